This is an optimization exercise on Yosys and OpenROAD, whose aim is small area and few clock cycles, not a production implementation. In this exercise RTL edits were held to simulation tests only and were not proved equivalent to the original. The runs stand in the order in which they began. Some may have run side by side, so a run need not build on the results above it, and the first need not be the original design. Some runs may be left out. An edit can pass the tests and still lose a function that they never use. No activity file was given, so power comes from the tool's default toggle rates.

==> flow/design.v <==
`timescale 1ns/1ps
`default_nettype none
package cache_geom_pkg;
  localparam int ADDR_W         = 32;
  localparam int DATA_W         = 32;
  localparam int BYTE_OFF_W     = 2;      
  localparam int OFFSET_W       = 2;      
  localparam int INDEX_W        = 4;
  localparam int TAG_W          = ADDR_W - INDEX_W - OFFSET_W - BYTE_OFF_W;   
  localparam int NUM_LINES      = 16;
  localparam int WORDS_PER_LINE = 4;
  typedef struct packed {
    logic [TAG_W-1:0]      tag;
    logic [INDEX_W-1:0]    index;
    logic [OFFSET_W-1:0]   offset;
    logic [BYTE_OFF_W-1:0] byte_off;
  } cache_addr_fields_t;
  typedef union packed {
    logic [ADDR_W-1:0]  flat;
    cache_addr_fields_t f;
  } cache_addr_u;
endpackage
`default_nettype wire
`timescale 1ns/1ps
`default_nettype none
package cache_msg_pkg;
  localparam int OPAQUE_W = 8;            
  localparam int ADDR_W   = 32;                    
  localparam int DATA_W   = 32;                    
  typedef enum logic {
    MSG_READ  = 1'b0,
    MSG_WRITE = 1'b1
  } msg_type_e;
  typedef struct packed {
    msg_type_e                           mtype;    
    logic [OPAQUE_W-1:0]                 opaque;   
    logic [ADDR_W-1:0]                   addr;     
    logic [DATA_W-1:0]                   data;     
  } mem_req_t;
  typedef struct packed {
    msg_type_e                           mtype;
    logic [OPAQUE_W-1:0]                 opaque;
    logic [DATA_W-1:0]                   data;     
  } mem_resp_t;
endpackage
`default_nettype wire
`timescale 1ns/1ps
`default_nettype none
module cache_ctrl (
  input  logic                      clk,
  input  logic                      reset,
  input  logic                      memreq_val,
  output logic                      memreq_rdy,
  output logic                      memresp_val,
  input  logic                      memresp_rdy,
  output logic                      cache_req_val,
  input  logic                      cache_req_rdy,
  output cache_msg_pkg::msg_type_e  cache_req_type,
  input  logic                      cache_resp_val,
  output logic                      cache_resp_rdy,
  output logic                      reg_en_m0,
  output logic                      reg_en_m1,
  output logic                      tarray_wen,
  output logic                      darray_wen,
  output logic                      dirty_set,
  output logic                      dirty_clear,
  output logic                      mem_addr_sel,        
  output logic                      word_cnt_clear,
  output logic                      spill_word_sent,
  output logic                      refill_word_sent,
  output logic                      refill_word_recv,    
  input  logic                      tarray_match,
  input  logic                      victim_dirty,
  input  cache_msg_pkg::msg_type_e  m0_type,
  input  logic                      m1_valid,
  input  logic                      req_count_done,
  input  logic                      resp_count_done
);
  typedef enum logic [1:0] {
    PIPE,
    SPILL,
    REFILL
  } state_e;
  state_e state;
  state_e state_next;
  logic   m0_val;                            
  logic   m1_stall;
  logic   m0_hit;
  logic   m0_go;
  logic   m0_miss;
  logic   req_go;
  logic   write_go;
  assign memresp_val = m1_valid;
  assign m1_stall    = m1_valid && !memresp_rdy;    
  assign reg_en_m1   = !m1_stall;
  assign m0_hit  = m0_val && tarray_match && (state == PIPE);
  assign m0_miss = m0_val && !tarray_match && (state == PIPE);
  assign m0_go   = m0_hit && !m1_stall;             
  assign memreq_rdy = !m1_stall && (!m0_val || m0_hit);
  assign reg_en_m0  = memreq_val && memreq_rdy;
  always_ff @(posedge clk) begin
    if (reset) begin
      m0_val <= 1'b0;
    end else if (reg_en_m0) begin
      m0_val <= 1'b1;
    end else if (m0_go) begin
      m0_val <= 1'b0;                               
    end
  end
  assign write_go   = m0_go && (m0_type == cache_msg_pkg::MSG_WRITE);
  assign dirty_set  = write_go;
  always_ff @(posedge clk) begin
    if (reset) begin
      state <= PIPE;
    end else begin
      state <= state_next;
    end
  end
  always_comb begin
    state_next = state;
    case (state)
      PIPE:    if (m0_miss) state_next = victim_dirty ? SPILL : REFILL;
      SPILL:   if (resp_count_done) state_next = REFILL;    
      REFILL:  if (resp_count_done) state_next = PIPE;      
      default: state_next = PIPE;
    endcase
  end
  always_comb begin
    cache_req_val  = 1'b0;
    cache_req_type = cache_msg_pkg::MSG_READ;
    cache_resp_rdy = 1'b0;
    mem_addr_sel   = 1'b0;
    tarray_wen     = 1'b0;
    dirty_clear    = 1'b0;
    word_cnt_clear = 1'b0;
    case (state)
      PIPE: begin
        word_cnt_clear = m0_miss;                   
      end
      SPILL: begin
        cache_req_val  = !req_count_done;           
        cache_req_type = cache_msg_pkg::MSG_WRITE;
        cache_resp_rdy = 1'b1;
        mem_addr_sel   = 1'b1;
        word_cnt_clear = resp_count_done;           
      end
      REFILL: begin
        cache_req_val  = !req_count_done;
        cache_resp_rdy = 1'b1;
        tarray_wen     = resp_count_done;           
        dirty_clear    = resp_count_done;
      end
      default: begin
        cache_req_val  = 1'b0;
      end
    endcase
  end
  assign req_go           = cache_req_val && cache_req_rdy;
  assign spill_word_sent  = req_go && (state == SPILL);
  assign refill_word_sent = req_go && (state == REFILL);
  assign refill_word_recv = cache_resp_val && cache_resp_rdy;
  assign darray_wen = write_go || (refill_word_recv && (state == REFILL));
endmodule
`default_nettype wire
`timescale 1ns/1ps
`default_nettype none
module cache_dpath (
  input  logic                      clk,
  input  logic                      reset,
  input  cache_msg_pkg::mem_req_t   memreq,
  output cache_msg_pkg::mem_resp_t  memresp,
  input  logic                      reg_en_m0,
  input  logic                      reg_en_m1,
  input  logic                      tarray_wen,
  input  logic                      darray_wen,
  input  logic                      dirty_set,
  input  logic                      dirty_clear,
  input  logic                      mem_addr_sel,
  input  logic                      word_cnt_clear,
  input  logic                      spill_word_sent,
  input  logic                      refill_word_sent,
  input  logic                      refill_word_recv,
  input  cache_msg_pkg::msg_type_e  cache_req_type,
  output cache_msg_pkg::mem_req_t   cache_req,
  input  cache_msg_pkg::mem_resp_t  cache_resp,
  output logic                      tarray_match,
  output logic                      victim_dirty,
  output cache_msg_pkg::msg_type_e  m0_type,
  output logic                      m1_valid,
  output logic                      req_count_done,
  output logic                      resp_count_done
);
  cache_msg_pkg::mem_req_t                     m0_req;
  logic                         m0_valid;
  cache_geom_pkg::cache_addr_u                  m0_addr;
  cache_geom_pkg::cache_addr_u                  mem_addr;
  cache_msg_pkg::mem_resp_t                    m1_resp;
  logic [cache_geom_pkg::TAG_W-1:0]             tag_array [cache_geom_pkg::NUM_LINES];
  logic [cache_geom_pkg::DATA_W-1:0]            data_array [cache_geom_pkg::NUM_LINES*cache_geom_pkg::WORDS_PER_LINE];
  logic [cache_geom_pkg::NUM_LINES-1:0]         valid_bits;
  logic [cache_geom_pkg::NUM_LINES-1:0]         dirty_bits;
  logic [cache_geom_pkg::OFFSET_W-1:0]          req_cnt;
  logic [cache_geom_pkg::OFFSET_W-1:0]          resp_cnt;
  logic [cache_geom_pkg::INDEX_W-1:0]           idx;
  logic [cache_geom_pkg::INDEX_W+cache_geom_pkg::OFFSET_W-1:0]  wr_word;
  logic [cache_geom_pkg::DATA_W-1:0]            wr_data;
  logic [cache_geom_pkg::DATA_W-1:0]            hit_rdata;
  always_ff @(posedge clk) begin
    if (reg_en_m0) m0_req <= memreq;
  end
  always_ff @(posedge clk) begin
    if (reset) begin
      m0_valid <= 1'b0;
    end else if (reg_en_m0) begin
      m0_valid <= 1'b1;
    end else if (reg_en_m1 && tarray_match) begin
      m0_valid <= 1'b0;
    end
  end
  assign m0_addr      = cache_geom_pkg::cache_addr_u'(m0_req.addr);    
  assign idx          = m0_addr.f.index;
  assign m0_type      = m0_req.mtype;
  assign tarray_match = valid_bits[idx] && (tag_array[idx] == m0_addr.f.tag);
  assign victim_dirty = valid_bits[idx] && dirty_bits[idx];
  assign hit_rdata    = data_array[{idx, m0_addr.f.offset}];
  always_ff @(posedge clk) begin
    if (tarray_wen) tag_array[idx] <= m0_addr.f.tag;
  end
  always_ff @(posedge clk) begin
    if (reset) begin
      valid_bits <= '0;
      dirty_bits <= '0;
    end else begin
      if (tarray_wen) valid_bits[idx] <= 1'b1;
      if (dirty_set) begin
        dirty_bits[idx] <= 1'b1;
      end else if (dirty_clear) begin
        dirty_bits[idx] <= 1'b0;                      
      end
    end
  end
  assign wr_word = refill_word_recv ? {idx, resp_cnt} : {idx, m0_addr.f.offset};
  assign wr_data = refill_word_recv ? cache_resp.data : m0_req.data;
  always_ff @(posedge clk) begin
    if (darray_wen) data_array[wr_word] <= wr_data;
  end
  always_ff @(posedge clk) begin
    if (reset) begin
      m1_valid <= 1'b0;
    end else if (reg_en_m1) begin
      m1_valid <= m0_valid && tarray_match;           
    end
  end
  always_ff @(posedge clk) begin
    if (reg_en_m1) begin
      m1_resp.mtype  <= m0_req.mtype;
      m1_resp.opaque <= m0_req.opaque;
      m1_resp.data   <= (m0_req.mtype == cache_msg_pkg::MSG_WRITE) ? '0 : hit_rdata;
    end
  end
  assign memresp = m1_resp;
  always_ff @(posedge clk) begin
    if (reset || word_cnt_clear) begin
      req_cnt        <= '0;
      req_count_done <= 1'b0;
    end else if (spill_word_sent || refill_word_sent) begin
      req_cnt <= req_cnt + 1'b1;
      if (req_cnt == cache_geom_pkg::OFFSET_W'(cache_geom_pkg::WORDS_PER_LINE - 1)) req_count_done <= 1'b1;
    end
  end
  always_ff @(posedge clk) begin
    if (reset || word_cnt_clear) begin
      resp_cnt        <= '0;
      resp_count_done <= 1'b0;
    end else if (refill_word_recv) begin
      resp_cnt <= resp_cnt + 1'b1;
      if (resp_cnt == cache_geom_pkg::OFFSET_W'(cache_geom_pkg::WORDS_PER_LINE - 1)) resp_count_done <= 1'b1;
    end
  end
  always_comb begin
    mem_addr            = '0;
    mem_addr.f.tag      = mem_addr_sel ? tag_array[idx] : m0_addr.f.tag;   
    mem_addr.f.index    = idx;
    mem_addr.f.offset   = req_cnt;
  end
  assign cache_req.mtype  = cache_req_type;
  assign cache_req.opaque = m0_req.opaque;
  assign cache_req.addr   = mem_addr.flat;           
  assign cache_req.data   = (cache_req_type == cache_msg_pkg::MSG_WRITE) ? data_array[{idx, req_cnt}] : '0;
endmodule
`default_nettype wire
`timescale 1ns/1ps
`default_nettype none
module cache_base (
  input  logic                      clk,
  input  logic                      reset,
  input  cache_msg_pkg::mem_req_t   memreq,
  input  logic                      memreq_val,
  output logic                      memreq_rdy,
  output cache_msg_pkg::mem_resp_t  memresp,
  output logic                      memresp_val,
  input  logic                      memresp_rdy,
  output cache_msg_pkg::mem_req_t   cache_req,
  output logic                      cache_req_val,
  input  logic                      cache_req_rdy,
  input  cache_msg_pkg::mem_resp_t  cache_resp,
  input  logic                      cache_resp_val,
  output logic                      cache_resp_rdy
);
  logic       reg_en_m0;
  logic       reg_en_m1;
  logic       tarray_wen;
  logic       darray_wen;
  logic       dirty_set;
  logic       dirty_clear;
  logic       mem_addr_sel;
  logic       word_cnt_clear;
  logic       spill_word_sent;
  logic       refill_word_sent;
  logic       refill_word_recv;
  cache_msg_pkg::msg_type_e  cache_req_type;
  logic       tarray_match;
  logic       victim_dirty;
  cache_msg_pkg::msg_type_e  m0_type;
  logic       m1_valid;
  logic       req_count_done;
  logic       resp_count_done;
  cache_ctrl ctrl_i (.*);
  cache_dpath dpath_i (.*);
endmodule
`default_nettype wire
`timescale 1ns/1ps
`default_nettype none
module cache_top (
  input  wire         clk,
  input  wire         reset,
  input  wire         memreq_type,
  input  wire  [7:0]  memreq_opaque,
  input  wire  [31:0] memreq_addr,
  input  wire  [31:0] memreq_data,
  input  wire         memreq_val,
  output wire         memreq_rdy,
  output wire         memresp_type,
  output wire  [7:0]  memresp_opaque,
  output wire  [31:0] memresp_data,
  output wire         memresp_val,
  input  wire         memresp_rdy,
  output wire         cache_req_type,
  output wire  [7:0]  cache_req_opaque,
  output wire  [31:0] cache_req_addr,
  output wire  [31:0] cache_req_data,
  output wire         cache_req_val,
  input  wire         cache_req_rdy,
  input  wire         cache_resp_type,
  input  wire  [7:0]  cache_resp_opaque,
  input  wire  [31:0] cache_resp_data,
  input  wire         cache_resp_val,
  output wire         cache_resp_rdy
);
  cache_msg_pkg::mem_req_t  memreq;
  cache_msg_pkg::mem_resp_t memresp;
  cache_msg_pkg::mem_req_t  cache_req;
  cache_msg_pkg::mem_resp_t cache_resp;
  assign memreq     = {memreq_type, memreq_opaque, memreq_addr, memreq_data};
  assign cache_resp = {cache_resp_type, cache_resp_opaque, cache_resp_data};
  assign {memresp_type, memresp_opaque, memresp_data} = memresp;
  assign {cache_req_type, cache_req_opaque, cache_req_addr, cache_req_data} = cache_req;
  cache_base base_i (
    .clk            (clk),
    .reset          (reset),
    .memreq         (memreq),
    .memreq_val     (memreq_val),
    .memreq_rdy     (memreq_rdy),
    .memresp        (memresp),
    .memresp_val    (memresp_val),
    .memresp_rdy    (memresp_rdy),
    .cache_req      (cache_req),
    .cache_req_val  (cache_req_val),
    .cache_req_rdy  (cache_req_rdy),
    .cache_resp     (cache_resp),
    .cache_resp_val (cache_resp_val),
    .cache_resp_rdy (cache_resp_rdy)
  );
endmodule
`default_nettype wire
==> flow/run.sh <==
#!/bin/bash
# synth_recipe.tcl (not shown) runs the flow's synth.tcl, then flattens the netlist and writes it again
# the make line also repeats each setting of config.mk as NAME=value (left out here)
make -C /OpenROAD-flow-scripts/flow DESIGN_CONFIG=/design/flow/config.mk WORK_HOME=/design/flow/orfs CLKGATE_MAP_FILE= SYNTH_SCRIPT=/design/flow/synth_recipe.tcl finish
==> flow/config.mk <==
export PLATFORM = sky130hd
export DESIGN_NAME = cache_top
export DESIGN_NICKNAME = cache_top
export VERILOG_FILES = /design/flow/design.v
export SDC_FILE = /design/flow/constraint.sdc
export NUM_CORES = 4
export LEC_CHECK = 0
export CAP_MARGIN = 20
export CORE_MARGIN = 2
export CORE_UTILIZATION = 40
export SLEW_MARGIN = 20
==> flow/constraint.sdc <==
create_clock -name core_clock -period 10.0 [get_ports {clk}]
set_input_delay 2.0000 -clock core_clock [delete_from_list [all_inputs] [get_ports {clk}]]
set_output_delay 2.0000 -clock core_clock [all_outputs]
set_load 0.01 [all_outputs]
==> results of run 1 <==
## synthesized netlist by cell type (11+ instances only)
cell type     n  share of area [%]
o21ai_0      15              0.065
clkbuf_1    241               0.78
a21oi_1      42               0.18
xor2_1       16               0.12
buf_1       116               0.38
nand2_1     244               0.79
mux2_2       25               0.24
buf_2        18              0.078
nor2_1      136               0.44
nor2b_1      71               0.38
edfxtp_1   2544                 66
nand3_1      21              0.091
buf_4        25               0.16
a22oi_1      18               0.12
inv_1        16              0.052
mux2i_1      82               0.71
dfxtp_1      47               0.81
a211oi_1     54               0.35
mux4_2     1372                 27
a311oi_1     49               0.37
buf_6        11               0.11
nor3_1       14              0.061
## kinds of logic (layout without fill, tap and decap cells)
kind of cell | after synthesis | in the layout | share of synthesized area (%)
and+or+nand+nor | 548 | 548 | 2.164
xor gates and xnor gates | 25 | 25 | 0.1891
muxes | 1479 | 1479 | 27.63
other | 1 | 9 | 0.003238
buffers and inverters | 431 | 931 | 1.569
adders and majority gates | 10 | 10 | 0.1080
AOI/OAI and AO/OA | 234 | 234 | 1.554
DFF | 2591 | 2591 | 66.78
## sequential cells by signal, indices dropped and copies added, names as in the netlist, named ones only
signal	flops
base_i.dpath_i.tag_array	384
base_i.dpath_i.m0_valid	1
base_i.dpath_i.m1_resp	41
base_i.dpath_i.req_count_done	1
base_i.ctrl_i.m0_val	1
base_i.dpath_i.m1_valid	1
base_i.dpath_i.data_array	2048
base_i.dpath_i.resp_count_done	1
base_i.ctrl_i.state	2
base_i.dpath_i.valid_bits	16
base_i.dpath_i.resp_cnt	2
base_i.dpath_i.req_cnt	2
base_i.dpath_i.m0_req	71
## area by class of cell
class | instances | area, um2
sequential | 2591 | 77350
inverter | 20 | 86.33
fill | 23630 | 155200
antenna | 7 | 17.52
tap | 3781 | 4731
timing repair buffer | 410 | 4135
clock buffer | 352 | 7669
multi-input combinational | 2298 | 37470
clock inverter | 149 | 1449
## cells in the final DEF, fill, tap and decap left out, drive strengths merged, types with 6 or more instances in the layout
cell           netlist  layout
edfxtp            2544    2544
a221oi               9       9
diode                0       7
xnor2                9       9
a211oi              55      55
clkdlybuf4s50        0     224
dfxtp               47      47
nor3                14      14
ha                  10      10
buf                170     185
xor2                16      16
nand3b               8       8
bufinv               0      22
mux4              1372    1372
a22o                 6       6
a22oi               22      22
clkinv               4     112
nand3               21      21
a21oi               42      42
a311oi              49      49
a31oi               10      10
nand2              244     244
nor2               136     136
mux2i               82      82
and2                 9       9
nand4               10      10
nor2b               71      71
nand2b               8       8
clkinvlp             0       7
mux2                25      25
inv                 16      28
clkbuf             241     353
o21ai               15      15
## how the worst max path moves through the flow
stage | from | end | slack (ns) | cells after the start
2_1_floorplan | memresp_rdy | base_i.dpath_i.data_array[28][0]$_DFFE_PP_ | 3.70 | 6
3_3_place_gp | flop | base_i.dpath_i.data_array[56][15]$_DFFE_PP_ | 2.87 | 11
3_5_place_dp | flop | base_i.dpath_i.data_array[58][15]$_DFFE_PP_ | 2.81 | 11
4_1_cts | flop | memreq_rdy | 2.14 | 11
5_1_grt | flop | memreq_rdy | 1.91 | 11
6_report | flop | memreq_rdy | 2.30 | 11
## worst max-delay path: cells and delay by family (launching register included)
family                    cells  cell delay (ns)
buffers and inverters         2             1.40
muxes                         3             0.85
DFF                           1             0.80
AOI/OAI and AO/OA             1             0.23
xor gates and xnor gates      1             0.17
and+or+nand+nor               4             1.35
## metal layers
metal | wire (um) | track usage (%)
met5 | 27 | 0
met3 | 30010 | 4.294
met4 | 12560 | 7.565
met2 | 168100 | 37.71
met1 | 135500 | 32.30
## power groups by stage
stage               clock (mW)  combinational (mW)  sequential, mW
floorplan                    0                1.09            12.5
global placement             0                1.73            12.5
detailed placement           0                1.76            12.5
CTS                       10.6                1.76            12.3
global route              11.0                1.86            12.3
finish                    10.4                1.75            12.3
## through the flow
| step | power [mW] | instances |
|---|---|---|
| after floorplan | 13.57 | 5320 |
| after global placement | 14.23 | 9089 |
| after detailed placement | 14.26 | 9094 |
| after CTS | 24.60 | 9595 |
| after global routing | 25.09 | 9603 |
| final | 24.46 | 9608 |
==> key figures, run 1 <==
Run status
  – Status: no timing/DRC/antenna violations

Clock tree
  – Cells resized by post-CTS repair: 0
  – Clock sink count: 2591
  – Reg clk slew, reported paths: 0.06 ns
  – Max clock buf depth: 4
  – CTS tree: done
  – CTS buffer count: 290
  – Worst skew pair latency: just under 0.9 ns
  – Clk Tree Root Cell: clkbuf_16
  – Number of H-tree levels: 5
  – Setup bufs post-CTS: 0
  – Hold buffer count at CTS: 0

Synth
  – Syn Inst Count: roughly 5300
  – Flops & latches, synth: 2591
  – Post-synth EDFFs: ~2500
  – Sequential fraction of the synthesis area: 66.78%
  – Ys flop type: edfxtp_1
  – Synth Cell Area: approximately 120000 um2
  – Async SR Flop Fraction: 0%
  – Synthesized area per cell: approximately 22 um2
  – Unique cell type count in the Yosys netlist: 65
  – Ys Warns: 2

Detailed routing
  – Post-DR wirelength/cell: between 30 and 40 um
  – ANT nets after route: 0
  – First-pass DRT Iterations: 5
  – DRC: 0
  – Wirelength, routed: 346200 um
  – Via density per instance: ~6.3
  – Vias post-DR: ~61000
  – Initial DRC Count: between 7000 and 8000

STA
  – Hold_ws: around 0.45 ns
  – Final Hold Fails: 0
  – Period utilisation layout: ~77%
  – Worst-Margin Slew: approximately 1.2 ns
  – Crit path time final: 7.700 ns
  – Slew headroom: 21.14%
  – RSZ-0062 raised after global routing: no
  – Final setup violation count: 0
  – Sum Neg Setup Slack: 0 ns
  – Max-slew violation count: 0
  – F_max: 129.9 MHz
  – Worst setup margin: about 2.3 ns
  – Skew final: 0.08074 ns

Power
  – Power per Cell Area: approximately 180 nW/um2
  – Switch share: between 20% and 30%
  – Part of the power in the clock network: a little over two fifths
  – Sequential power share: between 50% and 60%
  – Gate power share: under 10%
  – Max IR drop VDD: around 0.18 mV
  – Internal: 18.92 mW
  – Pleak: ~40 nW
  – Switch Pwr: 5.540 mW

Setup path
  – Worst Path Required: around 8.0 ns
  – Worst path cell trace: buf_4 > mux4_2 > mux2i_1 > mux2i_1 > xor2_1 > nor4_1 > nand4_2 > nor3_1 > nand2_1 > a21boi_0 > clkdlybuf4s50_1
  – CP startpoint kind: flop
  – Cells on worst reg2reg path: 12
  – Setup CP Type: flop to primary output
  – CP most frequent cell: mux2i_1
  – R2r setup slk: 3.13 ns
  – CP max FO: between 40 and 50
  – CP peak stage delay: 0.80 ns
  – WP data arrival: approximately 5.7 ns
  – Setup crit end kind: primary output
  – Critical R2R Capture: base_i.dpath_i.data_array[56][15]$_DFFE_PP_
  – Slowest-stage cell, CP: dfxtp_4

Worst hold path
  – Hold EP: base_i.dpath_i.m1_resp[35]$_DFFE_PN_
  – Cells on Worst Hold Path: 0
  – Worst min path class: flop to flop
  – Worst Min Path Start: base_i.dpath_i.m0_req[67]$_DFFE_PP_

Placed design
  – Final Wtd Congestion: 0.8119
  – Area post-placement: approximately 120000 um2
  – Dpl hpwl: roughly 200000 um
  – Port buffer count: about 220
  – Worst slack, placed: about 2.8 ns

Global route
  – Vias in the first global route: ~60000
  – Global-route wire length before repair: just under 500000 um
  – Initial antenna violation count: 9
  – Gr usage total: between 20% and 30%
  – GRT overflow: 0
  – Maximum number of pins on one net before global-route repair: about 140

Final layout
  – Area growth, synth to finish: 14.77%
  – Post-route cell area: roughly 130000 um2
  – Final-stage net count: roughly 5700
  – Final core utilization: between 40% and 50%
  – Layout cell share with drive strength beyond 1: 36.55%

Die
  – Chip width: approximately 540 um
  – Core area: roughly 290000 um2
  – Starting density of the core: about two fifths
  – Die height: roughly 540 um
  – Num ports: between 200 and 250
  – Row count: a little under 200
  – Die area: 293800 um2

Job
  – Max-cap violations: 0
Testbench counts, summed over its fixed seeds: cycles 24,848.
==> inputs of run 2 (changes only) <==
==> flow/design.v (replaced) <==
`timescale 1ns/1ps
`default_nettype none
package cache_geom_pkg;
  localparam int ADDR_W         = 32;
  localparam int DATA_W         = 32;
  localparam int BYTE_OFF_W     = 2;      
  localparam int OFFSET_W       = 2;      
  localparam int INDEX_W        = 4;
  localparam int TAG_W          = ADDR_W - INDEX_W - OFFSET_W - BYTE_OFF_W;   
  localparam int NUM_LINES      = 16;
  localparam int WORDS_PER_LINE = 4;
  typedef struct packed {
    logic [TAG_W-1:0]      tag;
    logic [INDEX_W-1:0]    index;
    logic [OFFSET_W-1:0]   offset;
    logic [BYTE_OFF_W-1:0] byte_off;
  } cache_addr_fields_t;
  typedef union packed {
    logic [ADDR_W-1:0]  flat;
    cache_addr_fields_t f;
  } cache_addr_u;
endpackage
`default_nettype wire
`timescale 1ns/1ps
`default_nettype none
package cache_msg_pkg;
  localparam int OPAQUE_W = 8;            
  localparam int ADDR_W   = 32;                    
  localparam int DATA_W   = 32;                    
  typedef enum logic {
    MSG_READ  = 1'b0,
    MSG_WRITE = 1'b1
  } msg_type_e;
  typedef struct packed {
    msg_type_e                           mtype;    
    logic [OPAQUE_W-1:0]                 opaque;   
    logic [ADDR_W-1:0]                   addr;     
    logic [DATA_W-1:0]                   data;     
  } mem_req_t;
  typedef struct packed {
    msg_type_e                           mtype;
    logic [OPAQUE_W-1:0]                 opaque;
    logic [DATA_W-1:0]                   data;     
  } mem_resp_t;
endpackage
`default_nettype wire
`timescale 1ns/1ps
`default_nettype none
module cache_base (
  input  logic                      clk,
  input  logic                      reset,
  input  cache_msg_pkg::mem_req_t   memreq,
  input  logic                      memreq_val,
  output logic                      memreq_rdy,
  output cache_msg_pkg::mem_resp_t  memresp,
  output logic                      memresp_val,
  input  logic                      memresp_rdy,
  output cache_msg_pkg::mem_req_t   cache_req,
  output logic                      cache_req_val,
  input  logic                      cache_req_rdy,
  input  cache_msg_pkg::mem_resp_t  cache_resp,
  input  logic                      cache_resp_val,
  output logic                      cache_resp_rdy
);
  localparam int TAG_W = cache_geom_pkg::TAG_W;
  logic              m0_val;
  logic              m0_type;
  logic [7:0]        m0_opq;
  logic [TAG_W-1:0]  m0_tag;
  logic [3:0]        m0_idx;
  logic [1:0]        m0_off;
  logic [31:0]       m0_data;
  logic [31:0]       data_q [64];
  logic [TAG_W-1:0]  tag_q  [16];
  logic [15:0]       valid_q;
  logic [15:0]       dirty_q;
  logic              busy;
  logic [2:0]        k;
  logic              s1_v;
  logic [3:0]        s1_idx;
  logic [1:0]        s1_base;
  logic [1:0]        s1_c;
  logic              s2_v;
  logic [3:0]        s2_idx;
  logic [1:0]        s2_base;
  logic [TAG_W-1:0]  tag_rd;
  logic              tag_eq;
  logic              vd;
  logic              resp_rd;
  logic [1:0]        wo;
  logic              in1, in2;
  logic              arriving;
  logic              present1;
  logic              word_ok;
  logic              hit;
  logic              fire_resp;
  logic              cpu_wr;
  logic              miss;
  logic              can_start;
  logic              is_wr;
  logic [1:0]        req_off;
  logic [31:0]       rdata;
  logic              req_fire;
  logic              seq_last;
  logic              push;
  logic [2:0]        wdone;
  logic              wbblk;
  logic              conflict;
  logic              take;
  logic              pop;
  assign tag_rd   = tag_q[m0_idx];
  assign tag_eq   = valid_q[m0_idx] && (tag_rd == m0_tag);
  assign vd       = valid_q[m0_idx] && dirty_q[m0_idx];
  assign resp_rd  = cache_resp_val && (cache_resp.mtype == cache_msg_pkg::MSG_READ) && s1_v;
  assign wo       = s1_base + s1_c;                   
  assign in1      = s1_v && (m0_idx == s1_idx);
  assign in2      = s2_v && (m0_idx == s2_idx);
  assign arriving = resp_rd && in1 && (m0_off == wo);
  assign present1 = 2'(m0_off - s1_base) < s1_c;
  assign word_ok  = !(in1 && !present1 && !arriving) && !in2;
  assign hit       = m0_val && !busy && tag_eq && word_ok && (memreq_val || !s1_v);
  assign fire_resp = hit && memresp_rdy;
  assign cpu_wr    = fire_resp && m0_type;
  assign memresp_val = hit;
  assign memreq_rdy  = !m0_val || fire_resp;
  assign miss      = m0_val && !busy && !tag_eq;
  assign can_start = !in1 && !in2 && !s2_v;
  assign is_wr     = busy && k[2];
  assign req_off   = m0_off + k[1:0];
  assign rdata     = data_q[{m0_idx, req_off}];
  assign cache_req_val    = busy || (miss && can_start);
  assign cache_req.mtype  = is_wr ? cache_msg_pkg::MSG_WRITE : cache_msg_pkg::MSG_READ;
  assign cache_req.opaque = m0_opq;
  assign cache_req.addr   = {(is_wr ? tag_rd : m0_tag), m0_idx, req_off, 2'b00};
  assign cache_req.data   = rdata;
  assign memresp.mtype  = m0_type ? cache_msg_pkg::MSG_WRITE : cache_msg_pkg::MSG_READ;
  assign memresp.opaque = m0_opq;
  assign memresp.data   = m0_type ? '0 : (arriving ? cache_resp.data : rdata);
  assign req_fire = cache_req_val && cache_req_rdy;
  assign seq_last = (k == (vd ? 3'd7 : 3'd3));
  assign push     = req_fire && !busy;
  assign wdone    = (k[2] ? {1'b0, k[1:0]} : 3'd0) + {2'b0, (req_fire && is_wr)};
  assign wbblk    = busy && vd && !s2_v && ({1'b0, s1_c} >= wdone);
  assign conflict = cpu_wr && !(in1 && (m0_off == wo));
  assign take     = resp_rd && !conflict && !wbblk;
  assign pop      = take && (s1_c == 2'd3);
  assign cache_resp_rdy = (cache_resp.mtype == cache_msg_pkg::MSG_WRITE) || (!conflict && !wbblk);
  always_ff @(posedge clk) begin
    if (memreq_val && memreq_rdy) begin
      m0_type <= memreq.mtype;
      m0_opq  <= memreq.opaque;
      m0_tag  <= memreq.addr[31:8];
      m0_idx  <= memreq.addr[7:4];
      m0_off  <= memreq.addr[3:2];
      m0_data <= memreq.data;
    end
  end
  always_ff @(posedge clk) begin
    if (reset) begin
      m0_val <= 1'b0;
    end else if (memreq_val && memreq_rdy) begin
      m0_val <= 1'b1;
    end else if (fire_resp) begin
      m0_val <= 1'b0;
    end
  end
  always_ff @(posedge clk) begin
    if (reset) begin
      busy <= 1'b0;
      k    <= '0;
    end else if (req_fire) begin
      if (busy && seq_last) begin
        busy <= 1'b0;
        k    <= '0;
      end else begin
        busy <= 1'b1;
        k    <= k + 3'd1;
      end
    end
  end
  always_ff @(posedge clk) begin
    if (req_fire && busy && seq_last) tag_q[m0_idx] <= m0_tag;
  end
  always_ff @(posedge clk) begin
    if (reset) begin
      valid_q <= '0;
    end else if (req_fire && busy && seq_last) begin
      valid_q[m0_idx] <= 1'b1;
    end
  end
  always_ff @(posedge clk) begin
    if (cpu_wr) begin
      dirty_q[m0_idx] <= 1'b1;
    end else if (req_fire && busy && seq_last) begin
      dirty_q[m0_idx] <= 1'b0;
    end
  end
  always_ff @(posedge clk) begin
    if (cpu_wr) begin
      data_q[{m0_idx, m0_off}] <= m0_data;
    end else if (take) begin
      data_q[{s1_idx, wo}] <= cache_resp.data;
    end
  end
  always_ff @(posedge clk) begin
    if (reset) begin
      s1_v <= 1'b0;
      s2_v <= 1'b0;
    end else begin
      if (pop) begin
        s1_v <= s2_v;
        s2_v <= 1'b0;
      end
      if (push) begin
        if (s1_v && !pop) s2_v <= 1'b1;
        else              s1_v <= 1'b1;
      end
    end
  end
  always_ff @(posedge clk) begin
    if (pop) begin
      s1_idx  <= s2_idx;
      s1_base <= s2_base;
      s1_c    <= '0;
    end else if (take) begin
      s1_c    <= s1_c + 2'd1;
    end
    if (push) begin
      if (s1_v && !pop) begin
        s2_idx  <= m0_idx;
        s2_base <= m0_off;
      end else begin
        s1_idx  <= m0_idx;
        s1_base <= m0_off;
        s1_c    <= '0;
      end
    end
  end
endmodule
`default_nettype wire
`timescale 1ns/1ps
`default_nettype none
module cache_top (
  input  wire         clk,
  input  wire         reset,
  input  wire         memreq_type,
  input  wire  [7:0]  memreq_opaque,
  input  wire  [31:0] memreq_addr,
  input  wire  [31:0] memreq_data,
  input  wire         memreq_val,
  output wire         memreq_rdy,
  output wire         memresp_type,
  output wire  [7:0]  memresp_opaque,
  output wire  [31:0] memresp_data,
  output wire         memresp_val,
  input  wire         memresp_rdy,
  output wire         cache_req_type,
  output wire  [7:0]  cache_req_opaque,
  output wire  [31:0] cache_req_addr,
  output wire  [31:0] cache_req_data,
  output wire         cache_req_val,
  input  wire         cache_req_rdy,
  input  wire         cache_resp_type,
  input  wire  [7:0]  cache_resp_opaque,
  input  wire  [31:0] cache_resp_data,
  input  wire         cache_resp_val,
  output wire         cache_resp_rdy
);
  cache_msg_pkg::mem_req_t  memreq;
  cache_msg_pkg::mem_resp_t memresp;
  cache_msg_pkg::mem_req_t  cache_req;
  cache_msg_pkg::mem_resp_t cache_resp;
  assign memreq     = {memreq_type, memreq_opaque, memreq_addr, memreq_data};
  assign cache_resp = {cache_resp_type, cache_resp_opaque, cache_resp_data};
  assign {memresp_type, memresp_opaque, memresp_data} = memresp;
  assign {cache_req_type, cache_req_opaque, cache_req_addr, cache_req_data} = cache_req;
  cache_base base_i (
    .clk            (clk),
    .reset          (reset),
    .memreq         (memreq),
    .memreq_val     (memreq_val),
    .memreq_rdy     (memreq_rdy),
    .memresp        (memresp),
    .memresp_val    (memresp_val),
    .memresp_rdy    (memresp_rdy),
    .cache_req      (cache_req),
    .cache_req_val  (cache_req_val),
    .cache_req_rdy  (cache_req_rdy),
    .cache_resp     (cache_resp),
    .cache_resp_val (cache_resp_val),
    .cache_resp_rdy (cache_resp_rdy)
  );
endmodule
`default_nettype wire
==> run 2 against run 1 <==
  * Largest power group unchanged
  * Still clean
  * Final cell count fell by 14%
  * Clock-buffer cell count down 6
  * Highest routed layer unchanged
  * Power down 3.1%
==> key figures, run 2 <==
Detailed routing
  – Initial DRC Count: 5049 (-32%)
  – DRC: 0 (unchanged)
  – WL met1: 100000 um (-26%)
  – DR top layer: met5
  – First-pass DRT Iterations: 5 (unchanged)
  – Vias post-DR: 47130 (-23%)
  – Via density per instance: 5.683 (-10%)
  – Post-DR wirelength/cell: 30.01 um (-17%)
  – Met3 WL: 16050 um (-47%)
  – Wirelength, routed: 248800 um (-28%)
  – ANT nets after route: 0 (unchanged)
  – Met2 routed WL: 125900 um (-25%)

Setup path
  – Setup CP Type: flop to primary output
  – Worst Path Required: 8.00 ns (about the same)
  – CP max FO: 31 (-31%)
  – WP data arrival: 6.33 ns (+0.63 ns)
  – Slowest-stage cell, CP: o21ai_0
  – CP startpoint kind: flop
  – Worst path cell trace: buf_4 > mux4_2 > a22oi_1 > nand2_1 > xor2_1 > or4_1 > a2111oi_2 > nand3_1 > o21ai_0 > nand2b_1 > clkdlybuf4s50_1
  – CP peak stage delay: 0.71 ns (-0.09 ns)
  – Setup crit end kind: primary output
  – R2r setup slk: 2.56 ns (-0.57 ns)

Final layout
  – Filler instances: 20360 (-14%)
  – Final-stage net count: 4908 (-15%)
  – Final core utilization: 46.46% (+0.34 points)
  – Max reg flops: 2048 (unchanged)
  – Layout cell share with drive strength beyond 1: 28.45% (-8.1 points)
  – Top reg by flops: base_i.data_q
  – Commonest non-fill, non-tap cell in the layout: edfxtp_1
  – Biggest regs: base_i.data_q (2048), base_i.tag_q (384), base_i.m0_data (32)
  – Commonest non-fill, non-tap cells in the layout: edfxtp_1, mux4_2, clkbuf_16, clkdlybuf4s50_1, nand2_1
  – Area growth, synth to finish: 15.76%

Die
  – Core area: 248200 um2 (-14%)
  – Row count: 183 (-7.1%)
  – Chip width: 503.1 um (-7.2%)
  – Die area: 253100 um2 (-14%)
  – Die height: 503.1 um (-7.2%)
  – Starting density of the core: 40.14% (-0.053 points)
  – Num ports: 238 (unchanged)

Synth
  – Ranking of synthesized cells by area: edfxtp_1, mux4_2, mux2i_1, dfxtp_1, clkbuf_1
  – Sequential fraction of the synthesis area: 76.81% (+10 points)
  – Commonest cells in the netlist: edfxtp_1, mux4_2, clkbuf_1
  – Ys flop type: edfxtp_1
  – Most common cell in the netlist: edfxtp_1
  – Syn Inst Count: 4363 (-18%)
  – Synthesized area per cell: 22.83 um2 (+4.9%)
  – Largest area contributor in the netlist: edfxtp_1
  – Async SR Flop Fraction: 0% (unchanged)
  – Flops & latches, synth: 2560 (-1.2%)
  – Post-synth EDFFs: 2525 (-0.75%)
  – Synth Cell Area: 99620 um2 (-14%)
  – Top cell type's share of synthesized area: 76.11% (+10 points)
  – Ys Warns: 1 (-1)
  – Unique cell type count in the Yosys netlist: 72 (+11%)

STA
  – RSZ-0062 raised after global routing: no
  – Max-slew violation count: 0 (unchanged)
  – Sum Neg Setup Slack: 0 ns (unchanged)
  – Crit path time final: 8.326 ns (+0.6258 ns)
  – Final setup violation count: 0 (unchanged)
  – F_max: 120.1 MHz (-7.5%)
  – Hold_ws: 0.4684 ns (+0.01917 ns)
  – Final Hold Fails: 0 (unchanged)
  – Slew headroom: 24.08% (+2.9 points)
  – Period utilisation layout: 83.26% (+6.3 points)
  – Worst-Margin Slew: 1.135 ns (-0.04492 ns)
  – Skew final: 0.07489 ns (-0.005850 ns)

Worst hold path
  – Worst Min Path Start: base_i.valid_q[15]$_SDFFE_PP0P_
  – Worst min path class: flop to flop

Global route
  – GRT overflow: 0 (unchanged)
  – Global-route wire length before repair: 354500 um (-27%)
  – Vias in the first global route: 48220 (-22%)
  – Initial antenna violation count: 12 (+3)
  – Maximum number of pins on one net before global-route repair: 120 (-16%)
  – Gr usage total: 19.66% (-3.7 points)

Clock tree
  – CTS buffer count: 278 (-4.1%)
  – Clk Tree Root Cell: clkbuf_16
  – Hold buffer count at CTS: 0 (unchanged)
  – CTS tree: done
  – Clock sink count: 2560 (-1.2%)
  – Reg clk slew, reported paths: 0.06 ns (about the same)
  – Cells resized by post-CTS repair: 0 (unchanged)
  – Number of H-tree levels: 5 (unchanged)
  – Setup bufs post-CTS: 0 (unchanged)
  – Worst skew pair latency: 0.95 ns (+0.06 ns)
  – Max clock buf depth: 4 (unchanged)

Power
  – Switch share: 22.05% (-0.60 points)
  – Part of the power in the clock network: 40.7% (-2.0 points)
  – Internal: 18.48 mW (-2.3%)
  – Gate power share: 9.0% (+1.8 points)
  – Pleak: 35.88 nW (-11%)
  – Power per Cell Area: 205.5 nW/um2 (+12%)
  – Max IR drop VDD: 0.1866 mV (+4.1%)
  – Sequential power share: 50.3% (about the same)
  – Switch Pwr: 5.227 mW (-5.6%)

Run status
  – Status: no timing/DRC/antenna violations

Placed design
  – Port buffer count: 225 (+0.45%)
  – Dpl hpwl: 140300 um (-30%)
  – Final Wtd Congestion: 0.7739 (-4.7%)

Job
  – Max-cap violations: 0 (unchanged)
-- run 2: area by class of cell --
class                           instances  area, um2  area share [%]
Multi-Input combinational cell       1538      22630           19.63
Timing Repair Buffer                  369       3521           3.053
Antenna cell                            6      15.01         0.01302
Clock inverter                        117      978.4          0.8484
Inverter                               26      107.6         0.09330
Sequential cell                      2560      76530           66.36
Tap cell                             3330       4167           3.613
Clock buffer                          346       7371           6.391
-- run 2: cell families (layout without fill, tap and decap cells) --
group	after synthesis	in the layout	share of synthesized area (%)
simple gates	405	405	1.815
flops	2560	2560	76.81
fa+ha+maj	15	15	0.1884
buf+inv	266	858	1.134
other cells	1	8	0.003764
compound gates	182	182	1.246
mux	887	887	18.39
xor+xnor	47	47	0.4132
-- run 2: worst paths after layout --
check,endpoint,cells past startpoint
setup / recovery,cache_resp_rdy,11
hold / removal,base_i.valid_q[15]$_SDFFE_PP0P_,2
setup reg to reg,base_i.data_q[63][13]$_DFFE_PP_,13
hold reg to reg,base_i.valid_q[15]$_SDFFE_PP0P_,2
-- run 2: per-layer routing --
metal,vias up,GRT usage (%)
met5,-,0
met4,4,5.532
met3,344,3.530
met2,1565,33.22
met1,25910,26.22
li1,19300,-
-- run 2: power by group through the flow --
stage	Sequential [mW]	Combinational [mW]	Clock, mW
floorplan	12.1	1.38	0
finish	11.9	2.13	9.65
global route	11.9	2.26	10.2
global placement	12.2	2.13	0
CTS	11.9	2.16	9.80
detailed placement	12.2	2.15	0
-- run 2: metrics by stage --
step | cell area (um2) | cells | power, mW | worst slack, ns
floorplan | 99630 | 4364 | 13.50 | 4.027
global placement | 106900 | 7822 | 14.29 | 2.588
detailed placement | 106900 | 7822 | 14.31 | 2.537
CTS | 115200 | 8285 | 23.89 | 1.594
global route | 115300 | 8287 | 24.40 | 1.331
finish | 115300 | 8292 | 23.70 | 1.674
-- run 2: worst max-delay path, delay by kind of cell, from the launching register on --
kind                   cells  cell delay, ns
AO/OA/AOI/OAI              3            1.50
AND/OR/NAND/NOR            4            1.41
buffers and inverters      2            1.08
flip-flops                 1            0.63
multiplexers               1            0.58
XOR/XNOR                   1            0.16
Testbench counts for the RTL of run 2, summed over its fixed seeds: cycles 13,271.
==> inputs of run 3 (changes only) <==
--- a/flow/design.v
+++ b/flow/design.v
@@ -129,3 +129,8 @@
   assign req_off   = m0_off + k[1:0];
-  assign rdata     = data_q[{m0_idx, req_off}];
+  logic [63:0]       rsel;
+  assign rsel = 64'd1 << {m0_idx, req_off};
+  always_comb begin
+    rdata = '0;
+    for (int i = 0; i < 64; i++) rdata = rdata | (data_q[i] & {32{rsel[i]}});
+  end
   assign cache_req_val    = busy || (miss && can_start);
--- a/flow/config.mk
+++ b/flow/config.mk
@@ -9,3 +9,4 @@
 export CORE_MARGIN = 2
-export CORE_UTILIZATION = 40
+export CORE_UTILIZATION = 60
+export CTS_BUF_LIST = sky130_fd_sc_hd__clkbuf_4 sky130_fd_sc_hd__clkbuf_8
 export SLEW_MARGIN = 20
==> run 3 against run 2 <==
  * Final cell count fell by 0.96%
  * Clock skew rose by 0.0047 ns
  * Combinational power fell by 32%
  * Sequential power barely moved
  * Flip-flop and latch count did not move
  * Non-clock buffer count rose by 134
  * Still clean on timing, DRC and antenna
  * Clock-buffer cell count rose by 214
  * Synthesized cell count rose by 20%
  * Routed wire length rose by 37%
  * Design area fell by 4.6%
  * Register-to-register slack improved by 0.32 ns
==> key figures, run 3 <==
Run status
  – Status: no timing/DRC/antenna violations

Placed design
  – Area post-placement: 102400 um2 (-4.2%)
  – Dpl hpwl: 197600 um (+41%)
  – Final Wtd Congestion: 0.8930 (+15%)
  – Worst slack, placed: 2.083 ns (-0.4535 ns)
  – Port buffer count: 225 (unchanged)

Setup path
  – Setup crit end kind: primary output
  – Crit path capture: memresp_data[8]
  – Critical R2R Capture: base_i.data_q[5][9]$_DFFE_PP_
  – WP data arrival: 7.33 ns (+1.00 ns)
  – Worst Path Required: 8.00 ns (about the same)
  – Crit. Startpoint: base_i.m0_off[0]$_DFFE_PP_
  – R2r setup slk: 2.88 ns (+0.32 ns)
  – CP startpoint kind: flop
  – Setup CP Type: flop to primary output
  – CP max FO: 25 (-19%)
  – Cells on worst reg2reg path: 15 (+2)

Detailed routing
  – Met3 WL: 53550 um (+230%)
  – Initial DRC Count: 10600 (+110%)
  – Met2 routed WL: 149500 um (+19%)
  – ANT nets after route: 0 (unchanged)
  – Via density per instance: 7.323 (+29%)
  – DRC: 0 (unchanged)
  – DR top layer: met5
  – WL met1: 116500 um (+16%)
  – Vias post-DR: 60130 (+28%)
  – Wirelength, routed: 341400 um (+37%)
  – First-pass DRT Iterations: 9 (+4)
  – Post-DR wirelength/cell: 41.58 um (+39%)

Power
  – Part of the power in the clock network: 38.6% (-2.1 points)
  – Switch share: 23.32% (+1.3 points)
  – Internal: 16.72 mW (-9.5%)
  – Sequential power share: 54.7% (+4.4 points)
  – Power per Cell Area: 198.3 nW/um2 (-3.5%)
  – Switch Pwr: 5.087 mW (-2.7%)
  – Gate power share: 6.7% (-2.3 points)
  – Pleak: 34.97 nW (-2.6%)
  – Max IR drop VDD: 0.1701 mV (-8.8%)

Clock tree
  – Clk Tree Root Cell: clkbuf_8
  – Hold buffer count at CTS: 0 (unchanged)
  – Max clock buf depth: 4 (unchanged)
  – Worst skew pair latency: 1.12 ns (+0.17 ns)
  – Clock sink count: 2560 (unchanged)
  – Number of H-tree levels: 5 (unchanged)
  – Reg clk slew, reported paths: 0.06 ns (about the same)
  – Setup bufs post-CTS: 0 (unchanged)
  – Cells resized by post-CTS repair: 0 (unchanged)
  – CTS buffer count: 409 (+47%)
  – CTS tree: done

STA
  – Max-slew violation count: 0 (unchanged)
  – Sum Neg Setup Slack: 0 ns (unchanged)
  – Worst setup margin: 0.6681 ns (-1.006 ns)
  – Final Hold Fails: 0 (unchanged)
  – Worst-Margin Slew: 1.348 ns (+0.2124 ns)
  – Skew final: 0.07959 ns (+0.004706 ns)
  – Slew headroom: 10.16% (-14 points)
  – Period utilisation layout: 93.32% (+10 points)
  – Hold_ws: 0.4687 ns (+0.0003150 ns)
  – Final setup violation count: 0 (unchanged)
  – RSZ-0062 raised after global routing: no
  – F_max: 107.2 MHz (-11%)
  – Crit path time final: 9.332 ns (+1.006 ns)

Die
  – Starting density of the core: 60.38% (+20 points)
  – Chip width: 403.0 um (-20%)
  – Core area: 158200 um2 (-36%)
  – Die height: 403.0 um (-20%)
  – Num ports: 238 (unchanged)
  – Die area: 162400 um2 (-36%)
  – Row count: 146 (-20%)

Synth
  – Unique cell type count in the Yosys netlist: 77 (+6.9%)
  – Sequential fraction of the synthesis area: 80.11% (+3.3 points)
  – Ranking of synthesized cells by area: edfxtp_1, a22oi_1, mux4_2, a221oi_1, a22o_1
  – Top cell type's share of synthesized area: 79.38% (+3.3 points)
  – Commonest cells in the netlist: edfxtp_1, a22oi_1, nor2_1
  – Most common cell in the netlist: edfxtp_1
  – Post-synth EDFFs: 2525 (unchanged)
  – Synthesized area per cell: 18.26 um2 (-20%)
  – Syn Inst Count: 5231 (+20%)
  – Flops & latches, synth: 2560 (unchanged)
  – Largest area contributor in the netlist: edfxtp_1
  – Ys Warns: 1 (unchanged)
  – Async SR Flop Fraction: 0% (unchanged)
  – Ys flop type: edfxtp_1
  – Synth Cell Area: 95520 um2 (-4.1%)

Global route
  – Global-route wire length before repair: 461000 um (+30%)
  – Vias in the first global route: 56680 (+18%)
  – Maximum number of pins on one net before global-route repair: 65 (-46%)
  – Gr usage total: 42.00% (+22 points)
  – Initial antenna violation count: 9 (-3)
  – GRT overflow: 0 (unchanged)

Final layout
  – Commonest non-fill, non-tap cells in the layout: edfxtp_1, a22oi_1, clkbuf_8, buf_4, clkdlybuf4s50_1
  – Final core utilization: 69.52% (+23 points)
  – Post-route cell area: 110000 um2 (-4.6%)
  – Top reg by flops: base_i.data_q
  – Area growth, synth to finish: 15.14%
  – Commonest non-fill, non-tap cell in the layout: edfxtp_1
  – Biggest regs: base_i.data_q (2048), base_i.tag_q (384), base_i.m0_data (32)
  – Max reg flops: 2048 (unchanged)
  – Layout cell share with drive strength beyond 1: 19.86% (-8.6 points)
  – Final-stage net count: 5985 (+22%)

Job
  – Max-cap violations: 0 (unchanged)

Worst hold path
  – Worst min path class: flop to flop
run 3: cell count changes after synthesis, moves of 81 or more:
| cell | delta |
|---|---|
| nor3_1 | +84 |
| nand3_1 | +81 |
| a22oi_1 | +515 |
| nor2_1 | +154 |
| a22o_1 | +168 |
| mux4_2 | -669 |
| nand4_1 | +138 |
| a221oi_1 | +169 |
run 3: metrics by stage:
step | power [mW] | cells
after floorplan | 12.78 | 5232
after global placement | 13.54 | 7502
after detailed placement | 13.56 | 7506
after CTS | 21.74 | 8195
after global routing | 22.26 | 8201
final | 21.81 | 8212
run 3: worst max-delay path, cell delays in order (launching register included):
cell,delay [ns]
edfxtp_1,0.53
ha_2,0.39
buf_4,0.38
inv_1,0.36
nand2_1,0.81
nor2_4,0.41
a221oi_1,0.40
nand3_1,0.13
nor2_1,0.68
nand4_1,0.31
or4_1,0.63
nor2_1,0.54
nor3_1,0.11
clkdlybuf4s50_1,0.54
run 3: worst min path at each step:
stage	from	end	slack, ns	depth (start not counted)
6_report	base_i.valid_q[11]$_SDFFE_PP0P_	base_i.valid_q[11]$_SDFFE_PP0P_	0.47	2
3_3_place_gp	base_i.valid_q[6]$_SDFFE_PP0P_	base_i.valid_q[6]$_SDFFE_PP0P_	0.44	2
4_1_cts	base_i.valid_q[11]$_SDFFE_PP0P_	base_i.valid_q[11]$_SDFFE_PP0P_	0.47	2
5_1_grt	base_i.valid_q[13]$_SDFFE_PP0P_	base_i.valid_q[13]$_SDFFE_PP0P_	0.49	2
2_1_floorplan	base_i.m0_off[1]$_DFFE_PP_	base_i.s2_base[1]$_DFFE_PP_	0.42	0
3_5_place_dp	base_i.valid_q[11]$_SDFFE_PP0P_	base_i.valid_q[11]$_SDFFE_PP0P_	0.46	2
run 3: cell families (layout without fill, tap and decap cells):
family | after synthesis | after routing | share of synthesized area [%]
flip-flops | 2560 | 2560 | 80.11
multiplexers | 256 | 256 | 3.846
other | 1 | 14 | 0.003926
AO/OA/AOI/OAI | 1125 | 1125 | 9.310
XOR/XNOR | 39 | 39 | 0.3864
AND/OR/NAND/NOR | 915 | 915 | 4.718
adder cells (fa/ha/maj) | 15 | 15 | 0.1965
buffers and inverters | 320 | 1216 | 1.425
run 3: power by group through the flow:
stage	Combinational, mW	Sequential [mW]	Clock [mW]
6_report	1.45	11.9	8.42
5_1_grt	1.48	11.9	8.83
4_1_cts	1.40	11.9	8.40
3_5_place_dp	1.39	12.2	0
3_3_place_gp	1.38	12.2	0
2_1_floorplan	0.667	12.1	0
run 3: final cells by class:
cell class / instances / area, um2
antenna: 12 / 30.03
clock buffer: 560 / 6825
clock inverter: 129 / 573.1
fill: 10430 / 48210
inverter: 24 / 92.59
multi-input combinational: 2352 / 18800
sequential: 2560 / 76540
tap: 2072 / 2592
timing repair buffer: 503 / 4529
run 3: per-layer routing:
metal	track usage, %	vias to the layer above
li1	-	23120
met1	57.08	30530
met2	61.33	5445
met3	13.02	1029
met4	22.72	8
met5	0	-
Testbench counts for the RTL of run 3, summed over its fixed seeds: cycles 13,271.
==> inputs of run 4 (changes only) <==
--- a/flow/config.mk
+++ b/flow/config.mk
@@ -9,4 +9,6 @@
 export CORE_MARGIN = 2
-export CORE_UTILIZATION = 60
-export CTS_BUF_LIST = sky130_fd_sc_hd__clkbuf_4 sky130_fd_sc_hd__clkbuf_8
+export CORE_UTILIZATION = 50
+export CTS_BUF_LIST = sky130_fd_sc_hd__clkbuf_16
+export CTS_CLUSTER_DIAMETER = 120
+export CTS_CLUSTER_SIZE = 26
 export SLEW_MARGIN = 20
==> run 4 against run 3 <==
  * Final cell count decreased by 1.7%
  * Critical path depth decreased by 2
  * Largest cell class unchanged
  * Critical path type unchanged
  * Still clean
  * Sequential power about the same
  * Largest power group unchanged
==> key figures, run 4 <==
Power
  – Pleak: 32.43 nW (-7.3%)
  – Power per Cell Area: 175.2 nW/um2 (-12%)
  – Max IR drop VDD: 0.1494 mV (-12%)
  – Part of the power in the clock network: 28.1% (-10 points)
  – Switch Pwr: 4.256 mW (-16%)
  – Switch share: 22.93% (-0.39 points)
  – Internal: 14.30 mW (-14%)
  – Sequential power share: 64.2% (+9.5 points)
  – Gate power share: 7.6% (+0.9 points)

Synth
  – Flops & latches, synth: 2560 (unchanged)
  – Synthesized-area fraction occupied by adder cells: 0.1965% (unchanged)
  – Compound-Gate Fraction of Synth Area: 9.310% (unchanged)
  – Commonest cells in the netlist: edfxtp_1, a22oi_1, nor2_1
  – Ranking of synthesized cells by area: edfxtp_1, a22oi_1, mux4_2, a221oi_1, a22o_1
  – Simple-Gate Fraction of Synth Area: 4.718% (unchanged)
  – Unique cell type count in the Yosys netlist: 77 (unchanged)
  – Largest family of logic cells by synthesized area: compound AO/OA/AOI/OAI gates
  – Syn Inst Count: 5231 (unchanged)
  – Ys flop type: edfxtp_1
  – Post-synth EDFFs: 2525 (unchanged)
  – Synthesized area per cell: 18.26 um2 (unchanged)
  – Ys Warns: 1 (unchanged)
  – Mux contribution to synthesized area: 3.846% (unchanged)
  – Async SR Flop Fraction: 0% (unchanged)
  – Most common cell in the netlist: edfxtp_1
  – Synth Cell Area: 95520 um2 (unchanged)
  – Largest area contributor in the netlist: edfxtp_1
  – Top cell type's share of synthesized area: 79.38% (unchanged)
  – Post-synthesis xor/xnor area fraction: 0.3864% (unchanged)
  – Sequential fraction of the synthesis area: 80.11% (unchanged)

Global route
  – Gr usage total: 34.40% (-7.6 points)
  – Global-route wire length before repair: 453500 um (-1.6%)
  – Initial antenna violation count: 11 (+2)
  – GRT overflow: 0 (unchanged)
  – Maximum number of pins on one net before global-route repair: 65 (unchanged)
  – Vias in the first global route: 53180 (-6.2%)

Final layout
  – Max reg flops: 2048 (unchanged)
  – Commonest non-fill, non-tap cell in the layout: edfxtp_1
  – Post-route cell area: 105900 um2 (-3.7%)
  – Layout cell share with drive strength beyond 1: 13.12% (-6.7 points)
  – Area growth, synth to finish: 10.88%
  – Final-stage net count: 5678 (-5.1%)
  – Top reg by flops: base_i.data_q
  – Biggest regs: base_i.data_q (2048), base_i.tag_q (384), base_i.m0_data (32)
  – Commonest non-fill, non-tap cells in the layout: edfxtp_1, a22oi_1, buf_4, clkdlybuf4s50_1, a221oi_1

Setup path
  – CP startpoint kind: flop
  – Crit. Startpoint: base_i.m0_off[0]$_DFFE_PP_
  – Setup CP Type: flop to primary output
  – Worst Path Required: 8.00 ns (about the same)
  – CP max FO: 20 (-20%)
  – Setup crit end kind: primary output
  – WP data arrival: 6.78 ns (-0.55 ns)

STA
  – RSZ-0062 raised after global routing: no
  – Final Hold Fails: 0 (unchanged)
  – Sum Neg Setup Slack: 0 ns (unchanged)
  – Skew final: 0.06413 ns (-0.01546 ns)
  – Max-slew violation count: 0 (unchanged)
  – Period utilisation layout: 87.79% (-5.5 points)
  – Crit path time final: 8.779 ns (-0.5528 ns)
  – Worst-Margin Slew: 1.255 ns (-0.09233 ns)
  – F_max: 113.9 MHz (+6.3%)
  – Slew headroom: 16.11% (+6.0 points)
  – Final setup violation count: 0 (unchanged)

Die
  – Chip width: 441.1 um (+9.4%)
  – Starting density of the core: 50.28% (-10 points)
  – Num ports: 238 (unchanged)
  – Die area: 194500 um2 (+20%)
  – Row count: 160 (+9.6%)
  – Core area: 190000 um2 (+20%)
  – Die height: 441.1 um (+9.4%)

Clock tree
  – Number of H-tree levels: 3 (-2)
  – CTS tree: done
  – Max clock buf depth: 3 (-1)
  – CTS buffer count: 108 (-74%)
  – Clock sink count: 2560 (unchanged)
  – Reg clk slew, reported paths: 0.11 ns (+0.05 ns)
  – Cells resized by post-CTS repair: 0 (unchanged)
  – Clk Tree Root Cell: clkbuf_16
  – Worst skew pair latency: 0.83 ns (-0.29 ns)
  – Setup bufs post-CTS: 0 (unchanged)
  – Hold buffer count at CTS: 0 (unchanged)

Detailed routing
  – DRC: 0 (unchanged)
  – First-pass DRT Iterations: 8 (-1)
  – Initial DRC Count: 9960 (-6.1%)
  – Post-DR wirelength/cell: 41.92 um (+0.82%)
  – Vias post-DR: 57240 (-4.8%)
  – ANT nets after route: 0 (unchanged)
  – Via density per instance: 7.093 (-3.1%)
  – Wirelength, routed: 338200 um (-0.94%)

Run status
  – Status: no timing/DRC/antenna violations

Worst hold path
  – Worst Min Path Start: base_i.valid_q[15]$_SDFFE_PP0P_
  – Worst min path class: flop to flop

Placed design
  – Final Wtd Congestion: 0.9012 (+0.92%)
  – Area post-placement: 103000 um2 (+0.51%)
  – Dpl hpwl: 197600 um (about the same)
  – Port buffer count: 225 (unchanged)

Job
  – Max-cap violations: 0 (unchanged)
==> run 4: cell counts after synthesis <==
Identical to the previous run, type by type.
==> run 4: power by group through the flow <==
stage	clock network (mW)	registers, mW	logic, mW
floorplan	0	12.1	0.667
global placement	0	12.2	1.37
detailed placement	0	12.2	1.38
CTS	5.21	11.9	1.39
global route	5.53	11.9	1.46
finish	5.22	11.9	1.42
==> run 4: worst paths after layout <==
kind,cells past startpoint,endpoint,slack (ns)
min reg2reg,2,base_i.valid_q[15]$_SDFFE_PP0P_,0.48
min,2,base_i.valid_q[15]$_SDFFE_PP0P_,0.48
max reg2reg,12,base_i.data_q[28][30]$_DFFE_PP_,2.86
max,11,cache_req_data[8],1.22
==> run 4: final cells by class <==
type,count,area [um2]
diodes,3,7.507
clock buffers,111,2778
clock inverters,11,85.08
fillers,14560,84070
inverters,24,92.59
multi-input cells,2352,18810
flip-flops and latches,2560,76540
well taps,2511,3142
repair buffers,497,4466
==> run 4: critical path: stages (launching register included) <==
cell	delay, ns
edfxtp_1	0.53
ha_2	0.24
xnor3_2	0.39
buf_4	0.26
nand2_1	0.95
nor2_4	0.40
a221oi_1	0.39
nand3_1	0.13
nor2_1	0.66
nand4_1	0.38
or4_1	0.76
clkdlybuf4s50_1	0.86
==> run 4: routing by layer <==
| layer | up-vias | part of all wire (%) | wire (um) | global-route usage (%) |
|---|---|---|---|---|
| li1 | 22240 | - | - | - |
| met1 | 29830 | 36 | 120900 | 46.99 |
| met2 | 4391 | 45 | 151900 | 52.31 |
| met3 | 768 | 13 | 43540 | 7.281 |
| met4 | 8 | 6.5 | 21830 | 18.06 |
| met5 | - | 0.014 | 49 | 0 |
==> run 4: metrics by stage <==
stage,hold WS [ns],utilization (%),instances,setup slack [ns],power [mW]
global route,0.5100,55.75,8066,1.320,18.92
CTS,0.4797,55.70,8063,1.436,18.51
detailed placement,0.4545,54.19,7941,2.209,13.55
floorplan,0.4244,-,5232,4.131,12.78
finish,0.4789,55.75,8069,1.221,18.56
global placement,0.4430,54.12,7936,2.305,13.53
==> run 4: cells by family (layout without fill, tap and decap cells) <==
family / after synthesis / after routing
AOI/OAI and AO/OA: 1125 / 1125
xor gates and xnor gates: 39 / 39
adders and majority gates: 15 / 15
buffers and inverters: 320 / 643
DFF: 2560 / 2560
muxes: 256 / 256
other: 1 / 5
and+or+nand+nor: 915 / 915
==> inputs of run 5 (changes only) <==
==> flow/flow/run.sh (new file) <==
#!/bin/bash
# Standard ORFS layout with two changes: the port buffers are the smallest
# plain buffer, and the clock tree is built from clkbuf_16 leaf clusters of up
# to 26 sinks without dummy loads. Each tool's output goes to the ORFS logs
# under orfs/logs and the whole make output to flow_make.log here.
set -euo pipefail
cat >> config.mk <<'EOT'
export BUFFER_PORTS_ARGS = -buffer_cell sky130_fd_sc_hd__buf_1
export CTS_ARGS = -sink_clustering_enable -repair_clock_nets -dont_use_dummy_load -buf_list sky130_fd_sc_hd__clkbuf_16 -sink_clustering_size 26 -sink_clustering_max_diameter 120
EOT
bash standard.sh > flow_make.log 2>&1
==> flow/standard.sh (new file) <==
#!/bin/bash
# synth_recipe.tcl (not shown) runs the flow's synth.tcl, then flattens the netlist and writes it again
# the make line also repeats each setting of config.mk as NAME=value (left out here)
make -C /OpenROAD-flow-scripts/flow DESIGN_CONFIG=/design/flow/config.mk WORK_HOME=/design/flow/orfs CLKGATE_MAP_FILE= SYNTH_SCRIPT=/design/flow/synth_recipe.tcl "${@:-finish}"
--- a/flow/config.mk
+++ b/flow/config.mk
@@ -10,5 +10,4 @@
 export CORE_UTILIZATION = 50
-export CTS_BUF_LIST = sky130_fd_sc_hd__clkbuf_16
-export CTS_CLUSTER_DIAMETER = 120
-export CTS_CLUSTER_SIZE = 26
 export SLEW_MARGIN = 20
+export BUFFER_PORTS_ARGS = -buffer_cell sky130_fd_sc_hd__buf_1
+export CTS_ARGS = -sink_clustering_enable -repair_clock_nets -dont_use_dummy_load -buf_list sky130_fd_sc_hd__clkbuf_16 -sink_clustering_size 26 -sink_clustering_max_diameter 120
removed: flow/run.sh
==> run 5 against run 4 <==
  * Die area unchanged
  * Utilization shrank 0.72 points
  * Power fell by 1.2%
  * Clock power shrank 2%
  * Final cell count about the same
  * Non-clock buffer count up 4
  * Critical path depth up 4
  * Flip-flop and latch count is the same
  * Setup slack improved by 0.14 ns
  * Critical endpoint is now memresp_data[15]
  * Largest power group unchanged
==> key figures, run 5 <==
Synth
  – Ranking of synthesized cells by area: edfxtp_1, a22oi_1, mux4_2, a221oi_1, a22o_1
  – Async SR Flop Fraction: 0% (unchanged)
  – Most common cell in the netlist: edfxtp_1
  – Synthesized area per cell: 18.26 um2 (unchanged)
  – Sequential fraction of the synthesis area: 80.11% (unchanged)
  – Ys Warns: 1 (unchanged)
  – Flops & latches, synth: 2560 (unchanged)
  – Commonest cells in the netlist: edfxtp_1, a22oi_1, nor2_1
  – Top cell type's share of synthesized area: 79.38% (unchanged)
  – Ys flop type: edfxtp_1
  – Post-synth EDFFs: 2525 (unchanged)
  – Unique cell type count in the Yosys netlist: 77 (unchanged)
  – Largest area contributor in the netlist: edfxtp_1
  – Synth Cell Area: 95520 um2 (unchanged)
  – Syn Inst Count: 5231 (unchanged)

Final layout
  – Register area: 76540 um2 (unchanged)
  – Area of the multi-input gates: 18830 um2 (+0.12%)
  – Commonest non-fill, non-tap cells in the layout: edfxtp_1, a22oi_1, buf_4, buf_1, a221oi_1
  – Area growth, synth to finish: 9.443%
  – Biggest regs: base_i.data_q (2048), base_i.tag_q (384), base_i.m0_data (32)
  – Max reg flops: 2048 (unchanged)
  – Layout cell share with drive strength beyond 1: 13.09% (-0.033 points)
  – Filler instances: 14550 (-0.048%)
  – Final-stage net count: 5683 (+0.088%)
  – Commonest non-fill, non-tap cell in the layout: edfxtp_1
  – Top reg by flops: base_i.data_q

Die
  – Row count: 160 (unchanged)
  – Die area: 194500 um2 (unchanged)
  – Die height: 441.1 um (unchanged)
  – Num ports: 238 (unchanged)
  – Chip width: 441.1 um (unchanged)
  – Starting density of the core: 50.28% (unchanged)
  – Core area: 190000 um2 (unchanged)

Power
  – Switch share: 22.84% (-0.088 points)
  – Max IR drop VDD: 0.1309 mV (-12%)
  – Internal: 14.14 mW (-1.1%)
  – Power per Cell Area: 175.3 nW/um2 (about the same)
  – Part of the power in the clock network: 27.8% (-0.3 points)
  – Sequential power share: 65.0% (+0.8 points)
  – Gate power share: 7.1% (-0.5 points)
  – Pleak: 31.83 nW (-1.8%)
  – Switch Pwr: 4.187 mW (-1.6%)

Clock tree
  – Worst skew pair latency: 0.85 ns (+0.02 ns)
  – Clk Tree Root Cell: clkbuf_16
  – Reg clk slew, reported paths: 0.10 ns (about the same)
  – Cells resized by post-CTS repair: 0 (unchanged)
  – CTS tree: done
  – Clock sink count: 2560 (unchanged)
  – CTS buffer count: 109 (+0.93%)
  – Number of H-tree levels: 3 (unchanged)
  – Max clock buf depth: 3 (unchanged)
  – Setup bufs post-CTS: 0 (unchanged)
  – Hold buffer count at CTS: 0 (unchanged)

Detailed routing
  – Via density per instance: 7.060 (-0.48%)
  – Met2 routed WL: 150800 um (-0.75%)
  – Vias post-DR: 56930 (-0.54%)
  – First-pass DRT Iterations: 6 (-2)
  – DR top layer: met4
  – WL met1: 118200 um (-2.3%)
  – DRC: 0 (unchanged)
  – Wirelength, routed: 335100 um (-0.92%)
  – Met3 WL: 43710 um (+0.41%)
  – ANT nets after route: 0 (unchanged)
  – Post-DR wirelength/cell: 41.56 um (-0.86%)
  – Initial DRC Count: 10020 (+0.55%)

Placed design
  – Worst slack, placed: 2.258 ns (+0.04905 ns)
  – Dpl hpwl: 197000 um (-0.31%)
  – Port buffer count: 225 (unchanged)
  – Final Wtd Congestion: 0.8693 (-3.5%)

STA
  – Slew headroom: 11.46% (-4.7 points)
  – RSZ-0062 raised after global routing: no
  – Worst-Margin Slew: 1.325 ns (+0.06973 ns)
  – Max-slew violation count: 0 (unchanged)
  – Sum Neg Setup Slack: 0 ns (unchanged)
  – Period utilisation layout: 86.40% (-1.4 points)
  – Skew final: 0.1393 ns (+0.07513 ns)
  – Worst setup margin: 1.360 ns (+0.1389 ns)
  – Final Hold Fails: 0 (unchanged)
  – Final setup violation count: 0 (unchanged)
  – Crit path time final: 8.640 ns (-0.1389 ns)
  – F_max: 115.7 MHz (+1.6%)

Global route
  – Initial antenna violation count: 7 (-4)
  – Gr usage total: 34.16% (-0.25 points)
  – Global-route wire length before repair: 449200 um (-0.96%)
  – Maximum number of pins on one net before global-route repair: 65 (unchanged)
  – GRT overflow: 0 (unchanged)
  – Vias in the first global route: 52190 (-1.9%)

Setup path
  – Crit. Startpoint: base_i.m0_off[0]$_DFFE_PP_
  – Setup crit end kind: primary output
  – Worst Path Required: 8.00 ns (about the same)
  – R2r setup slk: 3.13 ns (+0.27 ns)
  – Cells on worst reg2reg path: 12 (unchanged)
  – CP max FO: 18 (-10%)
  – Setup CP Type: flop to primary output
  – CP startpoint kind: flop
  – Critical R2R Capture: base_i.data_q[58][14]$_DFFE_PP_
  – WP data arrival: 6.64 ns (-0.14 ns)

Worst hold path
  – Cells on Worst Hold Path: 2 (unchanged)
  – Hold EP: base_i.valid_q[2]$_SDFFE_PP0P_
  – Worst Min Path Start: base_i.valid_q[2]$_SDFFE_PP0P_
  – Worst min path class: flop to flop

Job
  – Max-cap violations: 0 (unchanged)

Run status
  – Status: no timing/DRC/antenna violations
run 5: cell count changes in the layout (fill, tap and decap cells not counted), sizes merged:
cell,before,now
buf,272,500
clkbuf,111,110
clkdlybuf4s50,225,0
clkinv,2,0
diode,3,7
inv,33,24
run 5: routing by layer:
metal  track usage (%)  vias to the layer above
met5                 0                        -
li1                  -                    22250
met1             46.60                    29490
met4             18.28                        0
met2             51.79                     4420
met3             7.275                      774
run 5: worst max-delay path: stages (launching register included):
cell and delay, ns:
edfxtp_1 0.57, ha_2 0.25, xnor3_2 0.53, inv_2 0.44, buf_4 0.35, or3_1 0.52, nor2_4 0.38, buf_4 0.32
a22o_1 0.18, a221oi_1 0.22, nand3_1 0.40, nor4_2 0.91, nand2_1 0.33, nor2_1 0.18, nor3_1 0.07, buf_1 0.17
run 5: worst max-delay path by stage:
stage	depth (start not counted)	end
2_1_floorplan	14	base_i.data_q[10][0]$_DFFE_PP_
3_3_place_gp	15	memresp_data[15]
3_5_place_dp	15	memresp_data[15]
4_1_cts	15	memresp_data[15]
5_1_grt	15	memresp_data[15]
6_report	15	memresp_data[15]
run 5: final cells by class:
cell class	count	share of cell area (%)
Multi-Input combinational cell	2352	18.01
Timing Repair Buffer	501	3.053
Clock buffer	109	2.609
Inverter	24	0.08857
Sequential cell	2560	73.22
Tap cell	2511	3.005
Antenna cell	7	0.01676
run 5: logic make-up after synthesis:
kind of cell / synth area share [%]
buffers and inverters: 1.425
adders and majority gates: 0.1965
other: 0.003926
and+or+nand+nor: 4.718
AOI/OAI and AO/OA: 9.310
DFF: 80.11
muxes: 3.846
xor gates and xnor gates: 0.3864
run 5: power groups by stage:
stage                     combinational [mW]  clock, mW  sequential (mW)
final                                   1.30       5.10             11.9
after global routing                    1.34       5.41             11.9
after CTS                               1.27       5.10             11.9
after detailed placement                1.27          0             12.2
after global placement                  1.26          0             12.2
after floorplan                        0.667          0             12.1
run 5: per-stage QoR:
step	power (mW)	util, %	hold slack, ns	area, um2	instances
CTS	18.29	54.96	0.4732	104400	8054
floorplan	12.78	-	0.4244	95520	5232
global route	18.69	55.02	0.4987	104500	8058
detailed placement	13.44	53.52	0.4496	101700	7945
global placement	13.42	53.40	0.4435	101500	7937
finish	18.33	55.03	0.4679	104500	8064
==> inputs of run 6 (changes only) <==
--- a/flow/design.v
+++ b/flow/design.v
@@ -65,2 +65,3 @@
   localparam int TAG_W = cache_geom_pkg::TAG_W;
+  localparam int NQ    = 4;                         
   logic              m0_val;
@@ -76,4 +77,12 @@
   logic [15:0]       dirty_q;
-  logic              busy;
+  logic              te_busy;
   logic [2:0]        k;
+  logic              te_wb;
+  logic              te_type;
+  logic [7:0]        te_opq;
+  logic [3:0]        te_idx;
+  logic [1:0]        te_base;
+  logic [TAG_W-1:0]  te_ntag;
+  logic [TAG_W-1:0]  te_vtag;
+  logic [31:0]       te_data;
   logic              s1_v;
@@ -82,2 +91,3 @@
   logic [1:0]        s1_c;
+  logic [3:0]        s1_ovr;
   logic              s2_v;
@@ -85,2 +95,19 @@
   logic [1:0]        s2_base;
+  logic [3:0]        s2_ovr;
+  logic [NQ-1:0]     q_v;
+  logic [NQ-1:0]     q_type;
+  logic [NQ-1:0]     q_tm;                          
+  logic [7:0]        q_opq [NQ];
+  logic [3:0]        q_idx [NQ];
+  logic [1:0]        q_off [NQ];
+  localparam int QW  = (NQ > 4) ? 3 : (NQ > 2) ? 2 : 1;
+  logic [QW-1:0]     q_hd;
+  logic [QW-1:0]     q_tl;
+  logic              resp_hold;
+  logic              resp_rd;
+  logic [1:0]        wo;
+  logic              drop0;
+  assign resp_rd = cache_resp_val && (cache_resp.mtype == cache_msg_pkg::MSG_READ) && s1_v;
+  assign wo      = s1_base + s1_c;                  
+  assign drop0   = s1_ovr[wo];                      
   logic [TAG_W-1:0]  tag_rd;
@@ -88,24 +115,13 @@
   logic              vd;
-  logic              resp_rd;
-  logic [1:0]        wo;
-  logic              in1, in2;
-  logic              arriving;
-  logic              present1;
-  logic              word_ok;
-  logic              hit;
-  logic              fire_resp;
+  logic              m0_arr;
+  logic              m0_there;
+  logic              te_line;
+  logic              q_full;
+  logic              q_rd_line;
+  logic              q_rd_word;
+  logic              te_done;
+  logic              te_wr;
+  logic              rd_ok, wr_ok, miss_ok;
+  logic              m0_go;
   logic              cpu_wr;
-  logic              miss;
-  logic              can_start;
-  logic              is_wr;
-  logic [1:0]        req_off;
-  logic [31:0]       rdata;
-  logic              req_fire;
-  logic              seq_last;
-  logic              push;
-  logic [2:0]        wdone;
-  logic              wbblk;
-  logic              conflict;
-  logic              take;
-  logic              pop;
   assign tag_rd   = tag_q[m0_idx];
@@ -113,20 +129,77 @@
   assign vd       = valid_q[m0_idx] && dirty_q[m0_idx];
-  assign resp_rd  = cache_resp_val && (cache_resp.mtype == cache_msg_pkg::MSG_READ) && s1_v;
-  assign wo       = s1_base + s1_c;                   
-  assign in1      = s1_v && (m0_idx == s1_idx);
-  assign in2      = s2_v && (m0_idx == s2_idx);
-  assign arriving = resp_rd && in1 && (m0_off == wo);
-  assign present1 = 2'(m0_off - s1_base) < s1_c;
-  assign word_ok  = !(in1 && !present1 && !arriving) && !in2;
-  assign hit       = m0_val && !busy && tag_eq && word_ok && (memreq_val || !s1_v);
-  assign fire_resp = hit && memresp_rdy;
-  assign cpu_wr    = fire_resp && m0_type;
-  assign memresp_val = hit;
-  assign memreq_rdy  = !m0_val || fire_resp;
-  assign miss      = m0_val && !busy && !tag_eq;
-  assign can_start = !in1 && !in2 && !s2_v;
-  assign is_wr     = busy && k[2];
-  assign req_off   = m0_off + k[1:0];
+  assign m0_arr   = resp_rd && !drop0 && (m0_idx == s1_idx) && (m0_off == wo);
+  assign m0_there = !(s1_v && (m0_idx == s1_idx) && !m0_arr &&
+                      !((2'(m0_off - s1_base) < s1_c) || s1_ovr[m0_off])) &&
+                    !(s2_v && (m0_idx == s2_idx) && !s2_ovr[m0_off]);
+  assign te_line  = te_busy && (m0_idx == te_idx);
+  assign q_full   = &q_v;
+  always_comb begin
+    q_rd_line = 1'b0;
+    q_rd_word = 1'b0;
+    for (int i = 0; i < NQ; i++) begin
+      if (q_v[i] && !q_type[i] && (q_idx[i] == m0_idx)) begin
+        q_rd_line = 1'b1;
+        if (q_off[i] == m0_off) q_rd_word = 1'b1;
+      end
+    end
+  end
+  assign rd_ok   = m0_val && tag_eq && !m0_type && !q_full;
+  logic              te_line_ok;
+  assign te_line_ok = (k != 3'd0) && !(te_type && (m0_off == te_base)) &&
+                      (!te_wb || (k[2] && (k[1:0] > 2'(m0_off - te_base))));
+  assign wr_ok   = m0_val && tag_eq && m0_type && !q_full && (!te_line || te_line_ok) &&
+                   !q_rd_word && !te_wr;
+  assign miss_ok = m0_val && !tag_eq && !q_full && !te_busy && !q_rd_line &&
+                   !(s1_v && (m0_idx == s1_idx)) && !(s2_v && (m0_idx == s2_idx)) && !s2_v;
+  assign m0_go   = rd_ok || wr_ok || miss_ok;
+  assign cpu_wr  = wr_ok;
+  logic              vict_blk;
+  assign vict_blk   = (miss_ok && vd) ||
+                      (te_busy && te_wb && (memreq.mtype == cache_msg_pkg::MSG_WRITE) &&
+                       (memreq.addr[31:4] == {te_vtag, te_idx}));
+  assign memreq_rdy = (!m0_val || m0_go) && !vict_blk;
+  logic              is_wr;
+  logic              req_fire;
+  logic              first_fire;
+  logic [1:0]        req_off;
+  logic [31:0]       rdata;
+  logic [5:0]        rd_addr;
+  logic              wb_req;
+  assign is_wr   = te_busy && k[2];
+  assign wb_req  = is_wr && !resp_hold;            
+  assign req_off = te_busy ? (te_base + k[1:0]) : m0_off;
+  assign cache_req_val    = te_busy ? (!k[2] || !resp_hold) : miss_ok;
+  assign cache_req.mtype  = is_wr ? cache_msg_pkg::MSG_WRITE : cache_msg_pkg::MSG_READ;
+  assign cache_req.opaque = te_busy ? te_opq : m0_opq;
+  assign cache_req.addr   = {(te_busy ? (k[2] ? te_vtag : te_ntag) : m0_tag),
+                             (te_busy ? te_idx : m0_idx), req_off, 2'b00};
+  assign cache_req.data   = rdata;
+  assign req_fire   = cache_req_val && cache_req_rdy;
+  assign first_fire = req_fire && (!te_busy || (k == 3'd0));
+  assign te_done    = te_busy && req_fire && (k == (te_wb ? 3'd7 : 3'd3));
+  assign te_wr      = te_done && te_type;          
+  logic              h_v, h_type, h_tm;
+  logic [7:0]        h_opq;
+  logic [3:0]        h_idx;
+  logic [1:0]        h_off;
+  logic              h_arr;
+  logic              h_ready;
+  logic              resp_fire;
+  assign h_v    = q_v[q_hd];
+  assign h_type = q_type[q_hd];
+  assign h_tm   = q_tm[q_hd];
+  assign h_opq  = q_opq[q_hd];
+  assign h_idx  = q_idx[q_hd];
+  assign h_off  = q_off[q_hd];
+  assign h_arr   = resp_rd && !drop0 && (h_idx == s1_idx) && (h_off == wo);
+  logic              h_there;
+  assign h_there = !(s1_v && (h_idx == s1_idx) && !h_arr &&
+                     !((2'(h_off - s1_base) < s1_c) || s1_ovr[h_off])) &&
+                   !(s2_v && (h_idx == s2_idx) && !s2_ovr[h_off]);
+  assign h_ready = h_v && !h_tm && (h_type || h_there);
+  assign memresp_val = h_ready && !wb_req && (memreq_val || !s1_v || resp_hold);
+  assign resp_fire   = memresp_val && memresp_rdy;
+  assign rd_addr = wb_req ? {te_idx, req_off} : {h_idx, h_off};
   logic [63:0]       rsel;
-  assign rsel = 64'd1 << {m0_idx, req_off};
+  assign rsel = 64'd1 << rd_addr;
   always_comb begin
@@ -135,19 +208,17 @@
   end
-  assign cache_req_val    = busy || (miss && can_start);
-  assign cache_req.mtype  = is_wr ? cache_msg_pkg::MSG_WRITE : cache_msg_pkg::MSG_READ;
-  assign cache_req.opaque = m0_opq;
-  assign cache_req.addr   = {(is_wr ? tag_rd : m0_tag), m0_idx, req_off, 2'b00};
-  assign cache_req.data   = rdata;
-  assign memresp.mtype  = m0_type ? cache_msg_pkg::MSG_WRITE : cache_msg_pkg::MSG_READ;
-  assign memresp.opaque = m0_opq;
-  assign memresp.data   = m0_type ? '0 : (arriving ? cache_resp.data : rdata);
-  assign req_fire = cache_req_val && cache_req_rdy;
-  assign seq_last = (k == (vd ? 3'd7 : 3'd3));
-  assign push     = req_fire && !busy;
-  assign wdone    = (k[2] ? {1'b0, k[1:0]} : 3'd0) + {2'b0, (req_fire && is_wr)};
-  assign wbblk    = busy && vd && !s2_v && ({1'b0, s1_c} >= wdone);
-  assign conflict = cpu_wr && !(in1 && (m0_off == wo));
-  assign take     = resp_rd && !conflict && !wbblk;
-  assign pop      = take && (s1_c == 2'd3);
-  assign cache_resp_rdy = (cache_resp.mtype == cache_msg_pkg::MSG_WRITE) || (!conflict && !wbblk);
+  assign memresp.mtype  = h_type ? cache_msg_pkg::MSG_WRITE : cache_msg_pkg::MSG_READ;
+  assign memresp.opaque = h_opq;
+  assign memresp.data   = h_type ? '0 : (h_arr ? cache_resp.data : rdata);
+  logic [2:0]        wdone;
+  logic              wbblk;
+  logic              same;
+  logic              take;
+  logic              pop;
+  assign wdone = (k[2] ? {1'b0, k[1:0]} : 3'd0) + {2'b0, (req_fire && is_wr)};
+  assign wbblk = te_busy && te_wb && (k != 3'd0) && !s2_v && ({1'b0, s1_c} >= wdone);
+  assign same  = (m0_idx == s1_idx) && (m0_off == wo);
+  assign take  = resp_rd && !wbblk && !te_wr && !(cpu_wr && !same);
+  assign pop   = take && (s1_c == 2'd3);
+  assign cache_resp_rdy = (cache_resp.mtype == cache_msg_pkg::MSG_WRITE) ||
+                          (!wbblk && !te_wr && !(cpu_wr && !same));
   always_ff @(posedge clk) begin
@@ -167,3 +238,3 @@
       m0_val <= 1'b1;
-    end else if (fire_resp) begin
+    end else if (m0_go) begin
       m0_val <= 1'b0;
@@ -173,12 +244,24 @@
     if (reset) begin
-      busy <= 1'b0;
-      k    <= '0;
+      te_busy <= 1'b0;
+      k       <= '0;
+    end else if (miss_ok) begin
+      te_busy <= 1'b1;
+      k       <= req_fire ? 3'd1 : 3'd0;
+    end else if (te_done) begin
+      te_busy <= 1'b0;
+      k       <= '0;
     end else if (req_fire) begin
-      if (busy && seq_last) begin
-        busy <= 1'b0;
-        k    <= '0;
-      end else begin
-        busy <= 1'b1;
-        k    <= k + 3'd1;
-      end
+      k       <= k + 3'd1;
+    end
+  end
+  always_ff @(posedge clk) begin
+    if (miss_ok) begin
+      te_wb   <= vd;
+      te_type <= m0_type;
+      te_opq  <= m0_opq;
+      te_idx  <= m0_idx;
+      te_base <= m0_off;
+      te_ntag <= m0_tag;
+      te_vtag <= tag_rd;
+      te_data <= m0_data;
     end
@@ -186,3 +269,3 @@
   always_ff @(posedge clk) begin
-    if (req_fire && busy && seq_last) tag_q[m0_idx] <= m0_tag;
+    if (miss_ok) tag_q[m0_idx] <= m0_tag;
   end
@@ -191,3 +274,3 @@
       valid_q <= '0;
-    end else if (req_fire && busy && seq_last) begin
+    end else if (miss_ok) begin
       valid_q[m0_idx] <= 1'b1;
@@ -198,10 +281,13 @@
       dirty_q[m0_idx] <= 1'b1;
-    end else if (req_fire && busy && seq_last) begin
+    end else if (miss_ok) begin
       dirty_q[m0_idx] <= 1'b0;
     end
+    if (te_wr) dirty_q[te_idx] <= 1'b1;
   end
   always_ff @(posedge clk) begin
-    if (cpu_wr) begin
+    if (te_wr) begin
+      data_q[{te_idx, te_base}] <= te_data;
+    end else if (cpu_wr) begin
       data_q[{m0_idx, m0_off}] <= m0_data;
-    end else if (take) begin
+    end else if (take && !drop0) begin
       data_q[{s1_idx, wo}] <= cache_resp.data;
@@ -218,3 +304,3 @@
       end
-      if (push) begin
+      if (first_fire) begin
         if (s1_v && !pop) s2_v <= 1'b1;
@@ -224,2 +310,16 @@
   end
+  logic [3:0]        wr1, wr2;
+  logic [3:0]        m0_bit, te_bit;
+  assign m0_bit = 4'd1 << m0_off;
+  assign te_bit = 4'd1 << te_base;
+  always_comb begin
+    wr1 = '0;
+    wr2 = '0;
+    if (cpu_wr && s1_v && (m0_idx == s1_idx)) wr1 = wr1 | m0_bit;
+    if (cpu_wr && s2_v && (m0_idx == s2_idx)) wr2 = wr2 | m0_bit;
+    if (te_wr) begin
+      if (s2_v) wr2 = wr2 | te_bit;
+      else      wr1 = wr1 | te_bit;
+    end
+  end
   always_ff @(posedge clk) begin
@@ -228,13 +328,18 @@
       s1_base <= s2_base;
+      s1_ovr  <= s2_ovr | wr2;
       s1_c    <= '0;
-    end else if (take) begin
-      s1_c    <= s1_c + 2'd1;
+    end else begin
+      if (take) s1_c <= s1_c + 2'd1;
+      s1_ovr <= s1_ovr | wr1;
+      s2_ovr <= s2_ovr | wr2;
     end
-    if (push) begin
+    if (first_fire) begin
       if (s1_v && !pop) begin
-        s2_idx  <= m0_idx;
-        s2_base <= m0_off;
+        s2_idx  <= te_busy ? te_idx : m0_idx;
+        s2_base <= te_busy ? te_base : m0_off;
+        s2_ovr  <= '0;
       end else begin
-        s1_idx  <= m0_idx;
-        s1_base <= m0_off;
+        s1_idx  <= te_busy ? te_idx : m0_idx;
+        s1_base <= te_busy ? te_base : m0_off;
+        s1_ovr  <= '0;
         s1_c    <= '0;
@@ -243,2 +348,35 @@
   end
+  always_ff @(posedge clk) begin
+    if (reset) begin
+      q_v  <= '0;
+      q_hd <= '0;
+      q_tl <= '0;
+    end else begin
+      if (resp_fire) begin
+        q_v[q_hd] <= 1'b0;
+        q_hd      <= (q_hd == QW'(NQ-1)) ? '0 : q_hd + 1'b1;
+      end
+      if (m0_go) begin
+        q_v[q_tl] <= 1'b1;
+        q_tl      <= (q_tl == QW'(NQ-1)) ? '0 : q_tl + 1'b1;
+      end
+    end
+  end
+  always_ff @(posedge clk) begin
+    for (int i = 0; i < NQ; i++) begin
+      if (m0_go && (q_tl == QW'(i))) begin
+        q_type[i] <= m0_type;
+        q_opq[i]  <= m0_opq;
+        q_idx[i]  <= m0_idx;
+        q_off[i]  <= m0_off;
+        q_tm[i]   <= miss_ok;
+      end else if (te_done) begin
+        q_tm[i]   <= 1'b0;
+      end
+    end
+  end
+  always_ff @(posedge clk) begin
+    if (reset) resp_hold <= 1'b0;
+    else       resp_hold <= memresp_val && !memresp_rdy;
+  end
 endmodule
==> flow/run.sh (new file) <==
#!/bin/bash
# synth_recipe.tcl (not shown) runs the flow's synth.tcl, then flattens the netlist and writes it again
# the make line also repeats each setting of config.mk as NAME=value (left out here)
make -C /OpenROAD-flow-scripts/flow DESIGN_CONFIG=/design/flow/config.mk WORK_HOME=/design/flow/orfs CLKGATE_MAP_FILE= SYNTH_SCRIPT=/design/flow/synth_recipe.tcl finish
==> flow/config.mk (replaced) <==
export PLATFORM = sky130hd
export DESIGN_NAME = cache_top
export DESIGN_NICKNAME = cache_top
export VERILOG_FILES = /design/flow/design.v
export SDC_FILE = /design/flow/constraint.sdc
export NUM_CORES = 4
export LEC_CHECK = 0
export CAP_MARGIN = 20
export CORE_MARGIN = 2
export CORE_UTILIZATION = 45
export CTS_BUF_LIST = sky130_fd_sc_hd__clkbuf_16
export CTS_CLUSTER_DIAMETER = 120
export CTS_CLUSTER_SIZE = 20
export SLEW_MARGIN = 20
removed: flow/flow/run.sh
removed: flow/standard.sh
==> run 6 against run 5 <==
  * Still clean
  * Power rose by 20%
  * Combinational power up 73%
  * Critical endpoint is now memresp_data[31]
  * Critical path depth fell by 1
  * Highest routed layer is now met5
  * Setup slack got worse by 1.0 ns
  * Largest power group unchanged
  * Global-route usage decreased by 0.86 points
  * Final cell count grew 13%
  * Non-clock buffer count grew 17
  * Flip-flop and latch count increased by 177
  * Routed wire length up 19%
==> key figures, run 6 <==
Run status
  – Status: no timing/DRC/antenna violations

Setup path
  – R2r setup slk: 2.58 ns (-0.55 ns)
  – Worst Path Required: 8.00 ns (about the same)
  – Setup crit end kind: primary output
  – CP startpoint kind: flop
  – CP max FO: 32 (+14)
  – WP data arrival: 7.66 ns (+1.02 ns)
  – Critical R2R Capture: base_i.data_q[47][23]$_DFFE_PP_
  – Cells on worst reg2reg path: 13 (+1)
  – Setup CP Type: flop to primary output

Global route
  – Maximum number of pins on one net before global-route repair: 67 (+3.1%)
  – Gr usage total: 33.29% (-0.86 points)
  – Initial antenna violation count: 14 (+7)
  – Global-route wire length before repair: 529700 um (+18%)
  – Vias in the first global route: 60160 (+15%)
  – GRT overflow: 0 (unchanged)

Worst hold path
  – Worst Min Path Start: base_i.valid_q[1]$_SDFFE_PP0P_
  – Cells on Worst Hold Path: 2 (unchanged)
  – Worst min path class: flop to flop
  – Hold EP: base_i.valid_q[1]$_SDFFE_PP0P_

STA
  – F_max: 103.5 MHz (-11%)
  – Final Hold Fails: 0 (unchanged)
  – Skew final: 0.08995 ns (-0.04931 ns)
  – Sum Neg Setup Slack: 0 ns (unchanged)
  – RSZ-0062 raised after global routing: no
  – Max-slew violation count: 0 (unchanged)
  – Worst-Margin Slew: 1.250 ns (-0.07456 ns)
  – Final setup violation count: 0 (unchanged)
  – Crit path time final: 9.664 ns (+1.024 ns)
  – Period utilisation layout: 96.64% (+10 points)
  – Slew headroom: 16.64% (+5.2 points)

Synth
  – Top cell type's share of synthesized area: 77.18% (-2.2 points)
  – Unique cell type count in the Yosys netlist: 88 (+14%)
  – Flops & latches, synth: 2737 (+6.9%)
  – Ys Warns: 4 (+3)
  – Post-synth EDFFs: 2669 (+5.7%)
  – Largest area contributor in the netlist: edfxtp_1
  – Most common cell in the netlist: edfxtp_1
  – Ranking of synthesized cells by area: edfxtp_1, a22o_1, a221oi_1, mux2i_1, mux4_2
  – Synth Cell Area: 103800 um2 (+8.7%)
  – Ys flop type: edfxtp_1
  – Commonest cells in the netlist: edfxtp_1, a22o_1, a221oi_1
  – Async SR Flop Fraction: 0% (unchanged)
  – Synthesized area per cell: 18.11 um2 (-0.81%)
  – Sequential fraction of the synthesis area: 78.49% (-1.6 points)
  – Syn Inst Count: 5734 (+9.6%)

Power
  – Max IR drop VDD: 0.1799 mV (+37%)
  – Pleak: 36.63 nW (+15%)
  – Power per Cell Area: 187.1 nW/um2 (+6.7%)

Die
  – Die height: 484.4 um (+9.8%)
  – Row count: 176 (+10%)
  – Chip width: 484.4 um (+9.8%)
  – Starting density of the core: 45.21% (-5.1 points)
  – Num ports: 238 (unchanged)
  – Core area: 229700 um2 (+21%)
  – Die area: 234600 um2 (+21%)

Final layout
  – Max reg flops: 2048 (unchanged)
  – Commonest non-fill, non-tap cell in the layout: edfxtp_1
  – Filler instances: 18370 (+26%)
  – Final-stage net count: 6228 (+9.6%)
  – Top reg by flops: base_i.data_q
  – Commonest non-fill, non-tap cells in the layout: edfxtp_1, a22o_1, a221oi_1, buf_4, clkdlybuf4s50_1
  – Final core utilization: 51.02% (-4.0 points)
  – Layout cell share with drive strength beyond 1: 12.99% (-0.098 points)
  – Area growth, synth to finish: 12.83%
  – Biggest regs: base_i.data_q (2048), base_i.tag_q (384)

Clock tree
  – Worst skew pair latency: 0.88 ns (+0.03 ns)
  – Reg clk slew, reported paths: 0.09 ns (about the same)
  – Number of H-tree levels: 4 (+1)
  – Cells resized by post-CTS repair: 0 (unchanged)
  – CTS tree: done
  – Setup bufs post-CTS: 0 (unchanged)
  – Max clock buf depth: 3 (unchanged)
  – CTS buffer count: 156 (+43%)
  – Clk Tree Root Cell: clkbuf_16
  – Clock sink count: 2737 (+6.9%)
  – Hold buffer count at CTS: 0 (unchanged)

Placed design
  – Final Wtd Congestion: 0.8717 (+0.28%)
  – Dpl hpwl: 211500 um (+7.4%)
  – Port buffer count: 225 (unchanged)

Detailed routing
  – Via density per instance: 7.145 (+1.2%)
  – First-pass DRT Iterations: 8 (+2)
  – DRC: 0 (unchanged)
  – Initial DRC Count: 12180 (+22%)
  – Vias post-DR: 65370 (+15%)
  – ANT nets after route: 0 (unchanged)
  – Wirelength, routed: 399000 um (+19%)
  – Post-DR wirelength/cell: 43.61 um (+4.9%)

Job
  – Max-cap violations: 0 (unchanged)
run 6: cell types whose count changed after synthesis, sizes merged, moves of 51 or more:
cell	change
nor2	-58
edfxtp	+144
mux2i	+61
clkbuf	+51
nand3	-61
a221oi	+335
nor4	+67
a222oi	-65
a22o	+348
a22oi	-489
run 6: logic make-up after synthesis:
logic type      after synthesis  share of synthesized area, %
compound gates             1371                         11.00
xor+xnor                     98                        0.8410
fa+ha+maj                    37                        0.4458
buf+inv                     392                         1.593
flops                      2737                         78.49
mux                         271                         3.483
other cells                   1                      0.003611
simple gates                827                         4.143
run 6: layout make-up:
cell class              instances  area [um2]  area share [%]
inverters                      52       200.2          0.1709
flip-flops and latches       2737       81530           69.58
repair buffers                518        5097           4.350
clock inverters                46       409.1          0.3492
well taps                    3026        3786           3.231
multi-input cells            2606       22140           18.90
clock buffers                 160        4004           3.417
diodes                          4       10.01        0.008543
run 6: worst max-delay path by stage:
stage	from	depth (start not counted)	slack, ns	to
global placement	base_i.q_hd[0]$_SDFFE_PP0P_	14	1.36	memresp_data[31]
finish	base_i.q_hd[0]$_SDFFE_PP0P_	14	0.34	memresp_data[31]
global route	base_i.q_hd[0]$_SDFFE_PP0P_	14	0.15	memresp_data[31]
CTS	base_i.q_hd[0]$_SDFFE_PP0P_	14	0.44	memresp_data[31]
floorplan	cache_req_rdy	18	1.41	base_i.data_q[36][0]$_DFFE_PP_
detailed placement	base_i.q_hd[0]$_SDFFE_PP0P_	14	1.40	memresp_data[31]
run 6: metal layers:
metal / wire (um) / vias up / global-route usage, % / part of all wire, %
met4: 27580 / 12 / 17.69 / 6.9
met1: 140700 / 33960 / 43.94 / 35
li1: - / 24690 / - / -
met5: 97 / - / 0 / 0.024
met3: 53740 / 1270 / 8.615 / 13
met2: 176800 / 5434 / 50.80 / 44
run 6: metrics by stage:
stage / instance area (um2) / setup slack (ns) / power [mW] / hold WS (ns) / instances
after detailed placement: 112700 / 1.402 / 15.47 / 0.4344 / 8937
after global placement: 112600 / 1.364 / 15.44 / 0.4293 / 8933
after CTS: 117100 / 0.4442 / 21.88 / 0.4509 / 9143
final: 117200 / 0.3355 / 21.93 / 0.4508 / 9149
after floorplan: 103900 / 1.413 / 14.34 / 0.4204 / 5735
after global routing: 117200 / 0.1456 / 22.38 / 0.4672 / 9146
run 6: where the power goes:
group	total [mW]	switching [mW]	internal (mW)	leakage, nW
combinational	2.25	1.48	0.763	9.72
clock	6.67	3.75	2.92	2.27
sequential	13.0	0.148	12.9	24.6
total	21.9	5.39	16.5	36.6
run 6: critical path: stages (launching register included):
cell and delay (ns):
dfxtp_1 0.56, ha_1 0.66, a222oi_1 0.26, a21oi_1 0.78, mux2_2 1.01, nor4_2 0.22
buf_4 0.27, buf_4 0.39, a22o_1 0.31, a221oi_1 0.27, nand4_1 0.18, or4_1 0.97
nor2_1 0.21, nor3_1 0.07, clkdlybuf4s50_1 0.51
Testbench counts for the RTL of run 6, summed over its fixed seeds: cycles 10,899.
==> inputs of run 7 (changes only) <==
==> flow/flow/run.sh (new file) <==
#!/bin/bash
# Standard ORFS layout (standard.sh, synthesis included) with two
# changes: the port buffers are the smallest plain buffer, and the clock tree
# is built from clkbuf_16 leaf clusters of up to 22 sinks without dummy
# loads. Each ORFS step writes its full log under orfs/logs; the make output
# as a whole goes to flow_make.log in this folder.
set -euo pipefail
cat >> config.mk <<'EOT'
export BUFFER_PORTS_ARGS = -buffer_cell sky130_fd_sc_hd__buf_1
export CTS_ARGS = -sink_clustering_enable -repair_clock_nets -dont_use_dummy_load -buf_list sky130_fd_sc_hd__clkbuf_16 -sink_clustering_size 22 -sink_clustering_max_diameter 100
EOT
bash standard.sh > flow_make.log 2>&1
==> flow/standard.sh (new file) <==
#!/bin/bash
# synth_recipe.tcl (not shown) runs the flow's synth.tcl, then flattens the netlist and writes it again
# the make line also repeats each setting of config.mk as NAME=value (left out here)
make -C /OpenROAD-flow-scripts/flow DESIGN_CONFIG=/design/flow/config.mk WORK_HOME=/design/flow/orfs CLKGATE_MAP_FILE= SYNTH_SCRIPT=/design/flow/synth_recipe.tcl "${@:-finish}"
--- a/flow/config.mk
+++ b/flow/config.mk
@@ -10,5 +10,4 @@
 export CORE_UTILIZATION = 45
-export CTS_BUF_LIST = sky130_fd_sc_hd__clkbuf_16
-export CTS_CLUSTER_DIAMETER = 120
-export CTS_CLUSTER_SIZE = 20
 export SLEW_MARGIN = 20
+export BUFFER_PORTS_ARGS = -buffer_cell sky130_fd_sc_hd__buf_1
+export CTS_ARGS = -sink_clustering_enable -repair_clock_nets -dont_use_dummy_load -buf_list sky130_fd_sc_hd__clkbuf_16 -sink_clustering_size 22 -sink_clustering_max_diameter 100
removed: flow/run.sh
==> run 7 against run 6 <==
  * Clock skew up 0.018 ns
  * Hold slack better by 0.0011 ns
  * Synthesized cell count unchanged
  * Still clean
  * Sequential power about the same
  * Area after synthesis unchanged
  * Register-to-register slack worse by 0.24 ns
  * Global-route usage down 0.25 points
  * Design area down 2.0%
  * Critical path type unchanged
  * Final cell count down 0.54%
  * Critical path depth up 1
  * Flip-flop and latch count unchanged
==> key figures, run 7 <==
Global route
  – Gr usage total: 33.05% (-0.25 points)
  – Initial antenna violation count: 13 (-1)
  – GRT busiest layer: met2
  – Maximum number of pins on one net before global-route repair: 67 (unchanged)
  – Global-route wire length before repair: 526000 um (-0.68%)
  – Vias in the first global route: 59540 (-1.0%)
  – GRT overflow: 0 (unchanged)
  – Met1 GRT Util: 42.97% (-0.97 points)
  – Met2 Use GR: 50.70% (-0.097 points)
  – GR Layer Usage met3: 9.095% (+0.48 points)

Final layout
  – Top reg by flops: base_i.data_q
  – Max reg flops: 2048 (unchanged)
  – Post-route cell area: 114800 um2 (-2.0%)
  – Biggest regs: base_i.data_q (2048), base_i.tag_q (384)
  – Commonest non-fill, non-tap cell in the layout: edfxtp_1
  – Layout cell share with drive strength beyond 1: 12.67% (-0.33 points)
  – Commonest non-fill, non-tap cells in the layout: edfxtp_1, a22o_1, a221oi_1, buf_4, buf_1
  – Area growth, synth to finish: 10.57%
  – Finished Layout Cells: 9100 (-0.54%)
  – Filler instances: 18680 (+1.7%)
  – Final-stage net count: 6215 (-0.21%)

STA
  – Skew final: 0.1081 ns (+0.01813 ns)
  – Crit path time final: 9.197 ns (-0.4673 ns)
  – Max-slew violation count: 0 (unchanged)
  – Sum Neg Setup Slack: 0 ns (unchanged)
  – Final Hold Fails: 0 (unchanged)
  – F_max: 108.7 MHz (+5.1%)
  – RSZ-0062 raised after global routing: no
  – Worst setup margin: 0.8028 ns (+0.4673 ns)
  – Final setup violation count: 0 (unchanged)
  – Worst-Margin Slew: 1.249 ns (-0.001158 ns)
  – Period utilisation layout: 91.97% (-4.7 points)
  – Slew headroom: 16.71% (+0.077 points)

Die
  – Starting density of the core: 45.21% (unchanged)
  – Die height: 484.4 um (unchanged)
  – Row count: 176 (unchanged)
  – Core area: 229700 um2 (unchanged)
  – Num ports: 238 (unchanged)
  – Die area: 234600 um2 (unchanged)
  – Chip width: 484.4 um (unchanged)

Placed design
  – Dpl hpwl: 212600 um (+0.52%)
  – Placed cells: 8937 (unchanged)
  – Port buffer count: 225 (unchanged)
  – Worst slack, placed: 1.898 ns (+0.4961 ns)
  – Area post-placement: 111100 um2 (-1.4%)
  – Final Wtd Congestion: 0.8951 (+2.7%)

Setup path
  – Worst Path Required: 8.00 ns (about the same)
  – WP data arrival: 7.20 ns (-0.46 ns)
  – Cells on worst reg2reg path: 12 (-1)
  – CP max FO: 31 (-3.1%)
  – Critical R2R Capture: base_i.data_q[37][20]$_DFFE_PP_
  – CP startpoint kind: flop
  – Worst path cell trace: inv_1 > ha_1 > inv_1 > a211o_1 > nand2_1 > nor4_2 > buf_4 > buf_4 > a22o_1 > a221oi_1 > nand4_1 > or4_1 > nor2_1 > nor3_1 > buf_1
  – R2r setup slk: 2.34 ns (-0.24 ns)
  – CP peak stage delay: 1.09 ns (+0.08 ns)
  – Slowest-stage cell, CP: nor4_2
  – Setup CP Type: flop to primary output
  – Setup crit end kind: primary output

Synth
  – Sequential fraction of the synthesis area: 78.49% (unchanged)
  – Compound-Gate Fraction of Synth Area: 11.00% (unchanged)
  – Post-synth EDFFs: 2669 (unchanged)
  – Unique cell type count in the Yosys netlist: 88 (unchanged)
  – Ys flop type: edfxtp_1
  – Top cell type's share of synthesized area: 77.18% (unchanged)
  – Synth Cell Area: 103800 um2 (unchanged)
  – Ranking of synthesized cells by area: edfxtp_1, a22o_1, a221oi_1, mux2i_1, mux4_2
  – Async SR Flop Fraction: 0% (unchanged)
  – Syn Inst Count: 5734 (unchanged)
  – Simple-Gate Fraction of Synth Area: 4.143% (unchanged)
  – Largest family of logic cells by synthesized area: compound AO/OA/AOI/OAI gates
  – Synthesized-area fraction occupied by adder cells: 0.4458% (unchanged)
  – Flops & latches, synth: 2737 (unchanged)
  – Synthesized area per cell: 18.11 um2 (unchanged)
  – Ys Warns: 4 (unchanged)
  – Commonest cells in the netlist: edfxtp_1, a22o_1, a221oi_1
  – Largest area contributor in the netlist: edfxtp_1
  – Mux contribution to synthesized area: 3.483% (unchanged)
  – Most common cell in the netlist: edfxtp_1
  – Post-synthesis xor/xnor area fraction: 0.8410% (unchanged)

Detailed routing
  – First-pass DRT Iterations: 7 (-1)
  – Via density per instance: 7.152 (about the same)
  – DRC: 0 (unchanged)
  – Post-DR wirelength/cell: 43.52 um (-0.20%)
  – ANT nets after route: 0 (unchanged)
  – Wirelength, routed: 396000 um (-0.74%)
  – Vias post-DR: 65080 (-0.45%)
  – Initial DRC Count: 11350 (-6.8%)

Clock tree
  – Max clock buf depth: 3 (unchanged)
  – Reg clk slew, reported paths: 0.09 ns (about the same)
  – Hold buffer count at CTS: 0 (unchanged)
  – Cells resized by post-CTS repair: 0 (unchanged)
  – Number of H-tree levels: 4 (unchanged)
  – Clk Tree Root Cell: clkbuf_16
  – Setup bufs post-CTS: 0 (unchanged)
  – Worst skew pair latency: 0.87 ns (about the same)
  – CTS buffer count: 144 (-7.7%)
  – CTS tree: done
  – Clock sink count: 2737 (unchanged)

Worst hold path
  – Worst Min Path Start: base_i.valid_q[1]$_SDFFE_PP0P_
  – Worst min path class: flop to flop
  – Cells on Worst Hold Path: 2 (unchanged)
  – Hold EP: base_i.valid_q[1]$_SDFFE_PP0P_

Power
  – Switch share: 24.33% (-0.24 points)
  – Power, Total: 21.16 mW (-3.5%)
  – Max IR drop VDD: 0.1416 mV (-21%)
  – Pleak: 35.48 nW (-3.1%)
  – Switch Pwr: 5.148 mW (-4.4%)
  – Gate power share: 9.7% (-0.6 points)
  – Power per Cell Area: 184.3 nW/um2 (-1.5%)
  – Internal: 16.02 mW (-3.2%)
  – Part of the power in the clock network: 28.8% (-1.6 points)
  – Sequential power share: 61.5% (+2.2 points)

Job
  – Max-cap violations: 0 (unchanged)

Run status
  – Status: no timing/DRC/antenna violations
run 7: logic make-up (layout without fill, tap and decap cells):
logic type	after synthesis	in the layout
other	1	20
multiplexers	271	271
AO/OA/AOI/OAI	1371	1371
flip-flops	2737	2737
adder cells (fa/ha/maj)	37	37
XOR/XNOR	98	98
buffers and inverters	392	713
AND/OR/NAND/NOR	827	827
run 7: metal layers:
metal / vias to the layer above / part of all wire, %
met1: 33920 / 35
met4: 8 / 6.5
met2: 5318 / 45
met5: - / 0.028
li1: 24610 / -
met3: 1223 / 13
run 7: power by group through the flow:
stage	Sequential (mW)	Combinational, mW	Clock, mW
6_report	13.0	2.06	6.09
5_1_grt	13.0	2.13	6.44
4_1_cts	13.0	2.02	6.07
3_5_place_dp	13.3	2.01	0
3_3_place_gp	13.3	1.98	0
2_1_floorplan	13.2	1.10	0
run 7: worst max path at each step:
stage | depth (start not counted) | slack [ns] | from | endpoint
floorplan | 18 | 1.41 | cache_req_rdy | base_i.data_q[36][0]$_DFFE_PP_
global placement | 17 | 1.70 | cache_req_rdy | base_i.data_q[2][17]$_DFFE_PP_
detailed placement | 17 | 1.90 | base_i.q_hd[0]$_SDFFE_PP0P_ | memresp_data[2]
CTS | 17 | 0.93 | base_i.q_hd[0]$_SDFFE_PP0P_ | memresp_data[2]
global route | 18 | 0.72 | base_i.q_hd[0]$_SDFFE_PP0P_ | memresp_data[31]
finish | 15 | 0.80 | base_i.q_hd[0]$_SDFFE_PP0P_ | memresp_data[2]
run 7: worst max-delay path, delay by kind of cell (launching register included):
kind,cells,cell delay (ns)
buffers and inverters,5,2.21
DFF,1,0.55
adders and majority gates,1,0.34
and+or+nand+nor,6,2.57
AOI/OAI and AO/OA,3,0.59
run 7: area by class of cell:
type / count / area, um2 / share of cell area (%)
sequential: 2737 / 81530 / 71.00
multi-input combinational: 2606 / 22130 / 19.28
clock buffer: 144 / 3603 / 3.138
inverter: 52 / 200.2 / 0.1743
timing repair buffer: 517 / 3536 / 3.079
antenna: 18 / 45.04 / 0.03923
tap: 3026 / 3786 / 3.297
run 7: stage by stage:
| step | utilization (%) | hold WS [ns] |
|---|---|---|
| after floorplan | - | 0.4204 |
| after global placement | 48.32 | 0.4295 |
| after detailed placement | 48.39 | 0.4362 |
| after CTS | 49.96 | 0.4512 |
| after global routing | 49.98 | 0.4701 |
| final | 50.00 | 0.4519 |
==> inputs of run 8 (changes only) <==
--- a/flow/design.v
+++ b/flow/design.v
@@ -48,2 +48,12 @@
 `default_nettype none
+module cache_rd_ao3 (
+  input  logic [2:0] d,
+  input  logic [2:0] s,
+  output logic       y_n
+);
+  assign y_n = !((d[0] && s[0]) || (d[1] && s[1]) || (d[2] && s[2]));
+endmodule
+`default_nettype wire
+`timescale 1ns/1ps
+`default_nettype none
 module cache_base (
@@ -204,5 +214,13 @@
   assign rsel = 64'd1 << rd_addr;
-  always_comb begin
-    rdata = '0;
-    for (int i = 0; i < 64; i++) rdata = rdata | (data_q[i] & {32{rsel[i]}});
+  logic [21:0]       rsl_n [32];
+  for (genvar b = 0; b < 32; b++) begin : g_rd
+    for (genvar j = 0; j < 21; j++) begin : g_sl
+      cache_rd_ao3 sl_i (
+        .d   ({data_q[3*j+2][b], data_q[3*j+1][b], data_q[3*j][b]}),
+        .s   (rsel[3*j+2:3*j]),
+        .y_n (rsl_n[b][j])
+      );
+    end
+    assign rsl_n[b][21] = !(data_q[63][b] && rsel[63]);
+    assign rdata[b]     = !(&rsl_n[b]);
   end
--- a/flow/config.mk
+++ b/flow/config.mk
@@ -11,2 +11,3 @@
 export SLEW_MARGIN = 20
+export SYNTH_HIERARCHICAL = 1
 export BUFFER_PORTS_ARGS = -buffer_cell sky130_fd_sc_hd__buf_1
==> run 8 against run 7 <==
  * The layout now fails its checks (antenna violations)
  * Via count shrank 12%
  * Sequential power is essentially flat
  * Clock-buffer cell count shrank 2
  * Sequential share of layout area grew 1.6 points
  * Power shrank 1.7%
  * Area after synthesis shrank 2.0%
  * Register-to-register slack gained 0.13 ns
  * Design area shrank 2.2%
  * Global-route usage shrank 8.6 points
  * Critical path type unchanged
  * Largest power group unchanged
==> key figures, run 8 <==
Run status
  – Status: failed layout checks
  – Layout Check Fails: antenna violations

Power
  – Power per Cell Area: 185.3 nW/um2 (+0.53%)
  – Switch Pwr: 4.902 mW (-4.8%)
  – Internal: 15.90 mW (-0.69%)
  – Switch share: 23.56% (-0.77 points)
  – Part of the power in the clock network: 28.5% (-0.3 points)
  – Gate power share: 9.1% (-0.6 points)
  – Pleak: 35.03 nW (-1.3%)
  – Sequential power share: 62.5% (+1.0 points)
  – Max IR drop VDD: 0.1292 mV (-8.8%)

Setup path
  – Setup crit end kind: primary output
  – Crit path capture: memresp_data[2]
  – Setup CP Type: flop to primary output
  – Worst Path Required: 8.00 ns (about the same)
  – Critical R2R Capture: base_i.data_q[15][3]$_DFFE_PP_
  – CP startpoint kind: flop
  – Crit. Startpoint: base_i.q_hd[0]$_SDFFE_PP0P_
  – Cells on worst reg2reg path: 12 (unchanged)
  – R2r setup slk: 2.47 ns (+0.13 ns)
  – WP data arrival: 7.61 ns (+0.41 ns)
  – CP max FO: 20 (-35%)

STA
  – Worst setup margin: 0.3851 ns (-0.4177 ns)
  – Sum Neg Setup Slack: 0 ns (unchanged)
  – Slew headroom: 20.02% (+3.3 points)
  – Max-slew violation count: 0 (unchanged)
  – Worst-Margin Slew: 1.200 ns (-0.04962 ns)
  – Final setup violation count: 0 (unchanged)
  – Final Hold Fails: 0 (unchanged)
  – Crit path time final: 9.615 ns (+0.4177 ns)
  – Skew final: 0.06848 ns (-0.03960 ns)
  – F_max: 104.0 MHz (-4.3%)
  – RSZ-0062 raised after global routing: no
  – Period utilisation layout: 96.15% (+4.2 points)

Synth
  – Flops & latches, synth: 2737 (unchanged)
  – Async SR Flop Fraction: 0% (unchanged)
  – Simple-Gate Fraction of Synth Area: 4.433% (+0.29 points)
  – Post-synth EDFFs: 2669 (unchanged)
  – Syn Inst Count: 5339 (-6.9%)
  – Ys Warns: 15 (+11)
  – Most common cell in the netlist: edfxtp_1
  – Compound-Gate Fraction of Synth Area: 9.024% (-2.0 points)
  – Ranking of synthesized cells by area: edfxtp_1, a222oi_1, mux2i_1, mux4_2, dfxtp_1
  – Commonest cells in the netlist: edfxtp_1, a222oi_1, nor2_1
  – Sequential fraction of the synthesis area: 80.06% (+1.6 points)
  – Synth Cell Area: 101800 um2 (-2.0%)
  – Post-synthesis xor/xnor area fraction: 0.7829% (-0.058 points)
  – Synthesized area per cell: 19.07 um2 (+5.3%)
  – Synthesized-area fraction occupied by adder cells: 0.4547% (+0.0089 points)
  – Ys flop type: edfxtp_1
  – Mux contribution to synthesized area: 4.061% (+0.58 points)
  – Unique cell type count in the Yosys netlist: 88 (unchanged)
  – Largest family of logic cells by synthesized area: compound AO/OA/AOI/OAI gates
  – Top cell type's share of synthesized area: 78.72% (+1.5 points)
  – Largest area contributor in the netlist: edfxtp_1

Global route
  – Gr usage total: 24.41% (-8.6 points)
  – Vias in the first global route: 55140 (-7.4%)
  – Maximum number of pins on one net before global-route repair: 69 (+3.0%)
  – Global-route wire length before repair: 404900 um (-23%)
  – Initial antenna violation count: 12 (-1)
  – GRT overflow: 0 (unchanged)

Placed design
  – Dpl hpwl: 165900 um (-22%)
  – Worst slack, placed: 1.345 ns (-0.5534 ns)
  – Port buffer count: 225 (unchanged)
  – Final Wtd Congestion: 0.8460 (-5.5%)

Die
  – Starting density of the core: 45.27% (+0.054 points)
  – Die height: 479.6 um (-0.98%)
  – Die area: 230100 um2 (-1.9%)
  – Row count: 174 (-1.1%)
  – Core area: 224900 um2 (-2.1%)
  – Chip width: 479.6 um (-0.98%)
  – Num ports: 238 (unchanged)

Final layout
  – Biggest regs: base_i.data_q (2048), base_i.tag_q (384)
  – Max reg flops: 2048 (unchanged)
  – Commonest non-fill, non-tap cell in the layout: edfxtp_1
  – Top reg by flops: base_i.data_q
  – Area of the multi-input gates: 20250 um2 (-8.5%)
  – Commonest non-fill, non-tap cells in the layout: edfxtp_1, a222oi_1, buf_1, buf_4, mux2i_1
  – Filler instances: 18230 (-2.4%)
  – Final-stage net count: 5965 (-4.0%)
  – Layout cell share with drive strength beyond 1: 12.02% (-0.64 points)
  – Final core utilization: 49.93% (-0.063 points)
  – Area growth, synth to finish: 10.30%
  – Register area: 81530 um2 (unchanged)

Clock tree
  – CTS buffer count: 142 (-1.4%)
  – Number of H-tree levels: 4 (unchanged)
  – Max clock buf depth: 3 (unchanged)
  – Reg clk slew, reported paths: 0.09 ns (about the same)
  – CTS tree: done
  – Clk Tree Root Cell: clkbuf_16
  – Cells resized by post-CTS repair: 0 (unchanged)
  – Clock sink count: 2737 (unchanged)
  – Worst skew pair latency: 0.84 ns (-0.03 ns)
  – Hold buffer count at CTS: 0 (unchanged)
  – Setup bufs post-CTS: 0 (unchanged)

Detailed routing
  – First-pass DRT Iterations: 13 (+6)
  – Initial DRC Count: 9924 (-13%)
  – DRC: 0 (unchanged)
  – Vias post-DR: 57470 (-12%)
  – Post-DR wirelength/cell: 32.58 um (-25%)
  – Wirelength, routed: 287000 um (-28%)
  – ANT nets after route: 1 (+1)
  – Via density per instance: 6.525 (-8.8%)

Job
  – Max-cap violations: 0 (unchanged)

Worst hold path
  – Worst min path class: flop to flop
==> run 8: cell types whose count changed after synthesis, sizes merged, moves of 21 or more <==
| cell | before | now |
|---|---|---|
| a21oi | 68 | 110 |
| a221oi | 506 | 10 |
| a222oi | 15 | 688 |
| a22o | 516 | 10 |
| clkbuf | 264 | 65 |
| inv | 51 | 117 |
| mux2i | 164 | 213 |
| nand3 | 32 | 77 |
| nor3 | 59 | 98 |
| nor3b | 5 | 35 |
| nor4 | 99 | 12 |
| xnor2 | 46 | 67 |
| xor2 | 51 | 24 |
==> run 8: routing by layer <==
metal / wire length, um / vias up / track usage [%]
li1: - / 23930 / -
met1: 114500 / 30020 / 34.88
met2: 133900 / 3162 / 38.56
met3: 29850 / 354 / 4.165
met4: 8718 / 0 / 7.279
met5: 0 / - / 0
==> run 8: worst min path at each step <==
stage	start	endpoint	slack, ns	depth (start not counted)
6_report	base_i.m0_data[2]$_DFFE_PP_	base_i.te_data[2]$_DFFE_PN_	0.43	0
5_1_grt	base_i.m0_data[2]$_DFFE_PP_	base_i.te_data[2]$_DFFE_PN_	0.44	0
2_1_floorplan	base_i.dirty_q[14]$_DFF_P_	base_i.dirty_q[14]$_DFF_P_	0.42	1
3_3_place_gp	base_i.dirty_q[13]$_DFF_P_	base_i.dirty_q[13]$_DFF_P_	0.43	1
3_5_place_dp	base_i.m0_data[0]$_DFFE_PP_	base_i.te_data[0]$_DFFE_PN_	0.43	0
4_1_cts	base_i.m0_data[2]$_DFFE_PP_	base_i.te_data[2]$_DFFE_PN_	0.43	0
==> run 8: cell families after synthesis <==
| kind of cell | count (synthesis) |
|---|---|
| compound gates | 1039 |
| xor+xnor | 91 |
| fa+ha+maj | 37 |
| buf+inv | 253 |
| flops | 2737 |
| mux | 314 |
| other cells | 1 |
| simple gates | 867 |
==> run 8: modules after synthesis (local to each module, per instance), a selection <==
module | times used | cells | cell area, um2 | flip-flops and latches
cache_base | 1 | 4667 | 95080 | 2737
cache_rd_ao3 | 672 | 1 | 10.01 | 0
==> run 8: layout make-up <==
type                    count  area share [%]
clock buffers             142           3.164
diodes                     10         0.02228
multi-input cells        2350           18.03
well taps                2992           3.334
flip-flops and latches   2737           72.60
repair buffers            459           2.455
inverters                 118          0.3955
==> run 8: worst max-delay path, stage by stage (launching register included) <==
cell and delay, ns:
dfxtp_1 0.60, inv_1 0.16, ha_1 0.37, buf_4 0.23, a222oi_1 0.35, mux2i_1 0.31
a21oi_1 0.86, nor2_1 0.22, nand2_1 0.38, nor2_4 0.17, buf_4 0.34, a222oi_1 0.34
nand4_1 0.30, or4_1 0.82, nor3_1 0.60, o21ai_0 0.33, mux2i_1 0.20, nor2_1 0.05
buf_1 0.16
==> run 8: power by group through the flow <==
stage	clock [mW]	sequential [mW]	combinational, mW
3_5_place_dp	0	13.3	1.85
5_1_grt	6.36	13.0	1.98
2_1_floorplan	0	13.2	1.01
4_1_cts	5.98	13.0	1.86
6_report	5.92	13.0	1.89
3_3_place_gp	0	13.3	1.82
==> run 8: metrics by stage <==
step / power [mW] / std cells / hold slack [ns] / area [um2]
5_1_grt: 21.37 / 8799 / 0.4419 / 112300
2_1_floorplan: 14.20 / 5340 / 0.4204 / 101800
3_3_place_gp: 15.08 / 8648 / 0.4275 / 108500
4_1_cts: 20.84 / 8792 / 0.4338 / 112100
6_report: 20.81 / 8808 / 0.4342 / 112300
3_5_place_dp: 15.12 / 8650 / 0.4329 / 108600
Testbench counts for the RTL of run 8, summed over its fixed seeds: cycles 10,899.
==> inputs of run 9 (changes only) <==
--- a/flow/config.mk
+++ b/flow/config.mk
@@ -9,3 +9,3 @@
 export CORE_MARGIN = 2
-export CORE_UTILIZATION = 45
+export CORE_UTILIZATION = 40
 export SLEW_MARGIN = 20
==> run 9 against run 8 <==
  * Now clean on timing, DRC and antenna
  * Non-clock buffer count is 2 higher
  * Design area is 0.51% higher
  * Maximum frequency is 1.1% lower
  * Area after synthesis stayed put
  * Sequential power hardly changed
  * Setup slack worse by 0.11 ns
  * Routed wire length is 1.8% higher
  * Critical path depth is 1 lower
  * Critical endpoint is now memresp_data[0]
==> key figures, run 9 <==
Setup path
  – CP Depth: 17 (-1)
  – Worst Path Required: 8.00 ns (about the same)
  – WP data arrival: 7.72 ns (+0.11 ns)
  – R2r setup slk: 2.06 ns (-0.41 ns)
  – CP peak stage delay: 0.78 ns (-0.08 ns)
  – CP startpoint kind: flop
  – Worst path top cell family by delay: simple AND/OR/NAND/NOR gates
  – CP max FO: 21 (+5.0%)
  – Cells on worst reg2reg path: 13 (+1)
  – Worst path cell trace: ha_1 > a222oi_1 > mux2i_1 > mux2i_1 > and2_1 > nand2_1 > or2_2 > nor2_2 > buf_4 > a222oi_1 > nand4_1 > or4_1 > nor3_1 > o21ai_0 > mux2i_1 > nor2_1 > buf_1
  – Setup crit end kind: primary output
  – Crit. Startpoint: base_i.q_hd[0]$_SDFFE_PP0P_
  – Critical R2R Capture: base_i.data_q[28][8]$_DFFE_PP_
  – Slowest-stage cell, CP: mux2i_1
  – Buf+Inv Stages, Crit Path: 2 (-2)
  – Setup CP Type: flop to primary output
  – Crit path capture: memresp_data[0]
  – CP most frequent cell: mux2i_1

Clock tree
  – Clock sink count: 2737 (unchanged)
  – CTS buffer count: 143 (+0.70%)
  – Setup bufs post-CTS: 0 (unchanged)
  – Hold buffer count at CTS: 0 (unchanged)
  – Number of H-tree levels: 4 (unchanged)
  – Clk Tree Root Cell: clkbuf_16
  – Max clock buf depth: 3 (unchanged)
  – Reg clk slew, reported paths: 0.09 ns (about the same)
  – Worst skew pair latency: 0.87 ns (+0.03 ns)
  – CTS tree: done

STA
  – F_max: 102.9 MHz (-1.1%)
  – Final Hold Fails: 0 (unchanged)
  – Slew headroom: 21.15% (+1.1 points)
  – RSZ-0062 raised after global routing: no
  – Final setup violation count: 0 (unchanged)
  – Worst-Margin Slew: 1.181 ns (-0.01820 ns)
  – Max-slew violation count: 0 (unchanged)
  – Sum Neg Setup Slack: 0 ns (unchanged)
  – Period utilisation layout: 97.20% (+1.1 points)
  – Skew final: 0.1298 ns (+0.06127 ns)
  – Crit path time final: 9.720 ns (+0.1052 ns)

Power
  – Pleak: 35.07 nW (+0.11%)
  – Power, Total: 20.86 mW (+0.26%)
  – Max IR drop VDD: 0.1512 mV (+17%)
  – Power per Cell Area: 184.8 nW/um2 (-0.25%)

Final layout
  – Commonest non-fill, non-tap cell in the layout: edfxtp_1
  – Area growth, synth to finish: 10.87%
  – Layout cell share with drive strength beyond 1: 12.07% (+0.045 points)
  – Finished Layout Cells: 9181 (+4.2%)
  – Top reg by flops: base_i.data_q
  – Final-stage net count: 5968 (+0.050%)
  – Max reg flops: 2048 (unchanged)
  – Biggest regs: base_i.data_q (2048), base_i.tag_q (384)
  – Commonest non-fill, non-tap cells in the layout: edfxtp_1, a222oi_1, buf_1, buf_4, mux2i_1

Synth
  – Ys Warns: 15 (unchanged)
  – Most common cell in the netlist: edfxtp_1
  – Ys flop type: edfxtp_1
  – Synth Cell Area: 101800 um2 (unchanged)
  – Unique cell type count in the Yosys netlist: 88 (unchanged)
  – Async SR Flop Fraction: 0% (unchanged)
  – Syn Inst Count: 5339 (unchanged)
  – Largest area contributor in the netlist: edfxtp_1
  – Post-synth EDFFs: 2669 (unchanged)
  – Ranking of synthesized cells by area: edfxtp_1, a222oi_1, mux2i_1, mux4_2, dfxtp_1
  – Top cell type's share of synthesized area: 78.72% (unchanged)
  – Sequential fraction of the synthesis area: 80.06% (unchanged)
  – Flops & latches, synth: 2737 (unchanged)
  – Synthesized area per cell: 19.07 um2 (unchanged)
  – Commonest cells in the netlist: edfxtp_1, a222oi_1, nor2_1

Detailed routing
  – First-pass DRT Iterations: 11 (-2)
  – Via density per instance: 6.283 (-3.7%)
  – ANT nets after route: 0 (-1)
  – Initial DRC Count: 9898 (-0.26%)
  – Wirelength, routed: 292000 um (+1.8%)
  – DRC: 0 (unchanged)
  – Post-DR wirelength/cell: 31.81 um (-2.4%)
  – Vias post-DR: 57680 (+0.37%)

Die
  – Chip width: 508.5 um (+6.0%)
  – Starting density of the core: 40.13% (-5.1 points)
  – Num ports: 238 (unchanged)
  – Die height: 508.5 um (+6.0%)
  – Die area: 258600 um2 (+12%)
  – Row count: 185 (+6.3%)
  – Core area: 253700 um2 (+13%)

Job
  – Max-cap violations: 0 (unchanged)

Global route
  – Vias in the first global route: 55240 (+0.18%)
  – GRT overflow: 0 (unchanged)
  – Initial antenna violation count: 9 (-3)
  – Gr usage total: 22.02% (-2.4 points)
  – Global-route wire length before repair: 409100 um (+1.0%)
  – Maximum number of pins on one net before global-route repair: 74 (+7.2%)

Placed design
  – Port buffer count: 225 (unchanged)
  – Dpl hpwl: 169300 um (+2.1%)
  – Final Wtd Congestion: 0.8302 (-1.9%)
  – Placed cells: 9027 (+4.4%)

Worst hold path
  – Worst min path class: flop to flop
  – Cells on Worst Hold Path: 0 (unchanged)

Run status
  – Status: no timing/DRC/antenna violations
## run 9: worst min-delay path by stage
| stage | start | endpoint | slack, ns |
|---|---|---|---|
| 3_3_place_gp | base_i.dirty_q[6]$_DFF_P_ | base_i.dirty_q[6]$_DFF_P_ | 0.43 |
| 3_5_place_dp | base_i.valid_q[2]$_SDFFE_PP0N_ | base_i.valid_q[2]$_SDFFE_PP0N_ | 0.43 |
| 4_1_cts | base_i.m0_data[25]$_DFFE_PP_ | base_i.te_data[25]$_DFFE_PN_ | 0.42 |
| 2_1_floorplan | base_i.dirty_q[14]$_DFF_P_ | base_i.dirty_q[14]$_DFF_P_ | 0.42 |
| 5_1_grt | base_i.m0_data[25]$_DFFE_PP_ | base_i.te_data[25]$_DFFE_PN_ | 0.43 |
| 6_report | base_i.m0_data[25]$_DFFE_PP_ | base_i.te_data[25]$_DFFE_PN_ | 0.42 |
## run 9: cell type report
class,instances,area [um2]
inverter,118,444.2
antenna,6,15.01
fill,21710,140800
clock buffer,143,3578
sequential,2737,81530
timing repair buffer,461,2814
tap,3366,4212
multi-input combinational,2350,20280
## run 9: metal layers
layer / GRT usage [%] / wire length, um
met4: 8.565 / 12080
met5: 0 / 41
met2: 35.57 / 138000
met1: 29.76 / 111800
met3: 3.811 / 30100
## run 9: kinds of logic after synthesis
group | after synthesis | synth area share, %
AO/OA/AOI/OAI | 1039 | 9.024
XOR/XNOR | 91 | 0.7829
adder cells (fa/ha/maj) | 37 | 0.4547
buffers and inverters | 253 | 1.180
flip-flops | 2737 | 80.06
multiplexers | 314 | 4.061
other | 1 | 0.003683
AND/OR/NAND/NOR | 867 | 4.433
## run 9: modules after synthesis, one instance, submodules excluded, excerpt
module        copies in the design  cells inside  flip-flops and latches
cache_rd_ao3                   672             1                       0
cache_base                       1          4667                    2737
## run 9: metrics by stage
stage          setup slack (ns)  area (um2)  hold slack [ns]  util (%)
5_1_grt                 0.01490      112900           0.4318     44.49
4_1_cts                  0.2930      112700           0.4243     44.44
3_5_place_dp              1.171      109200           0.4334     43.03
3_3_place_gp              1.183      109000           0.4298     42.96
2_1_floorplan             2.692      101800           0.4204         -
6_report                 0.2799      112900           0.4214     44.49
## run 9: worst reg2reg max path, delay by kind of cell, from the launching register on
family	cells	cell delay, ns
AND/OR/NAND/NOR	5	2.72
XOR/XNOR	1	0.34
flip-flops	1	0.66
multiplexers	3	1.85
buffers and inverters	3	1.60
AO/OA/AOI/OAI	1	0.31
## run 9: timing repair
item / CTS / global route
endpoints found under the hold margin: 0 / 0
endpoints found under the setup margin: 0 / 2
resized for setup: 0 / 1
## run 9: power breakdown
part | switching [mW] | internal (mW)
clock network | 3.40 | 2.55
registers | 0.144 | 12.9
logic | 1.40 | 0.518
==> inputs of run 10 (changes only) <==
==> flow/flow/run.sh (replaced) <==
#!/bin/bash
# Standard ORFS layout (standard.sh, synthesis included) with two
# changes: the port buffers are the smallest plain buffer, and the clock tree
# is built from clkbuf_16 leaf clusters of up to 26 sinks without dummy
# loads. Each ORFS step writes its full log under orfs/logs; the make output
# as a whole goes to flow_make.log in this folder.
set -euo pipefail
cat >> config.mk <<'EOT'
export BUFFER_PORTS_ARGS = -buffer_cell sky130_fd_sc_hd__buf_1
export CTS_ARGS = -sink_clustering_enable -repair_clock_nets -dont_use_dummy_load -buf_list sky130_fd_sc_hd__clkbuf_16 -sink_clustering_size 26 -sink_clustering_max_diameter 120
EOT
bash standard.sh > flow_make.log 2>&1
==> flow/config.mk (replaced) <==
export PLATFORM = sky130hd
export DESIGN_NAME = cache_top
export DESIGN_NICKNAME = cache_top
export VERILOG_FILES = /design/flow/design.v
export SDC_FILE = /design/flow/constraint.sdc
export NUM_CORES = 4
export LEC_CHECK = 0
export CAP_MARGIN = 20
export CORE_MARGIN = 2
export CORE_UTILIZATION = 42
export SLEW_MARGIN = 20
export SYNTH_HIERARCHICAL = 1
export BUFFER_PORTS_ARGS = -buffer_cell sky130_fd_sc_hd__buf_1
export CTS_ARGS = -sink_clustering_enable -repair_clock_nets -dont_use_dummy_load -buf_list sky130_fd_sc_hd__clkbuf_16 -sink_clustering_size 26 -sink_clustering_max_diameter 120
==> run 10 against run 9 <==
  * Still clean
  * Final cell count decreased by 2.2%
  * Hold slack improved by 0.032 ns
  * Utilization increased by 2.1 points
  * Design area decreased by 0.67%
==> key figures, run 10 <==
Run status
  – Status: no timing/DRC/antenna violations

Synth
  – Ranking of synthesized cells by area: edfxtp_1, a222oi_1, mux2i_1, mux4_2, dfxtp_1
  – Unique cell type count in the Yosys netlist: 88 (unchanged)
  – Ys flop type: edfxtp_1
  – Top cell type's share of synthesized area: 78.72% (unchanged)
  – Ys Warns: 15 (unchanged)
  – Post-synth EDFFs: 2669 (unchanged)
  – Syn Inst Count: 5339 (unchanged)
  – Synth Cell Area: 101800 um2 (unchanged)
  – Sequential fraction of the synthesis area: 80.06% (unchanged)
  – Most common cell in the netlist: edfxtp_1
  – Flops & latches, synth: 2737 (unchanged)
  – Largest area contributor in the netlist: edfxtp_1
  – Synthesized area per cell: 19.07 um2 (unchanged)
  – Commonest cells in the netlist: edfxtp_1, a222oi_1, nor2_1
  – Async SR Flop Fraction: 0% (unchanged)

Clock tree
  – Worst skew pair latency: 0.84 ns (-0.03 ns)
  – Max clock buf depth: 3 (unchanged)
  – Setup bufs post-CTS: 0 (unchanged)
  – Clock sink count: 2737 (unchanged)
  – Clk Tree Root Cell: clkbuf_16
  – Reg clk slew, reported paths: 0.10 ns (about the same)
  – CTS buffer count: 116 (-19%)
  – Cells resized by post-CTS repair: 0 (unchanged)
  – CTS tree: done
  – Hold buffer count at CTS: 0 (unchanged)
  – Number of H-tree levels: 3 (-1)

Final layout
  – Biggest regs: base_i.data_q (2048), base_i.tag_q (384)
  – Commonest non-fill, non-tap cells in the layout: edfxtp_1, a222oi_1, buf_4, buf_1, mux2i_1
  – Final-stage net count: 5948 (-0.34%)
  – Area growth, synth to finish: 10.12%
  – Top reg by flops: base_i.data_q
  – Commonest non-fill, non-tap cell in the layout: edfxtp_1
  – Layout cell share with drive strength beyond 1: 11.78% (-0.29 points)
  – Max reg flops: 2048 (unchanged)

Power
  – Sequential power share: 64.0% (+1.7 points)
  – Max IR drop VDD: 0.1534 mV (+1.5%)
  – Gate power share: 9.6% (+0.4 points)
  – Part of the power in the clock network: 26.4% (-2.1 points)
  – Power per Cell Area: 181.1 nW/um2 (-2.0%)
  – Power, Total: 20.30 mW (-2.7%)
  – Pleak: 34.81 nW (-0.73%)
  – Switch Pwr: 4.849 mW (-1.8%)
  – Switch share: 23.89% (+0.21 points)
  – Internal: 15.45 mW (-2.9%)

Setup path
  – CP peak stage delay: 0.74 ns (-0.04 ns)
  – Worst path cell trace: ha_1 > a222oi_1 > mux2i_1 > mux2i_1 > and2_1 > nand2_1 > buf_4 > or2_2 > nor2_2 > buf_4 > a222oi_1 > nand4_1 > or4_1 > nor3_1 > o21ai_0 > mux2i_1 > nor2_1 > buf_1
  – Setup CP Type: flop to primary output
  – Setup crit end kind: primary output
  – Slowest-stage cell, CP: ha_1
  – CP startpoint kind: flop
  – CP max FO: 17 (-19%)
  – Worst Path Required: 8.00 ns (about the same)
  – CP most frequent cell: mux2i_1
  – WP data arrival: 7.59 ns (-0.13 ns)
  – Crit. Startpoint: base_i.q_hd[0]$_SDFFE_PP0P_

Worst hold path
  – Worst min path class: flop to flop
  – Worst Min Path Start: base_i.m0_data[29]$_DFFE_PP_

STA
  – Max-slew violation count: 0 (unchanged)
  – Skew final: 0.1096 ns (-0.02014 ns)
  – RSZ-0062 raised after global routing: no
  – Crit path time final: 9.591 ns (-0.1290 ns)
  – Final Hold Fails: 0 (unchanged)
  – Period utilisation layout: 95.91% (-1.3 points)
  – Final setup violation count: 0 (unchanged)
  – F_max: 104.3 MHz (+1.3%)
  – Worst-Margin Slew: 1.228 ns (+0.04629 ns)
  – Slew headroom: 17.92% (-3.2 points)
  – Sum Neg Setup Slack: 0 ns (unchanged)

Detailed routing
  – ANT nets after route: 0 (unchanged)
  – Via density per instance: 6.344 (+0.97%)
  – Initial DRC Count: 10030 (+1.4%)
  – Post-DR wirelength/cell: 32.00 um (+0.59%)
  – First-pass DRT Iterations: 14 (+3)
  – DRC: 0 (unchanged)
  – Wirelength, routed: 287300 um (-1.6%)
  – Vias post-DR: 56960 (-1.3%)

Global route
  – Vias in the first global route: 54440 (-1.4%)
  – Initial antenna violation count: 13 (+4)
  – GRT overflow: 0 (unchanged)
  – Gr usage total: 22.61% (+0.59 points)
  – Global-route wire length before repair: 400500 um (-2.1%)
  – Maximum number of pins on one net before global-route repair: 66 (-11%)

Die
  – Die area: 246400 um2 (-4.7%)
  – Num ports: 238 (unchanged)
  – Row count: 180 (-2.7%)
  – Core area: 240800 um2 (-5.1%)
  – Chip width: 496.3 um (-2.4%)
  – Die height: 496.3 um (-2.4%)
  – Starting density of the core: 42.29% (+2.2 points)

Job
  – Max-cap violations: 0 (unchanged)

Placed design
  – Dpl hpwl: 170400 um (+0.65%)
  – Port buffer count: 225 (unchanged)
  – Final Wtd Congestion: 0.8544 (+2.9%)
## run 10: cell counts after synthesis
Identical to the previous run, type by type.
## run 10: worst paths after layout
path,cells past startpoint,to,slack (ns)
worst min register to register,0,base_i.te_data[29]$_DFFE_PN_,0.45
worst min-delay path,0,base_i.te_data[29]$_DFFE_PN_,0.45
worst max register to register,12,base_i.data_q[6][4]$_DFFE_PP_,2.32
worst max-delay path,18,memresp_data[11],0.41
## run 10: final cells by class
type	count	area, um2
Tap cell	3185	3985
Fill cell	20030	128600
Inverter	118	444.2
Sequential cell	2737	81530
Multi-Input combinational cell	2350	20310
Clock buffer	116	2903
Timing Repair Buffer	468	2932
Antenna cell	4	10.01
## run 10: power by group through the flow
stage	Sequential (mW)	Clock, mW	Combinational (mW)
CTS	13.0	5.43	1.89
detailed placement	13.3	0	1.89
global placement	13.2	0	1.85
finish	13.0	5.37	1.94
floorplan	13.2	0	1.01
global route	13.0	5.77	2.03
## run 10: Yosys stat by module (local to each module, per instance), excerpt
module / area [um2] / copies in the design / flip-flops and latches / cells inside
cache_base: 95080 / 1 / 2737 / 4667
cache_rd_ao3: 10.01 / 672 / 0 / 1
## run 10: per-stage QoR
step | hold slack [ns] | worst slack, ns | cell area, um2 | instances | util [%]
after global placement | 0.4303 | 1.359 | 108800 | 8845 | 45.21
after CTS | 0.4549 | 0.4974 | 111900 | 8965 | 46.46
after floorplan | 0.4204 | 2.692 | 101800 | 5340 | -
after detailed placement | 0.4338 | 1.380 | 109000 | 8849 | 45.26
after global routing | 0.4762 | 0.1457 | 112100 | 8976 | 46.56
final | 0.4538 | 0.4089 | 112100 | 8978 | 46.57
## run 10: routing by layer
metal | part of all wire, % | GRT usage (%) | vias to the layer above
li1 | - | - | 23900
met1 | 40 | 31.74 | 29610
met2 | 47 | 35.91 | 3103
met3 | 10 | 3.624 | 346
met4 | 3.6 | 7.929 | 0
met5 | 0 | 0 | -
## run 10: cells by family (layout without fill, tap and decap cells)
kind of cell | Yosys count | after routing | synth area share, %
other | 1 | 6 | 0.003683
multiplexers | 314 | 314 | 4.061
flip-flops | 2737 | 2737 | 80.06
AO/OA/AOI/OAI | 1039 | 1039 | 9.024
XOR/XNOR | 91 | 91 | 0.7829
AND/OR/NAND/NOR | 867 | 867 | 4.433
buffers and inverters | 253 | 702 | 1.180
adder cells (fa/ha/maj) | 37 | 37 | 0.4547
## run 10: critical path, delay by kind of cell (launching register included)
family | cells | cell delay (ns)
AOI/OAI and AO/OA | 3 | 1.09
adders and majority gates | 1 | 0.74
buffers and inverters | 3 | 0.73
DFF | 1 | 0.60
muxes | 3 | 1.48
and+or+nand+nor | 8 | 2.14
==> inputs of run 11 (changes only) <==
--- a/flow/design.v
+++ b/flow/design.v
@@ -136,3 +136,16 @@
   logic              cpu_wr;
-  assign tag_rd   = tag_q[m0_idx];
+  logic [15:0]       tsel;
+  logic [5:0]        tsl_n [TAG_W];
+  assign tsel = 16'd1 << m0_idx;
+  for (genvar b = 0; b < TAG_W; b++) begin : g_tg
+    for (genvar j = 0; j < 5; j++) begin : g_sl
+      cache_rd_ao3 sl_i (
+        .d   ({tag_q[3*j+2][b], tag_q[3*j+1][b], tag_q[3*j][b]}),
+        .s   (tsel[3*j+2:3*j]),
+        .y_n (tsl_n[b][j])
+      );
+    end
+    assign tsl_n[b][5] = !(tag_q[15][b] && tsel[15]);
+    assign tag_rd[b]   = !(&tsl_n[b]);
+  end
   assign tag_eq   = valid_q[m0_idx] && (tag_rd == m0_tag);
==> flow/flow/run.sh (replaced) <==
#!/bin/bash
# Standard ORFS layout (standard.sh, synthesis included) with two
# changes: the port buffers are the smallest plain buffer, and the clock tree
# is built from clkbuf_16 leaf clusters of up to 22 sinks without dummy
# loads. Each ORFS step writes its full log under orfs/logs; the make output
# as a whole goes to flow_make.log in this folder.
set -euo pipefail
cat >> config.mk <<'EOT'
export BUFFER_PORTS_ARGS = -buffer_cell sky130_fd_sc_hd__buf_1
export CTS_ARGS = -sink_clustering_enable -repair_clock_nets -dont_use_dummy_load -buf_list sky130_fd_sc_hd__clkbuf_16 -sink_clustering_size 22 -sink_clustering_max_diameter 100
EOT
bash standard.sh > flow_make.log 2>&1
==> flow/config.mk (replaced) <==
export PLATFORM = sky130hd
export DESIGN_NAME = cache_top
export DESIGN_NICKNAME = cache_top
export VERILOG_FILES = /design/flow/design.v
export SDC_FILE = /design/flow/constraint.sdc
export NUM_CORES = 4
export LEC_CHECK = 0
export CAP_MARGIN = 20
export CORE_MARGIN = 2
export CORE_UTILIZATION = 40
export SLEW_MARGIN = 20
export SYNTH_HIERARCHICAL = 1
export BUFFER_PORTS_ARGS = -buffer_cell sky130_fd_sc_hd__buf_1
export CTS_ARGS = -sink_clustering_enable -repair_clock_nets -dont_use_dummy_load -buf_list sky130_fd_sc_hd__clkbuf_16 -sink_clustering_size 22 -sink_clustering_max_diameter 100
==> run 11 against run 10 <==
  * Clock skew rose by 0.0064 ns
  * Design area fell by 1.0%
  * Sequential power barely moved
  * Setup slack got worse by 0.29 ns
  * Utilization fell by 1.8 points
  * Die area rose by 2.5%
  * First-iteration DRC count rose by 3.3%
  * Highest routed layer is now met5
==> key figures, run 11 <==
Synth
  – Async SR Flop Fraction: 0% (unchanged)
  – Sequential fraction of the synthesis area: 81.90% (+1.8 points)
  – Most common cell in the netlist: edfxtp_1
  – Ranking of synthesized cells by area: edfxtp_1, a222oi_1, dfxtp_1, nor2_1, nand4_1
  – Post-synth EDFFs: 2669 (unchanged)
  – Commonest cells in the netlist: edfxtp_1, a222oi_1, nor2_1
  – Ys Warns: 17 (+2)
  – Largest area contributor in the netlist: edfxtp_1
  – Syn Inst Count: 5212 (-2.4%)
  – Synth Cell Area: 99420 um2 (-2.3%)
  – Ys flop type: edfxtp_1
  – Synthesized area per cell: 19.07 um2 (about the same)
  – Top cell type's share of synthesized area: 80.62% (+1.9 points)
  – Flops & latches, synth: 2733 (-0.15%)
  – Unique cell type count in the Yosys netlist: 72 (-18%)

Clock tree
  – Clk Tree Root Cell: clkbuf_16
  – Max clock buf depth: 3 (unchanged)
  – Worst skew pair latency: 0.85 ns (about the same)
  – Number of H-tree levels: 4 (+1)
  – CTS tree: done
  – CTS buffer count: 143 (+23%)
  – Clock sink count: 2733 (-0.15%)
  – Reg clk slew, reported paths: 0.08 ns (-0.02 ns)

Setup path
  – Setup crit end kind: primary output
  – CP most frequent cell: nor2_1
  – CP Depth: 17 (-1)
  – Slowest-stage cell, CP: ha_1
  – CP max FO: 19 (+2)
  – Cells on worst reg2reg path: 17 (+5)
  – R2r setup slk: 1.35 ns (-0.97 ns)
  – Setup CP Type: flop to primary output
  – Buf+Inv Stages, Crit Path: 3 (unchanged)
  – Crit. Startpoint: base_i.q_hd[0]$_SDFFE_PP0P_
  – Worst path top cell family by delay: simple AND/OR/NAND/NOR gates
  – FF-to-FF Start: base_i.m0_idx[0]$_DFFE_PP_
  – Worst path cell trace: inv_1 > ha_1 > mux2i_1 > nor2_1 > a21oi_1 > nor2_1 > nand2_1 > nor2_4 > buf_4 > a222oi_1 > nand4_1 > or4_1 > nor3_1 > o21ai_0 > mux2i_1 > nor2_1 > buf_1
  – Worst Path Required: 8.00 ns (about the same)
  – Critical R2R Capture: base_i.data_q[23][5]$_DFFE_PP_
  – WP data arrival: 7.88 ns (+0.29 ns)
  – CP peak stage delay: 0.89 ns (+0.15 ns)
  – CP startpoint kind: flop
  – Crit path capture: memresp_data[3]

Die
  – Chip width: 502.5 um (+1.2%)
  – Num ports: 238 (unchanged)
  – Starting density of the core: 40.09% (-2.2 points)
  – Core area: 248000 um2 (+3.0%)
  – Die height: 502.5 um (+1.2%)
  – Row count: 183 (+1.7%)
  – Die area: 252500 um2 (+2.5%)

Final layout
  – Finished Layout Cells: 9058 (+0.89%)
  – Post-route cell area: 111000 um2 (-1.0%)
  – Final-stage net count: 5884 (-1.1%)
  – Area growth, synth to finish: 11.61%
  – Commonest non-fill, non-tap cell in the layout: edfxtp_1
  – Biggest regs: base_i.data_q (2048), base_i.tag_q (384)
  – Top reg by flops: base_i.data_q
  – Layout cell share with drive strength beyond 1: 10.90% (-0.88 points)
  – Max reg flops: 2048 (unchanged)
  – Commonest non-fill, non-tap cells in the layout: edfxtp_1, a222oi_1, buf_4, buf_1, nand2_1

STA
  – Max-slew violation count: 0 (unchanged)
  – Crit path time final: 9.883 ns (+0.2917 ns)
  – Slew headroom: 16.42% (-1.5 points)
  – Period utilisation layout: 98.83% (+2.9 points)
  – F_max: 101.2 MHz (-3.0%)
  – Worst setup margin: 0.1172 ns (-0.2917 ns)
  – Worst-Margin Slew: 1.254 ns (+0.02591 ns)
  – Skew final: 0.1161 ns (+0.006445 ns)
  – Final setup violation count: 0 (unchanged)
  – RSZ-0062 raised after global routing: no
  – Sum Neg Setup Slack: 0 ns (unchanged)
  – Final Hold Fails: 0 (unchanged)

Global route
  – GRT overflow: 0 (unchanged)
  – Gr usage total: 22.02% (-0.59 points)
  – Maximum number of pins on one net before global-route repair: 65 (-1.5%)
  – Global-route wire length before repair: 398700 um (-0.44%)
  – Vias in the first global route: 54150 (-0.54%)
  – Initial antenna violation count: 27 (+14)

Detailed routing
  – Via density per instance: 6.230 (-1.8%)
  – First-pass DRT Iterations: 13 (-1)
  – Post-DR wirelength/cell: 31.53 um (-1.5%)
  – DRC: 0 (unchanged)
  – Vias post-DR: 56430 (-0.91%)
  – Initial DRC Count: 10360 (+3.3%)
  – ANT nets after route: 0 (unchanged)
  – Wirelength, routed: 285600 um (-0.59%)

Worst hold path
  – Worst min path class: flop to flop

Placed design
  – Worst slack, placed: 1.204 ns (-0.1761 ns)
  – Area post-placement: 107200 um2 (-1.6%)
  – Dpl hpwl: 174200 um (+2.2%)
  – Port buffer count: 225 (unchanged)
  – Placed cells: 8903 (+0.61%)
  – Final Wtd Congestion: 0.8645 (+1.2%)

Power
  – Power per Cell Area: 186.2 nW/um2 (+2.8%)
  – Power, Total: 20.66 mW (+1.8%)
  – Pleak: 33.79 nW (-2.9%)
  – Max IR drop VDD: 0.2005 mV (+31%)

Job
  – Max-cap violations: 0 (unchanged)

Run status
  – Status: no timing/DRC/antenna violations
## run 11: cell count changes after synthesis, sizes merged, moves of 38 or more
| cell | delta |
|---|---|
| a21oi | -56 |
| nand2 | +46 |
| nor3 | -38 |
| a31oi | +44 |
| mux2i | -126 |
| a222oi | +118 |
| nor2 | +79 |
| mux4 | -65 |
## run 11: final cells by class
type                            instances  area, um2
Sequential cell                      2733      81430
Tap cell                             3330       4167
Antenna cell                            5      12.51
Inverter                               82      307.8
Multi-Input combinational cell       2294      18550
Timing Repair Buffer                  471       2909
Fill cell                           21120     137000
Clock buffer                          143       3578
## run 11: worst reg2reg max path: cells and delay by family (launching register included)
kind                       cells  cell delay, ns
adders and majority gates      2            0.51
and+or+nand+nor                9            5.12
AOI/OAI and AO/OA              3            1.37
DFF                            1            0.37
buffers and inverters          3            0.91
## run 11: layer usage
metal | track usage, % | part of all wire, % | vias to the layer above
met5 | 0.1142 | 0.087 | -
li1 | - | - | 23780
met3 | 4.831 | 11 | 420
met1 | 30.06 | 39 | 29080
met2 | 34.30 | 46 | 3149
met4 | 8.960 | 4.6 | 8
## run 11: worst min-delay path by stage
stage,from,end,slack [ns],cells after the start
2_1_floorplan,base_i.dirty_q[12]$_DFF_P_,base_i.dirty_q[12]$_DFF_P_,0.41,2
5_1_grt,base_i.m0_data[19]$_DFFE_PP_,base_i.te_data[19]$_DFFE_PN_,0.46,0
3_5_place_dp,base_i.m0_data[0]$_DFFE_PP_,base_i.te_data[0]$_DFFE_PN_,0.44,0
3_3_place_gp,base_i.m0_data[16]$_DFFE_PP_,base_i.te_data[16]$_DFFE_PN_,0.43,0
6_report,base_i.dirty_q[12]$_DFF_P_,base_i.dirty_q[12]$_DFF_P_,0.44,2
4_1_cts,base_i.dirty_q[12]$_DFF_P_,base_i.dirty_q[12]$_DFF_P_,0.45,2
## run 11: cell families after synthesis
| kind of cell | count (synthesis) | share of synthesized area [%] |
|---|---|---|
| buffers and inverters | 186 | 0.7715 |
| multiplexers | 108 | 1.227 |
| AO/OA/AOI/OAI | 1065 | 9.810 |
| XOR/XNOR | 88 | 0.7753 |
| adder cells (fa/ha/maj) | 39 | 0.4908 |
| AND/OR/NAND/NOR | 992 | 5.016 |
| flip-flops | 2733 | 81.90 |
| other | 1 | 0.003772 |
## run 11: report_power, final
part           internal, mW  leakage (nW)  switching, mW
logic                 0.438          7.42           1.33
clock network          2.55          1.76           3.38
registers              12.9          24.6          0.110
total                  15.8          33.8           4.82
## run 11: timing repair
item / CTS / global route
hold buffers: 0 / 0
endpoints found under the setup margin: 0 / 3
resized for setup: 0 / 3
setup buffers: 0 / 0
## run 11: Yosys stat by module, one instance, submodules excluded, excerpt
module / times used / area, um2 / flip-flops and latches / cells inside
cache_base: 1 / 91490 / 2733 / 4420
cache_rd_ao3: 792 / 10.01 / 0 / 1
## run 11: stage by stage
step / hold WS, ns / util, %
6_report: 0.4401 / 44.75
5_1_grt: 0.4622 / 44.74
4_1_cts: 0.4523 / 44.66
3_5_place_dp: 0.4351 / 43.22
3_3_place_gp: 0.4319 / 43.18
2_1_floorplan: 0.4097 / -
Testbench counts for the RTL of run 11, summed over its fixed seeds: cycles 10,899.
==> inputs of run 12 (changes only) <==
==> flow/flow/run.sh (replaced) <==
#!/bin/bash
# Standard ORFS layout (standard.sh, synthesis included) with two
# changes: the port buffers are the smallest plain buffer, and the clock tree
# is built from clkbuf_16 leaf clusters of up to 26 sinks without dummy
# loads. Each ORFS step writes its full log under orfs/logs; the make output
# as a whole goes to flow_make.log in this folder.
set -euo pipefail
cat >> config.mk <<'EOT'
export BUFFER_PORTS_ARGS = -buffer_cell sky130_fd_sc_hd__buf_1
export CTS_ARGS = -sink_clustering_enable -repair_clock_nets -dont_use_dummy_load -buf_list sky130_fd_sc_hd__clkbuf_16 -sink_clustering_size 26 -sink_clustering_max_diameter 120
EOT
bash standard.sh > flow_make.log 2>&1
==> flow/config.mk (replaced) <==
export PLATFORM = sky130hd
export DESIGN_NAME = cache_top
export DESIGN_NICKNAME = cache_top
export VERILOG_FILES = /design/flow/design.v
export SDC_FILE = /design/flow/constraint.sdc
export NUM_CORES = 4
export LEC_CHECK = 0
export CAP_MARGIN = 20
export CORE_MARGIN = 2
export CORE_UTILIZATION = 42
export SLEW_MARGIN = 20
export SYNTH_HIERARCHICAL = 1
export BUFFER_PORTS_ARGS = -buffer_cell sky130_fd_sc_hd__buf_1
export CTS_ARGS = -sink_clustering_enable -repair_clock_nets -dont_use_dummy_load -buf_list sky130_fd_sc_hd__clkbuf_16 -sink_clustering_size 26 -sink_clustering_max_diameter 120
==> run 12 against run 11 <==
  * Still clean
  * Synthesized cell count unchanged
  * Hold slack improved by 0.016 ns
  * Power is 2.8% lower
  * Final cell count down 2.3%
  * Register-to-register slack gained 0.32 ns
  * Sequential power about the same
  * Clock skew increased by 0.020 ns
  * Non-clock buffer count fell by 3
  * Clock-buffer cell count down 27
  * Largest power group unchanged
==> key figures, run 12 <==
Run status
  – Status: no timing/DRC/antenna violations

Setup path
  – CP max FO: 24 (+5)
  – Buf+Inv Stages, Crit Path: 3 (unchanged)
  – CP most frequent cell: mux2i_1
  – Worst path cell trace: inv_1 > ha_1 > a222oi_1 > mux2i_1 > mux2i_1 > nor2_1 > nand2_1 > nor2_2 > buf_4 > a222oi_1 > nand4_1 > or4_1 > nor3_1 > o21ai_0 > mux2i_1 > nor2_1 > buf_1
  – WP data arrival: 7.82 ns (-0.06 ns)
  – Setup crit end kind: primary output
  – Worst Path Required: 8.00 ns (about the same)
  – Slowest-stage cell, CP: or4_1
  – Worst path top cell family by delay: simple AND/OR/NAND/NOR gates
  – CP peak stage delay: 0.77 ns (-0.12 ns)
  – Setup CP Type: flop to primary output
  – CP startpoint kind: flop

Detailed routing
  – ANT nets after route: 0 (unchanged)
  – First-pass DRT Iterations: 13 (unchanged)
  – Post-DR wirelength/cell: 32.12 um (+1.9%)
  – Vias post-DR: 56600 (+0.30%)
  – Wirelength, routed: 284200 um (-0.48%)
  – Initial DRC Count: 10310 (-0.46%)
  – DRC: 0 (unchanged)
  – Via density per instance: 6.398 (+2.7%)

Synth
  – Most common cell in the netlist: edfxtp_1
  – Synth Cell Area: 99420 um2 (unchanged)
  – Top cell type's share of synthesized area: 80.62% (unchanged)
  – Ys Warns: 17 (unchanged)
  – Unique cell type count in the Yosys netlist: 72 (unchanged)
  – Ranking of synthesized cells by area: edfxtp_1, a222oi_1, dfxtp_1, nor2_1, nand4_1
  – Syn Inst Count: 5212 (unchanged)
  – Commonest cells in the netlist: edfxtp_1, a222oi_1, nor2_1
  – Largest area contributor in the netlist: edfxtp_1
  – Sequential fraction of the synthesis area: 81.90% (unchanged)
  – Ys flop type: edfxtp_1
  – Flops & latches, synth: 2733 (unchanged)
  – Async SR Flop Fraction: 0% (unchanged)
  – Post-synth EDFFs: 2669 (unchanged)
  – Synthesized area per cell: 19.07 um2 (unchanged)

STA
  – Max-slew violation count: 0 (unchanged)
  – Crit path time final: 9.823 ns (-0.06000 ns)
  – F_max: 101.8 MHz (+0.61%)
  – Skew final: 0.1365 ns (+0.02039 ns)
  – Final setup violation count: 0 (unchanged)
  – Final Hold Fails: 0 (unchanged)
  – Period utilisation layout: 98.23% (-0.60 points)
  – RSZ-0062 raised after global routing: no
  – Sum Neg Setup Slack: 0 ns (unchanged)
  – Worst-Margin Slew: 1.260 ns (+0.005945 ns)
  – Slew headroom: 15.25% (-1.2 points)
  – Hold_ws: 0.4559 ns (+0.01578 ns)

Die
  – Die height: 490.5 um (-2.4%)
  – Row count: 178 (-2.7%)
  – Chip width: 490.5 um (-2.4%)
  – Core area: 235400 um2 (-5.1%)
  – Die area: 240600 um2 (-4.7%)
  – Starting density of the core: 42.23% (+2.1 points)
  – Num ports: 238 (unchanged)

Placed design
  – Dpl hpwl: 173400 um (-0.50%)
  – Port buffer count: 225 (unchanged)
  – Final Wtd Congestion: 0.8643 (about the same)

Final layout
  – Final-stage net count: 5854 (-0.51%)
  – Area growth, synth to finish: 10.75%
  – Layout cell share with drive strength beyond 1: 10.43% (-0.47 points)
  – Commonest non-fill, non-tap cell in the layout: edfxtp_1
  – Max reg flops: 2048 (unchanged)
  – Biggest regs: base_i.data_q (2048), base_i.tag_q (384)
  – Commonest non-fill, non-tap cells in the layout: edfxtp_1, a222oi_1, buf_4, buf_1, nand2_1
  – Register area: 81430 um2 (about the same)
  – Top reg by flops: base_i.data_q
  – Area of the multi-input gates: 18630 um2 (+0.40%)
  – Filler instances: 19800 (-6.3%)
  – Final core utilization: 46.77% (+2.0 points)

Clock tree
  – CTS buffer count: 116 (-19%)
  – Worst skew pair latency: 0.84 ns (about the same)
  – Setup bufs post-CTS: 0 (unchanged)
  – Hold buffer count at CTS: 0 (unchanged)
  – Max clock buf depth: 3 (unchanged)
  – Reg clk slew, reported paths: 0.10 ns (+0.02 ns)
  – Clock sink count: 2733 (unchanged)
  – Clk Tree Root Cell: clkbuf_16
  – Number of H-tree levels: 3 (-1)
  – CTS tree: done

Job
  – Max-cap violations: 0 (unchanged)

Power
  – Switch share: 23.50% (+0.17 points)
  – Max IR drop VDD: 0.1728 mV (-14%)
  – Part of the power in the clock network: 26.7% (-2.0 points)
  – Power, Total: 20.07 mW (-2.8%)
  – Power per Cell Area: 182.3 nW/um2 (-2.1%)
  – Switch Pwr: 4.716 mW (-2.1%)
  – Pleak: 33.45 nW (-1.0%)
  – Sequential power share: 64.6% (+1.9 points)
  – Internal: 15.36 mW (-3.0%)
  – Gate power share: 8.7% (+0.2 points)

Global route
  – Global-route wire length before repair: 398700 um (unchanged)
  – Gr usage total: 22.85% (+0.83 points)
  – Initial antenna violation count: 12 (-56%)
  – Vias in the first global route: 53820 (-0.61%)
  – Maximum number of pins on one net before global-route repair: 65 (unchanged)
  – GRT overflow: 0 (unchanged)

Worst hold path
  – Worst min path class: flop to flop
-- run 12: worst paths after layout --
kind                                                  start                               to  slack (ns)  cells after the start
worst max register to register   base_i.m0_idx[2]$_DFFE_PP_  base_i.data_q[23][15]$_DFFE_PP_        1.67                     16
worst min-delay path             base_i.dirty_q[12]$_DFF_P_       base_i.dirty_q[12]$_DFF_P_        0.46                      2
worst min register to register   base_i.dirty_q[12]$_DFF_P_       base_i.dirty_q[12]$_DFF_P_        0.46                      2
worst max-delay path            base_i.q_hd[0]$_SDFFE_PP0P_                 memresp_data[11]        0.18                     17
-- run 12: cells by family after synthesis --
group	count (synthesis)	synth area share, %
AND/OR/NAND/NOR	992	5.016
buffers and inverters	186	0.7715
multiplexers	108	1.227
adder cells (fa/ha/maj)	39	0.4908
XOR/XNOR	88	0.7753
AO/OA/AOI/OAI	1065	9.810
other	1	0.003772
flip-flops	2733	81.90
-- run 12: per-layer routing --
metal / up-vias / track usage (%) / routed length, um
met5: - / 0 / 13
met4: 2 / 8.175 / 11350
met3: 383 / 4.185 / 30360
met2: 3208 / 35.95 / 131700
met1: 29300 / 31.96 / 110700
li1: 23710 / - / -
-- run 12: per-stage QoR --
stage,setup WS [ns],cells,instance area [um2]
after global routing,0.01201,8844,110100
after CTS,0.1805,8838,110000
after detailed placement,0.7631,8722,107100
after global placement,0.8308,8716,106900
after floorplan,0.2023,5213,99420
final,0.1772,8847,110100
-- run 12: area by class of cell --
| class | instances | area share [%] |
|---|---|---|
| Sequential cell | 2733 | 73.96 |
| Multi-Input combinational cell | 2294 | 16.92 |
| Tap cell | 3150 | 3.580 |
| Clock buffer | 116 | 2.636 |
| Timing Repair Buffer | 468 | 2.616 |
| Inverter | 82 | 0.2796 |
| Antenna cell | 4 | 0.009091 |
-- run 12: tightest hold or removal path: stages (launching register included) --
cell and delay (ns):
dfxtp_1 0.33, nand2_1 0.06, nand2_1 0.04
-- run 12: modules after synthesis (local to each module, per instance), excerpt --
module	copies in the design	flip-flops and latches
cache_base	1	2733
cache_rd_ao3	792	0
-- run 12: power groups by stage --
stage / combinational, mW / sequential [mW] / clock, mW
3_5_place_dp: 1.72 / 13.2 / 0
3_3_place_gp: 1.69 / 13.2 / 0
5_1_grt: 1.82 / 13.0 / 5.75
2_1_floorplan: 0.821 / 13.2 / 0
6_report: 1.75 / 13.0 / 5.36
4_1_cts: 1.72 / 13.0 / 5.41
-- run 12: repair_timing --
action	4_1_cts	5_1_grt
hold endpoints to repair	0	0
pin swaps	0	0
endpoints found under the setup margin	1	2
gates cloned	0	0
gates resized for setup	1	1
==> inputs of run 13 (changes only) <==
--- a/flow/design.v
+++ b/flow/design.v
@@ -115,2 +115,5 @@
   logic [QW-1:0]     q_tl;
+  logic              hr_type;
+  logic [3:0]        hr_idx;
+  logic [1:0]        hr_off;
   logic              resp_hold;
@@ -211,7 +214,7 @@
   assign h_v    = q_v[q_hd];
-  assign h_type = q_type[q_hd];
+  assign h_type = hr_type;
   assign h_tm   = q_tm[q_hd];
   assign h_opq  = q_opq[q_hd];
-  assign h_idx  = q_idx[q_hd];
-  assign h_off  = q_off[q_hd];
+  assign h_idx  = hr_idx;
+  assign h_off  = hr_off;
   assign h_arr   = resp_rd && !drop0 && (h_idx == s1_idx) && (h_off == wo);
@@ -407,2 +410,15 @@
     end
+  end
+  logic [QW-1:0]     hd_nx;
+  assign hd_nx = resp_fire ? ((q_hd == QW'(NQ-1)) ? '0 : q_hd + 1'b1) : q_hd;
+  always_ff @(posedge clk) begin
+    if (m0_go && (q_tl == hd_nx)) begin
+      hr_type <= m0_type;
+      hr_idx  <= m0_idx;
+      hr_off  <= m0_off;
+    end else begin
+      hr_type <= q_type[hd_nx];
+      hr_idx  <= q_idx[hd_nx];
+      hr_off  <= q_off[hd_nx];
+    end
   end
==> flow/flow/run.sh (replaced) <==
#!/bin/bash
# Standard ORFS layout (standard.sh, synthesis included) with two
# changes: the port buffers are the smallest plain buffer, and the clock tree
# is built from clkbuf_16 leaf clusters of up to 22 sinks without dummy
# loads. Each ORFS step writes its full log under orfs/logs; the make output
# as a whole goes to flow_make.log in this folder.
set -euo pipefail
cat >> config.mk <<'EOT'
export BUFFER_PORTS_ARGS = -buffer_cell sky130_fd_sc_hd__buf_1
export CTS_ARGS = -sink_clustering_enable -repair_clock_nets -dont_use_dummy_load -buf_list sky130_fd_sc_hd__clkbuf_16 -sink_clustering_size 22 -sink_clustering_max_diameter 100
EOT
bash standard.sh > flow_make.log 2>&1
==> flow/config.mk (replaced) <==
export PLATFORM = sky130hd
export DESIGN_NAME = cache_top
export DESIGN_NICKNAME = cache_top
export VERILOG_FILES = /design/flow/design.v
export SDC_FILE = /design/flow/constraint.sdc
export NUM_CORES = 4
export LEC_CHECK = 0
export CAP_MARGIN = 20
export CORE_MARGIN = 2
export CORE_UTILIZATION = 40
export SLEW_MARGIN = 20
export SYNTH_HIERARCHICAL = 1
export BUFFER_PORTS_ARGS = -buffer_cell sky130_fd_sc_hd__buf_1
export CTS_ARGS = -sink_clustering_enable -repair_clock_nets -dont_use_dummy_load -buf_list sky130_fd_sc_hd__clkbuf_16 -sink_clustering_size 22 -sink_clustering_max_diameter 100
==> run 13 against run 12 <==
  * Still clean
  * Combinational power up 36%
  * Sequential share of layout area down 0.72 points
  * Die area up 5.6%
  * Final cell count up 3.1%
  * Critical path type unchanged
  * Critical endpoint is now cache_req_data[6]
  * Largest cell class unchanged
==> key figures, run 13 <==
Clock tree
  – Max clock buf depth: 3 (unchanged)
  – Clk Tree Root Cell: clkbuf_16
  – Clock sink count: 2740 (+0.26%)
  – CTS tree: done
  – CTS buffer count: 144 (+24%)
  – Hold buffer count at CTS: 0 (unchanged)
  – Number of H-tree levels: 4 (+1)
  – Setup bufs post-CTS: 0 (unchanged)
  – Cells resized by post-CTS repair: 0 (-1)
  – Reg clk slew, reported paths: 0.09 ns (about the same)
  – Worst skew pair latency: 0.86 ns (+0.02 ns)

Setup path
  – CP peak stage delay: 1.01 ns (+0.24 ns)
  – FF-to-FF Start: base_i.m0_idx[1]$_DFFE_PP_
  – Setup crit end kind: primary output
  – Crit. Startpoint: base_i.k[2]$_SDFFE_PP0P_
  – CP Depth: 10 (-7)
  – Buf+Inv Stages, Crit Path: 2 (-1)
  – CP startpoint kind: flop
  – Worst path cell trace: nand3b_1 > mux2i_1 > nand2b_2 > nor2_2 > buf_4 > a222oi_1 > nand4_1 > nor2_1 > nand4_1 > buf_1
  – Worst path top cell family by delay: simple AND/OR/NAND/NOR gates
  – CP max FO: 35 (+46%)
  – Setup CP Type: flop to primary output
  – Cells on worst reg2reg path: 15 (-1)
  – WP data arrival: 7.35 ns (-0.47 ns)
  – Slowest-stage cell, CP: dfxtp_2
  – CP most frequent cell: nand4_1
  – Worst Path Required: 8.00 ns (about the same)

Synth
  – Post-synth EDFFs: 2669 (unchanged)
  – Most common cell in the netlist: edfxtp_1
  – Flops & latches, synth: 2740 (+0.26%)
  – Commonest cells in the netlist: edfxtp_1, a222oi_1, nor2_1
  – Synthesized area per cell: 18.99 um2 (-0.45%)
  – Sequential fraction of the synthesis area: 81.54% (-0.37 points)
  – Synth Cell Area: 100000 um2 (+0.62%)
  – Largest area contributor in the netlist: edfxtp_1
  – Ys Warns: 17 (unchanged)
  – Ranking of synthesized cells by area: edfxtp_1, a222oi_1, dfxtp_1, nand4_1, nor2_1
  – Syn Inst Count: 5268 (+1.1%)
  – Async SR Flop Fraction: 0% (unchanged)
  – Top cell type's share of synthesized area: 80.12% (-0.50 points)
  – Ys flop type: edfxtp_1
  – Unique cell type count in the Yosys netlist: 73 (+1.4%)

Final layout
  – Area growth, synth to finish: 11.33%
  – Max reg flops: 2048 (unchanged)
  – Commonest non-fill, non-tap cells in the layout: edfxtp_1, a222oi_1, buf_4, buf_1, nor2_1
  – Biggest regs: base_i.data_q (2048), base_i.tag_q (384)
  – Commonest non-fill, non-tap cell in the layout: edfxtp_1
  – Layout cell share with drive strength beyond 1: 11.05% (+0.61 points)
  – Filler instances: 21420 (+8.2%)
  – Top reg by flops: base_i.data_q
  – Final-stage net count: 5936 (+1.4%)

STA
  – F_max: 107.0 MHz (+5.1%)
  – RSZ-0062 raised after global routing: no
  – Skew final: 0.1139 ns (-0.02256 ns)
  – Max-slew violation count: 0 (unchanged)
  – Crit path time final: 9.348 ns (-0.4752 ns)
  – Final Hold Fails: 0 (unchanged)
  – Period utilisation layout: 93.48% (-4.8 points)
  – Sum Neg Setup Slack: 0 ns (unchanged)
  – Slew headroom: 16.05% (+0.79 points)
  – Worst-Margin Slew: 1.249 ns (-0.01097 ns)
  – Final setup violation count: 0 (unchanged)

Detailed routing
  – ANT nets after route: 0 (unchanged)
  – Vias post-DR: 57280 (+1.2%)
  – Initial DRC Count: 10380 (+0.67%)
  – DRC: 0 (unchanged)
  – Post-DR wirelength/cell: 31.88 um (-0.76%)
  – Wirelength, routed: 290800 um (+2.3%)
  – First-pass DRT Iterations: 13 (unchanged)
  – Via density per instance: 6.280 (-1.8%)

Power
  – Part of the power in the clock network: 28.0% (+1.3 points)
  – Pleak: 34.15 nW (+2.1%)
  – Power, Total: 21.31 mW (+6.2%)
  – Switch Pwr: 5.314 mW (+13%)
  – Max IR drop VDD: 0.2011 mV (+16%)
  – Internal: 16.00 mW (+4.2%)
  – Switch share: 24.93% (+1.4 points)
  – Power per Cell Area: 191.4 nW/um2 (+5.0%)
  – Gate power share: 11.2% (+2.5 points)
  – Sequential power share: 60.9% (-3.7 points)

Placed design
  – Final Wtd Congestion: 0.8649 (about the same)
  – Dpl hpwl: 173200 um (-0.13%)
  – Port buffer count: 225 (unchanged)

Die
  – Starting density of the core: 40.23% (-2.0 points)
  – Die height: 504.1 um (+2.8%)
  – Die area: 254100 um2 (+5.6%)
  – Core area: 248700 um2 (+5.6%)
  – Row count: 183 (+2.8%)
  – Chip width: 504.1 um (+2.8%)
  – Num ports: 238 (unchanged)

Global route
  – Initial antenna violation count: 12 (unchanged)
  – GRT overflow: 0 (unchanged)
  – Global-route wire length before repair: 406600 um (+2.0%)
  – Vias in the first global route: 54920 (+2.0%)
  – Gr usage total: 22.14% (-0.72 points)
  – Maximum number of pins on one net before global-route repair: 76 (+17%)

Worst hold path
  – Worst Min Path Start: base_i.m0_data[28]$_DFFE_PP_
  – Cells on Worst Hold Path: 0 (-2)
  – Worst min path class: flop to flop

Run status
  – Status: no timing/DRC/antenna violations

Job
  – Max-cap violations: 0 (unchanged)
run 13: path summary, 6_finish.rpt:
kind / end / slack, ns
setup / recovery: cache_req_data[6] / 0.65
hold / removal: base_i.te_data[28]$_DFFE_PN_ / 0.42
setup reg to reg: base_i.data_q[23][14]$_DFFE_PP_ / 2.44
hold reg to reg: base_i.te_data[28]$_DFFE_PN_ / 0.42
run 13: metal layers:
layer  vias up  global-route usage (%)  part of all wire (%)
met5         -                       0                0.0083
met4         4                   9.439                   4.5
met3       416                   4.385                    10
met2      3140                   35.49                    48
met1     29650                   29.45                    38
li1      24070                       -                     -
run 13: per-stage QoR:
stage	instance area (um2)	setup WS (ns)	utilization [%]	hold WS, ns	instances
3_3_place_gp	107600	1.856	43.26	0.4337	8956
5_1_grt	111400	0.6830	44.78	0.4221	9115
6_report	111400	0.6524	44.79	0.4187	9122
2_1_floorplan	100000	1.679	-	0.4097	5269
4_1_cts	111200	0.8481	44.71	0.4173	9100
3_5_place_dp	107600	1.698	43.26	0.4346	8956
run 13: cell type report:
class                   count  area, um2  share of cell area [%]
repair buffers            475       2831                   2.542
clock buffers             144       3603                   3.236
flip-flops and latches   2740      81570                   73.24
well taps                3330       4167                   3.741
multi-input cells        2371      18990                   17.05
diodes                     16      40.04                 0.03595
inverters                  46      172.7                  0.1550
run 13: modules after synthesis (local to each module, per instance), a selection:
module        flip-flops and latches  cell area [um2]  cells  copies in the design
cache_rd_ao3                       0            10.01      1                   792
cache_base                      2740            92110   4476                     1
run 13: logic make-up after synthesis:
logic type	Yosys count	synth area share (%)
AO/OA/AOI/OAI	1058	9.689
XOR/XNOR	81	0.7379
adder cells (fa/ha/maj)	38	0.4753
buffers and inverters	158	0.6204
flip-flops	2740	81.54
multiplexers	140	1.590
other	1	0.003749
AND/OR/NAND/NOR	1052	5.347
run 13: power by group through the flow:
| stage | combinational, mW | sequential (mW) | clock (mW) |
|---|---|---|---|
| 6_report | 2.38 | 13.0 | 5.96 |
| 5_1_grt | 2.47 | 13.0 | 6.40 |
| 4_1_cts | 2.35 | 13.0 | 6.05 |
| 3_5_place_dp | 2.34 | 13.2 | 0 |
| 3_3_place_gp | 2.31 | 13.2 | 0 |
| 2_1_floorplan | 1.06 | 13.2 | 0 |
Testbench counts for the RTL of run 13, summed over its fixed seeds: cycles 10,899.
==> inputs of run 14 (changes only) <==
==> flow/flow/run.sh (replaced) <==
#!/bin/bash
# Standard ORFS layout (standard.sh, synthesis included) with two
# changes: the port buffers are the smallest plain buffer, and the clock tree
# is built from clkbuf_16 leaf clusters of up to 26 sinks without dummy
# loads. Each ORFS step writes its full log under orfs/logs; the make output
# as a whole goes to flow_make.log in this folder.
set -euo pipefail
cat >> config.mk <<'EOT'
export BUFFER_PORTS_ARGS = -buffer_cell sky130_fd_sc_hd__buf_1
export CTS_ARGS = -sink_clustering_enable -repair_clock_nets -dont_use_dummy_load -buf_list sky130_fd_sc_hd__clkbuf_16 -sink_clustering_size 26 -sink_clustering_max_diameter 120
EOT
bash standard.sh > flow_make.log 2>&1
==> flow/config.mk (replaced) <==
export PLATFORM = sky130hd
export DESIGN_NAME = cache_top
export DESIGN_NICKNAME = cache_top
export VERILOG_FILES = /design/flow/design.v
export SDC_FILE = /design/flow/constraint.sdc
export NUM_CORES = 4
export LEC_CHECK = 0
export CAP_MARGIN = 20
export CORE_MARGIN = 2
export CORE_UTILIZATION = 42
export SLEW_MARGIN = 20
export SYNTH_HIERARCHICAL = 1
export BUFFER_PORTS_ARGS = -buffer_cell sky130_fd_sc_hd__buf_1
export CTS_ARGS = -sink_clustering_enable -repair_clock_nets -dont_use_dummy_load -buf_list sky130_fd_sc_hd__clkbuf_16 -sink_clustering_size 26 -sink_clustering_max_diameter 120
==> run 14 against run 13 <==
  * Still clean on timing, DRC and antenna
  * Sequential share of layout area increased by 0.60 points
  * Power decreased by 3.5%
  * Register-to-register slack got worse by 0.26 ns
  * Die area decreased by 4.7%
  * Final cell count decreased by 2.2%
  * Largest cell class unchanged
==> key figures, run 14 <==
Synth
  – Ys flop type: edfxtp_1
  – Synthesized area per cell: 18.99 um2 (unchanged)
  – Sequential fraction of the synthesis area: 81.54% (unchanged)
  – Synth Cell Area: 100000 um2 (unchanged)
  – Flops & latches, synth: 2740 (unchanged)
  – Ys Warns: 17 (unchanged)
  – Post-synth EDFFs: 2669 (unchanged)
  – Largest area contributor in the netlist: edfxtp_1
  – Ranking of synthesized cells by area: edfxtp_1, a222oi_1, dfxtp_1, nand4_1, nor2_1
  – Top cell type's share of synthesized area: 80.12% (unchanged)
  – Most common cell in the netlist: edfxtp_1
  – Syn Inst Count: 5268 (unchanged)
  – Unique cell type count in the Yosys netlist: 73 (unchanged)
  – Commonest cells in the netlist: edfxtp_1, a222oi_1, nor2_1
  – Async SR Flop Fraction: 0% (unchanged)

Final layout
  – Commonest non-fill, non-tap cell in the layout: edfxtp_1
  – Filler instances: 20090 (-6.2%)
  – Final core utilization: 46.53% (+1.7 points)
  – Max reg flops: 2048 (unchanged)
  – Commonest non-fill, non-tap cells in the layout: edfxtp_1, a222oi_1, buf_4, buf_1, nor2_1
  – Area growth, synth to finish: 10.43%
  – Biggest regs: base_i.data_q (2048), base_i.tag_q (384)
  – Top reg by flops: base_i.data_q
  – Layout cell share with drive strength beyond 1: 10.71% (-0.34 points)
  – Final-stage net count: 5912 (-0.40%)
  – Post-route cell area: 110500 um2 (-0.81%)
  – Finished Layout Cells: 8920 (-2.2%)

Detailed routing
  – Vias post-DR: 56970 (-0.55%)
  – DRC: 0 (unchanged)
  – ANT nets after route: 0 (unchanged)
  – Post-DR wirelength/cell: 32.20 um (+1.0%)
  – Initial DRC Count: 10060 (-3.1%)
  – First-pass DRT Iterations: 13 (unchanged)
  – Via density per instance: 6.387 (+1.7%)
  – Wirelength, routed: 287200 um (-1.2%)

STA
  – Sum Neg Setup Slack: 0 ns (unchanged)
  – Final setup violation count: 0 (unchanged)
  – Final Hold Fails: 0 (unchanged)
  – Max-slew violation count: 0 (unchanged)
  – Slew headroom: 19.04% (+3.0 points)
  – RSZ-0062 raised after global routing: no
  – Period utilisation layout: 91.76% (-1.7 points)
  – Hold_ws: 0.4527 ns (+0.03401 ns)
  – F_max: 109.0 MHz (+1.9%)
  – Worst setup margin: 0.8241 ns (+0.1717 ns)
  – Skew final: 0.08669 ns (-0.02720 ns)
  – Worst-Margin Slew: 1.213 ns (-0.03557 ns)
  – Crit path time final: 9.176 ns (-0.1717 ns)

Setup path
  – Setup CP Type: flop to primary output
  – CP startpoint kind: flop
  – Worst Path Required: 8.00 ns (about the same)
  – Setup crit end kind: primary output
  – WP data arrival: 7.18 ns (-0.17 ns)
  – CP max FO: 35 (unchanged)

Clock tree
  – CTS buffer count: 115 (-20%)
  – Clock sink count: 2740 (unchanged)
  – Cells resized by post-CTS repair: 0 (unchanged)
  – Number of H-tree levels: 3 (-1)
  – Setup bufs post-CTS: 0 (unchanged)
  – Hold buffer count at CTS: 0 (unchanged)
  – Reg clk slew, reported paths: 0.10 ns (about the same)
  – Worst skew pair latency: 0.82 ns (-0.04 ns)
  – Max clock buf depth: 3 (unchanged)
  – Clk Tree Root Cell: clkbuf_16
  – CTS tree: done

Run status
  – Status: no timing/DRC/antenna violations

Placed design
  – Area post-placement: 107500 um2 (about the same)
  – Placed cells: 8800 (-1.7%)
  – Final Wtd Congestion: 0.8529 (-1.4%)
  – Dpl hpwl: 174400 um (+0.70%)
  – Port buffer count: 225 (unchanged)
  – Worst slack, placed: 1.720 ns (+0.02188 ns)

Worst hold path
  – Worst min path class: flop to flop

Power
  – Sequential power share: 63.1% (+2.2 points)
  – Part of the power in the clock network: 25.8% (-2.2 points)
  – Power per Cell Area: 186.2 nW/um2 (-2.7%)
  – Max IR drop VDD: 0.1751 mV (-13%)
  – Pleak: 33.88 nW (-0.79%)
  – Internal: 15.48 mW (-3.2%)
  – Switch share: 24.73% (-0.20 points)
  – Switch Pwr: 5.087 mW (-4.3%)
  – Power, Total: 20.57 mW (-3.5%)
  – Gate power share: 11.1% (about the same)

Global route
  – Maximum number of pins on one net before global-route repair: 68 (-11%)
  – Gr usage total: 23.03% (+0.89 points)
  – Initial antenna violation count: 6 (-6)
  – Global-route wire length before repair: 402800 um (-0.95%)
  – GRT overflow: 0 (unchanged)
  – Vias in the first global route: 55040 (+0.21%)

Die
  – Chip width: 492.0 um (-2.4%)
  – Starting density of the core: 42.14% (+1.9 points)
  – Die area: 242100 um2 (-4.7%)
  – Row count: 179 (-2.2%)
  – Num ports: 238 (unchanged)
  – Die height: 492.0 um (-2.4%)
  – Core area: 237400 um2 (-4.5%)

Job
  – Max-cap violations: 0 (unchanged)
## run 14: cells by family (layout without fill, tap and decap cells)
family                     Yosys count  in the layout  share of synthesized area (%)
adders and majority gates           38             38                         0.4753
and+or+nand+nor                   1052           1052                          5.347
DFF                               2740           2740                          81.54
muxes                              140            140                          1.590
AOI/OAI and AO/OA                 1058           1058                          9.689
buffers and inverters              158            641                         0.6204
xor gates and xnor gates            81             81                         0.7379
other                                1              3                       0.003749
## run 14: layout make-up
cell class | instances | area [um2] | area share [%]
diodes | 1 | 2.502 | 0.002265
multi-input cells | 2371 | 19040 | 17.23
repair buffers | 480 | 2845 | 2.576
flip-flops and latches | 2740 | 81570 | 73.84
clock buffers | 115 | 2878 | 2.605
well taps | 3167 | 3963 | 3.587
inverters | 46 | 172.7 | 0.1563
## run 14: final timing paths
path	from	depth (start not counted)	endpoint	slack, ns
hold reg to reg	base_i.dirty_q[0]$_DFF_P_	2	base_i.dirty_q[0]$_DFF_P_	0.45
setup / recovery	base_i.k[2]$_SDFFE_PP0P_	13	memresp_data[3]	0.82
setup reg to reg	base_i.m0_idx[0]$_DFFE_PP_	17	base_i.data_q[49][10]$_DFFE_PP_	2.18
hold / removal	base_i.dirty_q[0]$_DFF_P_	2	base_i.dirty_q[0]$_DFF_P_	0.45
## run 14: power groups by stage
stage	combinational [mW]	clock [mW]	sequential (mW)
global placement	2.22	0	13.2
CTS	2.26	5.38	13.0
global route	2.39	5.73	13.0
detailed placement	2.26	0	13.2
finish	2.28	5.31	13.0
floorplan	1.06	0	13.2
## run 14: worst max-delay path: stages, from the launching register on
cell and delay (ns):
dfxtp_2 0.32, buf_4 0.50, nand3b_1 0.63, mux2i_1 1.04, nand2b_2 0.86, nor2_4 0.30, buf_4 0.31, a222oi_1 0.40
nand4_1 0.47, nor2_1 0.73, nand4_1 0.34, mux2i_1 0.24, nor2_1 0.06, buf_1 0.16
## run 14: per-module statistics from Yosys, one instance, submodules excluded, excerpt
module | flip-flops and latches | cells inside
cache_base | 2740 | 4476
cache_rd_ao3 | 0 | 1
## run 14: metal layers
layer  up-vias  share of wire [%]  global-route usage, %
li1      24000                  -                      -
met1     29400                 38                  31.58
met2      3188                 47                  37.24
met3       379                9.9                  3.630
met4         2                4.3                  8.457
met5         -             0.0059                      0

static timing again, ports no longer ideal:
The flow's constraints put no driver on any port. The routed layouts listed below were extracted and timed again, unchanged, in two steps. Step 1 assumes that a clkbuf_16 drives the clock port and a buf_2 every other input. Step 2 moves the port delays by t, midway between the first and last clock arrival at a register: inputs arrive t later, outputs are due t later. That takes back most of the time a late clock gives input paths. Three values: ideal ports, drivers, drivers and shift; two values: the first two.
run	shift t [ns]	slack for setup (ns)	worst setup path after step 2	clock arrival spread, ns
run 1	0.953	2.300 / 2.194 / 3.129	register to register	0.081 / 0.080
run 2	0.996	1.674 / 1.586 / 2.483	input to register	0.084 / 0.085
run 3	1.169	0.668 / 0.578 / 1.747	register to output	0.080 / 0.081
run 4	0.892	1.221 / 1.127 / 2.019	register to output	0.064 / 0.064
run 5	0.871	1.360 / 1.266 / 2.137	register to output	0.139 / 0.139
run 6	0.926	0.336 / 0.248 / 1.174	register to output	0.095 / 0.095
run 7	0.926	0.803 / 0.697 / 1.623	register to output	0.115 / 0.115
run 8	0.901	0.385 / 0.291 / 1.191	register to output	0.069 / 0.069
run 9	0.901	0.280 / 0.182 / 1.083	register to output	0.130 / 0.130
run 10	0.883	0.409 / 0.313 / 1.196	register to output	0.110 / 0.110
run 11	0.889	0.117 / 0.023 / 0.912	register to output	0.117 / 0.118
run 12	0.865	0.177 / 0.086 / 0.951	register to output	0.137 / 0.137
run 13	0.896	0.652 / 0.559 / 1.455	register to output	0.114 / 0.114
run 14	0.863	0.824 / 0.733 / 1.596	register to output	0.087 / 0.087
